Background: an optimization exercise with open tools, aiming at small area and a short achievable clock period. Do not read the settings as production practice.
Where RTL was checked, it was by simulation tests only, not by an equivalence proof against the original.
Order is by start time. A run may have started before the one above it ended, and the first run may already hold edits.
Some runs may be left out. An edit can pass the tests and still lose a function that they never use.
Function not checked in runs 2 to 4: the RTL went through the layout flow alone.
Power and IR drop assume default switching activity.

$ cat design/flow/constraint.sdc
create_clock -name core_clock -period 7.5 [get_ports {clk}]
set_input_delay 1.5000 -clock core_clock [delete_from_list [all_inputs] [get_ports {clk}]]
set_output_delay 1.5000 -clock core_clock [all_outputs]
set_load 0.01 [all_outputs]
$ cat design/flow/design.v
`timescale 1ns/10ps
package ccPkg;
	parameter int CellCount = 16;
	parameter int WordWidth = 32;
	parameter int VoltWidth = WordWidth / 2;
	parameter int CouplingY = 8;
	parameter int CouplingXY = 3;
	parameter int CouplingShift = 6;
	parameter int SinkCredits = 2;
endpackage
`timescale 1ns/10ps
module wordLineLoader #(
	parameter int WordLinesPerBlock = 8192
) (
	input logic clk,
	input logic reset,
	input logic inValid,
	input logic [ccPkg::CellCount*ccPkg::WordWidth-1:0] inWords,
	output logic laneValid,
	output logic [ccPkg::CellCount*ccPkg::VoltWidth-1:0] laneVictim,
	output logic [ccPkg::CellCount*ccPkg::VoltWidth-1:0] laneStepSelf,
	output logic [ccPkg::CellCount*ccPkg::VoltWidth-1:0] laneStepLeft,
	output logic [ccPkg::CellCount*ccPkg::VoltWidth-1:0] laneStepRight
);
	localparam int CellCount = ccPkg::CellCount;
	localparam int WordWidth = ccPkg::WordWidth;
	localparam int VoltWidth = ccPkg::VoltWidth;
	localparam int CountWidth = $clog2(WordLinesPerBlock);
	logic [CountWidth-1:0] wordCount;
	logic lastWordLine;
	logic laneValidQ;
	logic [VoltWidth-1:0] presentVolt [CellCount];
	logic [VoltWidth-1:0] previousVolt [CellCount];
	logic [VoltWidth-1:0] clampedStep [CellCount];
	logic [VoltWidth-1:0] step [CellCount];
	logic [VoltWidth-1:0] inProgrammed [CellCount];
	logic [VoltWidth-1:0] inInitVolt [CellCount];
	assign lastWordLine = (wordCount == CountWidth'(WordLinesPerBlock - 1));
	always_comb
	begin
		for (int c = 0; c < CellCount; c++)
		begin
			inProgrammed[c] = inWords[c*WordWidth+VoltWidth +: VoltWidth];
			inInitVolt[c] = inWords[c*WordWidth +: VoltWidth];
			if (inProgrammed[c] > inInitVolt[c])
				clampedStep[c] = inProgrammed[c] - inInitVolt[c];
			else
				clampedStep[c] = '0;
		end
	end
	always_ff @(posedge clk or posedge reset)
	begin
		if (reset)
		begin
			wordCount <= '0;
			laneValidQ <= 1'b0;
			for (int c = 0; c < CellCount; c++)
				presentVolt[c] <= '0;
		end
		else
		begin
			laneValidQ <= inValid;
			if (inValid)
			begin
				for (int c = 0; c < CellCount; c++)
					presentVolt[c] <= inProgrammed[c];
				wordCount <= lastWordLine ? '0 : wordCount + 1'b1;
			end
		end
	end
	always_ff @(posedge clk)
	begin
		if (inValid)
		begin
			for (int c = 0; c < CellCount; c++)
			begin
				previousVolt[c] <= presentVolt[c];
				step[c] <= (wordCount == '0) ? '0 : clampedStep[c];
			end
		end
	end
	assign laneValid = laneValidQ;
	for (genvar c = 0; c < CellCount; c++)
	begin : gLane
		assign laneVictim[c*VoltWidth +: VoltWidth] = previousVolt[c];
		assign laneStepSelf[c*VoltWidth +: VoltWidth] = step[c];
		if (c == 0)
		begin : gLeftEdge
			assign laneStepLeft[c*VoltWidth +: VoltWidth] = '0;
		end
		else
		begin : gLeft
			assign laneStepLeft[c*VoltWidth +: VoltWidth] = step[c-1];
		end
		if (c == CellCount - 1)
		begin : gRightEdge
			assign laneStepRight[c*VoltWidth +: VoltWidth] = '0;
		end
		else
		begin : gRight
			assign laneStepRight[c*VoltWidth +: VoltWidth] = step[c+1];
		end
	end
endmodule
`timescale 1ns/10ps
module couplingCell (
	input logic clk,
	input logic reset,
	input logic laneValid,
	input logic [ccPkg::VoltWidth-1:0] victim,
	input logic [ccPkg::VoltWidth-1:0] stepSelf,
	input logic [ccPkg::VoltWidth-1:0] stepLeft,
	input logic [ccPkg::VoltWidth-1:0] stepRight,
	output logic cellValid,
	output logic [ccPkg::VoltWidth-1:0] cellVth
);
	localparam int VoltWidth = ccPkg::VoltWidth;
	localparam int CouplingY = ccPkg::CouplingY;
	localparam int CouplingXY = ccPkg::CouplingXY;
	localparam int CouplingShift = ccPkg::CouplingShift;
	localparam int SumWidth = VoltWidth + 4;
	localparam int TotalWidth = VoltWidth + 1;
	logic [SumWidth-1:0] weighted;
	logic [SumWidth-1:0] shifted;
	logic [TotalWidth-1:0] total;
	always_comb
	begin
		weighted = SumWidth'(stepSelf) * SumWidth'(CouplingY)
			+ (SumWidth'(stepLeft) + SumWidth'(stepRight)) * SumWidth'(CouplingXY);
		shifted = weighted >> CouplingShift;
		total = {1'b0, victim} + TotalWidth'(shifted);
	end
	always_ff @(posedge clk or posedge reset)
	begin
		if (reset)
			cellValid <= 1'b0;
		else
			cellValid <= laneValid;
	end
	always_ff @(posedge clk)
	begin
		if (laneValid)
		begin
			if (total[VoltWidth])
				cellVth <= '1;
			else
				cellVth <= total[VoltWidth-1:0];
		end
	end
endmodule
`timescale 1ns/10ps
module vthCollector #(
	parameter int FifoDepth = 4
) (
	input logic clk,
	input logic reset,
	input logic [ccPkg::CellCount-1:0] cellValid,
	input logic [ccPkg::CellCount*ccPkg::VoltWidth-1:0] cellVth,
	output logic outValid,
	output logic [ccPkg::CellCount*ccPkg::VoltWidth-1:0] outVth,
	input logic outCredit,
	output logic inCredit
);
	localparam int CellCount = ccPkg::CellCount;
	localparam int VoltWidth = ccPkg::VoltWidth;
	localparam int SinkCredits = ccPkg::SinkCredits;
	localparam int LineBits = CellCount * VoltWidth;
	localparam int PtrWidth = (FifoDepth > 1) ? $clog2(FifoDepth) : 1;
	localparam int FillWidth = $clog2(FifoDepth + 1);
	localparam int CreditWidth = $clog2(SinkCredits + 1);
	logic [LineBits-1:0] fifoMem [FifoDepth];
	logic [PtrWidth-1:0] wrPtr;
	logic [PtrWidth-1:0] rdPtr;
	logic [FillWidth-1:0] fill;
	logic [CreditWidth-1:0] credits;
	logic push;
	logic pop;
	logic fifoEmpty;
	logic fifoFull;
	logic [PtrWidth-1:0] wrPtrNext;
	logic [PtrWidth-1:0] rdPtrNext;
	assign wrPtrNext = (wrPtr == PtrWidth'(FifoDepth - 1)) ? '0 : wrPtr + 1'b1;
	assign rdPtrNext = (rdPtr == PtrWidth'(FifoDepth - 1)) ? '0 : rdPtr + 1'b1;
	assign push = &cellValid;
	assign fifoEmpty = (fill == '0);
	assign fifoFull = (fill == FillWidth'(FifoDepth));
	assign pop = !fifoEmpty && (credits != '0);
	assign outValid = pop;
	assign inCredit = pop;
	assign outVth = fifoMem[rdPtr];
	always_ff @(posedge clk)
	begin
		if (push)
			fifoMem[wrPtr] <= cellVth;
	end
	always_ff @(posedge clk or posedge reset)
	begin
		if (reset)
		begin
			wrPtr <= '0;
			rdPtr <= '0;
			fill <= '0;
			credits <= CreditWidth'(SinkCredits);
		end
		else
		begin
			if (push)
				wrPtr <= wrPtrNext;
			if (pop)
				rdPtr <= rdPtrNext;
			case ({push, pop})
				2'b10: fill <= fill + 1'b1;
				2'b01: fill <= fill - 1'b1;
				default: fill <= fill;
			endcase
			case ({pop, outCredit})
				2'b10: credits <= credits - 1'b1;
				2'b01: credits <= credits + 1'b1;
				default: credits <= credits;
			endcase
		end
	end
endmodule
`timescale 1ns/10ps
module cciChannel #(
	parameter int WordLinesPerBlock = 8192,
	parameter int FifoDepth = 4
) (
	input logic clk,
	input logic reset,
	input logic inValid,
	input logic [ccPkg::CellCount*ccPkg::WordWidth-1:0] inWords,
	output logic inCredit,
	output logic outValid,
	output logic [ccPkg::CellCount*ccPkg::VoltWidth-1:0] outVth,
	input logic outCredit
);
	localparam int CellCount = ccPkg::CellCount;
	localparam int VoltWidth = ccPkg::VoltWidth;
	localparam int LineBits = CellCount * VoltWidth;
	logic laneValid;
	logic [LineBits-1:0] laneVictim;
	logic [LineBits-1:0] laneStepSelf;
	logic [LineBits-1:0] laneStepLeft;
	logic [LineBits-1:0] laneStepRight;
	logic [CellCount-1:0] cellValid;
	logic [LineBits-1:0] cellVth;
	wordLineLoader #(
		.WordLinesPerBlock(WordLinesPerBlock)
	) i_loader (
		.clk(clk),
		.reset(reset),
		.inValid(inValid),
		.inWords(inWords),
		.laneValid(laneValid),
		.laneVictim(laneVictim),
		.laneStepSelf(laneStepSelf),
		.laneStepLeft(laneStepLeft),
		.laneStepRight(laneStepRight)
	);
	for (genvar c = 0; c < CellCount; c++)
	begin : gCell
		couplingCell i_cell (
			.clk(clk),
			.reset(reset),
			.laneValid(laneValid),
			.victim(laneVictim[c*VoltWidth +: VoltWidth]),
			.stepSelf(laneStepSelf[c*VoltWidth +: VoltWidth]),
			.stepLeft(laneStepLeft[c*VoltWidth +: VoltWidth]),
			.stepRight(laneStepRight[c*VoltWidth +: VoltWidth]),
			.cellValid(cellValid[c]),
			.cellVth(cellVth[c*VoltWidth +: VoltWidth])
		);
	end
	vthCollector #(
		.FifoDepth(FifoDepth)
	) i_collector (
		.clk(clk),
		.reset(reset),
		.cellValid(cellValid),
		.cellVth(cellVth),
		.outValid(outValid),
		.outVth(outVth),
		.outCredit(outCredit),
		.inCredit(inCredit)
	);
endmodule
$ cat design/flow/config.mk
export PLATFORM = sky130hd
export DESIGN_NAME = cciChannel
export DESIGN_NICKNAME = cciChannel
export VERILOG_FILES = /design/flow/design.v
export SDC_FILE = /design/flow/constraint.sdc
export NUM_CORES = 4
export LEC_CHECK = 0
export CAP_MARGIN = 20
export CORE_MARGIN = 2
export CORE_UTILIZATION = 40
export PLACE_DENSITY = 0.6
export SLEW_MARGIN = 20
$ cat design/flow/run.sh
#!/bin/bash
# synth_recipe.tcl (not shown) runs the flow's synth.tcl, then flattens the netlist and writes it again
# the make line also repeats each setting of config.mk as NAME=value (left out here)
make -C /OpenROAD-flow-scripts/flow DESIGN_CONFIG=/design/flow/config.mk WORK_HOME=/design/flow/orfs CLKGATE_MAP_FILE= SYNTH_SCRIPT=/design/flow/synth_recipe.tcl finish
==> results.sh, run 1 <==
export IMPL_crit_type="reg2reg"
export IMPL_finClkSkew_ns=0.0560
export IMPL_whs_path_depth=0
export IMPL_route_detailed_wl_per_inst_um=22.6
export IMPL_fin_crit_sh_pct=94.3
export IMPL_synthFlopType="edfxtp_1"
export IMPL_synth_edf_count=1792
export IMPL_drt_first_pass_iters=5
export IMPL_cp_common_cell="a21o_1"
export IMPL_fin_area_mm2=0.140
export IMPL_viasPerCell=5.34
export IMPL_cts_hold_buf=0
export IMPL_irDropWorstVdd_mv=0.360
export IMPL_critPathRequiredTime_ns=8.13
export IMPL_regToRegSetupSlack_ns=0.43
export IMPL_maxCapViolations=0
export IMPL_die_height_um=549
export IMPL_grt_pass1_wl_mm=490
export IMPL_slew_headroom_pct=32.5
export IMPL_ys_types=73
export IMPL_multi_input_area_mm2=0.0543
export IMPL_final_hold_violation_count=0
export IMPL_dr_total_vias=78200
export IMPL_worst_path_max_fanout=16
export IMPL_worstHoldStart="i_loader.presentVolt[0][2]"
export IMPL_synth_compound_area_share_pct=9.17
export IMPL_layout_area_seq_mm2=0.0608
export IMPL_grt_usage_pct=21.5
export IMPL_slowest_stage="edfxtp_1"
export IMPL_grt_pass1_vias=77900
export IMPL_clock_sinks=2072
export IMPL_cts_root_buf="clkbuf_16"
export IMPL_ff2ff_path_depth=29
export IMPL_synthAdderAreaFrac_pct=14.8
export IMPL_fin_crit_ns=7.07
export IMPL_antenna_found_initial=51
export IMPL_synth_cells=9561
export IMPL_dp_hpwl_mm=253
export IMPL_clock_path_buffers=4
export IMPL_synth_xor_area_share_pct=5.22
export IMPL_ys_seq_area_share_pct=51.1
export IMPL_die_w_um=549
export IMPL_yosysWarnings=9
export IMPL_synth_comb_area_leader="adder cells"
export IMPL_final_nets=12300
export IMPL_ant_nets=0
export IMPL_report_final_slew_viol_count=0
export IMPL_hold_end="i_loader.previousVolt[0][2]"
export IMPL_yosys_register_bits=2072
export IMPL_cp_start_kind="register"
export IMPL_finalWirelength_mm=331
export IMPL_clkLatencyLatePin_ns=0.91
export IMPL_rsz0062_at_grt="false"
export IMPL_arrival_ns=7.70
export IMPL_core_area_mm2=0.297
export IMPL_place_area_mm2=0.132
export IMPL_area_growth_pct=17.5
export IMPL_drt_iter0_markers=6133
export IMPL_rows=200
export IMPL_max_freq_mhz=141
export IMPL_cts_buffers=224
export IMPL_synthSimpleGateAreaFrac_pct=8.85
export IMPL_worstMarginPinSlew_ns=1.01
export IMPL_overflow=0
export IMPL_drc_errors=0
export IMPL_endpoint_kind="register"
export IMPL_synthArstFlopShare_pct=13.5
export IMPL_initial_utilization_pct=40.1
export IMPL_grt_max_degree=145
export IMPL_synth_area_mm2=0.119
export IMPL_run_status="no timing/DRC/antenna violations"
export IMPL_dieArea_mm2=0.302
export IMPL_r2r_start="i_loader.step[4][1]"
export IMPL_fin_tns_setup_ns=0
export IMPL_tritoncts="built"
export IMPL_r2r_end="gCell[5].i_cell.cellVth[15]"
export IMPL_power_density_mw_per_mm2=531
export IMPL_fill_cells=26300
export IMPL_avgSynthCellArea_um2=12.4
export IMPL_synth_area_mux_share_pct=7.49
export IMPL_power_leakage_nw=57.2
export IMPL_drive_gt1_share_pct=9.55
export IMPL_path_clk_slew_ns=0.07
export IMPL_io_pins=774
export IMPL_setup_viol=0
export IMPL_io_buffer_count=773
export IMPL_critPathMaxStageDelay_ns=0.60
export IMPL_hp_class="reg2reg"
export IMPL_crit_start="i_loader.step[4][1]"
export IMPL_hold_ws_ns=0.423
export IMPL_syn_nets=11400
export IMPL_gp_congestion=0.923
export IMPL_cts_htree_levels=4
[kinds of logic after synthesis]
kind of cell / count (synthesis)
muxes: 537
adders and majority gates: 1280
and+or+nand+nor: 2213
DFF: 2072
buffers and inverters: 1064
AOI/OAI and AO/OA: 1686
xor gates and xnor gates: 709
[layout make-up]
| type | count | area share (%) |
|---|---|---|
| clock inverter | 139 | 1.18 |
| timing repair buffer | 847 | 6.17 |
| clock buffer | 278 | 4.28 |
| antenna | 23 | 0.0411 |
| sequential | 2072 | 43.5 |
| multi-input combinational | 6425 | 38.8 |
| inverter | 939 | 2.53 |
| tap | 3939 | 3.52 |
[registers in the layout, summed over array words and instances, names as in the netlist]
register                flops
i_loader.wordCount         13
i_collector.fifoMem      1024
i_loader.step             256
i_loader.previousVolt     256
i_collector.fill            3
i_collector.wrPtr           2
i_loader.laneValidQ         1
i_loader.presentVolt      256
i_collector.credits         2
i_collector.rdPtr           2
gCell.i_cell.cellVth      256
gCell.i_cell.cellValid      1
[worst max-delay path: cells and delay by family, from the launching register on]
| family | cells | cell delay, ns |
|---|---|---|
| xor+xnor | 1 | 0.22 |
| compound gates | 14 | 2.86 |
| fa+ha+maj | 4 | 1.51 |
| buf+inv | 4 | 0.60 |
| mux | 1 | 0.26 |
| simple gates | 5 | 0.74 |
| flops | 1 | 0.60 |
[per-layer routing]
layer	up-vias	routed length [µm]	GRT usage, %
li1	36900	-	-
met1	38700	147000	29.5
met2	2088	154000	34.7
met3	475	18500	3.31
met4	6	11600	7.53
met5	-	38	0
[metrics by stage]
stage	power (W)	utilization [%]	worst slack, ns	std cells
final	0.0743	47.2	0.428	14700
after global routing	0.0805	47.2	0.0242	14700
after CTS	0.0749	47.1	0.310	14600
after detailed placement	0.0628	44.5	0.369	14200
after global placement	0.0621	44.5	0.514	14200
after floorplan	0.0498	-	0.430	9561
[layout by cell type, fill, tap and decap left out, types with 45 or more instances in the layout]
master,Yosys,final
edfxtp_1,1792,1792
ha_1,1065,1065
inv_1,939,937
clkdlybuf4s50_1,0,772
nor2_1,660,660
nand2_1,542,542
a21oi_1,423,423
o21ai_0,369,367
xnor2_1,363,362
xor2_1,346,346
a21o_1,325,324
dfrtp_1,279,276
mux2_2,273,273
mux4_2,256,256
nor3_1,244,244
clkbuf_16,0,227
fa_1,215,215
nand2b_1,150,150
nor2b_1,149,149
nand3_1,128,128
o21a_1,88,88
a31oi_1,71,71
or3_1,64,64
o21bai_1,60,60
a211oi_1,55,55
nand4_1,52,52
buf_4,1,48
and3_1,46,45
[cells in the mapped netlist (64+ instances only)]
cell / instances / share of area [%]
edfxtp_1: 1792 / 45
clkbuf_1: 80 / 0.25
fa_1: 215 / 3.6
or3_1: 64 / 0.34
nand2_1: 542 / 1.7
o21a_1: 88 / 0.56
o21ai_0: 369 / 1.6
mux2_2: 273 / 2.6
dfrtp_1: 279 / 5.9
nand3_1: 128 / 0.54
mux4_2: 256 / 4.8
xnor2_1: 363 / 2.7
nor2b_1: 149 / 0.78
ha_1: 1065 / 11
inv_1: 939 / 3.0
a21oi_1: 423 / 1.8
a31oi_1: 71 / 0.37
nor2_1: 660 / 2.1
nand2b_1: 150 / 0.79
nor3_1: 244 / 1.0
a21o_1: 325 / 2.0
xor2_1: 346 / 2.5
[power breakdown]
| part | switching [W] | internal (W) | leakage, nW | total [W] |
|---|---|---|---|---|
| clock | 0.00480 | 0.00673 | 3.70 | 0.0115 |
| sequential | 0.00173 | 0.0178 | 20.3 | 0.0196 |
| combinational | 0.0247 | 0.0186 | 33.2 | 0.0432 |
| total | 0.0312 | 0.0431 | 57.2 | 0.0743 |
[repair_timing]
| action | in CTS | in global routing |
|---|---|---|
| endpoints found under the setup margin | 0 | 20 |
| setup buffers | 0 | 4 |
| resized for setup | 0 | 8 |
[how the worst max path moves through the flow]
stage / depth (start not counted) / end / slack, ns
after floorplan: 3 / i_collector.fifoMem[0][0] / 0.43
after global placement: 26 / gCell[5].i_cell.cellVth[15] / 0.51
after detailed placement: 26 / gCell[5].i_cell.cellVth[15] / 0.37
after CTS: 26 / gCell[5].i_cell.cellVth[15] / 0.31
after global routing: 27 / gCell[11].i_cell.cellVth[15] / 0.02
final: 29 / gCell[5].i_cell.cellVth[15] / 0.43
==> inputs of run 2 (changes only) <==
==> design/flow/design.v (replaced) <==
`timescale 1ns/10ps
package ccPkg;
	parameter int CellCount = 16;
	parameter int WordWidth = 32;
	parameter int VoltWidth = WordWidth / 2;
	parameter int CouplingY = 8;
	parameter int CouplingXY = 3;
	parameter int CouplingShift = 6;
	parameter int SinkCredits = 2;
endpackage
`timescale 1ns/10ps
module wordLineLoader #(
	parameter int WordLinesPerBlock = 8192
) (
	input logic clk,
	input logic reset,
	input logic inValid,
	input logic [ccPkg::CellCount*ccPkg::WordWidth-1:0] inWords,
	output logic laneValid,
	output logic [ccPkg::CellCount*ccPkg::VoltWidth-1:0] laneVictim,
	output logic [ccPkg::CellCount*ccPkg::VoltWidth-1:0] laneStep
);
	localparam int CellCount = ccPkg::CellCount;
	localparam int WordWidth = ccPkg::WordWidth;
	localparam int VoltWidth = ccPkg::VoltWidth;
	localparam int LineBits = CellCount * VoltWidth;
	localparam int CountWidth = $clog2(WordLinesPerBlock);
	logic [CountWidth-1:0] wordCount;
	logic blockStart;
	logic [LineBits-1:0] clampedStep;
	logic [LineBits-1:0] stepQ;
	logic [LineBits-1:0] presentQ;
	assign blockStart = (wordCount == '0);
	always_comb
	begin
		for (int c = 0; c < CellCount; c++)
		begin
			logic [VoltWidth-1:0] p;
			logic [VoltWidth-1:0] i;
			p = inWords[c*WordWidth+VoltWidth +: VoltWidth];
			i = inWords[c*WordWidth +: VoltWidth];
			clampedStep[c*VoltWidth +: VoltWidth] = (p > i && !blockStart) ? p - i : '0;
		end
	end
	always_ff @(posedge clk or posedge reset)
	begin
		if (reset)
		begin
			wordCount <= '0;
			laneValid <= 1'b0;
		end
		else
		begin
			laneValid <= inValid;
			if (inValid)
				wordCount <= (wordCount == CountWidth'(WordLinesPerBlock - 1)) ? '0 : wordCount + 1'b1;
		end
	end
	always_ff @(posedge clk)
	begin
		stepQ <= clampedStep;
		for (int c = 0; c < CellCount; c++)
			presentQ[c*VoltWidth +: VoltWidth] <= inWords[c*WordWidth+VoltWidth +: VoltWidth];
	end
	always_ff @(posedge clk or posedge reset)
	begin
		if (reset)
			laneVictim <= '0;
		else if (laneValid)
			laneVictim <= presentQ;
	end
	assign laneStep = stepQ;
endmodule
`timescale 1ns/10ps
module couplingCell (
	input logic [ccPkg::VoltWidth-1:0] victim,
	input logic [ccPkg::VoltWidth-1:0] stepSelf,
	input logic [ccPkg::VoltWidth-1:0] stepLeft,
	input logic [ccPkg::VoltWidth-1:0] stepRight,
	output logic [ccPkg::VoltWidth-1:0] cellVth
);
	localparam int VoltWidth = ccPkg::VoltWidth;
	localparam int CouplingShift = ccPkg::CouplingShift;
	localparam int TotalWidth = VoltWidth + CouplingShift + 1;
	logic [TotalWidth-1:0] total;
	always_comb
	begin
		total = {1'b0, victim, {CouplingShift{1'b0}}}
			+ (TotalWidth'(stepSelf) << 3)
			+ TotalWidth'(stepLeft) + (TotalWidth'(stepLeft) << 1)
			+ TotalWidth'(stepRight) + (TotalWidth'(stepRight) << 1);
		cellVth = total[TotalWidth-1] ? '1 : total[TotalWidth-2:CouplingShift];
	end
endmodule
`timescale 1ns/10ps
module vthCollector (
	input logic clk,
	input logic reset,
	input logic push,
	input logic [ccPkg::CellCount*ccPkg::VoltWidth-1:0] pushVth,
	output logic outValid,
	output logic [ccPkg::CellCount*ccPkg::VoltWidth-1:0] outVth,
	input logic outCredit,
	output logic inCredit
);
	localparam int LineBits = ccPkg::CellCount * ccPkg::VoltWidth;
	localparam int Depth = 3;
	logic [LineBits-1:0] store [Depth];
	logic [Depth-1:0] wrSlot;
	logic [Depth-1:0] rdSlot;
	logic [1:0] fill;
	logic [1:0] credits;
	logic [2:0] owed;
	logic pop;
	assign pop = (fill != 2'd0) && (credits != 2'd0);
	assign outValid = pop;
	assign inCredit = ((owed != 3'd0) || pop) && ({1'b0, owed} + {2'b00, credits} >= 4'd2);
	always_comb
	begin
		outVth = '0;
		for (int i = 0; i < Depth; i++)
			outVth = outVth | (store[i] & {LineBits{rdSlot[i]}});
	end
	always_ff @(posedge clk)
	begin
		for (int i = 0; i < Depth; i++)
			if (push && wrSlot[i])
				store[i] <= pushVth;
	end
	always_ff @(posedge clk or posedge reset)
	begin
		if (reset)
		begin
			wrSlot <= 3'b001;
			rdSlot <= 3'b001;
			fill <= 2'd0;
			credits <= 2'd2;
			owed <= 3'd0;
		end
		else
		begin
			if (push)
				wrSlot <= {wrSlot[1:0], wrSlot[2]};
			if (pop)
				rdSlot <= {rdSlot[1:0], rdSlot[2]};
			fill <= fill + {1'b0, push} - {1'b0, pop};
			credits <= credits + {1'b0, outCredit} - {1'b0, pop};
			owed <= owed + {2'b00, pop} - {2'b00, inCredit};
		end
	end
endmodule
`timescale 1ns/10ps
module cciChannel #(
	parameter int WordLinesPerBlock = 8192
) (
	input logic clk,
	input logic reset,
	input logic inValid,
	input logic [ccPkg::CellCount*ccPkg::WordWidth-1:0] inWords,
	output logic inCredit,
	output logic outValid,
	output logic [ccPkg::CellCount*ccPkg::VoltWidth-1:0] outVth,
	input logic outCredit
);
	localparam int CellCount = ccPkg::CellCount;
	localparam int VoltWidth = ccPkg::VoltWidth;
	localparam int LineBits = CellCount * VoltWidth;
	logic laneValid;
	logic [LineBits-1:0] laneVictim;
	logic [LineBits-1:0] laneStep;
	logic [LineBits-1:0] cellVth;
	wordLineLoader #(
		.WordLinesPerBlock(WordLinesPerBlock)
	) i_loader (
		.clk(clk),
		.reset(reset),
		.inValid(inValid),
		.inWords(inWords),
		.laneValid(laneValid),
		.laneVictim(laneVictim),
		.laneStep(laneStep)
	);
	for (genvar c = 0; c < CellCount; c++)
	begin : gCell
		couplingCell i_cell (
			.victim(laneVictim[c*VoltWidth +: VoltWidth]),
			.stepSelf(laneStep[c*VoltWidth +: VoltWidth]),
			.stepLeft((c == 0) ? '0 : laneStep[(c-1)*VoltWidth +: VoltWidth]),
			.stepRight((c == CellCount - 1) ? '0 : laneStep[(c+1)*VoltWidth +: VoltWidth]),
			.cellVth(cellVth[c*VoltWidth +: VoltWidth])
		);
	end
	vthCollector i_collector (
		.clk(clk),
		.reset(reset),
		.push(laneValid),
		.pushVth(cellVth),
		.outValid(outValid),
		.outVth(outVth),
		.outCredit(outCredit),
		.inCredit(inCredit)
	);
endmodule
==> results.sh, run 2 <==
export IMPL_grt_usage_pct=23.4
export IMPL_dp_hpwl_mm=228
export IMPL_ant_nets=0
export IMPL_viasPerCell=5.12
export IMPL_rsz0062_at_grt="false"
export IMPL_synth_area_leaders="edfxtp_1 (24%), fa_1 (17%), dfxtp_1 (11%)"
export IMPL_dr_total_vias=65300
export IMPL_post_cts_resize_count=0
export IMPL_final_hold_violation_count=0
export IMPL_clock_sinks=1563
export IMPL_antenna_found_initial=20
export IMPL_cts_root_buf="clkbuf_16"
export IMPL_power_leakage_nw=53.2
export IMPL_synth_edf_count=768
export IMPL_yosys_register_bits=1563
export IMPL_initial_utilization_pct=40.1
export IMPL_synth_top_cell_area_share_pct=23.9
export IMPL_maxCapViolations=0
export IMPL_irDropWorstVdd_mv=0.271
export IMPL_clock_path_buffers=3
export IMPL_area_growth_pct=18.4
export IMPL_fin_tns_setup_ns=0
export IMPL_synthFlopType="edfxtp_1"
export IMPL_grt_pass1_vias=67900
export IMPL_yosysWarnings=4
export IMPL_power_density_mw_per_mm2=444
export IMPL_largest_reg_flops=768
export IMPL_postCtsSetupBuffers=0
export IMPL_rows=180
export IMPL_die_w_um=495
export IMPL_cp_start_kind="register"
export IMPL_dieArea_mm2=0.245
export IMPL_fin_area_mm2=0.114
export IMPL_endpoint_kind="register"
export IMPL_ys_types=91
export IMPL_regMostFlops="i_collector.store"
export IMPL_max_freq_mhz=173
export IMPL_synth_cells=8586
export IMPL_worst_path_max_fanout=10
export IMPL_gp_congestion=0.898
export IMPL_die_height_um=495
export IMPL_hold_ws_ns=0.442
export IMPL_report_final_slew_viol_count=0
export IMPL_place_area_mm2=0.108
export IMPL_final_common_cell="inv_1"
export IMPL_clkLatencyLatePin_ns=0.86
export IMPL_crit_start="i_loader.stepQ[113]"
export IMPL_worstHoldStart="i_loader.presentQ[111]"
export IMPL_fin_crit_ns=5.79
export IMPL_setup_viol=0
export IMPL_drt_iter0_markers=5224
export IMPL_ys_seq_area_share_pct=41.9
export IMPL_route_detailed_wl_per_inst_um=22.5
export IMPL_final_nets=11500
export IMPL_synth_area_mm2=0.0963
export IMPL_path_clk_slew_ns=0.06
export IMPL_syn_nets=10700
export IMPL_io_pins=774
export IMPL_synthMostInstantiatedCell="inv_1"
export IMPL_yosys_top_cells_count="inv_1 (2061), fa_1 (810), ha_1 (781)"
export IMPL_grt_pass1_wl_mm=429
export IMPL_drc_errors=0
export IMPL_crit_type="reg2reg"
export IMPL_drt_first_pass_iters=8
export IMPL_hp_class="reg2reg"
export IMPL_io_buffer_count=773
export IMPL_cts_buffers=176
export IMPL_slew_headroom_pct=22.8
export IMPL_overflow=0
export IMPL_finalWirelength_mm=287
export IMPL_worstMarginPinSlew_ns=1.16
export IMPL_finClkSkew_ns=0.0500
export IMPL_regToRegSetupSlack_ns=1.71
export IMPL_grt_max_degree=121
export IMPL_fin_crit_sh_pct=77.2
export IMPL_cts_hold_buf=0
export IMPL_arrival_ns=6.39
export IMPL_yosysTopAreaCell="edfxtp_1"
export IMPL_cts_htree_levels=4
export IMPL_drive_gt1_share_pct=6.51
export IMPL_synthArstFlopShare_pct=18.1
export IMPL_r2r_start="i_loader.stepQ[113]"
export IMPL_core_area_mm2=0.240
export IMPL_avgSynthCellArea_um2=11.2
export IMPL_tritoncts="built"
export IMPL_final_cell_mix="inv_1 (2060), fa_1 (810), ha_1 (781)"
export IMPL_run_status="no timing/DRC/antenna violations"
export IMPL_critPathRequiredTime_ns=8.10
==> run 2: final cells by class <==
| cell class | instances | area (µm²) |
|---|---|---|
| diodes | 4 | 10.0 |
| repair buffers | 816 | 8200 |
| well taps | 3185 | 3990 |
| clock inverters | 99 | 1270 |
| multi-input cells | 4801 | 47600 |
| fillers | 22000 | 126000 |
| inverters | 2061 | 7740 |
| flip-flops and latches | 1563 | 40400 |
| clock buffers | 234 | 4910 |
==> run 2: stage by stage <==
step                      util, %  setup WS [ns]  std cells  power [W]
final                        47.5           1.71      12800     0.0507
after global placement       44.9           1.71      12400     0.0407
after global routing         47.5           1.25      12800     0.0552
after CTS                    47.5           1.67      12800     0.0511
after floorplan                 -          0.261       8586     0.0337
after detailed placement     44.9           1.74      12400     0.0417
==> run 2: worst max-delay path: stages (launching register included) <==
cell	delay [ns]
dfxtp_1	0.69
inv_1	0.32
fa_1	0.48
fa_1	0.54
inv_1	0.05
fa_1	0.47
ha_1	0.31
nand4b_1	0.09
o21ai_0	0.40
and3_1	0.29
o211ai_1	0.16
a211oi_1	0.47
nor2_1	0.15
o221ai_1	0.35
a31oi_1	0.29
buf_4	0.26
o21ai_0	0.17
==> run 2: power breakdown <==
part | switching (W) | internal [W]
logic | 0.0168 | 0.0105
clock network | 0.00376 | 0.00541
registers | 0.000676 | 0.0135
total | 0.0213 | 0.0295
==> run 2: worst paths after layout <==
path / to / cells after the start
setup / recovery: i_collector.store[2][116] / 16
hold / removal: i_loader.laneVictim[111] / 1
setup reg to reg: i_collector.store[2][116] / 16
hold reg to reg: i_loader.laneVictim[111] / 1
max in group asynchronous: i_loader.laneVictim[134] / 4
min in group asynchronous: i_loader.laneVictim[15] / 2
==> run 2: logic make-up after synthesis <==
| logic type | count (synthesis) | share of synthesized area, % |
|---|---|---|
| compound gates | 1246 | 9.38 |
| xor+xnor | 362 | 3.29 |
| fa+ha+maj | 1591 | 27.0 |
| buf+inv | 2222 | 8.71 |
| flops | 1563 | 41.9 |
| mux | 258 | 3.00 |
| simple gates | 1344 | 6.71 |
==> run 2: metal layers <==
metal	up-vias	part of all wire (%)	routed length, µm	track usage, %
li1	30300	-	-	-
met5	-	0.0038	11	0
met4	2	2.8	8160	6.60
met3	320	5.9	16900	3.58
met2	1888	45	131000	37.1
met1	32800	46	132000	33.4
==> inputs of run 3 (changes only) <==
--- a/design/flow/design.v
+++ b/design/flow/design.v
@@ -32,14 +32,18 @@
 	logic [LineBits-1:0] presentQ;
 	assign blockStart = (wordCount == '0);
-	always_comb
-	begin
-		for (int c = 0; c < CellCount; c++)
-		begin
-			logic [VoltWidth-1:0] p;
-			logic [VoltWidth-1:0] i;
-			p = inWords[c*WordWidth+VoltWidth +: VoltWidth];
-			i = inWords[c*WordWidth +: VoltWidth];
-			clampedStep[c*VoltWidth +: VoltWidth] = (p > i && !blockStart) ? p - i : '0;
-		end
+	for (genvar c = 0; c < CellCount; c++)
+	begin : gStep
+		logic [VoltWidth-1:0] diff;
+		logic noBorrow;
+		ccAdd #(
+			.Width(VoltWidth)
+		) i_sub (
+			.a(inWords[c*WordWidth+VoltWidth +: VoltWidth]),
+			.b(~inWords[c*WordWidth +: VoltWidth]),
+			.cin(1'b1),
+			.sum(diff),
+			.cout(noBorrow)
+		);
+		assign clampedStep[c*VoltWidth +: VoltWidth] = (noBorrow && !blockStart) ? diff : '0;
 	end
 	always_ff @(posedge clk or posedge reset)
@@ -73,4 +77,59 @@
 endmodule
 `timescale 1ns/10ps
+module ccAdd #(
+	parameter int Width = 16
+) (
+	input logic [Width-1:0] a,
+	input logic [Width-1:0] b,
+	input logic cin,
+	output logic [Width-1:0] sum,
+	output logic cout
+);
+	localparam int Nodes = Width + 1;
+	localparam int Levels = $clog2(Nodes);
+	logic [Width-1:0] gen;
+	logic [Width-1:0] prop;
+	logic [Nodes-1:0] grpG [2*Levels];
+	logic [Nodes-1:0] grpP [2*Levels];
+	assign gen = a & b;
+	assign prop = a ^ b;
+	assign grpG[0] = {gen, cin};
+	assign grpP[0] = {prop, 1'b0};
+	for (genvar lv = 0; lv < Levels; lv++)
+	begin : gUp
+		for (genvar j = 0; j < Nodes; j++)
+		begin : gNode
+			if (j % (1 << (lv + 1)) == (1 << (lv + 1)) - 1)
+			begin : gMerge
+				assign grpG[lv+1][j] = grpG[lv][j] | (grpP[lv][j] & grpG[lv][j-(1<<lv)]);
+				assign grpP[lv+1][j] = grpP[lv][j] & grpP[lv][j-(1<<lv)];
+			end
+			else
+			begin : gPass
+				assign grpG[lv+1][j] = grpG[lv][j];
+				assign grpP[lv+1][j] = grpP[lv][j];
+			end
+		end
+	end
+	for (genvar lv = Levels - 1; lv >= 1; lv--)
+	begin : gDown
+		for (genvar j = 0; j < Nodes; j++)
+		begin : gNode
+			if (j % (1 << lv) == (1 << (lv - 1)) - 1 && j >= (1 << lv))
+			begin : gMerge
+				assign grpG[2*Levels-lv][j] = grpG[2*Levels-lv-1][j]
+					| (grpP[2*Levels-lv-1][j] & grpG[2*Levels-lv-1][j-(1<<(lv-1))]);
+				assign grpP[2*Levels-lv][j] = grpP[2*Levels-lv-1][j] & grpP[2*Levels-lv-1][j-(1<<(lv-1))];
+			end
+			else
+			begin : gPass
+				assign grpG[2*Levels-lv][j] = grpG[2*Levels-lv-1][j];
+				assign grpP[2*Levels-lv][j] = grpP[2*Levels-lv-1][j];
+			end
+		end
+	end
+	assign sum = prop ^ grpG[2*Levels-1][Width-1:0];
+	assign cout = grpG[2*Levels-1][Width];
+endmodule
 module couplingCell (
 	input logic [ccPkg::VoltWidth-1:0] victim,
@@ -78,18 +137,66 @@
 	input logic [ccPkg::VoltWidth-1:0] stepLeft,
 	input logic [ccPkg::VoltWidth-1:0] stepRight,
-	output logic [ccPkg::VoltWidth-1:0] cellVth
+	output logic [ccPkg::VoltWidth:0] rowA,
+	output logic [ccPkg::VoltWidth:0] rowB,
+	output logic lowCarry
 );
 	localparam int VoltWidth = ccPkg::VoltWidth;
 	localparam int CouplingShift = ccPkg::CouplingShift;
 	localparam int TotalWidth = VoltWidth + CouplingShift + 1;
-	logic [TotalWidth-1:0] total;
+	typedef logic [TotalWidth-1:0] term_t;
+	term_t vic64;
+	term_t self8;
+	term_t left1;
+	term_t left2;
+	term_t right1;
+	term_t right2;
+	term_t s1a, c1a, s1b, c1b;
+	term_t s2, c2;
+	term_t s3, c3;
+	term_t sumRow;
+	term_t carryRow;
+	logic [CouplingShift-1:0] lowSum;
 	always_comb
 	begin
-		total = {1'b0, victim, {CouplingShift{1'b0}}}
-			+ (TotalWidth'(stepSelf) << 3)
-			+ TotalWidth'(stepLeft) + (TotalWidth'(stepLeft) << 1)
-			+ TotalWidth'(stepRight) + (TotalWidth'(stepRight) << 1);
-		cellVth = total[TotalWidth-1] ? '1 : total[TotalWidth-2:CouplingShift];
-	end
+		vic64 = term_t'(victim) << CouplingShift;
+		self8 = term_t'(stepSelf) << 3;
+		left1 = term_t'(stepLeft);
+		left2 = term_t'(stepLeft) << 1;
+		right1 = term_t'(stepRight);
+		right2 = term_t'(stepRight) << 1;
+		s1a = left1 ^ left2 ^ right1;
+		c1a = ((left1 & left2) | (left1 & right1) | (left2 & right1)) << 1;
+		s1b = right2 ^ self8 ^ vic64;
+		c1b = ((right2 & self8) | (right2 & vic64) | (self8 & vic64)) << 1;
+		s2 = s1a ^ c1a ^ s1b;
+		c2 = ((s1a & c1a) | (s1a & s1b) | (c1a & s1b)) << 1;
+		s3 = s2 ^ c2 ^ c1b;
+		c3 = ((s2 & c2) | (s2 & c1b) | (c2 & c1b)) << 1;
+		sumRow = s3;
+		carryRow = c3;
+		{lowCarry, lowSum} = {1'b0, sumRow[CouplingShift-1:0]} + {1'b0, carryRow[CouplingShift-1:0]};
+		rowA = sumRow[TotalWidth-1:CouplingShift];
+		rowB = carryRow[TotalWidth-1:CouplingShift];
+	end
+endmodule
+module couplingFinal (
+	input logic [ccPkg::VoltWidth:0] rowA,
+	input logic [ccPkg::VoltWidth:0] rowB,
+	input logic lowCarry,
+	output logic [ccPkg::VoltWidth-1:0] cellVth
+);
+	localparam int VoltWidth = ccPkg::VoltWidth;
+	logic [VoltWidth:0] total;
+	logic unused;
+	ccAdd #(
+		.Width(VoltWidth + 1)
+	) i_add (
+		.a(rowA),
+		.b(rowB),
+		.cin(lowCarry),
+		.sum(total),
+		.cout(unused)
+	);
+	assign cellVth = total[VoltWidth] ? '1 : total[VoltWidth-1:0];
 endmodule
 `timescale 1ns/10ps
@@ -107,24 +214,23 @@
 	localparam int Depth = 3;
 	logic [LineBits-1:0] store [Depth];
-	logic [Depth-1:0] wrSlot;
-	logic [Depth-1:0] rdSlot;
 	logic [1:0] fill;
 	logic [1:0] credits;
 	logic [2:0] owed;
 	logic pop;
+	logic [1:0] wrIdx;
 	assign pop = (fill != 2'd0) && (credits != 2'd0);
 	assign outValid = pop;
 	assign inCredit = ((owed != 3'd0) || pop) && ({1'b0, owed} + {2'b00, credits} >= 4'd2);
-	always_comb
-	begin
-		outVth = '0;
+	assign wrIdx = fill - {1'b0, pop};
+	assign outVth = store[0];
+	always_ff @(posedge clk)
+	begin
 		for (int i = 0; i < Depth; i++)
-			outVth = outVth | (store[i] & {LineBits{rdSlot[i]}});
-	end
-	always_ff @(posedge clk)
-	begin
-		for (int i = 0; i < Depth; i++)
-			if (push && wrSlot[i])
+		begin
+			if (pop && i + 1 < Depth && 2'(i + 1) < fill)
+				store[i] <= store[(i + 1) % Depth];
+			else if (push && wrIdx == 2'(i))
 				store[i] <= pushVth;
+		end
 	end
 	always_ff @(posedge clk or posedge reset)
@@ -132,6 +238,4 @@
 		if (reset)
 		begin
-			wrSlot <= 3'b001;
-			rdSlot <= 3'b001;
 			fill <= 2'd0;
 			credits <= 2'd2;
@@ -140,8 +244,4 @@
 		else
 		begin
-			if (push)
-				wrSlot <= {wrSlot[1:0], wrSlot[2]};
-			if (pop)
-				rdSlot <= {rdSlot[1:0], rdSlot[2]};
 			fill <= fill + {1'b0, push} - {1'b0, pop};
 			credits <= credits + {1'b0, outCredit} - {1'b0, pop};
@@ -166,7 +266,15 @@
 	localparam int VoltWidth = ccPkg::VoltWidth;
 	localparam int LineBits = CellCount * VoltWidth;
+	localparam int RowBits = CellCount * (VoltWidth + 1);
 	logic laneValid;
 	logic [LineBits-1:0] laneVictim;
 	logic [LineBits-1:0] laneStep;
+	logic [RowBits-1:0] rowA;
+	logic [RowBits-1:0] rowB;
+	logic [CellCount-1:0] lowCarry;
+	logic sumValid;
+	logic [RowBits-1:0] rowAQ;
+	logic [RowBits-1:0] rowBQ;
+	logic [CellCount-1:0] lowCarryQ;
 	logic [LineBits-1:0] cellVth;
 	wordLineLoader #(
@@ -188,4 +296,28 @@
 			.stepLeft((c == 0) ? '0 : laneStep[(c-1)*VoltWidth +: VoltWidth]),
 			.stepRight((c == CellCount - 1) ? '0 : laneStep[(c+1)*VoltWidth +: VoltWidth]),
+			.rowA(rowA[c*(VoltWidth+1) +: VoltWidth+1]),
+			.rowB(rowB[c*(VoltWidth+1) +: VoltWidth+1]),
+			.lowCarry(lowCarry[c])
+		);
+	end
+	always_ff @(posedge clk or posedge reset)
+	begin
+		if (reset)
+			sumValid <= 1'b0;
+		else
+			sumValid <= laneValid;
+	end
+	always_ff @(posedge clk)
+	begin
+		rowAQ <= rowA;
+		rowBQ <= rowB;
+		lowCarryQ <= lowCarry;
+	end
+	for (genvar c = 0; c < CellCount; c++)
+	begin : gFinal
+		couplingFinal i_final (
+			.rowA(rowAQ[c*(VoltWidth+1) +: VoltWidth+1]),
+			.rowB(rowBQ[c*(VoltWidth+1) +: VoltWidth+1]),
+			.lowCarry(lowCarryQ[c]),
 			.cellVth(cellVth[c*VoltWidth +: VoltWidth])
 		);
@@ -194,5 +326,5 @@
 		.clk(clk),
 		.reset(reset),
-		.push(laneValid),
+		.push(sumValid),
 		.pushVth(cellVth),
 		.outValid(outValid),
==> results.sh, run 3 <==
export IMPL_synth_top_cell_area_share_pct=22.0
export IMPL_grt_pass1_vias=67100
export IMPL_finClkSkew_ns=0.0592
export IMPL_power_density_mw_per_mm2=457
export IMPL_area_growth_pct=18.7
export IMPL_critPathRequiredTime_ns=6.00
export IMPL_dr_total_vias=63700
export IMPL_rows=187
export IMPL_max_freq_mhz=215
export IMPL_synth_edf_count=768
export IMPL_p_seq_share_pct=37.0
export IMPL_yosys_register_bits=2070
export IMPL_initial_utilization_pct=40.2
export IMPL_synthArstFlopShare_pct=13.4
export IMPL_p_clk_share_pct=20.3
export IMPL_route_detailed_wl_per_inst_um=22.7
export IMPL_dieArea_mm2=0.266
export IMPL_path_clk_slew_ns=0.06
export IMPL_grt_pass1_wl_mm=430
export IMPL_worstMarginPinSlew_ns=1.19
export IMPL_report_final_slew_viol_count=0
export IMPL_cts_htree_levels=4
export IMPL_cp_start_kind="register"
export IMPL_fill_cells=22900
export IMPL_fin_crit_sh_pct=62.1
export IMPL_total_power_w=0.0567
export IMPL_fin_crit_ns=4.66
export IMPL_synth_area_mm2=0.105
export IMPL_final_hold_violation_count=0
export IMPL_yosysTopAreaCell="edfxtp_1"
export IMPL_syn_nets=10500
export IMPL_combPwrFrac_pct=42.7
export IMPL_drive_gt1_share_pct=8.37
export IMPL_netSwitchingFraction_pct=38.6
export IMPL_synthMostInstantiatedCell="fa_1"
export IMPL_arrival_ns=3.16
export IMPL_dp_cells=12300
export IMPL_yosysWarnings=11
export IMPL_p_switching_w=0.0219
export IMPL_p_int_w=0.0349
export IMPL_io_pins=774
export IMPL_drt_first_pass_iters=5
export IMPL_final_cell_mix="fa_1 (1076), dfxtp_1 (1024), inv_1 (931)"
export IMPL_largest_reg_flops=768
export IMPL_fin_area_mm2=0.124
export IMPL_gp_congestion=0.891
export IMPL_final_common_cell="fa_1"
export IMPL_run_status="no timing/DRC/antenna violations"
export IMPL_layout_area_seq_mm2=0.0505
export IMPL_grt_usage_pct=21.9
export IMPL_finalWirelength_mm=288
export IMPL_worst_path_max_fanout=5
export IMPL_multi_input_area_mm2=0.0497
export IMPL_stdcell_count=12700
export IMPL_power_leakage_nw=53.1
export IMPL_ys_seq_area_share_pct=48.3
export IMPL_maxCapViolations=0
export IMPL_cts_buffers=224
export IMPL_synth_cells=8185
export IMPL_synthFlopType="dfxtp_1"
export IMPL_io_buffer_count=773
export IMPL_yosys_top_cells_count="fa_1 (1076), dfxtp_1 (1024), inv_1 (932)"
export IMPL_endpoint_kind="primary output"
export IMPL_place_area_mm2=0.116
export IMPL_clkLatencyLatePin_ns=0.87
export IMPL_final_util_pct=47.8
export IMPL_clock_sinks=2070
export IMPL_overflow=0
export IMPL_tritoncts="built"
export IMPL_crit_type="reg2out"
export IMPL_avgSynthCellArea_um2=12.8
export IMPL_viasPerCell=5.01
export IMPL_drc_errors=0
export IMPL_drt_iter0_markers=4233
export IMPL_grt_max_degree=185
export IMPL_hp_class="reg2reg"
export IMPL_synth_area_leaders="edfxtp_1 (22%), fa_1 (21%), dfxtp_1 (20%)"
export IMPL_setup_viol=0
export IMPL_irDropWorstVdd_mv=0.582
export IMPL_ant_nets=0
export IMPL_regToRegSetupSlack_ns=3.67
export IMPL_slew_headroom_pct=20.9
export IMPL_core_area_mm2=0.260
export IMPL_regMostFlops="i_collector.store"
export IMPL_antenna_found_initial=15
export IMPL_fin_tns_setup_ns=0
export IMPL_dp_hpwl_mm=225
export IMPL_cts_hold_buf=0
export IMPL_post_cts_resize_count=0
export IMPL_clock_path_buffers=3
export IMPL_cts_root_buf="clkbuf_16"
export IMPL_die_w_um=515
export IMPL_postCtsSetupBuffers=0
export IMPL_final_nets=11300
export IMPL_die_height_um=515
export IMPL_ys_types=69
export IMPL_rsz0062_at_grt="false"
==> run 3: cell count changes after synthesis, sizes merged, moves of 139 or more <==
cell | previous run | this run
fa | 810 | 1076
o211ai | 9 | 318
a222oi | 256 | 0
inv | 2061 | 932
nand2 | 294 | 823
dfxtp | 512 | 1024
nor3 | 156 | 17
==> run 3: final cells by class <==
| type | instances | area share (%) |
|---|---|---|
| flip-flops and latches | 2070 | 40.7 |
| multi-input cells | 4955 | 40.0 |
| repair buffers | 819 | 6.64 |
| clock buffers | 324 | 5.33 |
| well taps | 3496 | 3.52 |
| inverters | 932 | 2.82 |
| clock inverters | 106 | 0.987 |
| diodes | 9 | 0.0181 |
==> run 3: kinds of logic after synthesis <==
family | count (synthesis) | synth area share [%]
flops | 2070 | 48.3
fa+ha+maj | 1750 | 28.6
simple gates | 1658 | 6.79
buf+inv | 1160 | 4.31
compound gates | 1019 | 6.85
mux | 287 | 3.09
xor+xnor | 241 | 2.02
==> run 3: power by group through the flow <==
stage	clock network (W)	logic [W]	registers, W
after floorplan	0	0.0152	0.0205
after global placement	0	0.0237	0.0212
after detailed placement	0	0.0245	0.0213
after CTS	0.0118	0.0246	0.0211
after global routing	0.0122	0.0274	0.0214
final	0.0115	0.0242	0.0210
==> run 3: through the flow <==
stage | setup WS [ns] | hold WS [ns]
2_1_floorplan | 0.0545 | 0.344
3_3_place_gp | 2.47 | 0.352
3_5_place_dp | 2.42 | 0.351
4_1_cts | 2.74 | 0.346
5_1_grt | 2.66 | 0.364
6_report | 2.84 | 0.339
==> run 3: worst paths after layout <==
kind	cells past startpoint	to	from
worst min-delay path	0	rowAQ[235]	i_loader.laneVictim[222]
max in group asynchronous	3	i_loader.laneVictim[31]	reset
min in group asynchronous	2	i_loader.laneVictim[98]	reset
worst min register to register	0	rowAQ[235]	i_loader.laneVictim[222]
worst max-delay path	5	inCredit	i_collector.credits[0]
worst max register to register	10	i_collector.store[0][126]	rowAQ[120]
==> run 3: critical path, stage by stage (launching register included) <==
cell	delay, ns
dfrtp_1	0.45
ha_1	0.25
fa_1	0.57
o32ai_1	0.08
o21ai_0	0.30
clkdlybuf4s50_1	0.69
==> run 3: per-layer routing <==
metal | routed length [µm] | global-route usage [%]
met1 | 127000 | 30.0
met2 | 134000 | 35.2
met3 | 16000 | 3.54
met4 | 10900 | 7.72
met5 | 27 | 0
==> inputs of run 4 (changes only) <==
--- a/design/flow/config.mk
+++ b/design/flow/config.mk
@@ -10,3 +10,4 @@
 export CORE_UTILIZATION = 40
 export PLACE_DENSITY = 0.6
+export SETUP_SLACK_MARGIN = 3.5
 export SLEW_MARGIN = 20
==> results.sh, run 4 <==
export IMPL_run_status="no timing/DRC/antenna violations"
export IMPL_synthFlopType="dfxtp_1"
export IMPL_worstPathCellList="ha_2, fa_1, a211oi_2, nand2_1, nand2_1, o21ai_1, buf_2"
export IMPL_dp_hpwl_mm=226
export IMPL_yosys_register_bits=2070
export IMPL_fin_crit_sh_pct=53.3
export IMPL_regToRegSetupSlack_ns=3.72
export IMPL_final_nets=11300
export IMPL_avgSynthCellArea_um2=12.8
export IMPL_grt_max_degree=186
export IMPL_hp_class="reg2reg"
export IMPL_route_detailed_wl_per_inst_um=22.9
export IMPL_finClkSkew_ns=0.0707
export IMPL_critical_path_top_delay_family="adder cells"
export IMPL_regMostFlops="i_collector.store"
export IMPL_drive_gt1_share_pct=8.72
export IMPL_initial_utilization_pct=40.2
export IMPL_synth_top_cell_area_share_pct=22.0
export IMPL_final_hold_violation_count=0
export IMPL_power_leakage_nw=53.1
export IMPL_cp_common_cell="nand2_1"
export IMPL_path_clk_slew_ns=0.06
export IMPL_antenna_found_initial=14
export IMPL_critPathMaxStageDelay_ns=0.48
export IMPL_dr_total_vias=63800
export IMPL_arrival_ns=2.50
export IMPL_critPathRequiredTime_ns=6.00
export IMPL_worstMarginPinSlew_ns=1.31
export IMPL_combPwrFrac_pct=42.4
export IMPL_finalWirelength_mm=291
export IMPL_clock_path_buffers=3
export IMPL_total_power_w=0.0571
export IMPL_slowest_stage="fa_1"
export IMPL_ant_nets=0
export IMPL_p_int_w=0.0351
export IMPL_drc_errors=0
export IMPL_cp_start_kind="register"
export IMPL_setup_viol=0
export IMPL_synth_area_mm2=0.105
export IMPL_final_util_pct=47.9
export IMPL_ys_types=69
export IMPL_grt_pass1_wl_mm=433
export IMPL_tritoncts="built"
export IMPL_maxCapViolations=0
export IMPL_synth_area_leaders="edfxtp_1 (22%), fa_1 (21%), dfxtp_1 (20%)"
export IMPL_slew_headroom_pct=12.8
export IMPL_path_buf_inv=1
export IMPL_final_common_cell="fa_1"
export IMPL_grt_usage_pct=22.0
export IMPL_cts_buffers=226
export IMPL_gp_congestion=0.902
export IMPL_clock_sinks=2070
export IMPL_area_growth_pct=18.9
export IMPL_yosysWarnings=11
export IMPL_rows=187
export IMPL_synthMostInstantiatedCell="fa_1"
export IMPL_die_w_um=515
export IMPL_synthArstFlopShare_pct=13.4
export IMPL_hold_ws_ns=0.318
export IMPL_fin_crit_ns=4.00
export IMPL_syn_nets=10500
export IMPL_endpoint_kind="primary output"
export IMPL_synth_edf_count=768
export IMPL_cts_hold_buf=0
export IMPL_drt_iter0_markers=4311
export IMPL_place_area_mm2=0.116
export IMPL_p_seq_share_pct=36.9
export IMPL_dieArea_mm2=0.266
export IMPL_worst_path_max_fanout=2
export IMPL_drt_first_pass_iters=5
export IMPL_rsz0062_at_grt="true"
export IMPL_largest_reg_flops=768
export IMPL_clkLatencyLatePin_ns=0.89
export IMPL_die_height_um=515
export IMPL_cts_htree_levels=4
export IMPL_grt_pass1_vias=67100
export IMPL_crit_type="reg2out"
export IMPL_core_area_mm2=0.260
export IMPL_synth_cells=8185
export IMPL_viasPerCell=5.02
export IMPL_io_buffer_count=773
export IMPL_io_pins=774
export IMPL_p_clk_share_pct=20.7
export IMPL_cts_root_buf="clkbuf_16"
export IMPL_max_freq_mhz=250
export IMPL_overflow=0
export IMPL_final_cell_mix="fa_1 (1076), dfxtp_1 (1024), inv_1 (931)"
export IMPL_netSwitchingFraction_pct=38.5
export IMPL_yosysTopAreaCell="edfxtp_1"
export IMPL_irDropWorstVdd_mv=0.569
export IMPL_power_density_mw_per_mm2=459
export IMPL_fin_area_mm2=0.124
export IMPL_fin_tns_setup_ns=0
export IMPL_ys_seq_area_share_pct=48.3
export IMPL_p_switching_w=0.0220
export IMPL_yosys_top_cells_count="fa_1 (1076), dfxtp_1 (1024), inv_1 (932)"
export IMPL_report_final_slew_viol_count=0
## run 4: cell counts after synthesis
Identical to the previous run, type by type.
## run 4: timing repair
item                                    4_1_cts  5_1_grt
endpoints found under the setup margin       30      118
hold endpoints to repair                      0        0
gates resized for setup                      14       10
pin swaps                                     1        0
setup buffers                                 4        0
## run 4: path summary, 6_finish.rpt
kind / start / to / cells past startpoint
min in group asynchronous: reset / i_loader.laneVictim[105] / 2
min: i_loader.laneVictim[222] / rowAQ[235] / 0
max: i_collector.owed[0] / inCredit / 7
max reg2reg: i_collector.credits[1] / i_collector.store[1][128] / 7
min reg2reg: i_loader.laneVictim[222] / rowAQ[235] / 0
max in group asynchronous: reset / i_loader.laneVictim[222] / 3
## run 4: cell type report
cell class,count,area [µm²]
well taps,3496,4370
clock inverters,118,1550
flip-flops and latches,2070,50500
clock buffers,316,6480
fillers,23000,136000
repair buffers,822,8250
inverters,932,3500
diodes,1,2.50
multi-input cells,4955,49700
## run 4: layer usage
| metal | share of wire, % | wire length, µm | vias up | global-route usage, % |
|---|---|---|---|---|
| met1 | 45 | 129000 | 32500 | 30.6 |
| met5 | 0.0045 | 13 | - | 0 |
| met2 | 47 | 135000 | 1752 | 35.4 |
| met4 | 3.4 | 9800 | 2 | 6.98 |
| li1 | - | - | 29100 | - |
| met3 | 5.5 | 16000 | 372 | 3.47 |
## run 4: through the flow
| step | worst slack, ns | std cells |
|---|---|---|
| floorplan | 2.04 | 8185 |
| global placement | 2.38 | 12300 |
| detailed placement | 2.32 | 12300 |
| CTS | 3.43 | 12700 |
| global route | 3.33 | 12700 |
| finish | 3.50 | 12700 |
## run 4: worst register-to-register path, delay by kind of cell, from the launching register on
kind	cells	cell delay, ns
flip-flops	1	0.56
AO/OA/AOI/OAI	2	0.82
buffers and inverters	3	0.99
AND/OR/NAND/NOR	2	1.09
## run 4: cells by family (layout without fill, tap and decap cells)
logic type,after synthesis,count (layout),share of synthesized area [%]
flip-flops,2070,2070,48.3
adder cells (fa/ha/maj),1750,1750,28.6
AND/OR/NAND/NOR,1658,1658,6.79
buffers and inverters,1160,2188,4.31
AO/OA/AOI/OAI,1019,1019,6.85
multiplexers,287,287,3.09
XOR/XNOR,241,241,2.02
other,0,1,0
## run 4: power by group through the flow
stage / sequential (W) / combinational, W / clock (W)
2_1_floorplan: 0.0206 / 0.0154 / 0
5_1_grt: 0.0214 / 0.0275 / 0.0126
4_1_cts: 0.0211 / 0.0247 / 0.0121
6_report: 0.0211 / 0.0242 / 0.0118
3_3_place_gp: 0.0212 / 0.0236 / 0
3_5_place_dp: 0.0213 / 0.0244 / 0
==> inputs of run 5 (changes only) <==
--- a/design/flow/design.v
+++ b/design/flow/design.v
@@ -18,4 +18,5 @@
 	input logic [ccPkg::CellCount*ccPkg::WordWidth-1:0] inWords,
 	output logic laneValid,
+	output logic laneFirst,
 	output logic [ccPkg::CellCount*ccPkg::VoltWidth-1:0] laneVictim,
 	output logic [ccPkg::CellCount*ccPkg::VoltWidth-1:0] laneStep
@@ -28,4 +29,5 @@
 	logic [CountWidth-1:0] wordCount;
 	logic blockStart;
+	logic seenLine;
 	logic [LineBits-1:0] clampedStep;
 	logic [LineBits-1:0] stepQ;
@@ -70,6 +72,12 @@
 	begin
 		if (reset)
-			laneVictim <= '0;
+			seenLine <= 1'b0;
 		else if (laneValid)
+			seenLine <= 1'b1;
+	end
+	assign laneFirst = !seenLine;
+	always_ff @(posedge clk)
+	begin
+		if (laneValid)
 			laneVictim <= presentQ;
 	end
@@ -184,4 +192,5 @@
 	input logic [ccPkg::VoltWidth:0] rowB,
 	input logic lowCarry,
+	input logic zero,
 	output logic [ccPkg::VoltWidth-1:0] cellVth
 );
@@ -198,5 +207,5 @@
 		.cout(unused)
 	);
-	assign cellVth = total[VoltWidth] ? '1 : total[VoltWidth-1:0];
+	assign cellVth = zero ? '0 : total[VoltWidth] ? '1 : total[VoltWidth-1:0];
 endmodule
 `timescale 1ns/10ps
@@ -219,7 +228,11 @@
 	logic pop;
 	logic [1:0] wrIdx;
-	assign pop = (fill != 2'd0) && (credits != 2'd0);
+	logic [1:0] fillNext;
+	logic [1:0] creditsNext;
+	logic [2:0] owedNext;
+	assign fillNext = fill + {1'b0, push} - {1'b0, pop};
+	assign creditsNext = credits + {1'b0, outCredit} - {1'b0, pop};
+	assign owedNext = owed + {2'b00, pop} - {2'b00, inCredit};
 	assign outValid = pop;
-	assign inCredit = ((owed != 3'd0) || pop) && ({1'b0, owed} + {2'b00, credits} >= 4'd2);
 	assign wrIdx = fill - {1'b0, pop};
 	assign outVth = store[0];
@@ -241,10 +254,15 @@
 			credits <= 2'd2;
 			owed <= 3'd0;
+			pop <= 1'b0;
+			inCredit <= 1'b0;
 		end
 		else
 		begin
-			fill <= fill + {1'b0, push} - {1'b0, pop};
-			credits <= credits + {1'b0, outCredit} - {1'b0, pop};
-			owed <= owed + {2'b00, pop} - {2'b00, inCredit};
+			fill <= fillNext;
+			credits <= creditsNext;
+			owed <= owedNext;
+			pop <= (fillNext != 2'd0) && (creditsNext != 2'd0);
+			inCredit <= ((owedNext != 3'd0) || ((fillNext != 2'd0) && (creditsNext != 2'd0)))
+				&& ({1'b0, owedNext} + {2'b00, creditsNext} >= 4'd2);
 		end
 	end
@@ -268,4 +286,6 @@
 	localparam int RowBits = CellCount * (VoltWidth + 1);
 	logic laneValid;
+	logic laneFirst;
+	logic sumFirstQ;
 	logic [LineBits-1:0] laneVictim;
 	logic [LineBits-1:0] laneStep;
@@ -286,4 +306,5 @@
 		.inWords(inWords),
 		.laneValid(laneValid),
+		.laneFirst(laneFirst),
 		.laneVictim(laneVictim),
 		.laneStep(laneStep)
@@ -313,4 +334,5 @@
 		rowBQ <= rowB;
 		lowCarryQ <= lowCarry;
+		sumFirstQ <= laneFirst;
 	end
 	for (genvar c = 0; c < CellCount; c++)
@@ -320,4 +342,5 @@
 			.rowB(rowBQ[c*(VoltWidth+1) +: VoltWidth+1]),
 			.lowCarry(lowCarryQ[c]),
+			.zero(sumFirstQ),
 			.cellVth(cellVth[c*VoltWidth +: VoltWidth])
 		);
--- a/design/flow/config.mk
+++ b/design/flow/config.mk
@@ -10,4 +10,4 @@
 export CORE_UTILIZATION = 40
 export PLACE_DENSITY = 0.6
-export SETUP_SLACK_MARGIN = 3.5
+export SETUP_SLACK_MARGIN = 4.0
 export SLEW_MARGIN = 20
==> results.sh, run 5 <==
export IMPL_critical_path_top_delay_family="compound AO/OA/AOI/OAI gates"
export IMPL_cts_root_buf="clkbuf_16"
export IMPL_worstPathCellList="clkdlybuf4s50_1, inv_1, ha_1, o211ai_1, a21oi_2, o2111ai_2, a21boi_2, o31a_1, a31oi_1, fa_1, nand2b_4, nor2_1"
export IMPL_p_seq_share_pct=37.1
export IMPL_viasPerCell=5.21
export IMPL_slowest_stage="clkdlybuf4s50_1"
export IMPL_maxCapViolations=0
export IMPL_critPathRequiredTime_ns=8.28
export IMPL_regToRegSetupSlack_ns=4.12
export IMPL_final_nets=11100
export IMPL_irDropWorstVdd_mv=0.288
export IMPL_hp_class="reg2reg"
export IMPL_area_growth_pct=19.1
export IMPL_avgSynthCellArea_um2=13.0
export IMPL_hold_end="rowAQ[184]"
export IMPL_rows=187
export IMPL_final_hold_violation_count=0
export IMPL_gp_congestion=0.881
export IMPL_synth_edf_count=1024
export IMPL_grt_max_degree=172
export IMPL_report_final_slew_viol_count=0
export IMPL_yosys_register_bits=2074
export IMPL_largest_reg_flops=768
export IMPL_critPathMaxStageDelay_ns=0.45
export IMPL_drt_iter0_markers=5104
export IMPL_regMostFlops="i_collector.store"
export IMPL_clock_sinks=2074
export IMPL_syn_nets=10300
export IMPL_drc_errors=0
export IMPL_synth_area_leaders="edfxtp_1 (30%), fa_1 (21%), dfxtp_1 (20%)"
export IMPL_netSwitchingFraction_pct=38.6
export IMPL_r2r_start="i_loader.stepQ[100]"
export IMPL_worstHoldStart="i_loader.laneVictim[174]"
export IMPL_dp_hpwl_mm=227
export IMPL_worstMarginPinSlew_ns=1.18
export IMPL_path_clk_slew_ns=0.06
export IMPL_synth_cells=7984
export IMPL_dr_total_vias=64500
export IMPL_fin_tns_setup_ns=0
export IMPL_clock_path_buffers=3
export IMPL_combPwrFrac_pct=42.2
export IMPL_max_freq_mhz=290
export IMPL_initial_utilization_pct=40.1
export IMPL_crit_type="in2reg"
export IMPL_p_switching_w=0.0215
export IMPL_ff2ff_path_depth=10
export IMPL_place_area_mm2=0.116
export IMPL_fin_area_mm2=0.124
export IMPL_endpoint_kind="register"
export IMPL_ys_types=67
export IMPL_r2r_end="lowCarryQ[5]"
export IMPL_slew_headroom_pct=21.2
export IMPL_overflow=0
export IMPL_clkLatencyLatePin_ns=0.87
export IMPL_io_pins=774
export IMPL_yosysTopAreaCell="edfxtp_1"
export IMPL_globalRouteMet1Util_pct=30.4
export IMPL_grt_util_met2_pct=36.7
export IMPL_fin_crit_ns=3.45
export IMPL_whs_path_depth=0
export IMPL_finalWirelength_mm=297
export IMPL_fin_crit_sh_pct=46.0
export IMPL_arrival_ns=4.23
export IMPL_cts_htree_levels=4
export IMPL_power_density_mw_per_mm2=449
export IMPL_dieArea_mm2=0.264
export IMPL_fill_cells=22800
export IMPL_synth_top_cell_area_share_pct=29.6
export IMPL_ant_nets=0
export IMPL_setup_viol=0
export IMPL_cts_buffers=223
export IMPL_drive_gt1_share_pct=7.41
export IMPL_grt_usage_pct=22.5
export IMPL_rsz0062_at_grt="true"
export IMPL_run_status="no timing/DRC/antenna violations"
export IMPL_worst_path_max_fanout=16
export IMPL_final_cell_mix="fa_1 (1075), edfxtp_1 (1024), dfxtp_1 (1019)"
export IMPL_finClkSkew_ns=0.0539
export IMPL_synthArstFlopShare_pct=1.21
export IMPL_yosysWarnings=11
export IMPL_power_leakage_nw=51.5
export IMPL_p_clk_share_pct=20.7
export IMPL_die_height_um=514
export IMPL_final_common_cell="fa_1"
export IMPL_yosys_top_cells_count="fa_1 (1076), dfxtp_1 (1025), edfxtp_1 (1024)"
export IMPL_grt_busiest_layer="met2"
export IMPL_total_power_w=0.0556
export IMPL_grt_pass1_vias=68600
export IMPL_cts_hold_buf=0
export IMPL_tritoncts="built"
export IMPL_io_buffer_count=773
export IMPL_path_buf_inv=2
export IMPL_synthMostInstantiatedCell="fa_1"
export IMPL_synthFlopType="dfxtp_1"
export IMPL_grt_pass1_wl_mm=441
export IMPL_cp_start_kind="input port"
export IMPL_p_int_w=0.0341
export IMPL_synth_area_mm2=0.104
export IMPL_core_area_mm2=0.259
export IMPL_die_w_um=514
export IMPL_route_detailed_wl_per_inst_um=24.0
export IMPL_grt_util_met3_pct=3.82
export IMPL_drt_first_pass_iters=5
export IMPL_ys_seq_area_share_pct=49.9
export IMPL_antenna_found_initial=23
==> run 5: final cells by class <==
cell class	instances	area (µm²)	share of cell area, %
flip-flops and latches	2074	51900	41.9
repair buffers	817	8180	6.60
clock inverters	120	1290	1.04
inverters	1010	3810	3.07
clock buffers	306	6430	5.19
multi-input cells	4662	48000	38.7
diodes	5	12.5	0.0101
well taps	3402	4260	3.44
==> run 5: routing by layer <==
layer / vias up / wire length [µm]
met4: 8 / 11200
met1: 33100 / 126000
met3: 426 / 19300
met2: 2175 / 141000
li1: 28800 / -
met5: - / 41
==> run 5: how the worst max path moves through the flow <==
stage	from	to	slack [ns]	cells past startpoint
after floorplan	i_collector.pop	i_collector.store[0][0]	-0.17	3
after global placement	inWords[1]	i_loader.stepQ[12]	2.63	12
after detailed placement	inWords[482]	i_loader.stepQ[248]	2.52	12
after CTS	inWords[340]	i_loader.stepQ[165]	3.69	11
after global routing	inWords[131]	i_loader.stepQ[71]	3.92	12
final	inWords[452]	i_loader.stepQ[232]	4.05	12
==> run 5: what timing repair did <==
item,4_1_cts,5_1_grt
pin swaps,2,9
gates cloned,0,1
resized for setup,54,81
setup endpoints to repair,673,296
setup buffers,3,3
==> run 5: power by group through the flow <==
stage,sequential [W],combinational (W),clock [W]
final,0.0206,0.0234,0.0115
after global routing,0.0210,0.0263,0.0121
after CTS,0.0207,0.0236,0.0117
after detailed placement,0.0209,0.0235,0
after global placement,0.0208,0.0228,0
after floorplan,0.0205,0.0146,0
==> run 5: cell families (layout without fill, tap and decap cells) <==
kind of cell    after synthesis  count (layout)  synth area share (%)
flops                      2074            2074                  49.9
compound gates             1908            1908                  10.4
fa+ha+maj                  1750            1750                  28.8
buf+inv                    1248            2253                  4.79
simple gates                761             761                  4.04
xor+xnor                    242             242                  2.04
mux                           1               1               0.00962
other cells                   0               5                     0
==> run 5: metrics by stage <==
| stage | utilization, % | setup slack (ns) | hold WS (ns) | std cells |
|---|---|---|---|---|
| 2_1_floorplan | - | -0.169 | 0.323 | 7984 |
| 3_3_place_gp | 44.6 | 2.63 | 0.325 | 12000 |
| 3_5_place_dp | 44.6 | 2.52 | 0.327 | 12000 |
| 4_1_cts | 47.6 | 3.69 | 0.340 | 12400 |
| 5_1_grt | 47.8 | 3.92 | 0.346 | 12400 |
| 6_report | 47.8 | 4.05 | 0.341 | 12400 |
==> inputs of run 6 (changes only) <==
--- a/design/flow/config.mk
+++ b/design/flow/config.mk
@@ -10,4 +10,4 @@
 export CORE_UTILIZATION = 40
 export PLACE_DENSITY = 0.6
-export SETUP_SLACK_MARGIN = 4.0
+export SETUP_SLACK_MARGIN = 4.5
 export SLEW_MARGIN = 20
==> results.sh, run 6 <==
export IMPL_fin_crit_ns=3.20
export IMPL_finalWirelength_mm=304
export IMPL_worst_path_max_fanout=1
export IMPL_viasPerCell=5.21
export IMPL_core_area_mm2=0.259
export IMPL_path_clk_slew_ns=0.06
export IMPL_endpoint_kind="primary output"
export IMPL_final_nets=11200
export IMPL_clock_sinks=2074
export IMPL_drc_errors=0
export IMPL_cp_start_kind="register"
export IMPL_rows=187
export IMPL_clock_path_buffers=3
export IMPL_drt_first_pass_iters=5
export IMPL_route_detailed_wl_per_inst_um=24.2
export IMPL_critPathMaxStageDelay_ns=0.62
export IMPL_power_leakage_nw=53.7
export IMPL_worstHoldStart="i_loader.laneVictim[110]"
export IMPL_synthArstFlopShare_pct=1.21
export IMPL_grt_pass1_vias=69600
export IMPL_yosys_register_bits=2074
export IMPL_endpoint="outVth[223]"
export IMPL_fill_cells=22400
export IMPL_die_w_um=514
export IMPL_ant_nets=0
export IMPL_grt_max_degree=154
export IMPL_final_common_cell="fa_1"
export IMPL_slowest_stage="edfxtp_1"
export IMPL_whs_path_depth=0
export IMPL_worstPathCellList="buf_2"
export IMPL_syn_nets=10300
export IMPL_final_hold_violation_count=0
export IMPL_crit_start="i_collector.store[0][223]"
export IMPL_synthAdderAreaFrac_pct=28.8
export IMPL_overflow=0
export IMPL_synth_xor_area_share_pct=2.04
export IMPL_tritoncts="built"
export IMPL_initial_utilization_pct=40.1
export IMPL_ys_types=67
export IMPL_critPathRequiredTime_ns=6.00
export IMPL_final_cell_mix="fa_1 (1042), edfxtp_1 (1024), dfxtp_1 (958)"
export IMPL_critical_path_top_delay_family="flip-flops"
export IMPL_path_buf_inv=1
export IMPL_synthFlopType="dfxtp_1"
export IMPL_dr_total_vias=65500
export IMPL_arrival_ns=1.70
export IMPL_clkLatencyLatePin_ns=0.89
export IMPL_slew_headroom_pct=20.4
export IMPL_synth_area_mm2=0.104
export IMPL_synth_top_cell_area_share_pct=29.6
export IMPL_setup_viol=0
export IMPL_drt_iter0_markers=5236
export IMPL_grt_usage_pct=23.0
export IMPL_drive_gt1_share_pct=18.3
export IMPL_die_height_um=514
export IMPL_finClkSkew_ns=0.0705
export IMPL_maxCapViolations=0
export IMPL_multi_input_area_mm2=0.0513
export IMPL_synth_compound_area_share_pct=10.4
export IMPL_total_power_w=0.0569
export IMPL_io_buffer_count=773
export IMPL_synth_area_mux_share_pct=0.00962
export IMPL_run_status="no timing/DRC/antenna violations"
export IMPL_r2r_start="i_collector.pop"
export IMPL_max_freq_mhz=313
export IMPL_grt_pass1_wl_mm=450
export IMPL_synth_cells=7984
export IMPL_avgSynthCellArea_um2=13.0
export IMPL_synthMostInstantiatedCell="fa_1"
export IMPL_rsz0062_at_grt="true"
export IMPL_yosys_top_cells_count="fa_1 (1076), dfxtp_1 (1025), edfxtp_1 (1024)"
export IMPL_gp_congestion=0.893
export IMPL_dieArea_mm2=0.264
export IMPL_cts_buffers=220
export IMPL_cts_htree_levels=4
export IMPL_worstSetupPathDepth=1
export IMPL_yosysWarnings=11
export IMPL_synth_edf_count=1024
export IMPL_cts_root_buf="clkbuf_16"
export IMPL_synthSimpleGateAreaFrac_pct=4.04
export IMPL_regMostFlops="i_collector.store"
export IMPL_antenna_found_initial=18
export IMPL_yosysTopAreaCell="edfxtp_1"
export IMPL_regToRegSetupSlack_ns=4.50
export IMPL_ys_seq_area_share_pct=49.9
export IMPL_r2r_end="i_collector.store[2][206]"
export IMPL_power_density_mw_per_mm2=445
export IMPL_crit_type="reg2out"
export IMPL_synth_area_leaders="edfxtp_1 (30%), fa_1 (21%), dfxtp_1 (20%)"
export IMPL_io_pins=774
export IMPL_layout_area_seq_mm2=0.0520
export IMPL_worstMarginPinSlew_ns=1.19
export IMPL_dp_hpwl_mm=226
export IMPL_area_growth_pct=22.7
export IMPL_ff2ff_path_depth=6
export IMPL_fin_crit_sh_pct=42.6
export IMPL_largest_reg_flops=768
export IMPL_hp_class="reg2reg"
export IMPL_fin_tns_setup_ns=0
export IMPL_irDropWorstVdd_mv=0.338
export IMPL_synth_comb_area_leader="adder cells"
export IMPL_report_final_slew_viol_count=0
-- run 6: cell counts after synthesis --
No cell type changed its count.
-- run 6: how the worst min path moves through the flow --
stage | to | slack, ns
after floorplan | rowAQ[100] | 0.32
final | rowAQ[116] | 0.34
after global placement | rowAQ[134] | 0.33
after global routing | rowAQ[167] | 0.35
after detailed placement | rowAQ[184] | 0.33
after CTS | rowAQ[15] | 0.34
-- run 6: layout make-up --
class                           instances  share of cell area (%)
Antenna cell                            5                 0.00980
Clock inverter                        133                    1.38
Clock buffer                          287                    4.84
Sequential cell                      2074                    40.8
Timing Repair Buffer                  975                    6.46
Multi-Input combinational cell       4680                    40.2
Tap cell                             3402                    3.33
Inverter                             1010                    3.04
-- run 6: kinds of logic (layout without fill, tap and decap cells) --
group | Yosys count | count (layout)
AO/OA/AOI/OAI | 1908 | 1909
XOR/XNOR | 242 | 242
adder cells (fa/ha/maj) | 1750 | 1750
buffers and inverters | 1248 | 2405
flip-flops | 2074 | 2074
multiplexers | 1 | 1
other | 0 | 5
AND/OR/NAND/NOR | 761 | 778
-- run 6: per-stage QoR --
step           hold slack, ns  area, µm²  std cells  worst slack (ns)  utilization [%]
2_1_floorplan           0.323     105000       7984            -0.169                -
3_3_place_gp            0.326     116000      12000              2.68             44.7
3_5_place_dp            0.329     116000      12000              2.57             44.7
4_1_cts                 0.342     126000      12500              4.13             48.5
5_1_grt                 0.348     128000      12600              4.24             49.2
6_report                0.340     128000      12600              4.30             49.2
-- run 6: repair_timing --
action	CTS	global route
setup buffers	87	80
gates cloned	17	1
endpoints found under the setup margin	1308	624
hold buffers	0	0
gates resized for setup	1751	528
pin swaps	271	344
-- run 6: routing by layer --
metal	part of all wire [%]	vias to the layer above	global-route usage, %
met5	0.019	-	0
met4	3.6	10	7.52
met3	6.5	436	4.03
met2	47	2151	37.6
met1	42	33700	31.0
li1	-	29200	-
-- run 6: where the power goes --
| group | switching [W] | internal, W |
|---|---|---|
| Sequential | 0.00243 | 0.0183 |
| Clock | 0.00487 | 0.00693 |
| Combinational | 0.0149 | 0.00942 |
| Total | 0.0222 | 0.0346 |
==> inputs of run 7 (changes only) <==
--- a/design/flow/config.mk
+++ b/design/flow/config.mk
@@ -10,4 +10,4 @@
 export CORE_UTILIZATION = 40
 export PLACE_DENSITY = 0.6
-export SETUP_SLACK_MARGIN = 4.5
+export SETUP_SLACK_MARGIN = 5
 export SLEW_MARGIN = 20
==> results.sh, run 7 <==
export IMPL_io_pins=774
export IMPL_ant_nets=0
export IMPL_slew_headroom_pct=6.47
export IMPL_layout_area_seq_mm2=0.0522
export IMPL_finalWirelength_mm=324
export IMPL_synthMostInstantiatedCell="fa_1"
export IMPL_synth_area_leaders="edfxtp_1 (30%), fa_1 (21%), dfxtp_1 (20%)"
export IMPL_rsz0062_at_grt="true"
export IMPL_endpoint_kind="primary output"
export IMPL_r2r_start="rowAQ[191]"
export IMPL_path_clk_slew_ns=0.06
export IMPL_p_clk_share_pct=18.4
export IMPL_grt_pass1_wl_mm=466
export IMPL_cts_hold_buf=0
export IMPL_synth_top_cell_area_share_pct=29.6
export IMPL_synthFlopType="dfxtp_1"
export IMPL_worstSetupPathDepth=1
export IMPL_worstMarginPinSlew_ns=1.40
export IMPL_worstPathCellList="buf_2"
export IMPL_grt_pass1_vias=72200
export IMPL_multi_input_area_mm2=0.0569
export IMPL_p_switching_w=0.0254
export IMPL_yosys_register_bits=2074
export IMPL_drive_gt1_share_pct=33.2
export IMPL_ff2ff_path_depth=10
export IMPL_run_status="no timing/DRC/antenna violations"
export IMPL_avgSynthCellArea_um2=13.0
export IMPL_arrival_ns=1.75
export IMPL_setup_slack_ns=4.25
export IMPL_hp_class="reg2reg"
export IMPL_irDropWorstVdd_mv=0.287
export IMPL_fill_cells=21300
export IMPL_p_int_w=0.0389
export IMPL_worst_path_max_fanout=4
export IMPL_setup_viol=0
export IMPL_final_nets=11600
export IMPL_yosysWarnings=11
export IMPL_synthArstFlopShare_pct=1.21
export IMPL_dieArea_mm2=0.264
export IMPL_initial_utilization_pct=40.1
export IMPL_final_cell_mix="edfxtp_1 (1024), fa_1 (965), dfxtp_1 (859)"
export IMPL_core_area_mm2=0.259
export IMPL_r2r_end="i_collector.store[2][190]"
export IMPL_power_leakage_nw=56.3
export IMPL_regMostFlops="i_collector.store"
export IMPL_finClkSkew_ns=0.0725
export IMPL_grt_max_degree=154
export IMPL_max_freq_mhz=308
export IMPL_final_hold_violation_count=0
export IMPL_synth_edf_count=1024
export IMPL_synth_cells=7984
export IMPL_drt_iter0_markers=5529
export IMPL_die_height_um=514
export IMPL_fin_tns_setup_ns=0
export IMPL_antenna_found_initial=21
export IMPL_maxCapViolations=0
export IMPL_report_final_slew_viol_count=0
export IMPL_route_detailed_wl_per_inst_um=25.0
export IMPL_synth_area_mm2=0.104
export IMPL_crit_start="i_collector.store[0][223]"
export IMPL_fin_crit_ns=3.25
export IMPL_p_seq_share_pct=32.3
export IMPL_path_buf_inv=1
export IMPL_largest_reg_flops=768
export IMPL_clock_path_buffers=3
export IMPL_place_area_mm2=0.116
export IMPL_cts_buffers=220
export IMPL_drt_first_pass_iters=6
export IMPL_post_place_ws_ns=2.57
export IMPL_yosys_top_cells_count="fa_1 (1076), dfxtp_1 (1025), edfxtp_1 (1024)"
export IMPL_critical_path_top_delay_family="flip-flops"
export IMPL_die_w_um=514
export IMPL_netSwitchingFraction_pct=39.5
export IMPL_area_growth_pct=32.0
export IMPL_final_common_cell="edfxtp_1"
export IMPL_dp_hpwl_mm=226
export IMPL_cts_htree_levels=4
export IMPL_endpoint="outVth[223]"
export IMPL_io_buffer_count=773
export IMPL_rows=187
export IMPL_viasPerCell=5.28
export IMPL_critPathRequiredTime_ns=6.00
export IMPL_syn_nets=10300
export IMPL_regToRegSetupSlack_ns=4.51
export IMPL_clock_sinks=2074
export IMPL_power_density_mw_per_mm2=469
export IMPL_hold_ws_ns=0.340
export IMPL_fin_area_mm2=0.137
export IMPL_fin_crit_sh_pct=43.4
export IMPL_gp_congestion=0.893
export IMPL_yosysTopAreaCell="edfxtp_1"
export IMPL_ys_types=67
export IMPL_grt_usage_pct=23.8
export IMPL_clkLatencyLatePin_ns=0.90
export IMPL_tritoncts="built"
export IMPL_crit_type="reg2out"
export IMPL_combPwrFrac_pct=49.3
export IMPL_drc_errors=0
export IMPL_cts_root_buf="clkbuf_16"
export IMPL_dr_total_vias=68200
export IMPL_critPathMaxStageDelay_ns=0.67
export IMPL_ys_seq_area_share_pct=49.9
export IMPL_slowest_stage="edfxtp_1"
export IMPL_overflow=0
export IMPL_cp_start_kind="register"
run 7: cell counts after synthesis:
No cell type changed its count.
run 7: layout make-up:
type | count | area share [%]
multi-input combinational | 4696 | 41.4
sequential | 2074 | 38.0
timing repair buffer | 1313 | 8.76
clock buffer | 287 | 4.50
tap | 3402 | 3.10
inverter | 1010 | 2.92
clock inverter | 133 | 1.29
antenna | 12 | 0.0219
run 7: logic make-up after synthesis:
logic type	after synthesis	synth area share, %
AOI/OAI and AO/OA	1908	10.4
xor gates and xnor gates	242	2.04
adders and majority gates	1750	28.8
buffers and inverters	1248	4.79
DFF	2074	49.9
muxes	1	0.00962
and+or+nand+nor	761	4.04
run 7: how the worst min path moves through the flow:
stage                             startpoint         end  slack (ns)  depth (start not counted)
finish              i_loader.laneVictim[110]  rowAQ[116]        0.34                          0
global route        i_loader.laneVictim[158]  rowAQ[167]        0.35                          0
CTS                  i_loader.laneVictim[15]   rowAQ[15]        0.34                          0
detailed placement  i_loader.laneVictim[174]  rowAQ[184]        0.33                          0
global placement    i_loader.laneVictim[127]  rowAQ[134]        0.33                          0
floorplan            i_loader.laneVictim[95]  rowAQ[100]        0.32                          0
run 7: metal layers:
| layer | GRT usage, % | vias to the layer above | share of wire (%) | wire length [µm] |
|---|---|---|---|---|
| met1 | 31.7 | 35200 | 41 | 133000 |
| met2 | 39.1 | 2557 | 48 | 155000 |
| met4 | 8.32 | 4 | 3.9 | 12500 |
| li1 | - | 29900 | - | - |
| met3 | 4.09 | 507 | 7.1 | 22900 |
| met5 | 0 | - | 0.0083 | 27 |
run 7: power by group through the flow:
stage	clock [W]	sequential, W	combinational, W
after global routing	0.0125	0.0211	0.0346
after floorplan	0	0.0205	0.0146
after CTS	0.0120	0.0208	0.0279
after detailed placement	0	0.0209	0.0235
after global placement	0	0.0208	0.0228
final	0.0118	0.0208	0.0317
run 7: per-stage QoR:
stage / power (W) / std cells / util (%)
after floorplan: 0.0350 / 7984 / -
after global placement: 0.0436 / 12000 / 44.7
after detailed placement: 0.0443 / 12000 / 44.7
after CTS: 0.0607 / 12800 / 51.0
after global routing: 0.0682 / 12900 / 53.0
final: 0.0644 / 12900 / 53.0
run 7: what timing repair did:
item,CTS,global route
resized for setup,3698,835
cloned,27,32
endpoints found under the setup margin,1835,1662
pin swaps,772,502
hold endpoints to repair,0,0
setup buffers,350,130
==> inputs of run 8 (changes only) <==
--- a/design/flow/design.v
+++ b/design/flow/design.v
@@ -214,4 +214,5 @@
 	input logic reset,
 	input logic push,
+	input logic pushSoon,
 	input logic [ccPkg::CellCount*ccPkg::VoltWidth-1:0] pushVth,
 	output logic outValid,
@@ -227,5 +228,8 @@
 	logic [2:0] owed;
 	logic pop;
-	logic [1:0] wrIdx;
+	logic [Depth-1:0] slotLoad;
+	logic [Depth-2:0] slotShift;
+	logic [1:0] wrIdxNext;
+	logic popNext;
 	logic [1:0] fillNext;
 	logic [1:0] creditsNext;
@@ -235,5 +239,6 @@
 	assign owedNext = owed + {2'b00, pop} - {2'b00, inCredit};
 	assign outValid = pop;
-	assign wrIdx = fill - {1'b0, pop};
+	assign popNext = (fillNext != 2'd0) && (creditsNext != 2'd0);
+	assign wrIdxNext = fillNext - {1'b0, popNext};
 	assign outVth = store[0];
 	always_ff @(posedge clk)
@@ -241,8 +246,11 @@
 		for (int i = 0; i < Depth; i++)
 		begin
-			if (pop && i + 1 < Depth && 2'(i + 1) < fill)
-				store[i] <= store[(i + 1) % Depth];
-			else if (push && wrIdx == 2'(i))
-				store[i] <= pushVth;
+			if (slotLoad[i])
+			begin
+				if (i + 1 < Depth && slotShift[i % (Depth - 1)])
+					store[i] <= store[(i + 1) % Depth];
+				else
+					store[i] <= pushVth;
+			end
 		end
 	end
@@ -256,4 +264,6 @@
 			pop <= 1'b0;
 			inCredit <= 1'b0;
+			slotLoad <= '0;
+			slotShift <= '0;
 		end
 		else
@@ -262,7 +272,14 @@
 			credits <= creditsNext;
 			owed <= owedNext;
-			pop <= (fillNext != 2'd0) && (creditsNext != 2'd0);
-			inCredit <= ((owedNext != 3'd0) || ((fillNext != 2'd0) && (creditsNext != 2'd0)))
+			pop <= popNext;
+			inCredit <= ((owedNext != 3'd0) || popNext)
 				&& ({1'b0, owedNext} + {2'b00, creditsNext} >= 4'd2);
+			for (int i = 0; i < Depth; i++)
+			begin
+				if (i + 1 < Depth)
+					slotShift[i % (Depth - 1)] <= popNext && 2'(i + 1) < fillNext;
+				slotLoad[i] <= (popNext && i + 1 < Depth && 2'(i + 1) < fillNext)
+					|| (pushSoon && wrIdxNext == 2'(i));
+			end
 		end
 	end
@@ -350,4 +367,5 @@
 		.reset(reset),
 		.push(sumValid),
+		.pushSoon(laneValid),
 		.pushVth(cellVth),
 		.outValid(outValid),
--- a/design/flow/config.mk
+++ b/design/flow/config.mk
@@ -9,5 +9,7 @@
 export CORE_MARGIN = 2
 export CORE_UTILIZATION = 40
+export CTS_BUF_LIST = sky130_fd_sc_hd__clkbuf_8
+export CTS_CLUSTER_SIZE = 30
 export PLACE_DENSITY = 0.6
-export SETUP_SLACK_MARGIN = 5
+export SETUP_SLACK_MARGIN = 4.5
 export SLEW_MARGIN = 20
==> results.sh, run 8 <==
export IMPL_synthSimpleGateAreaFrac_pct=3.56
export IMPL_whs_path_depth=0
export IMPL_largest_reg_flops=768
export IMPL_final_common_cell="inv_1"
export IMPL_viasPerCell=5.11
export IMPL_synth_cells=8021
export IMPL_endpoint_kind="primary output"
export IMPL_antenna_found_initial=7
export IMPL_route_detailed_wl_per_inst_um=23.1
export IMPL_synthAdderAreaFrac_pct=28.7
export IMPL_regToRegSetupSlack_ns=4.50
export IMPL_regMostFlops="i_collector.store"
export IMPL_cts_hold_buf=0
export IMPL_grt_usage_pct=22.0
export IMPL_synthFlopType="dfxtp_1"
export IMPL_setup_slack_ns=4.18
export IMPL_syn_nets=10300
export IMPL_drt_iter0_markers=5091
export IMPL_clkLatencyLatePin_ns=1.11
export IMPL_hold_ws_ns=0.330
export IMPL_initial_utilization_pct=40.2
export IMPL_clock_path_buffers=4
export IMPL_worstMarginPinSlew_ns=1.41
export IMPL_report_final_slew_viol_count=0
export IMPL_ant_nets=0
export IMPL_dieArea_mm2=0.265
export IMPL_synth_area_mm2=0.104
export IMPL_hp_class="reg2reg"
export IMPL_r2r_start="rowBQ[138]"
export IMPL_clock_sinks=2079
export IMPL_synth_area_leaders="edfxtp_1 (29%), fa_1 (21%), dfxtp_1 (20%)"
export IMPL_path_buf_inv=1
export IMPL_ys_seq_area_share_pct=49.8
export IMPL_rows=187
export IMPL_run_status="no timing/DRC/antenna violations"
export IMPL_critical_path_top_delay_family="flip-flops"
export IMPL_grt_max_degree=160
export IMPL_ff2ff_path_depth=11
export IMPL_synth_xor_area_share_pct=2.04
export IMPL_gp_congestion=0.875
export IMPL_post_place_ws_ns=2.73
export IMPL_setup_viol=0
export IMPL_power_leakage_nw=55.8
export IMPL_netSwitchingFraction_pct=39.3
export IMPL_die_w_um=515
export IMPL_avgSynthCellArea_um2=13.0
export IMPL_dr_total_vias=65500
export IMPL_synth_comb_area_leader="adder cells"
export IMPL_p_int_w=0.0342
export IMPL_ys_types=56
export IMPL_irDropWorstVdd_mv=0.306
export IMPL_hold_end="rowAQ[133]"
export IMPL_yosysWarnings=11
export IMPL_core_area_mm2=0.260
export IMPL_yosysTopAreaCell="edfxtp_1"
export IMPL_slew_headroom_pct=6.27
export IMPL_synthMostInstantiatedCell="inv_1"
export IMPL_r2r_end="i_collector.store[0][141]"
export IMPL_path_clk_slew_ns=0.06
export IMPL_final_cell_mix="inv_1 (1531), fa_1 (1037), edfxtp_1 (1024)"
export IMPL_fin_crit_sh_pct=44.3
export IMPL_cp_start_kind="register"
export IMPL_critPathMaxStageDelay_ns=0.55
export IMPL_combPwrFrac_pct=44.4
export IMPL_p_switching_w=0.0221
export IMPL_overflow=0
export IMPL_tritoncts="built"
export IMPL_synth_area_mux_share_pct=0.00959
export IMPL_p_seq_share_pct=36.1
export IMPL_crit_type="reg2out"
export IMPL_rsz0062_at_grt="true"
export IMPL_final_hold_violation_count=0
export IMPL_yosys_register_bits=2079
export IMPL_synth_top_cell_area_share_pct=29.4
export IMPL_grt_pass1_vias=69100
export IMPL_grt_pass1_wl_mm=434
export IMPL_worstPathCellList="buf_2"
export IMPL_max_freq_mhz=301
export IMPL_critPathRequiredTime_ns=6.00
export IMPL_final_nets=11400
export IMPL_maxCapViolations=0
export IMPL_synthArstFlopShare_pct=1.44
export IMPL_synth_compound_area_share_pct=9.58
export IMPL_drive_gt1_share_pct=17.4
export IMPL_total_power_w=0.0563
export IMPL_drc_errors=0
export IMPL_synth_edf_count=1024
export IMPL_fin_tns_setup_ns=0
export IMPL_die_height_um=515
export IMPL_io_pins=774
export IMPL_cts_htree_levels=5
export IMPL_yosys_top_cells_count="inv_1 (1464), fa_1 (1076), dfxtp_1 (1025)"
export IMPL_slowest_stage="edfxtp_1"
export IMPL_power_density_mw_per_mm2=439
export IMPL_dp_hpwl_mm=219
export IMPL_fin_crit_ns=3.32
export IMPL_drt_first_pass_iters=6
export IMPL_p_clk_share_pct=19.5
export IMPL_finClkSkew_ns=0.114
export IMPL_finalWirelength_mm=296
export IMPL_io_buffer_count=773
export IMPL_worst_path_max_fanout=1
export IMPL_cts_buffers=378
export IMPL_worstHoldStart="i_loader.laneVictim[126]"
export IMPL_area_growth_pct=23.0
export IMPL_cts_root_buf="clkbuf_8"
export IMPL_arrival_ns=1.82
## run 8: cell count changes after synthesis, moves of 23 or more
cell,before,now
a21o_1,77,33
a221oi_1,0,443
nor3_4,26,0
nor2b_1,19,42
a31oi_1,146,27
nand2_1,68,158
nand2b_1,177,152
buf_4,32,0
o21bai_1,15,47
a21oi_1,847,569
o21ai_0,578,135
inv_1,996,1464
## run 8: cell families (layout without fill, tap and decap cells)
kind of cell | after synthesis | in the layout
compound gates | 1456 | 1457
xor+xnor | 243 | 243
fa+ha+maj | 1751 | 1751
buf+inv | 1690 | 3062
flops | 2079 | 2079
mux | 1 | 1
other cells | 0 | 4
simple gates | 801 | 816
## run 8: per-layer routing
layer / vias to the layer above / global-route usage (%) / part of all wire [%]
met1: 33500 / 28.7 / 42
li1: 29300 / - / -
met2: 2180 / 36.4 / 48
met3: 460 / 3.91 / 6.2
met5: - / 0 / 0
met4: 0 / 8.07 / 3.7
## run 8: final cells by class
cell class | instances | area [µm²]
tap | 3402 | 4260
sequential | 2079 | 52200
multi-input combinational | 4268 | 50400
timing repair buffer | 913 | 8370
fill | 22500 | 131000
antenna | 4 | 10.0
clock inverter | 252 | 1700
clock buffer | 433 | 5960
inverter | 1464 | 5560
## run 8: worst max path at each step
stage	startpoint	endpoint	slack, ns	cells past startpoint
after global routing	i_collector.store[0][128]	outVth[128]	4.09	1
after CTS	i_collector.store[0][117]	outVth[117]	4.04	1
after detailed placement	inWords[35]	i_loader.stepQ[30]	2.73	12
after global placement	inWords[35]	i_loader.stepQ[24]	2.87	12
after floorplan	inWords[194]	i_loader.stepQ[110]	3.99	13
final	i_collector.store[0][128]	outVth[128]	4.18	1
## run 8: per-stage QoR
step	area [µm²]	std cells	util (%)
after floorplan	105000	8021	-
after global placement	116000	12000	44.8
after detailed placement	116000	12000	44.8
after CTS	125000	12700	48.1
after global routing	128000	12800	49.4
final	128000	12800	49.4
## run 8: power by group through the flow
stage	registers (W)	logic (W)	clock network (W)
after floorplan	0.0200	0.0145	0
after global placement	0.0205	0.0223	0
after detailed placement	0.0206	0.0231	0
after CTS	0.0204	0.0239	0.0112
after global routing	0.0207	0.0281	0.0117
final	0.0204	0.0250	0.0110
## run 8: repair_timing
action | 4_1_cts | 5_1_grt
setup buffers | 25 | 81
endpoints found under the setup margin | 990 | 952
gates resized for setup | 1438 | 574
gates cloned | 0 | 17
pin swaps | 50 | 252
==> inputs of run 9 (changes only) <==
--- a/design/flow/config.mk
+++ b/design/flow/config.mk
@@ -9,6 +9,4 @@
 export CORE_MARGIN = 2
 export CORE_UTILIZATION = 40
-export CTS_BUF_LIST = sky130_fd_sc_hd__clkbuf_8
-export CTS_CLUSTER_SIZE = 30
 export PLACE_DENSITY = 0.6
 export SETUP_SLACK_MARGIN = 4.5
==> results.sh, run 9 <==
export IMPL_clock_path_buffers=3
export IMPL_grt_usage_pct=22.0
export IMPL_critical_path_top_delay_family="flip-flops"
export IMPL_initial_utilization_pct=40.2
export IMPL_path_buf_inv=1
export IMPL_overflow=0
export IMPL_ys_seq_area_share_pct=49.8
export IMPL_combPwrFrac_pct=43.8
export IMPL_run_status="no timing/DRC/antenna violations"
export IMPL_synthMostInstantiatedCell="inv_1"
export IMPL_fin_crit_sh_pct=41.8
export IMPL_p_switching_w=0.0220
export IMPL_synth_cells=8021
export IMPL_regMostFlops="i_collector.store"
export IMPL_synth_area_leaders="edfxtp_1 (29%), fa_1 (21%), dfxtp_1 (20%)"
export IMPL_io_pins=774
export IMPL_crit_type="reg2out"
export IMPL_syn_nets=10300
export IMPL_fill_cells=22400
export IMPL_p_clk_share_pct=20.2
export IMPL_fin_area_mm2=0.129
export IMPL_report_final_slew_viol_count=0
export IMPL_cts_root_buf="clkbuf_16"
export IMPL_drive_gt1_share_pct=18.1
export IMPL_netSwitchingFraction_pct=38.8
export IMPL_final_nets=11300
export IMPL_cp_start_kind="register"
export IMPL_worstMarginPinSlew_ns=1.36
export IMPL_endpoint_kind="primary output"
export IMPL_cts_htree_levels=4
export IMPL_final_cell_mix="inv_1 (1367), fa_1 (1032), edfxtp_1 (1024)"
export IMPL_drt_iter0_markers=4815
export IMPL_grt_max_degree=160
export IMPL_antenna_found_initial=16
export IMPL_max_freq_mhz=319
export IMPL_yosysTopAreaCell="edfxtp_1"
export IMPL_worstPathCellList="buf_2"
export IMPL_maxCapViolations=0
export IMPL_die_w_um=515
export IMPL_irDropWorstVdd_mv=0.312
export IMPL_gp_congestion=0.875
export IMPL_hold_ws_ns=0.332
export IMPL_path_clk_slew_ns=0.07
export IMPL_ys_types=56
export IMPL_hp_class="reg2reg"
export IMPL_worst_path_max_fanout=1
export IMPL_avgSynthCellArea_um2=13.0
export IMPL_dp_hpwl_mm=219
export IMPL_synthArstFlopShare_pct=1.44
export IMPL_area_growth_pct=23.6
export IMPL_slew_headroom_pct=9.28
export IMPL_core_area_mm2=0.260
export IMPL_yosys_register_bits=2079
export IMPL_ant_nets=0
export IMPL_dr_total_vias=64700
export IMPL_dp_cells=12000
export IMPL_yosysWarnings=11
export IMPL_final_common_cell="inv_1"
export IMPL_slowest_stage="edfxtp_1"
export IMPL_io_buffer_count=773
export IMPL_power_leakage_nw=55.5
export IMPL_place_area_mm2=0.116
export IMPL_grt_pass1_wl_mm=435
export IMPL_drt_first_pass_iters=6
export IMPL_dieArea_mm2=0.265
export IMPL_largest_reg_flops=768
export IMPL_synthFlopType="dfxtp_1"
export IMPL_final_util_pct=49.7
export IMPL_clkLatencyLatePin_ns=0.87
export IMPL_clock_sinks=2079
export IMPL_viasPerCell=5.14
export IMPL_final_hold_violation_count=0
export IMPL_rows=187
export IMPL_fin_crit_ns=3.14
export IMPL_p_int_w=0.0347
export IMPL_power_density_mw_per_mm2=439
export IMPL_synth_top_cell_area_share_pct=29.4
export IMPL_finalWirelength_mm=295
export IMPL_route_detailed_wl_per_inst_um=23.4
export IMPL_tritoncts="built"
export IMPL_yosys_top_cells_count="inv_1 (1464), fa_1 (1076), dfxtp_1 (1025)"
export IMPL_die_height_um=515
export IMPL_critPathMaxStageDelay_ns=0.56
export IMPL_fin_tns_setup_ns=0
export IMPL_stdcell_count=12600
export IMPL_finClkSkew_ns=0.0652
export IMPL_critPathRequiredTime_ns=6.00
export IMPL_p_seq_share_pct=35.9
export IMPL_synth_area_mm2=0.104
export IMPL_drc_errors=0
export IMPL_grt_pass1_vias=68600
export IMPL_rsz0062_at_grt="true"
export IMPL_cts_buffers=224
export IMPL_setup_viol=0
export IMPL_arrival_ns=1.64
export IMPL_synth_edf_count=1024
## run 9: cell counts after synthesis
Identical to the previous run, type by type.
## run 9: final timing paths
path | startpoint | endpoint | slack, ns | cells after the start
setup / recovery | i_collector.store[0][140] | outVth[140] | 4.36 | 1
hold / removal | i_loader.laneVictim[15] | rowAQ[15] | 0.33 | 0
setup reg to reg | rowAQ[155] | i_collector.store[0][158] | 4.49 | 11
hold reg to reg | i_loader.laneVictim[15] | rowAQ[15] | 0.33 | 0
max in group asynchronous | reset | i_collector.slotShift[0] | 6.08 | 3
min in group asynchronous | reset | i_loader.laneValid | 1.08 | 3
## run 9: power by group through the flow
| stage | Sequential [W] | Clock (W) | Combinational [W] |
|---|---|---|---|
| floorplan | 0.0200 | 0 | 0.0145 |
| global placement | 0.0205 | 0 | 0.0223 |
| detailed placement | 0.0206 | 0 | 0.0231 |
| CTS | 0.0204 | 0.0117 | 0.0240 |
| global route | 0.0207 | 0.0121 | 0.0279 |
| finish | 0.0203 | 0.0115 | 0.0248 |
## run 9: layer usage
layer	share of wire [%]	track usage, %
met5	0.0037	0
met4	4.0	8.20
met3	5.9	3.62
met2	48	36.6
met1	42	28.9
## run 9: timing repair
item / in CTS / in global routing
gates cloned: 15 / 3
hold buffers: 0 / 0
gates resized for setup: 1825 / 513
endpoints found under the setup margin: 1020 / 720
pin swaps: 227 / 298
setup buffers: 72 / 74
## run 9: cell type report
cell class | instances | area [µm²] | area share (%)
clock inverters | 109 | 1130 | 0.878
inverters | 1464 | 5560 | 4.31
repair buffers | 952 | 8220 | 6.37
multi-input cells | 4269 | 51100 | 39.6
clock buffers | 316 | 6590 | 5.11
diodes | 5 | 12.5 | 0.00970
flip-flops and latches | 2079 | 52200 | 40.4
well taps | 3402 | 4260 | 3.30
## run 9: logic make-up after synthesis
group / Yosys count / synth area share (%)
adder cells (fa/ha/maj): 1751 / 28.7
AND/OR/NAND/NOR: 801 / 3.56
AO/OA/AOI/OAI: 1456 / 9.58
buffers and inverters: 1690 / 6.27
flip-flops: 2079 / 49.8
XOR/XNOR: 243 / 2.04
multiplexers: 1 / 0.00959
## run 9: per-stage QoR
step	setup WS, ns	power [W]
floorplan	3.99	0.0345
global placement	2.87	0.0428
detailed placement	2.73	0.0437
CTS	4.29	0.0560
global route	4.34	0.0608
finish	4.36	0.0567
==> inputs of run 10 (changes only) <==
==> design/flow/flow/run.sh (new file) <==
#!/bin/bash
# The standard layout, with plain buffers on the ports instead of the delay
# cells buffer_ports picks by default. Make's output goes to standard.log;
# each ORFS step keeps its own log under orfs/logs.
set -euo pipefail
bash standard.sh "BUFFER_PORTS_ARGS=-buffer_cell sky130_fd_sc_hd__buf_2" finish > standard.log 2>&1
==> design/flow/standard.sh (new file) <==
#!/bin/bash
# synth_recipe.tcl (not shown) runs the flow's synth.tcl, then flattens the netlist and writes it again
# the make line also repeats each setting of config.mk as NAME=value (left out here)
make -C /OpenROAD-flow-scripts/flow DESIGN_CONFIG=/design/flow/config.mk WORK_HOME=/design/flow/orfs CLKGATE_MAP_FILE= SYNTH_SCRIPT=/design/flow/synth_recipe.tcl "${@:-finish}"
removed: design/flow/run.sh
==> results.sh, run 10 <==
export IMPL_run_status="no timing/DRC/antenna violations"
export IMPL_dieArea_mm2=0.265
export IMPL_ant_nets=0
export IMPL_yosysWarnings=11
export IMPL_cp_start_kind="register"
export IMPL_largest_reg_flops=768
export IMPL_critical_path_top_delay_family="flip-flops"
export IMPL_overflow=0
export IMPL_fill_cells=22800
export IMPL_p_clk_share_pct=20.3
export IMPL_rows=187
export IMPL_final_hold_violation_count=0
export IMPL_core_area_mm2=0.260
export IMPL_regMostFlops="i_collector.store"
export IMPL_dp_hpwl_mm=218
export IMPL_cts_root_buf="clkbuf_16"
export IMPL_clock_sinks=2079
export IMPL_power_leakage_nw=54.0
export IMPL_whs_path_depth=0
export IMPL_maxCapViolations=0
export IMPL_area_growth_pct=18.6
export IMPL_synth_area_mm2=0.104
export IMPL_grt_pass1_wl_mm=424
export IMPL_cts_hold_buf=0
export IMPL_synth_top_cell_area_share_pct=29.4
export IMPL_final_nets=11200
export IMPL_synthMostInstantiatedCell="inv_1"
export IMPL_report_final_slew_viol_count=0
export IMPL_fin_crit_ns=3.14
export IMPL_synthFlopType="dfxtp_1"
export IMPL_cts_htree_levels=4
export IMPL_worst_path_max_fanout=1
export IMPL_hp_class="reg2reg"
export IMPL_finalWirelength_mm=287
export IMPL_arrival_ns=1.64
export IMPL_stdcell_count=12500
export IMPL_antenna_found_initial=27
export IMPL_die_w_um=515
export IMPL_critPathMaxStageDelay_ns=0.57
export IMPL_endpoint_kind="primary output"
export IMPL_fin_crit_sh_pct=41.9
export IMPL_synth_area_leaders="edfxtp_1 (29%), fa_1 (21%), dfxtp_1 (20%)"
export IMPL_drc_errors=0
export IMPL_clkLatencyLatePin_ns=0.88
export IMPL_viasPerCell=5.11
export IMPL_p_switching_w=0.0218
export IMPL_ff2ff_path_depth=10
export IMPL_combPwrFrac_pct=43.1
export IMPL_io_buffer_count=773
export IMPL_yosys_top_cells_count="inv_1 (1464), fa_1 (1076), dfxtp_1 (1025)"
export IMPL_power_density_mw_per_mm2=452
export IMPL_setup_viol=0
export IMPL_irDropWorstVdd_mv=0.307
export IMPL_max_freq_mhz=319
export IMPL_finClkSkew_ns=0.0643
export IMPL_critPathRequiredTime_ns=6.00
export IMPL_slowest_stage="edfxtp_1"
export IMPL_gp_congestion=0.892
export IMPL_avgSynthCellArea_um2=13.0
export IMPL_ys_types=56
export IMPL_slew_headroom_pct=11.0
export IMPL_synth_edf_count=1024
export IMPL_fin_tns_setup_ns=0
export IMPL_yosysTopAreaCell="edfxtp_1"
export IMPL_yosys_register_bits=2079
export IMPL_clock_path_buffers=3
export IMPL_path_buf_inv=1
export IMPL_drive_gt1_share_pct=18.8
export IMPL_crit_type="reg2out"
export IMPL_cts_buffers=223
export IMPL_synthArstFlopShare_pct=1.44
export IMPL_drt_iter0_markers=5119
export IMPL_place_area_mm2=0.113
export IMPL_worstMarginPinSlew_ns=1.33
export IMPL_final_cell_mix="inv_1 (1443), fa_1 (1048), edfxtp_1 (1024)"
export IMPL_p_int_w=0.0342
export IMPL_initial_utilization_pct=40.2
export IMPL_tritoncts="built"
export IMPL_die_height_um=515
export IMPL_io_pins=774
export IMPL_grt_max_degree=160
export IMPL_netSwitchingFraction_pct=38.9
export IMPL_dr_total_vias=63900
export IMPL_rsz0062_at_grt="true"
export IMPL_synth_cells=8021
export IMPL_final_util_pct=47.7
export IMPL_syn_nets=10300
export IMPL_path_clk_slew_ns=0.06
export IMPL_ys_seq_area_share_pct=49.8
export IMPL_final_common_cell="inv_1"
export IMPL_dp_cells=12000
export IMPL_fin_area_mm2=0.124
export IMPL_grt_usage_pct=21.5
export IMPL_worstSetupPathDepth=1
export IMPL_worstPathCellList="buf_2"
export IMPL_drt_first_pass_iters=6
export IMPL_grt_pass1_vias=67600
export IMPL_p_seq_share_pct=36.6
export IMPL_route_detailed_wl_per_inst_um=22.9
## run 10: changes by cell type in the layout (fill, tap and decap cells not counted), moves of 33 or more
cell / change
dlymetal6s2s_1: -81
dlygate4sd2_1: -115
ha_4: -52
ha_1: +72
clkdlybuf4s50_1: -279
nand2b_4: -33
nor2_1: +84
nor2_2: -59
inv_2: -75
inv_1: +76
buf_2: +535
buf_4: -78
## run 10: layout make-up
type	count	area, µm²	share of cell area, %
tap	3402	4260	3.44
sequential	2079	52200	42.1
inverter	1464	5560	4.49
antenna	10	25.0	0.0202
clock buffer	309	6300	5.09
timing repair buffer	878	5060	4.09
multi-input combinational	4253	49100	39.7
clock inverter	118	1350	1.09
## run 10: power by group through the flow
stage | sequential [W] | clock [W] | combinational [W]
floorplan | 0.0200 | 0 | 0.0145
global placement | 0.0206 | 0 | 0.0213
detailed placement | 0.0207 | 0 | 0.0222
CTS | 0.0205 | 0.0116 | 0.0235
global route | 0.0208 | 0.0121 | 0.0272
finish | 0.0205 | 0.0114 | 0.0241
## run 10: final timing paths
path,from,end,slack (ns)
max,i_collector.store[0][143],outVth[143],4.36
min,i_loader.laneVictim[126],rowAQ[133],0.33
max reg2reg,rowAQ[172],i_collector.store[0][174],4.50
min reg2reg,i_loader.laneVictim[126],rowAQ[133],0.33
max in group asynchronous,reset,i_collector.slotLoad[0],6.40
min in group asynchronous,reset,i_collector.owed[1],0.76
## run 10: cell families (layout without fill, tap and decap cells)
family,Yosys count,after routing,share of synthesized area (%)
flops,2079,2079,49.8
fa+ha+maj,1751,1751,28.7
buf+inv,1690,2769,6.27
compound gates,1456,1456,9.58
simple gates,801,802,3.56
xor+xnor,243,243,2.04
mux,1,1,0.00959
other cells,0,10,0
## run 10: metal layers
metal | up-vias | GRT usage (%) | part of all wire [%]
li1 | 28900 | - | -
met1 | 32700 | 28.6 | 42
met2 | 1945 | 35.8 | 49
met3 | 407 | 3.28 | 5.8
met4 | 4 | 7.40 | 3.7
met5 | - | 0 | 0.0073
## run 10: through the flow
step	hold slack, ns	power [W]	setup WS, ns
after global routing	0.342	0.0601	4.27
after CTS	0.337	0.0556	4.24
after floorplan	0.323	0.0345	3.99
final	0.335	0.0560	4.36
after global placement	0.324	0.0419	3.22
after detailed placement	0.327	0.0428	3.11
## run 10: timing repair
item | in CTS | in global routing
endpoints found under the setup margin | 889 | 867
setup buffers | 31 | 44
resized for setup | 299 | 231
pin swaps | 45 | 120
gates cloned | 0 | 1
hold endpoints to repair | 0 | 0
==> inputs of run 11 (changes only) <==
==> design/flow/flow/run.sh (replaced) <==
#!/bin/bash
# The standard layout, with plain buffers on the ports instead of the delay
# cells buffer_ports picks by default. Make's output goes to standard.log;
# each ORFS step keeps its own log under orfs/logs.
set -euo pipefail
bash standard.sh "BUFFER_PORTS_ARGS=-buffer_cell sky130_fd_sc_hd__buf_1" finish > standard.log 2>&1
--- a/design/flow/config.mk
+++ b/design/flow/config.mk
@@ -8,6 +8,6 @@
 export CAP_MARGIN = 20
 export CORE_MARGIN = 2
-export CORE_UTILIZATION = 40
-export PLACE_DENSITY = 0.6
+export CORE_UTILIZATION = 65
+export PLACE_DENSITY = 0.72
 export SETUP_SLACK_MARGIN = 4.5
 export SLEW_MARGIN = 20
==> results.sh, run 11 <==
export IMPL_arrival_ns=1.64
export IMPL_synthAdderAreaFrac_pct=28.7
export IMPL_critical_path_top_delay_family="flip-flops"
export IMPL_post_place_ws_ns=3.44
export IMPL_endpoint_kind="primary output"
export IMPL_cts_buffers=211
export IMPL_clock_sinks=2079
export IMPL_run_status="no timing/DRC/antenna violations"
export IMPL_setup_viol=0
export IMPL_clkLatencyLatePin_ns=0.84
export IMPL_synthMostInstantiatedCell="inv_1"
export IMPL_fin_tns_setup_ns=0
export IMPL_critPathMaxStageDelay_ns=0.58
export IMPL_cts_hold_buf=0
export IMPL_synth_area_leaders="edfxtp_1 (29%), fa_1 (21%), dfxtp_1 (20%)"
export IMPL_dieArea_mm2=0.164
export IMPL_yosys_register_bits=2079
export IMPL_cts_htree_levels=4
export IMPL_critPathRequiredTime_ns=6.00
export IMPL_worstPathCellList="clkbuf_2"
export IMPL_report_final_slew_viol_count=0
export IMPL_dp_hpwl_mm=201
export IMPL_place_area_mm2=0.110
export IMPL_cp_start_kind="register"
export IMPL_grt_pass1_vias=68200
export IMPL_gp_congestion=0.905
export IMPL_regToRegSetupSlack_ns=4.47
export IMPL_p_int_w=0.0336
export IMPL_max_freq_mhz=319
export IMPL_yosys_top_cells_count="inv_1 (1464), fa_1 (1076), dfxtp_1 (1025)"
export IMPL_grt_usage_pct=33.2
export IMPL_fin_area_mm2=0.120
export IMPL_power_density_mw_per_mm2=457
export IMPL_synthFlopType="dfxtp_1"
export IMPL_whs_path_depth=0
export IMPL_path_buf_inv=1
export IMPL_viasPerCell=5.84
export IMPL_finClkSkew_ns=0.0243
export IMPL_dr_total_vias=65200
export IMPL_r2r_end="i_collector.store[0][184]"
export IMPL_overflow=0
export IMPL_synth_top_cell_area_share_pct=29.4
export IMPL_initial_utilization_pct=65.3
export IMPL_slowest_stage="edfxtp_1"
export IMPL_avgSynthCellArea_um2=13.0
export IMPL_drt_first_pass_iters=6
export IMPL_crit_start="i_collector.store[0][77]"
export IMPL_die_w_um=405
export IMPL_regMostFlops="i_collector.store"
export IMPL_io_buffer_count=773
export IMPL_grt_max_degree=163
export IMPL_synthArstFlopShare_pct=1.44
export IMPL_yosysWarnings=11
export IMPL_core_area_mm2=0.160
export IMPL_fin_crit_ns=3.14
export IMPL_final_hold_violation_count=0
export IMPL_synth_cells=8021
export IMPL_final_nets=11200
export IMPL_r2r_start="rowBQ[187]"
export IMPL_irDropWorstVdd_mv=0.290
export IMPL_ys_types=56
export IMPL_setup_slack_ns=4.36
export IMPL_drt_iter0_markers=5722
export IMPL_synth_comb_area_leader="adder cells"
export IMPL_synthSimpleGateAreaFrac_pct=3.56
export IMPL_antenna_found_initial=12
export IMPL_syn_nets=10300
export IMPL_grt_pass1_wl_mm=402
export IMPL_worst_path_max_fanout=1
export IMPL_rsz0062_at_grt="true"
export IMPL_ant_nets=0
export IMPL_synth_compound_area_share_pct=9.58
export IMPL_synth_area_mm2=0.104
export IMPL_ys_seq_area_share_pct=49.8
export IMPL_io_pins=774
export IMPL_synth_area_mux_share_pct=0.00959
export IMPL_final_common_cell="inv_1"
export IMPL_synth_edf_count=1024
export IMPL_die_height_um=405
export IMPL_worstMarginPinSlew_ns=1.22
export IMPL_p_seq_share_pct=37.6
export IMPL_path_clk_slew_ns=0.06
export IMPL_worstHoldStart="i_loader.laneVictim[94]"
export IMPL_route_detailed_wl_per_inst_um=24.2
export IMPL_cts_root_buf="clkbuf_16"
export IMPL_yosysTopAreaCell="edfxtp_1"
export IMPL_combPwrFrac_pct=42.8
export IMPL_p_switching_w=0.0214
export IMPL_synth_xor_area_share_pct=2.04
export IMPL_tritoncts="built"
export IMPL_slew_headroom_pct=18.8
export IMPL_netSwitchingFraction_pct=38.9
export IMPL_drive_gt1_share_pct=10.7
export IMPL_rows=147
export IMPL_area_growth_pct=15.2
export IMPL_finalWirelength_mm=270
export IMPL_total_power_w=0.0550
export IMPL_hp_class="reg2reg"
export IMPL_clock_path_buffers=3
export IMPL_largest_reg_flops=768
export IMPL_drc_errors=0
export IMPL_ff2ff_path_depth=10
export IMPL_power_leakage_nw=51.6
export IMPL_final_cell_mix="inv_1 (1444), fa_1 (1044), edfxtp_1 (1024)"
export IMPL_hold_end="rowAQ[99]"
export IMPL_p_clk_share_pct=19.6
export IMPL_crit_type="reg2out"
export IMPL_maxCapViolations=0
export IMPL_fin_crit_sh_pct=41.8
[run 11: cell counts after synthesis]
No cell type changed its count.
[run 11: layout make-up]
class	instances	area (µm²)
Tap cell	2086	2610
Clock inverter	123	1180
Multi-Input combinational cell	4261	48900
Sequential cell	2079	52200
Clock buffer	278	5970
Antenna cell	4	10.0
Fill cell	10500	39700
Timing Repair Buffer	866	3920
Inverter	1464	5560
[run 11: through the flow]
step                hold slack [ns]  std cells  util, %
floorplan                     0.323       8021        -
global placement              0.325      10700     68.7
detailed placement            0.328      10700     68.7
CTS                           0.340      11100     74.0
global route                  0.353      11200     75.2
finish                        0.338      11200     75.2
[run 11: worst reg2reg max path: stages, from the launching register on]
cell and delay, ns:
dfxtp_1 0.32, inv_1 0.06, fa_2 0.39, nand2b_1 0.19, a21oi_2 0.22, and2b_1 0.24, o21bai_1 0.16, a21oi_1 0.12
fa_2 0.44, xor2_4 0.19, a221oi_4 0.44
[run 11: kinds of logic (layout without fill, tap and decap cells)]
logic type | count (synthesis) | in the layout
buf+inv | 1690 | 2731
simple gates | 801 | 810
xor+xnor | 243 | 243
fa+ha+maj | 1751 | 1751
compound gates | 1456 | 1456
flops | 2079 | 2079
other cells | 0 | 4
mux | 1 | 1
[run 11: worst max path at each step]
stage                                endpoint  slack (ns)  depth (start not counted)
floorplan                 i_loader.stepQ[110]        3.99                         13
global placement           i_loader.stepQ[18]        3.52                         12
detailed placement        i_loader.stepQ[205]        3.44                         11
CTS                 i_collector.store[0][184]        4.25                         10
global route                       outVth[76]        4.32                          1
finish                             outVth[77]        4.36                          1
[run 11: power groups by stage]
stage	Combinational [W]	Sequential, W	Clock (W)
floorplan	0.0145	0.0200	0
global placement	0.0207	0.0207	0
detailed placement	0.0216	0.0207	0
CTS	0.0227	0.0206	0.0109
global route	0.0263	0.0210	0.0113
finish	0.0235	0.0207	0.0108
[run 11: per-layer routing]
layer,routed length [µm],GRT usage [%],share of wire [%]
met5,114,0,0.042
met4,13000,14.3,4.8
met3,22300,6.54,8.3
met2,134000,55.4,50
met1,101000,42.4,37
[run 11: repair_timing]
action,in CTS,in global routing
endpoints found under the setup margin,723,696
pin swaps,38,112
setup buffers,13,45
gates resized for setup,239,317
cloned,2,7
==> inputs of run 12 (changes only) <==
--- a/design/flow/config.mk
+++ b/design/flow/config.mk
@@ -8,6 +8,6 @@
 export CAP_MARGIN = 20
 export CORE_MARGIN = 2
-export CORE_UTILIZATION = 65
-export PLACE_DENSITY = 0.72
+export CORE_UTILIZATION = 55
+export PLACE_DENSITY = 0.6
 export SETUP_SLACK_MARGIN = 4.5
 export SLEW_MARGIN = 20
==> results.sh, run 12 <==
export IMPL_cts_buffers=218
export IMPL_cts_htree_levels=4
export IMPL_clock_path_buffers=3
export IMPL_yosys_register_bits=2079
export IMPL_drt_first_pass_iters=6
export IMPL_clock_sinks=2079
export IMPL_slew_headroom_pct=19.5
export IMPL_syn_nets=10300
export IMPL_fin_crit_ns=3.14
export IMPL_avgSynthCellArea_um2=13.0
export IMPL_gp_congestion=0.904
export IMPL_finalWirelength_mm=279
export IMPL_fin_tns_setup_ns=0
export IMPL_rsz0062_at_grt="true"
export IMPL_viasPerCell=5.53
export IMPL_fin_crit_sh_pct=41.9
export IMPL_run_status="no timing/DRC/antenna violations"
export IMPL_max_freq_mhz=318
export IMPL_slowest_stage="edfxtp_1"
export IMPL_cts_root_buf="clkbuf_16"
export IMPL_report_final_slew_viol_count=0
export IMPL_synth_area_leaders="edfxtp_1 (29%), fa_1 (21%), dfxtp_1 (20%)"
export IMPL_drt_iter0_markers=4393
export IMPL_area_growth_pct=16.1
export IMPL_fin_area_mm2=0.121
export IMPL_fill_cells=14700
export IMPL_cts_hold_buf=0
export IMPL_path_buf_inv=1
export IMPL_clkLatencyLatePin_ns=0.86
export IMPL_worst_path_max_fanout=1
export IMPL_arrival_ns=1.64
export IMPL_worstMarginPinSlew_ns=1.21
export IMPL_drive_gt1_share_pct=11.0
export IMPL_final_common_cell="inv_1"
export IMPL_stdcell_count=11600
export IMPL_regMostFlops="i_collector.store"
export IMPL_path_clk_slew_ns=0.06
export IMPL_endpoint_kind="primary output"
export IMPL_synthFlopType="dfxtp_1"
export IMPL_crit_type="reg2out"
export IMPL_dp_cells=11100
export IMPL_ys_seq_area_share_pct=49.8
export IMPL_irDropWorstVdd_mv=0.374
export IMPL_cp_start_kind="register"
export IMPL_grt_pass1_vias=67500
export IMPL_hp_class="reg2reg"
export IMPL_antenna_found_initial=4
export IMPL_ant_nets=0
export IMPL_finClkSkew_ns=0.0261
export IMPL_total_power_w=0.0552
export IMPL_setup_slack_ns=4.36
export IMPL_dr_total_vias=64100
export IMPL_place_area_mm2=0.110
export IMPL_critPathMaxStageDelay_ns=0.57
export IMPL_maxCapViolations=0
export IMPL_synth_cells=8021
export IMPL_synth_area_mm2=0.104
export IMPL_ys_types=56
export IMPL_overflow=0
export IMPL_route_detailed_wl_per_inst_um=24.0
export IMPL_dp_hpwl_mm=211
export IMPL_largest_reg_flops=768
export IMPL_setup_viol=0
export IMPL_initial_utilization_pct=55.5
export IMPL_grt_pass1_wl_mm=414
export IMPL_io_pins=774
export IMPL_yosys_top_cells_count="inv_1 (1464), fa_1 (1076), dfxtp_1 (1025)"
export IMPL_final_nets=11200
export IMPL_worstPathCellList="clkbuf_2"
export IMPL_dieArea_mm2=0.193
export IMPL_power_density_mw_per_mm2=455
export IMPL_io_buffer_count=773
export IMPL_yosysTopAreaCell="edfxtp_1"
export IMPL_critPathRequiredTime_ns=6.00
export IMPL_die_w_um=440
export IMPL_critical_path_top_delay_family="flip-flops"
export IMPL_synth_edf_count=1024
export IMPL_die_height_um=440
export IMPL_rows=159
export IMPL_grt_max_degree=162
export IMPL_final_hold_violation_count=0
export IMPL_yosysWarnings=11
export IMPL_grt_usage_pct=29.1
export IMPL_power_leakage_nw=51.9
export IMPL_post_place_ws_ns=3.25
export IMPL_synthMostInstantiatedCell="inv_1"
export IMPL_final_cell_mix="inv_1 (1445), fa_1 (1051), edfxtp_1 (1024)"
export IMPL_core_area_mm2=0.188
export IMPL_synth_top_cell_area_share_pct=29.4
export IMPL_tritoncts="built"
export IMPL_synthArstFlopShare_pct=1.44
export IMPL_drc_errors=0
[run 12: cell counts after synthesis]
Identical to the previous run, type by type.
[run 12: worst paths after layout]
| kind | start | end | slack (ns) | cells after the start |
|---|---|---|---|---|
| min in group asynchronous | reset | i_loader.wordCount[3] | 0.71 | 3 |
| min | i_loader.laneVictim[207] | rowAQ[219] | 0.34 | 0 |
| min reg2reg | i_loader.laneVictim[207] | rowAQ[219] | 0.34 | 0 |
| max | i_collector.store[0][127] | outVth[127] | 4.36 | 1 |
| max reg2reg | rowAQ[51] | i_collector.store[0][56] | 4.48 | 9 |
| max in group asynchronous | reset | i_collector.slotLoad[2] | 6.40 | 3 |
[run 12: stage by stage]
step | utilization, % | hold slack [ns]
2_1_floorplan | - | 0.323
3_3_place_gp | 58.7 | 0.324
3_5_place_dp | 58.7 | 0.328
4_1_cts | 63.6 | 0.339
5_1_grt | 64.4 | 0.346
6_report | 64.4 | 0.336
[run 12: area by class of cell]
cell class | count | area (µm²) | share of cell area [%]
multi-input cells | 4258 | 49100 | 40.5
clock inverters | 77 | 792 | 0.653
well taps | 2495 | 3120 | 2.57
inverters | 1464 | 5550 | 4.58
clock buffers | 340 | 6540 | 5.39
flip-flops and latches | 2079 | 52200 | 43.0
repair buffers | 872 | 3950 | 3.25
diodes | 4 | 10.0 | 0.00826
[run 12: kinds of logic (layout without fill, tap and decap cells)]
| family | count (synthesis) | count (layout) | synth area share (%) |
|---|---|---|---|
| AOI/OAI and AO/OA | 1456 | 1456 | 9.58 |
| xor gates and xnor gates | 243 | 243 | 2.04 |
| adders and majority gates | 1751 | 1751 | 28.7 |
| buffers and inverters | 1690 | 2753 | 6.27 |
| DFF | 2079 | 2079 | 49.8 |
| muxes | 1 | 1 | 0.00959 |
| other | 0 | 4 | 0 |
| and+or+nand+nor | 801 | 807 | 3.56 |
[run 12: layer usage]
layer  wire length [µm]  part of all wire [%]  global-route usage, %  vias up
li1                   -                     -                      -    28800
met1             106000                    38                   35.6    32800
met2             143000                    51                   50.9     1948
met3              14100                   5.1                   3.71      515
met4              15300                   5.5                   14.1        2
met5                 13                0.0047                      0        -
[run 12: where the power goes]
part / internal [W] / total, W / switching, W / leakage (nW)
sequential: 0.0176 / 0.0204 / 0.00284 / 18.7
clock: 0.00647 / 0.0110 / 0.00456 / 3.61
combinational: 0.00982 / 0.0237 / 0.0139 / 29.6
total: 0.0339 / 0.0552 / 0.0213 / 51.9
[run 12: repair_timing]
item	in CTS	in global routing
pin swaps	49	104
setup buffers	29	31
endpoints found under the hold margin	0	0
endpoints found under the setup margin	816	650
resized for setup	294	303
gates cloned	1	5
==> inputs of run 13 (changes only) <==
--- a/design/flow/config.mk
+++ b/design/flow/config.mk
@@ -10,4 +10,4 @@
 export CORE_UTILIZATION = 55
 export PLACE_DENSITY = 0.6
-export SETUP_SLACK_MARGIN = 4.5
+export SETUP_SLACK_MARGIN = 4.7
 export SLEW_MARGIN = 20
==> results.sh, run 13 <==
export IMPL_run_status="no timing/DRC/antenna violations"
export IMPL_final_cell_mix="inv_1 (1358), edfxtp_1 (1024), fa_1 (995)"
export IMPL_synthFlopType="dfxtp_1"
export IMPL_slowest_stage="edfxtp_1"
export IMPL_final_common_cell="inv_1"
export IMPL_endpoint_kind="primary output"
export IMPL_stdcell_count=11800
export IMPL_synthArstFlopShare_pct=1.44
export IMPL_dp_cells=11100
export IMPL_yosysWarnings=11
export IMPL_yosys_register_bits=2079
export IMPL_fill_cells=13700
export IMPL_clock_path_buffers=3
export IMPL_largest_reg_flops=768
export IMPL_synth_edf_count=1024
export IMPL_power_density_mw_per_mm2=463
export IMPL_arrival_ns=1.64
export IMPL_p_seq_share_pct=34.3
export IMPL_synthAdderAreaFrac_pct=28.7
export IMPL_regToRegSetupSlack_ns=4.52
export IMPL_max_freq_mhz=318
export IMPL_rsz0062_at_grt="true"
export IMPL_synth_area_leaders="edfxtp_1 (29%), fa_1 (21%), dfxtp_1 (20%)"
export IMPL_finalWirelength_mm=291
export IMPL_report_final_slew_viol_count=0
export IMPL_route_detailed_wl_per_inst_um=24.7
export IMPL_synth_area_mm2=0.104
export IMPL_antenna_found_initial=6
export IMPL_combPwrFrac_pct=46.9
export IMPL_worstSetupPathDepth=1
export IMPL_regMostFlops="i_collector.store"
export IMPL_io_buffer_count=773
export IMPL_final_nets=11400
export IMPL_endpoint="outVth[120]"
export IMPL_die_w_um=440
export IMPL_io_pins=774
export IMPL_synth_compound_area_share_pct=9.58
export IMPL_path_buf_inv=1
export IMPL_dp_hpwl_mm=212
export IMPL_grt_max_degree=167
export IMPL_dr_total_vias=65500
export IMPL_fin_tns_setup_ns=0
export IMPL_setup_slack_ns=4.36
export IMPL_synth_top_cell_area_share_pct=29.4
export IMPL_synth_cells=8021
export IMPL_cp_start_kind="register"
export IMPL_finClkSkew_ns=0.0212
export IMPL_grt_pass1_wl_mm=425
export IMPL_p_int_w=0.0365
export IMPL_cts_buffers=217
export IMPL_drc_errors=0
export IMPL_r2r_end="i_collector.store[0][189]"
export IMPL_netSwitchingFraction_pct=38.7
export IMPL_viasPerCell=5.55
export IMPL_post_place_ws_ns=3.26
export IMPL_synthMostInstantiatedCell="inv_1"
export IMPL_ant_nets=0
export IMPL_cts_htree_levels=4
export IMPL_fin_crit_sh_pct=41.9
export IMPL_initial_utilization_pct=55.5
export IMPL_grt_usage_pct=29.9
export IMPL_p_clk_share_pct=18.8
export IMPL_critical_path_top_delay_family="flip-flops"
export IMPL_synth_xor_area_share_pct=2.04
export IMPL_ys_seq_area_share_pct=49.8
export IMPL_cts_root_buf="clkbuf_16"
export IMPL_synth_area_mux_share_pct=0.00959
export IMPL_core_area_mm2=0.188
export IMPL_r2r_start="rowAQ[189]"
export IMPL_final_hold_violation_count=0
export IMPL_worst_path_max_fanout=1
export IMPL_dieArea_mm2=0.193
export IMPL_rows=159
export IMPL_crit_start="i_collector.store[0][120]"
export IMPL_avgSynthCellArea_um2=13.0
export IMPL_p_switching_w=0.0231
export IMPL_final_util_pct=68.4
export IMPL_ff2ff_path_depth=11
export IMPL_overflow=0
export IMPL_drt_first_pass_iters=5
export IMPL_tritoncts="built"
export IMPL_ys_types=56
export IMPL_drt_iter0_markers=4017
export IMPL_drive_gt1_share_pct=23.2
export IMPL_fin_crit_ns=3.14
export IMPL_hp_class="reg2reg"
export IMPL_syn_nets=10300
export IMPL_die_height_um=440
export IMPL_clkLatencyLatePin_ns=0.85
export IMPL_power_leakage_nw=54.7
export IMPL_worstMarginPinSlew_ns=1.45
export IMPL_area_growth_pct=23.2
export IMPL_setup_viol=0
export IMPL_worstPathCellList="clkbuf_2"
export IMPL_irDropWorstVdd_mv=0.281
export IMPL_critPathMaxStageDelay_ns=0.58
export IMPL_clock_sinks=2079
export IMPL_synthSimpleGateAreaFrac_pct=3.56
export IMPL_yosys_top_cells_count="inv_1 (1464), fa_1 (1076), dfxtp_1 (1025)"
export IMPL_grt_pass1_vias=68700
export IMPL_path_clk_slew_ns=0.06
export IMPL_crit_type="reg2out"
export IMPL_yosysTopAreaCell="edfxtp_1"
export IMPL_slew_headroom_pct=3.39
export IMPL_maxCapViolations=0
export IMPL_gp_congestion=0.898
export IMPL_synth_comb_area_leader="adder cells"
export IMPL_critPathRequiredTime_ns=6.00
export IMPL_whs_path_depth=0
==> run 13: changes by cell type in the layout (fill, tap and decap cells not counted), sizes merged <==
cell	change
clkinv	+7
clkbuf	+145
buf	+39
nand2b	+10
a21oi	+3
inv	-4
diode	-1
clkinvlp	+4
bufinv	+6
nand2	+1
==> run 13: routing by layer <==
metal  wire [µm]  global-route usage (%)  up-vias
met3       14700                    3.78      613
met2      151000                    52.6     1965
met1      108000                    36.0    33600
met5          27                       0        -
li1            -                       -    29300
met4       18100                    15.6        4
==> run 13: cell type report <==
type	instances	area [µm²]	share of cell area, %
multi-input cells	4272	53500	41.6
diodes	3	7.51	0.00584
clock buffers	316	6480	5.04
repair buffers	1080	6700	5.21
inverters	1464	5570	4.33
well taps	2495	3120	2.43
clock inverters	90	1000	0.777
flip-flops and latches	2079	52300	40.6
==> run 13: power groups by stage <==
stage	logic (W)	clock network (W)	registers [W]
floorplan	0.0146	0	0.0200
global placement	0.0215	0	0.0205
detailed placement	0.0222	0	0.0206
CTS	0.0255	0.0114	0.0204
global route	0.0310	0.0118	0.0207
finish	0.0280	0.0112	0.0204
==> run 13: what timing repair did <==
action | CTS | global route
cloned | 12 | 16
resized for setup | 794 | 1029
hold buffers | 0 | 0
pin swaps | 232 | 451
setup endpoints to repair | 1321 | 1094
setup buffers | 123 | 135
==> run 13: worst min-delay path by stage <==
stage | end | from
after floorplan | rowAQ[100] | i_loader.laneVictim[95]
after global placement | rowAQ[202] | i_loader.laneVictim[191]
after detailed placement | rowAQ[253] | i_loader.laneVictim[239]
after CTS | rowAQ[116] | i_loader.laneVictim[110]
after global routing | rowAQ[116] | i_loader.laneVictim[110]
final | rowAQ[116] | i_loader.laneVictim[110]
==> run 13: cell families (layout without fill, tap and decap cells) <==
kind of cell    Yosys count  after routing
simple gates            801            818
compound gates         1456           1459
fa+ha+maj              1751           1751
xor+xnor                243            243
buf+inv                1690           2950
flops                  2079           2079
other cells               0              3
mux                       1              1
==> run 13: metrics by stage <==
step	total power [W]	cell area, µm²	hold slack (ns)
after global routing	0.0635	129000	0.349
after floorplan	0.0346	105000	0.323
after global placement	0.0420	110000	0.326
after detailed placement	0.0428	110000	0.328
after CTS	0.0573	123000	0.341
final	0.0596	129000	0.340
==> inputs of run 14 (changes only) <==
--- a/design/flow/config.mk
+++ b/design/flow/config.mk
@@ -10,4 +10,5 @@
 export CORE_UTILIZATION = 55
 export PLACE_DENSITY = 0.6
-export SETUP_SLACK_MARGIN = 4.7
+export SETUP_SLACK_MARGIN = 4.5
 export SLEW_MARGIN = 20
+export TNS_END_PERCENT = 50
==> results.sh, run 14 <==
export IMPL_gp_congestion=0.909
export IMPL_die_height_um=440
export IMPL_p_clk_share_pct=21.1
export IMPL_initial_utilization_pct=55.5
export IMPL_clock_sinks=2079
export IMPL_synth_edf_count=1024
export IMPL_final_cell_mix="inv_1 (1456), fa_1 (1047), edfxtp_1 (1024)"
export IMPL_slew_headroom_pct=2.60
export IMPL_arrival_ns=1.58
export IMPL_ant_nets=0
export IMPL_fin_crit_ns=3.08
export IMPL_yosys_register_bits=2079
export IMPL_synth_top_cell_area_share_pct=29.4
export IMPL_power_leakage_nw=51.8
export IMPL_cts_hold_buf=0
export IMPL_hp_class="reg2reg"
export IMPL_antenna_found_initial=4
export IMPL_critPathRequiredTime_ns=6.00
export IMPL_setup_viol=0
export IMPL_io_pins=774
export IMPL_endpoint_kind="primary output"
export IMPL_irDropWorstVdd_mv=0.300
export IMPL_critical_path_top_delay_family="flip-flops"
export IMPL_dr_total_vias=64000
export IMPL_regMostFlops="i_collector.store"
export IMPL_critPathMaxStageDelay_ns=0.54
export IMPL_crit_type="reg2out"
export IMPL_synth_cells=8021
export IMPL_layout_area_seq_mm2=0.0521
export IMPL_yosysTopAreaCell="edfxtp_1"
export IMPL_avgSynthCellArea_um2=13.0
export IMPL_cts_buffers=217
export IMPL_worst_path_max_fanout=1
export IMPL_clock_path_buffers=3
export IMPL_route_detailed_wl_per_inst_um=24.0
export IMPL_path_buf_inv=1
export IMPL_drive_gt1_share_pct=10.3
export IMPL_drt_iter0_markers=4032
export IMPL_final_nets=11200
export IMPL_grt_usage_pct=28.9
export IMPL_area_growth_pct=15.9
export IMPL_die_w_um=440
export IMPL_report_final_slew_viol_count=0
export IMPL_yosys_top_cells_count="inv_1 (1464), fa_1 (1076), dfxtp_1 (1025)"
export IMPL_maxCapViolations=0
export IMPL_drt_first_pass_iters=5
export IMPL_slowest_stage="edfxtp_1"
export IMPL_largest_reg_flops=768
export IMPL_cp_start_kind="register"
export IMPL_dp_hpwl_mm=209
export IMPL_fin_crit_sh_pct=41.1
export IMPL_synth_area_mm2=0.104
export IMPL_multi_input_area_mm2=0.0486
export IMPL_max_freq_mhz=324
export IMPL_finalWirelength_mm=278
export IMPL_grt_pass1_wl_mm=413
export IMPL_clkLatencyLatePin_ns=0.86
export IMPL_p_seq_share_pct=36.8
export IMPL_cts_htree_levels=4
export IMPL_worstPathCellList="buf_1"
export IMPL_ys_seq_area_share_pct=49.8
export IMPL_power_density_mw_per_mm2=458
export IMPL_hold_ws_ns=0.341
export IMPL_core_area_mm2=0.188
export IMPL_final_common_cell="inv_1"
export IMPL_synthFlopType="dfxtp_1"
export IMPL_final_hold_violation_count=0
export IMPL_p_int_w=0.0343
export IMPL_dieArea_mm2=0.193
export IMPL_netSwitchingFraction_pct=38.2
export IMPL_tritoncts="built"
export IMPL_yosysWarnings=11
export IMPL_worstMarginPinSlew_ns=1.46
export IMPL_drc_errors=0
export IMPL_fill_cells=14700
export IMPL_synthArstFlopShare_pct=1.44
export IMPL_run_status="no timing/DRC/antenna violations"
export IMPL_combPwrFrac_pct=42.2
export IMPL_synthMostInstantiatedCell="inv_1"
export IMPL_overflow=0
export IMPL_path_clk_slew_ns=0.06
export IMPL_io_buffer_count=773
export IMPL_rsz0062_at_grt="true"
export IMPL_cts_root_buf="clkbuf_16"
export IMPL_grt_max_degree=171
export IMPL_synth_area_leaders="edfxtp_1 (29%), fa_1 (21%), dfxtp_1 (20%)"
export IMPL_finClkSkew_ns=0.0304
export IMPL_grt_pass1_vias=67300
export IMPL_ys_types=56
export IMPL_p_switching_w=0.0212
export IMPL_rows=159
export IMPL_syn_nets=10300
export IMPL_viasPerCell=5.53
export IMPL_fin_tns_setup_ns=0
## run 14: cell count changes in the layout (fill, tap and decap cells not counted), moves of 110 or more
cell      previous run  this run
a221oi_1           204       364
a221oi_2           167        57
buf_1              495       754
buf_4              212        80
clkbuf_2           225        13
nor2_1             199       329
## run 14: through the flow
step           util, %  worst slack, ns  power, W  cells  area [µm²]
3_5_place_dp      58.4             3.14    0.0423  11100      110000
4_1_cts           63.5             4.32    0.0553  11500      119000
5_1_grt           64.3             4.37    0.0595  11600      121000
3_3_place_gp      58.4             3.25    0.0416  11100      110000
2_1_floorplan        -             3.80    0.0344   8021      104000
6_report          64.3             4.42    0.0554  11600      121000
## run 14: layer usage
layer | vias to the layer above | global-route usage (%) | part of all wire (%)
met1 | 32900 | 35.5 | 38
met3 | 520 | 3.59 | 4.7
li1 | 28800 | - | -
met5 | - | 0 | 0.0083
met4 | 4 | 14.0 | 5.5
met2 | 1809 | 50.7 | 51
## run 14: path summary, 6_finish.rpt
check	startpoint	to	slack [ns]	cells after the start
worst max-delay path	i_collector.store[0][175]	outVth[175]	4.42	1
worst min-delay path	i_loader.laneVictim[14]	rowAQ[14]	0.34	0
worst max register to register	rowAQ[189]	i_collector.store[0][189]	4.49	10
worst min register to register	i_loader.laneVictim[14]	rowAQ[14]	0.34	0
max in group asynchronous	reset	i_collector.slotShift[0]	6.34	3
min in group asynchronous	reset	i_loader.wordCount[4]	0.75	3
## run 14: worst register-to-register path: cells and delay by family (launching register included)
family | cells | cell delay [ns]
fa+ha+maj | 2 | 0.88
flops | 1 | 0.30
simple gates | 2 | 0.34
compound gates | 5 | 1.17
buf+inv | 1 | 0.08
## run 14: layout make-up
| type | count | area share (%) |
|---|---|---|
| inverter | 1464 | 4.55 |
| antenna | 1 | 0.00207 |
| tap | 2495 | 2.58 |
| multi-input combinational | 4265 | 40.1 |
| clock buffer | 298 | 5.34 |
| sequential | 2079 | 43.1 |
| timing repair buffer | 867 | 3.15 |
| clock inverter | 115 | 1.20 |
## run 14: logic make-up after synthesis
family                     synth area share [%]
xor gates and xnor gates                   2.04
DFF                                        49.8
and+or+nand+nor                            3.56
muxes                                   0.00959
AOI/OAI and AO/OA                          9.58
buffers and inverters                      6.27
adders and majority gates                  28.7
## run 14: timing repair
item | CTS | global route
gates cloned | 0 | 13
setup buffers | 20 | 37
pin swaps | 36 | 104
endpoints found under the hold margin | 0 | 0
resized for setup | 274 | 270
setup endpoints to repair | 896 | 744
## run 14: power groups by stage
stage	clock network (W)	registers (W)	logic, W
finish	0.0117	0.0204	0.0234
global route	0.0123	0.0207	0.0264
CTS	0.0119	0.0204	0.0230
detailed placement	0	0.0206	0.0217
global placement	0	0.0205	0.0210
floorplan	0	0.0200	0.0144
==> inputs of run 15 (changes only) <==
--- a/design/flow/config.mk
+++ b/design/flow/config.mk
@@ -10,5 +10,4 @@
 export CORE_UTILIZATION = 55
 export PLACE_DENSITY = 0.6
-export SETUP_SLACK_MARGIN = 4.5
+export SETUP_SLACK_MARGIN = 4.3
 export SLEW_MARGIN = 20
-export TNS_END_PERCENT = 50
==> results.sh, run 15 <==
export IMPL_yosys_register_bits=2079
export IMPL_rows=159
export IMPL_final_cell_mix="inv_1 (1457), fa_1 (1073), edfxtp_1 (1024)"
export IMPL_drt_met1_wl_mm=105
export IMPL_viasPerCell=5.50
export IMPL_dp_hpwl_mm=212
export IMPL_grt_pass1_wl_mm=414
export IMPL_grt_max_degree=171
export IMPL_drt_first_pass_iters=5
export IMPL_ys_seq_area_share_pct=49.8
export IMPL_synthMostInstantiatedCell="inv_1"
export IMPL_slew_headroom_pct=5.56
export IMPL_ff2ff_path_depth=8
export IMPL_run_status="no timing/DRC/antenna violations"
export IMPL_final_nets=11100
export IMPL_io_buffer_count=773
export IMPL_clock_path_buffers=3
export IMPL_synthArstFlopShare_pct=1.44
export IMPL_rsz0062_at_grt="true"
export IMPL_grt_usage_pct=29.0
export IMPL_finClkSkew_ns=0.0238
export IMPL_fin_crit_ns=3.21
export IMPL_avgSynthCellArea_um2=13.0
export IMPL_syn_nets=10300
export IMPL_overflow=0
export IMPL_maxCapViolations=0
export IMPL_irDropWorstVdd_mv=0.314
export IMPL_ant_nets=0
export IMPL_crit_type="reg2reg"
export IMPL_fin_crit_sh_pct=42.8
export IMPL_antenna_found_initial=2
export IMPL_worstHoldStart="i_loader.laneVictim[191]"
export IMPL_power_density_mw_per_mm2=455
export IMPL_regMostFlops="i_collector.store"
export IMPL_total_power_w=0.0544
export IMPL_synthFlopType="dfxtp_1"
export IMPL_gp_congestion=0.904
export IMPL_cts_buffers=217
export IMPL_die_height_um=440
export IMPL_report_final_slew_viol_count=0
export IMPL_drc_errors=0
export IMPL_final_hold_violation_count=0
export IMPL_worstMarginPinSlew_ns=1.42
export IMPL_max_freq_mhz=312
export IMPL_p_int_w=0.0335
export IMPL_power_leakage_nw=51.1
export IMPL_combPwrFrac_pct=41.9
export IMPL_hold_ws_ns=0.337
export IMPL_cts_hold_buf=0
export IMPL_r2r_start="rowAQ[187]"
export IMPL_hold_end="rowAQ[202]"
export IMPL_die_w_um=440
export IMPL_cp_start_kind="register"
export IMPL_synth_area_leaders="edfxtp_1 (29%), fa_1 (21%), dfxtp_1 (20%)"
export IMPL_netSwitchingFraction_pct=38.5
export IMPL_dr_total_vias=63400
export IMPL_setup_viol=0
export IMPL_top_layer="met5"
export IMPL_cts_root_buf="clkbuf_16"
export IMPL_regToRegSetupSlack_ns=4.29
export IMPL_synth_area_mm2=0.104
export IMPL_yosysTopAreaCell="edfxtp_1"
export IMPL_drt_iter0_markers=4171
export IMPL_p_seq_share_pct=37.4
export IMPL_whs_path_depth=0
export IMPL_largest_reg_flops=768
export IMPL_fin_tns_setup_ns=0
export IMPL_place_area_mm2=0.110
export IMPL_dieArea_mm2=0.193
export IMPL_final_common_cell="inv_1"
export IMPL_initial_utilization_pct=55.5
export IMPL_met2_length_mm=142
export IMPL_area_growth_pct=14.4
export IMPL_drive_gt1_share_pct=7.86
export IMPL_cts_htree_levels=4
export IMPL_yosysWarnings=11
export IMPL_yosys_top_cells_count="inv_1 (1464), fa_1 (1076), dfxtp_1 (1025)"
export IMPL_fin_area_mm2=0.119
export IMPL_worst_path_max_fanout=15
export IMPL_synth_top_cell_area_share_pct=29.4
export IMPL_clkLatencyLatePin_ns=0.86
export IMPL_tritoncts="built"
export IMPL_path_clk_slew_ns=0.06
export IMPL_grt_pass1_vias=67400
export IMPL_route_met3_wl_mm=13.6
export IMPL_hp_class="reg2reg"
export IMPL_final_util_pct=63.5
export IMPL_critPathRequiredTime_ns=8.07
export IMPL_r2r_end="i_collector.store[0][188]"
export IMPL_synth_edf_count=1024
export IMPL_io_pins=774
export IMPL_route_detailed_wl_per_inst_um=23.9
export IMPL_clock_sinks=2079
export IMPL_core_area_mm2=0.188
export IMPL_endpoint_kind="register"
export IMPL_p_clk_share_pct=20.7
export IMPL_ys_types=56
export IMPL_p_switching_w=0.0210
export IMPL_synth_cells=8021
export IMPL_finalWirelength_mm=276
export IMPL_arrival_ns=3.78
-- run 15: changes by cell type in the layout (fill, tap and decap cells not counted), sizes merged --
cell / before / now
clkinvlp: 20 / 12
nand2b: 164 / 152
inv: 1466 / 1478
bufinv: 30 / 13
nand2: 159 / 158
buf: 856 / 825
clkbuf: 309 / 317
clkinv: 63 / 61
-- run 15: power by group through the flow --
stage                     Clock, W  Combinational, W  Sequential (W)
after floorplan                  0            0.0145          0.0200
after global placement           0            0.0213          0.0205
after detailed placement         0            0.0220          0.0206
after CTS                   0.0114            0.0227          0.0204
after global routing        0.0119            0.0258          0.0207
final                       0.0113            0.0228          0.0204
-- run 15: area by class of cell --
class	count	area, µm²
inverter	1464	5520
fill	14700	68700
multi-input combinational	4252	47800
tap	2495	3120
timing repair buffer	826	3390
sequential	2079	52100
antenna	1	2.50
clock buffer	316	6700
clock inverter	100	900
-- run 15: layer usage --
metal / up-vias / track usage, %
li1: 28700 / -
met1: 32300 / 35.5
met2: 1894 / 50.7
met3: 493 / 3.71
met4: 2 / 14.4
met5: - / 0
-- run 15: logic make-up (layout without fill, tap and decap cells) --
kind of cell             count (synthesis)  count (layout)  share of synthesized area (%)
other                                    0               1                              0
buffers and inverters                 1690            2706                           6.27
adder cells (fa/ha/maj)               1751            1751                           28.7
XOR/XNOR                               243             243                           2.04
AND/OR/NAND/NOR                        801             801                           3.56
flip-flops                            2079            2079                           49.8
multiplexers                             1               1                        0.00959
AO/OA/AOI/OAI                         1456            1456                           9.58
-- run 15: worst max-delay path by stage --
| stage | from | end | cells past startpoint |
|---|---|---|---|
| after floorplan | inWords[194] | i_loader.stepQ[110] | 13 |
| after CTS | rowAQ[206] | i_collector.store[0][206] | 10 |
| final | rowAQ[187] | i_collector.store[0][188] | 8 |
| after global routing | rowAQ[204] | i_collector.store[0][206] | 11 |
| after detailed placement | inWords[48] | i_loader.stepQ[16] | 12 |
| after global placement | inWords[48] | i_loader.stepQ[30] | 12 |
-- run 15: timing repair --
item,in CTS,in global routing
setup endpoints to repair,219,439
setup buffers,0,7
pin swaps,2,11
resized for setup,111,122
gates cloned,0,0
-- run 15: worst max-delay path, stage by stage (launching register included) --
cell	delay, ns
dfxtp_1	0.30
inv_1	0.05
fa_1	0.46
nand2b_1	0.18
a21oi_1	0.22
o2111ai_2	0.26
o41ai_4	0.49
a21oi_4	0.31
a221oi_2	0.66
-- run 15: metrics by stage --
stage,instances,worst slack (ns)
4_1_cts,11500,4.14
2_1_floorplan,8021,3.99
3_5_place_dp,11100,3.37
3_3_place_gp,11100,3.41
5_1_grt,11500,4.19
6_report,11500,4.29

[separate check: timing with driven ports]
The results above use ideal ports. As a check the final layouts listed here were re-extracted and re-timed, cells and wires unchanged. Step 1 sets driving cells, clkbuf_16 on the clock port and buf_2 on the other inputs (assumed; they add their load-dependent delay and slew). Step 2 times the ports against the registers' clock, not the clock port: input delays grow and output delays shrink by t, the midpoint of the rising clock arrivals with the driver on. Three values: ideal, step 1, step 2; two values: the first two.
run | shift t [ns] | setup slack, ns | latest minus earliest clock arrival (ns) | slew at the worst register clock pin (ns)
run 1 | 0.972 | 0.428 / 0.428 / 0.428 | 0.059 / 0.059 | 0.07 / 0.07
run 2 | 0.933 | 1.707 / 1.707 / 1.707 | 0.052 / 0.052 | 0.07 / 0.07
run 3 | 0.930 | 2.839 / 2.749 / 2.441 | 0.066 / 0.066 | 0.07 / 0.07
run 4 | 0.952 | 3.500 / 3.399 / 2.748 | 0.071 / 0.072 | 0.07 / 0.07
run 5 | 0.933 | 4.050 / 3.961 / 3.098 | 0.067 / 0.067 | 0.07 / 0.07
run 6 | 0.956 | 4.305 / 4.212 / 3.574 | 0.086 / 0.086 | 0.07 / 0.07
run 7 | 0.959 | 4.248 / 4.156 / 3.654 | 0.083 / 0.083 | 0.07 / 0.07
run 8 | 1.142 | 4.180 / 4.091 / 3.352 | 0.115 / 0.116 | 0.07 / 0.07
run 9 | 0.936 | 4.365 / 4.270 / 3.588 | 0.067 / 0.067 | 0.07 / 0.07
run 10 | 0.936 | 4.361 / 4.271 / 3.638 | 0.070 / 0.070 | 0.07 / 0.07
run 11 | 0.922 | 4.363 / 4.273 / 3.703 | 0.026 / 0.026 | 0.07 / 0.07
run 12 | 0.938 | 4.360 / 4.272 / 3.664 | 0.031 / 0.031 | 0.07 / 0.07
run 13 | 0.932 | 4.359 / 4.271 / 3.594 | 0.025 / 0.024 | 0.07 / 0.07
run 14 | 0.931 | 4.418 / 4.329 / 3.590 | 0.036 / 0.036 | 0.07 / 0.07
run 15 | 0.928 | 4.294 / 4.269 / 3.573 | 0.028 / 0.028 | 0.07 / 0.07
After both steps every run listed still meets setup and hold. For run 5, which loses most, drivers alone change the setup slack by -0.089 ns; drivers and shift together by -0.952 ns.
